What follows belongs to an exercise in optimizing a design on an open flow for small area, a short achievable clock period and few clock cycles; a production flow would make more cautious choices. At most, simulation tests tie the RTL to the original design; equivalence was not proved. The runs stand in the order in which they began. Some may have run side by side, so a run need not build on the results above it, and the first need not be the original design. Some runs may be left out. An edit can pass the tests and still lose a function that they never use. For runs 2, 3, 5, 6 and 8 to 11, only the layout was checked, not whether the RTL still works. No activity file was given, so power comes from the tool's default toggle rates.

`run.sh`:
```
#!/bin/bash
# synth_recipe.tcl (not shown) runs the flow's synth.tcl, then flattens the netlist and writes it again
# the make line also repeats each setting of config.mk as NAME=value (left out here)
make -C /OpenROAD-flow-scripts/flow DESIGN_CONFIG=/design/flow/config.mk WORK_HOME=/design/flow/orfs CLKGATE_MAP_FILE= SYNTH_SCRIPT=/design/flow/synth_recipe.tcl finish
```
`config.mk`:
```
export PLATFORM = sky130hd
export DESIGN_NAME = alu_core
export DESIGN_NICKNAME = alu_core
export VERILOG_FILES = /design/flow/design.v
export SDC_FILE = /design/flow/constraint.sdc
export NUM_CORES = 4
export LEC_CHECK = 0
export CAP_MARGIN = 20
export CORE_MARGIN = 2
export CORE_UTILIZATION = 40
export PLACE_DENSITY = 0.6
export SLEW_MARGIN = 20
```
`design.v`:
```
package alu_pkg;
    localparam int WORD_W  = 32;
    localparam int SHAMT_W = 5;
    typedef logic [WORD_W-1:0]   word_t;
    typedef logic [2*WORD_W-1:0] dword_t;
    typedef enum logic [4:0] {
        OP_OR    = 5'd0,
        OP_AND   = 5'd1,
        OP_NOR   = 5'd2,
        OP_XOR   = 5'd3,
        OP_SLL   = 5'd4,
        OP_SRL   = 5'd5,
        OP_SRA   = 5'd6,
        OP_ADD   = 5'd7,
        OP_ADDU  = 5'd8,
        OP_SUB   = 5'd9,
        OP_SUBU  = 5'd10,
        OP_SLT   = 5'd11,
        OP_SLTU  = 5'd12,
        OP_CLZ   = 5'd13,
        OP_CLO   = 5'd14,
        OP_MUL   = 5'd15,
        OP_MULT  = 5'd16,
        OP_MULTU = 5'd17,
        OP_MFHI  = 5'd18,
        OP_MFLO  = 5'd19,
        OP_MTHI  = 5'd20,
        OP_MTLO  = 5'd21
    } alu_op_e;
    typedef enum logic [2:0] {
        RES_LOGIC     = 3'd0,
        RES_SHIFT     = 3'd1,
        RES_MOVE      = 3'd2,
        RES_ARITH     = 3'd3,
        RES_MUL       = 3'd4,
        RES_HILO_ONLY = 3'd5
    } res_class_e;
endpackage
package apb_pkg;
    localparam int APB_ADDR_W = 8;
    typedef logic [APB_ADDR_W-1:0] apb_addr_t;
    localparam apb_addr_t ADDR_OPA    = 8'h00;
    localparam apb_addr_t ADDR_OPB    = 8'h04;
    localparam apb_addr_t ADDR_CMD    = 8'h08;
    localparam apb_addr_t ADDR_RESULT = 8'h0C;
    localparam apb_addr_t ADDR_HI     = 8'h10;
    localparam apb_addr_t ADDR_LO     = 8'h14;
    localparam apb_addr_t ADDR_STATUS = 8'h18;
    localparam int STAT_BUSY    = 0;
    localparam int STAT_OVF     = 1;
    localparam int STAT_ILLEGAL = 2;
endpackage
module apb_regs (
    input  logic               clk_i,
    input  logic               rst_n_i,
    input  apb_pkg::apb_addr_t paddr_i,
    input  logic               psel_i,
    input  logic               penable_i,
    input  logic               pwrite_i,
    input  alu_pkg::word_t     pwdata_i,
    output alu_pkg::word_t     prdata_o,
    output logic               pready_o,
    output logic               pslverr_o,
    output logic               launch_o,
    output alu_pkg::alu_op_e   op_o,
    output alu_pkg::word_t     opa_o,
    output alu_pkg::word_t     opb_o,
    input  logic               done_i,
    input  alu_pkg::word_t     result_i,
    input  alu_pkg::word_t     hi_i,
    input  alu_pkg::word_t     lo_i,
    input  logic               ovf_i,
    input  logic               illegal_i
);
    alu_pkg::word_t   opa_q;
    alu_pkg::word_t   opb_q;
    alu_pkg::alu_op_e cmd_q;
    logic    busy_q;
    logic    access;
    logic    mapped;
    logic    writable;
    logic    result_reg;
    logic    wr_ok;
    alu_pkg::word_t   status;
    assign access = psel_i & penable_i;
    always_comb begin
        mapped     = 1'b1;
        writable   = 1'b0;
        result_reg = 1'b0;
        case (paddr_i)
            apb_pkg::ADDR_OPA, apb_pkg::ADDR_OPB, apb_pkg::ADDR_CMD: writable = 1'b1;
            apb_pkg::ADDR_RESULT, apb_pkg::ADDR_HI, apb_pkg::ADDR_LO, apb_pkg::ADDR_STATUS: result_reg = 1'b1;
            default: mapped = 1'b0;
        endcase
    end
    assign pready_o  = ~(access & ~pwrite_i & result_reg & busy_q);
    assign pslverr_o = access & pready_o & (~mapped | (pwrite_i & ~writable));
    assign wr_ok    = access & pwrite_i & writable;
    assign launch_o = wr_ok & (paddr_i == apb_pkg::ADDR_CMD);
    assign op_o     = alu_pkg::alu_op_e'(pwdata_i[4:0]);
    assign opa_o    = opa_q;
    assign opb_o    = opb_q;
    always_ff @(posedge clk_i or negedge rst_n_i) begin
        if (!rst_n_i) begin
            opa_q  <= '0;
            opb_q  <= '0;
            cmd_q  <= alu_pkg::alu_op_e'(0);
            busy_q <= 1'b0;
        end else begin
            if (wr_ok && paddr_i == apb_pkg::ADDR_OPA) begin
                opa_q <= pwdata_i;
            end
            if (wr_ok && paddr_i == apb_pkg::ADDR_OPB) begin
                opb_q <= pwdata_i;
            end
            if (launch_o) begin
                cmd_q <= op_o;
            end
            if (launch_o) begin
                busy_q <= 1'b1;
            end else if (done_i) begin
                busy_q <= 1'b0;
            end
        end
    end
    always_comb begin
        status               = '0;
        status[apb_pkg::STAT_BUSY]    = busy_q;
        status[apb_pkg::STAT_OVF]     = ovf_i;
        status[apb_pkg::STAT_ILLEGAL] = illegal_i;
        case (paddr_i)
            apb_pkg::ADDR_OPA:    prdata_o = opa_q;
            apb_pkg::ADDR_OPB:    prdata_o = opb_q;
            apb_pkg::ADDR_CMD:    prdata_o = alu_pkg::word_t'(cmd_q);
            apb_pkg::ADDR_RESULT: prdata_o = result_i;
            apb_pkg::ADDR_HI:     prdata_o = hi_i;
            apb_pkg::ADDR_LO:     prdata_o = lo_i;
            apb_pkg::ADDR_STATUS: prdata_o = status;
            default:     prdata_o = '0;
        endcase
    end
endmodule
module alu_decode (
    input  logic             clk_i,
    input  logic             rst_n_i,
    input  logic             launch_i,
    input  alu_pkg::alu_op_e op_i,
    input  alu_pkg::word_t   opa_i,
    input  alu_pkg::word_t   opb_i,
    output logic               dec_valid_o,
    output alu_pkg::alu_op_e   dec_op_o,
    output alu_pkg::res_class_e dec_cls_o,
    output alu_pkg::word_t     dec_a_o,
    output alu_pkg::word_t     dec_b_o,
    output logic               dec_sub_en_o,
    output logic               dec_mul_signed_o,
    output logic               dec_ovf_chk_o,
    output logic               dec_illegal_o
);
    logic    valid_q;
    alu_pkg::alu_op_e op_q;
    alu_pkg::word_t   a_q;
    alu_pkg::word_t   b_q;
    always_ff @(posedge clk_i or negedge rst_n_i) begin
        if (!rst_n_i) begin
            valid_q <= 1'b0;
            op_q    <= alu_pkg::alu_op_e'(0);
            a_q     <= '0;
            b_q     <= '0;
        end else begin
            valid_q <= launch_i;
            if (launch_i) begin
                op_q <= op_i;
                a_q  <= opa_i;
                b_q  <= opb_i;
            end
        end
    end
    assign dec_valid_o = valid_q;
    assign dec_op_o    = op_q;
    assign dec_a_o     = a_q;
    assign dec_b_o     = b_q;
    always_comb begin
        dec_cls_o        = alu_pkg::RES_LOGIC;
        dec_sub_en_o     = 1'b0;
        dec_mul_signed_o = 1'b0;
        dec_ovf_chk_o    = 1'b0;
        dec_illegal_o    = 1'b0;
        case (op_q)
            alu_pkg::OP_OR, alu_pkg::OP_AND, alu_pkg::OP_NOR, alu_pkg::OP_XOR: dec_cls_o = alu_pkg::RES_LOGIC;
            alu_pkg::OP_SLL, alu_pkg::OP_SRL, alu_pkg::OP_SRA: dec_cls_o = alu_pkg::RES_SHIFT;
            alu_pkg::OP_ADDU, alu_pkg::OP_SLTU, alu_pkg::OP_CLZ, alu_pkg::OP_CLO: dec_cls_o = alu_pkg::RES_ARITH;
            alu_pkg::OP_MFHI, alu_pkg::OP_MFLO: dec_cls_o = alu_pkg::RES_MOVE;
            alu_pkg::OP_MULTU, alu_pkg::OP_MTHI, alu_pkg::OP_MTLO: dec_cls_o = alu_pkg::RES_HILO_ONLY;
            alu_pkg::OP_ADD: begin
                dec_cls_o     = alu_pkg::RES_ARITH;
                dec_ovf_chk_o = 1'b1;
            end
            alu_pkg::OP_SUB: begin
                dec_cls_o     = alu_pkg::RES_ARITH;
                dec_sub_en_o  = 1'b1;
                dec_ovf_chk_o = 1'b1;
            end
            alu_pkg::OP_SUBU, alu_pkg::OP_SLT: begin
                dec_cls_o    = alu_pkg::RES_ARITH;
                dec_sub_en_o = 1'b1;
            end
            alu_pkg::OP_MUL: begin
                dec_cls_o        = alu_pkg::RES_MUL;
                dec_mul_signed_o = 1'b1;
            end
            alu_pkg::OP_MULT: begin
                dec_cls_o        = alu_pkg::RES_HILO_ONLY;
                dec_mul_signed_o = 1'b1;
            end
            default: dec_illegal_o = 1'b1;
        endcase
    end
endmodule
module alu_execute (
    input  alu_pkg::word_t hi_i,
    input  alu_pkg::word_t lo_i,
    input  alu_pkg::alu_op_e dec_op_i,
    input  alu_pkg::word_t dec_a_i,
    input  alu_pkg::word_t dec_b_i,
    input  logic           dec_sub_en_i,
    input  logic           dec_mul_signed_i,
    output alu_pkg::word_t  logic_res_o,
    output alu_pkg::word_t  shift_res_o,
    output alu_pkg::word_t  move_res_o,
    output alu_pkg::word_t  arith_res_o,
    output logic            ovf_o,
    output alu_pkg::dword_t prod_o   
);
    alu_pkg::word_t  b_eff;
    alu_pkg::word_t  sum;
    alu_pkg::dword_t mul_a;
    alu_pkg::dword_t mul_b;
    alu_pkg::dword_t product;
    logic   [alu_pkg::SHAMT_W-1:0] shamt;
    function automatic alu_pkg::word_t lead_zeros(alu_pkg::word_t v);
        alu_pkg::word_t cnt;
        logic  stop;
        cnt  = '0;
        stop = 1'b0;
        for (int i = alu_pkg::WORD_W - 1; i >= 0; i--) begin
            if (v[i]) begin
                stop = 1'b1;
            end else if (!stop) begin
                cnt = cnt + 1'b1;
            end
        end
        lead_zeros = cnt;
    endfunction
    always_comb begin
        case (dec_op_i)
            alu_pkg::OP_OR:   logic_res_o = dec_a_i | dec_b_i;
            alu_pkg::OP_AND:  logic_res_o = dec_a_i & dec_b_i;
            alu_pkg::OP_NOR:  logic_res_o = ~(dec_a_i | dec_b_i);
            alu_pkg::OP_XOR:  logic_res_o = dec_a_i ^ dec_b_i;
            default: logic_res_o = '0;
        endcase
    end
    assign shamt = dec_a_i[alu_pkg::SHAMT_W-1:0];
    always_comb begin
        case (dec_op_i)
            alu_pkg::OP_SLL:  shift_res_o = dec_b_i << shamt;
            alu_pkg::OP_SRL:  shift_res_o = dec_b_i >> shamt;
            alu_pkg::OP_SRA:  shift_res_o = alu_pkg::word_t'($signed(dec_b_i) >>> shamt);
            default: shift_res_o = '0;
        endcase
    end
    assign b_eff     = dec_b_i ^ {alu_pkg::WORD_W{dec_sub_en_i}};
    assign sum       = dec_a_i + b_eff + alu_pkg::word_t'(dec_sub_en_i);
    assign ovf_o = (dec_a_i[alu_pkg::WORD_W-1] == b_eff[alu_pkg::WORD_W-1]) &&
                       (sum[alu_pkg::WORD_W-1] != dec_a_i[alu_pkg::WORD_W-1]);
    always_comb begin
        case (dec_op_i)
            alu_pkg::OP_ADD, alu_pkg::OP_ADDU, alu_pkg::OP_SUB, alu_pkg::OP_SUBU: arith_res_o = sum;
            alu_pkg::OP_SLT:  arith_res_o = alu_pkg::word_t'($signed(dec_a_i) < $signed(dec_b_i));
            alu_pkg::OP_SLTU: arith_res_o = alu_pkg::word_t'(dec_a_i < dec_b_i);
            alu_pkg::OP_CLZ:  arith_res_o = lead_zeros(dec_a_i);
            alu_pkg::OP_CLO:  arith_res_o = lead_zeros(~dec_a_i);
            default: arith_res_o = '0;
        endcase
    end
    assign mul_a   = dec_mul_signed_i ? {{alu_pkg::WORD_W{dec_a_i[alu_pkg::WORD_W-1]}}, dec_a_i} : {{alu_pkg::WORD_W{1'b0}}, dec_a_i};
    assign mul_b   = dec_mul_signed_i ? {{alu_pkg::WORD_W{dec_b_i[alu_pkg::WORD_W-1]}}, dec_b_i} : {{alu_pkg::WORD_W{1'b0}}, dec_b_i};
    assign product = mul_a * mul_b;
    always_comb begin
        case (dec_op_i)
            alu_pkg::OP_MTHI: prod_o = {dec_a_i, lo_i};
            alu_pkg::OP_MTLO: prod_o = {hi_i, dec_a_i};
            default: prod_o = product;
        endcase
    end
    assign move_res_o = (dec_op_i == alu_pkg::OP_MFHI) ? hi_i :
                            (dec_op_i == alu_pkg::OP_MFLO) ? lo_i : '0;
endmodule
module alu_result (
    input  logic           clk_i,
    input  logic           rst_n_i,
    input  logic           dec_valid_i,
    input  alu_pkg::res_class_e dec_cls_i,
    input  logic           dec_ovf_chk_i,
    input  logic           dec_illegal_i,
    input  alu_pkg::word_t  logic_res_i,
    input  alu_pkg::word_t  shift_res_i,
    input  alu_pkg::word_t  move_res_i,
    input  alu_pkg::word_t  arith_res_i,
    input  logic            units_ovf_i,
    input  alu_pkg::dword_t prod_i,
    output logic           done_o,
    output alu_pkg::word_t result_o,
    output alu_pkg::word_t hi_o,
    output alu_pkg::word_t lo_o,
    output logic           ovf_o,
    output logic           illegal_o
);
    alu_pkg::word_t result_q;
    alu_pkg::word_t hi_q;
    alu_pkg::word_t lo_q;
    logic  ovf_q;
    logic  illegal_q;
    alu_pkg::word_t sel_res;
    always_comb begin
        case (dec_cls_i)
            alu_pkg::RES_LOGIC: sel_res = logic_res_i;
            alu_pkg::RES_SHIFT: sel_res = shift_res_i;
            alu_pkg::RES_MOVE:  sel_res = move_res_i;
            alu_pkg::RES_ARITH: sel_res = arith_res_i;
            alu_pkg::RES_MUL:   sel_res = prod_i[alu_pkg::WORD_W-1:0];
            default:   sel_res = '0;
        endcase
    end
    always_ff @(posedge clk_i or negedge rst_n_i) begin
        if (!rst_n_i) begin
            result_q  <= '0;
            hi_q      <= '0;
            lo_q      <= '0;
            ovf_q     <= 1'b0;
            illegal_q <= 1'b0;
        end else if (dec_valid_i) begin
            ovf_q     <= dec_ovf_chk_i & units_ovf_i;
            illegal_q <= dec_illegal_i;
            if (!dec_illegal_i && !(dec_ovf_chk_i && units_ovf_i)) begin
                if (dec_cls_i == alu_pkg::RES_HILO_ONLY) begin
                    {hi_q, lo_q} <= prod_i;
                end else begin
                    result_q <= sel_res;
                end
            end
        end
    end
    assign done_o    = dec_valid_i;
    assign result_o  = result_q;
    assign hi_o      = hi_q;
    assign lo_o      = lo_q;
    assign ovf_o     = ovf_q;
    assign illegal_o = illegal_q;
endmodule
module alu_core (
    input  logic               clk_i,
    input  logic               rst_n_i,
    input  apb_pkg::apb_addr_t paddr_i,
    input  logic               psel_i,
    input  logic               penable_i,
    input  logic               pwrite_i,
    input  alu_pkg::word_t     pwdata_i,
    output alu_pkg::word_t     prdata_o,
    output logic               pready_o,
    output logic               pslverr_o
);
    logic    launch;
    alu_pkg::alu_op_e op;
    alu_pkg::word_t   opa;
    alu_pkg::word_t   opb;
    logic    done;
    alu_pkg::word_t   result;
    alu_pkg::word_t   hi;
    alu_pkg::word_t   lo;
    logic    ovf;
    logic    illegal;
    logic       dec_valid;
    alu_pkg::alu_op_e    dec_op;
    alu_pkg::res_class_e dec_cls;
    alu_pkg::word_t      dec_a;
    alu_pkg::word_t      dec_b;
    logic       dec_sub_en;
    logic       dec_mul_signed;
    logic       dec_ovf_chk;
    logic       dec_illegal;
    alu_pkg::word_t      logic_res;
    alu_pkg::word_t      shift_res;
    alu_pkg::word_t      move_res;
    alu_pkg::word_t      arith_res;
    logic       unit_ovf;
    alu_pkg::dword_t     prod;
    apb_regs apb_regs_i (
        .clk_i     (clk_i),
        .rst_n_i   (rst_n_i),
        .paddr_i   (paddr_i),
        .psel_i    (psel_i),
        .penable_i (penable_i),
        .pwrite_i  (pwrite_i),
        .pwdata_i  (pwdata_i),
        .prdata_o  (prdata_o),
        .pready_o  (pready_o),
        .pslverr_o (pslverr_o),
        .launch_o  (launch),
        .op_o      (op),
        .opa_o     (opa),
        .opb_o     (opb),
        .done_i    (done),
        .result_i  (result),
        .hi_i      (hi),
        .lo_i      (lo),
        .ovf_i     (ovf),
        .illegal_i (illegal)
    );
    alu_decode alu_decode_i (
        .clk_i    (clk_i),
        .rst_n_i  (rst_n_i),
        .launch_i (launch),
        .op_i     (op),
        .opa_i    (opa),
        .opb_i    (opb),
        .dec_valid_o      (dec_valid),
        .dec_op_o         (dec_op),
        .dec_cls_o        (dec_cls),
        .dec_a_o          (dec_a),
        .dec_b_o          (dec_b),
        .dec_sub_en_o     (dec_sub_en),
        .dec_mul_signed_o (dec_mul_signed),
        .dec_ovf_chk_o    (dec_ovf_chk),
        .dec_illegal_o    (dec_illegal)
    );
    alu_execute alu_execute_i (
        .hi_i  (hi),
        .lo_i  (lo),
        .dec_op_i         (dec_op),
        .dec_a_i          (dec_a),
        .dec_b_i          (dec_b),
        .dec_sub_en_i     (dec_sub_en),
        .dec_mul_signed_i (dec_mul_signed),
        .logic_res_o      (logic_res),
        .shift_res_o      (shift_res),
        .move_res_o       (move_res),
        .arith_res_o      (arith_res),
        .ovf_o            (unit_ovf),
        .prod_o           (prod)
    );
    alu_result alu_result_i (
        .clk_i     (clk_i),
        .rst_n_i   (rst_n_i),
        .dec_valid_i   (dec_valid),
        .dec_cls_i     (dec_cls),
        .dec_ovf_chk_i (dec_ovf_chk),
        .dec_illegal_i (dec_illegal),
        .logic_res_i   (logic_res),
        .shift_res_i   (shift_res),
        .move_res_i    (move_res),
        .arith_res_i   (arith_res),
        .units_ovf_i   (unit_ovf),
        .prod_i        (prod),
        .done_o    (done),
        .result_o  (result),
        .hi_o      (hi),
        .lo_o      (lo),
        .ovf_o     (ovf),
        .illegal_o (illegal)
    );
endmodule
```
`constraint.sdc`:
```
create_clock -name core_clock -period 20.0 [get_ports {clk_i}]
set_input_delay 4.0000 -clock core_clock [delete_from_list [all_inputs] [get_ports {clk_i}]]
set_output_delay 4.0000 -clock core_clock [all_outputs]
set_load 0.01 [all_outputs]
```
==> flow_summary.json, run 1 <==
{
  "ys.flop_type": "dfrtp_1",
  "clock-root-buffer": "clkbuf_16",
  "start_util_pct": 40.2,
  "io_buffers": 78,
  "status": "finished clean",
  "grt_max_degree": 138,
  "drive_gt1_share_pct": 6.50,
  "synthArstFlopShare_pct": 100,
  "drv_slew": 0,
  "synth_edf_count": 0,
  "ys_warn_count": 4,
  "post_drt_wl_per_cell_um": 28.0,
  "met2_usage_pct": 49.7,
  "finalSetupViolCount": 0,
  "grt_antenna_before_repair": 27,
  "hold_depth": 2,
  "grt_pass1_wl_um": 442000,
  "grt_pass1_vias": 64300,
  "cts_sinks": 233,
  "synth_seq_cells": 233,
  "ios": 79,
  "end_kind": "register",
  "cap_viol_max_count": 0,
  "dieWidth_um": 432,
  "grt_use_met1_pct": 42.9,
  "placed_cell_area_um2": 77000,
  "hold_class": "reg2reg",
  "top_usage_layer": "met2",
  "finClkSkew_ns": 0.0280,
  "cts-htree-levels": 1,
  "path_buf_inv": 2,
  "yosysTopAreaCell": "fa_1",
  "cts_made_buffers": 29,
  "period_share_pct": 93.3,
  "reg2reg_depth": 97,
  "vias": 62600,
  "whs_ns": 0.515,
  "overflow": 0,
  "drc_errors": 0,
  "finalInstanceArea_um2": 78300,
  "yosysSeqAreaShare_pct": 7.95,
  "ant_nets": 0,
  "cp_slowest_cell": "dfrtp_2",
  "cp-start-kind": "register",
  "die_y_um": 432,
  "grt.total_usage_pct": 32.4,
  "coreArea_um2": 183000,
  "critPathMostFrequentCell": "ha_1",
  "path_delay_family": "adder cells",
  "synth_cell_type_count": 122,
  "syn_inst": 8493,
  "nets": 10300,
  "cts_tree": "built",
  "met3_usage_pct": 7.44,
  "synth_nets": 10500,
  "max-slew-margin-rel_pct": 17.7,
  "fmax_ghz": 0.0536,
  "dp_hpwl_um": 240000,
  "syn_to_final_growth_pct": 6.68,
  "first_iter_violations": 6569,
  "dieArea_um2": 187000,
  "vias_per_cell": 5.82,
  "cts.path.max_buffers": 3,
  "synth.area.top_cells": "fa_1 (39%), ha_1 (8.2%), dfrtp_1 (7.9%), inv_1 (7.8%), nand2_1 (6.3%)",
  "mostFrequentLayoutCells": "inv_1 (1515), fa_1 (1441), nand2_1 (1237), nor2_1 (745), ha_1 (477)",
  "yosysTopAreaCellShare_pct": 39.3,
  "worstMarginPinSlew_ns": 1.23,
  "critPathMaxFanout": 28,
  "final_hold_viol_count": 0,
  "crit_type": "reg2reg",
  "gp_congestion": 1.04,
  "crit_arrival_ns": 19.14,
  "layout_commonest_cell": "inv_1",
  "crit_path_max_incr_delay_ns": 0.45,
  "rows": 157,
  "worstPathRequired_ns": 20.48,
  "clk_pin_slew_ns": 0.06,
  "cp.depth": 97,
  "clkLatencyLatePin_ns": 0.60,
  "syn_area_um2": 73400,
  "finalCriticalPeriod_ns": 18.66,
  "drt_wl_total_um": 301000,
  "avgSynthCellArea_um2": 8.64,
  "dr.pass1.iters": 10
}
[flip-flops by register name, summed over array words and instances (netlist names)]
register                count
alu_decode_i.a_q           32
alu_decode_i.b_q           32
alu_result_i.hi_q          32
alu_result_i.lo_q          32
alu_result_i.result_q      32
apb_regs_i.opa_q           32
apb_regs_i.opb_q           32
alu_decode_i.op_q           5
alu_decode_i.valid_q        1
alu_result_i.illegal_q      1
alu_result_i.ovf_q          1
apb_regs_i.busy_q           1
[routing by layer]
| metal | vias to the layer above | routed length [um] |
|---|---|---|
| li1 | 26500 | - |
| met1 | 32200 | 118000 |
| met2 | 3243 | 132000 |
| met3 | 689 | 31000 |
| met4 | 16 | 18900 |
| met5 | - | 104 |
[cells by family (layout without fill, tap and decap cells)]
| kind of cell | after synthesis | count (layout) | share of synthesized area, % |
|---|---|---|---|
| other | 0 | 7 | 0 |
| buffers and inverters | 2000 | 1873 | 10.3 |
| muxes | 238 | 238 | 3.57 |
| adders and majority gates | 1922 | 1922 | 47.5 |
| AOI/OAI and AO/OA | 1186 | 1186 | 10.5 |
| DFF | 233 | 233 | 7.95 |
| xor gates and xnor gates | 366 | 366 | 5.18 |
| and+or+nand+nor | 2548 | 2548 | 15.0 |
[layout make-up]
cell class	count	area, um^2
Tap cell	2385	2980
Sequential cell	233	5880
Inverter	1536	5770
Fill cell	18200	104000
Antenna cell	7	17.5
Timing Repair Buffer	285	2380
Clock buffer	37	796
Multi-Input combinational cell	6260	60200
Clock inverter	15	262
[stage by stage]
stage               setup WS (ns)  std cells  setup TNS (ns)  utilization [%]
finish                       1.34      10800               0             42.8
global route              -0.0121      10800         -0.0197             42.8
floorplan                    1.72       8493               0                -
detailed placement          0.275      10700               0             42.1
CTS                         0.187      10700               0             42.7
global placement            0.430      10700               0             42.1
[final timing paths]
| path | from | to | slack (ns) |
|---|---|---|---|
| max | alu_decode_i.a_q[31] | alu_result_i.result_q[8] | 1.34 |
| min | apb_regs_i.opa_q[9] | alu_decode_i.a_q[9] | 0.51 |
| max reg2reg | alu_decode_i.a_q[31] | alu_result_i.result_q[8] | 1.34 |
| min reg2reg | apb_regs_i.opa_q[9] | alu_decode_i.a_q[9] | 0.51 |
| max in group asynchronous | rst_n_i | alu_decode_i.a_q[3] | 14.94 |
| min in group asynchronous | rst_n_i | apb_regs_i.opb_q[5] | 3.44 |
[synthesized netlist by cell type, types with 24 or more instances]
cell / count
a21o_1: 51
xnor2_1: 232
a31oi_1: 37
nand3_1: 87
fa_1: 1442
o22ai_1: 25
nor2b_1: 40
nor3_1: 113
mux2_2: 92
a222oi_1: 34
buf_1: 120
o211ai_1: 25
nand2_1: 1240
o21a_1: 28
a21oi_1: 263
a221oi_1: 60
ha_1: 478
nor4_1: 27
and2_1: 24
or3_1: 30
nand2b_1: 33
a22oi_1: 45
a211oi_1: 29
mux2i_1: 135
a221o_1: 31
nor2_1: 755
xor2_1: 85
nand4_1: 44
o21ai_0: 377
dfrtp_1: 233
and3_1: 44
inv_1: 1521
clkbuf_1: 325
[worst register-to-register path: cells and delay by family, from the launching register on]
| family | cells | cell delay [ns] |
|---|---|---|
| adders and majority gates | 29 | 8.86 |
| AOI/OAI and AO/OA | 18 | 2.83 |
| muxes | 12 | 2.24 |
| DFF | 1 | 0.45 |
| xor gates and xnor gates | 1 | 0.18 |
| and+or+nand+nor | 35 | 3.62 |
| buffers and inverters | 2 | 0.34 |
[repair_timing]
item                       4_1_cts  5_1_grt
setup buffers                    0        6
resized for setup                0       45
setup endpoints to repair        0        9
hold buffers                     0        0
Testbench counts, summed over its fixed seeds: cycles 139,972.
Power of run 1 is not shown: default switching activity piles up to over one toggle a cycle in this logic, so the estimate is an artifact.
==> inputs of run 2 (changes only) <==
==> design.v (replaced) <==
package alu_pkg;
    localparam int WORD_W  = 32;
    localparam int SHAMT_W = 5;
    typedef logic [WORD_W-1:0]   word_t;
    typedef logic [2*WORD_W-1:0] dword_t;
    typedef enum logic [4:0] {
        OP_OR    = 5'd0,
        OP_AND   = 5'd1,
        OP_NOR   = 5'd2,
        OP_XOR   = 5'd3,
        OP_SLL   = 5'd4,
        OP_SRL   = 5'd5,
        OP_SRA   = 5'd6,
        OP_ADD   = 5'd7,
        OP_ADDU  = 5'd8,
        OP_SUB   = 5'd9,
        OP_SUBU  = 5'd10,
        OP_SLT   = 5'd11,
        OP_SLTU  = 5'd12,
        OP_CLZ   = 5'd13,
        OP_CLO   = 5'd14,
        OP_MUL   = 5'd15,
        OP_MULT  = 5'd16,
        OP_MULTU = 5'd17,
        OP_MFHI  = 5'd18,
        OP_MFLO  = 5'd19,
        OP_MTHI  = 5'd20,
        OP_MTLO  = 5'd21
    } alu_op_e;
    typedef enum logic [2:0] {
        RES_LOGIC     = 3'd0,
        RES_SHIFT     = 3'd1,
        RES_MOVE      = 3'd2,
        RES_ARITH     = 3'd3,
        RES_MUL       = 3'd4,
        RES_HILO_ONLY = 3'd5
    } res_class_e;
endpackage
package apb_pkg;
    localparam int APB_ADDR_W = 8;
    typedef logic [APB_ADDR_W-1:0] apb_addr_t;
    localparam apb_addr_t ADDR_OPA    = 8'h00;
    localparam apb_addr_t ADDR_OPB    = 8'h04;
    localparam apb_addr_t ADDR_CMD    = 8'h08;
    localparam apb_addr_t ADDR_RESULT = 8'h0C;
    localparam apb_addr_t ADDR_HI     = 8'h10;
    localparam apb_addr_t ADDR_LO     = 8'h14;
    localparam apb_addr_t ADDR_STATUS = 8'h18;
    localparam int STAT_BUSY    = 0;
    localparam int STAT_OVF     = 1;
    localparam int STAT_ILLEGAL = 2;
endpackage
module alu_core (
    input  logic               clk_i,
    input  logic               rst_n_i,
    input  apb_pkg::apb_addr_t paddr_i,
    input  logic               psel_i,
    input  logic               penable_i,
    input  logic               pwrite_i,
    input  alu_pkg::word_t     pwdata_i,
    output alu_pkg::word_t     prdata_o,
    output logic               pready_o,
    output logic               pslverr_o
);
    localparam int K     = 4;           
    localparam int NSTEP = 32 / K;
    localparam int CW    = $clog2(NSTEP);
    logic [31:0] opa_q, opb_q, result_q, hi_q, lo_q;
    logic [4:0]  cmd_q;
    logic        ovf_q, ill_q;
    logic        xfer_q;       
    logic        pready_q;
    logic        err_q;
    logic        wopa_q, wopb_q, wcmd_q;   
    logic        wcls_q;       
    logic [31:0] prdata_q;
    logic [CW-1:0] cnt_q;      
    logic          mlow_q;     
    logic          sgn_q;
    logic [32:0]   acc_q;
    wire       setup   = psel_i & ~penable_i;
    wire [2:0] ix      = paddr_i[4:2];
    wire       inrange = (paddr_i[7:5] == 3'd0) && (paddr_i[1:0] == 2'd0);
    wire       a_rw    = inrange && (ix <= 3'd2);           
    wire       a_ro    = inrange && (ix >= 3'd3) && (ix <= 3'd6);
    wire       s_err   = ~(a_rw | a_ro) | (pwrite_i & a_ro);
    wire       s_wcls  = pwrite_i ? a_rw : (a_ro && (ix != 3'd6));
    wire complete = xfer_q & pready_q;
    wire launch   = complete & wcmd_q;
    wire is_sub  = (cmd_q == 5'd9) || (cmd_q == 5'd10) || (cmd_q == 5'd11) || (cmd_q == 5'd12);
    wire [31:0] b_eff = opb_q ^ {32{is_sub}};
    wire [32:0] sum33 = {1'b0, opa_q} + {1'b0, b_eff} + {32'd0, is_sub};
    wire [31:0] sum   = sum33[31:0];
    wire        ovf   = (opa_q[31] == b_eff[31]) && (sum[31] != opa_q[31]);
    wire        slt   = sum[31] ^ ovf;
    wire        sltu  = ~sum33[32];
    wire [31:0] lc_in = (cmd_q[0]) ? opa_q : ~opa_q;    
    logic [5:0] lc;
    always_comb begin
        lc = 6'd32;
        for (int i = 0; i < 32; i++) if (lc_in[i]) lc = 6'(31 - i);
    end
    logic [31:0] sh_in, sh_rev, sh_out;
    wire sh_left = (cmd_q == 5'd4);
    wire sh_ar   = (cmd_q == 5'd6);
    always_comb begin
        for (int i = 0; i < 32; i++) sh_rev[i] = opb_q[31 - i];
    end
    assign sh_in = sh_left ? sh_rev : opb_q;
    wire [31:0] sh_r = 32'($signed({sh_ar & sh_in[31], sh_in}) >>> opa_q[4:0]);
    always_comb begin
        for (int i = 0; i < 32; i++) sh_out[i] = sh_left ? sh_r[31 - i] : sh_r[i];
    end
    wire          m_start = launch && ((cmd_q == 5'd15) || (cmd_q == 5'd16) || (cmd_q == 5'd17));
    wire          m_run   = (cnt_q != '0) | m_start;
    wire          m_sgn   = (cnt_q == '0) ? ((cmd_q == 5'd15) || (cmd_q == 5'd16)) : sgn_q;
    wire          m_low   = (cnt_q == '0) ? (cmd_q == 5'd15) : mlow_q;
    wire          m_last  = (cnt_q == CW'(NSTEP - 1));
    wire [K-1:0]  m_d     = opb_q[cnt_q*K +: K];
    wire signed [32:0]  m_a   = {m_sgn & opa_q[31], opa_q};
    wire signed [K:0]   m_dx  = {m_last & m_sgn & m_d[K-1], m_d};
    wire signed [32:0]  m_acc = (cnt_q == '0) ? 33'sd0 : $signed(acc_q);
    wire signed [K+33:0] m_sum = (K+34)'(m_acc) + (K+34)'(m_a * m_dx);
    wire [31:0]   m_shl   = m_low ? result_q : lo_q;
    wire [31:0]   m_shift = {m_sum[K-1:0], m_shl[31:K]};
    wire [CW-1:0] cnt_d   = m_run ? (m_last ? '0 : cnt_q + 1'b1) : '0;
    logic [31:0] res_alu;
    logic        res_we, hilo_we_hi, hilo_we_lo;
    logic [31:0] res_d, hi_d, lo_d;
    always_comb begin
        res_alu = 32'd0;
        case (cmd_q)
            5'd0:  res_alu = opa_q | opb_q;
            5'd1:  res_alu = opa_q & opb_q;
            5'd2:  res_alu = ~(opa_q | opb_q);
            5'd3:  res_alu = opa_q ^ opb_q;
            5'd4, 5'd5, 5'd6: res_alu = sh_out;
            5'd7, 5'd8, 5'd9, 5'd10: res_alu = sum;
            5'd11: res_alu = {31'd0, slt};
            5'd12: res_alu = {31'd0, sltu};
            5'd13, 5'd14: res_alu = {26'd0, lc};
            5'd18: res_alu = hi_q;
            5'd19: res_alu = lo_q;
            default: res_alu = 32'd0;
        endcase
    end
    wire cmd_res = (cmd_q <= 5'd14) || (cmd_q == 5'd18) || (cmd_q == 5'd19);
    wire cmd_ovf = ((cmd_q == 5'd7) || (cmd_q == 5'd9)) && ovf;
    always_comb begin
        res_d = result_q;
        hi_d  = hi_q;
        lo_d  = lo_q;
        if (launch && cmd_res && !cmd_ovf) res_d = res_alu;
        if (launch && (cmd_q == 5'd20)) hi_d = opa_q;
        if (launch && (cmd_q == 5'd21)) lo_d = opa_q;
        if (m_run) begin
            if (m_low) res_d = m_shift;
            else begin
                lo_d = m_shift;
                if (m_last) hi_d = m_sum[K+31:K];
            end
        end
    end
    logic [31:0] rd_mux;
    always_comb begin
        case (ix)
            3'd0: rd_mux = opa_q;
            3'd1: rd_mux = opb_q;
            3'd2: rd_mux = {27'd0, cmd_q};
            3'd3: rd_mux = res_d;
            3'd4: rd_mux = hi_d;
            3'd5: rd_mux = lo_d;
            3'd6: rd_mux = {29'd0, ill_q, ovf_q, 1'b0};
            default: rd_mux = 32'd0;
        endcase
    end
    wire busy_d = (cnt_d != '0);
    wire wcls   = setup ? s_wcls : wcls_q;
    always_ff @(posedge clk_i) begin
        prdata_q <= rd_mux;
        if (m_run) acc_q <= m_sum[K+32:K];
    end
    always_ff @(posedge clk_i or negedge rst_n_i) begin
        if (!rst_n_i) begin
            opa_q    <= '0;
            opb_q    <= '0;
            cmd_q    <= '0;
            result_q <= '0;
            hi_q     <= '0;
            lo_q     <= '0;
            ovf_q    <= 1'b0;
            ill_q    <= 1'b0;
            xfer_q   <= 1'b0;
            pready_q <= 1'b1;
            err_q    <= 1'b0;
            wopa_q   <= 1'b0;
            wopb_q   <= 1'b0;
            wcmd_q   <= 1'b0;
            wcls_q   <= 1'b0;
            cnt_q    <= '0;
            mlow_q   <= 1'b0;
            sgn_q    <= 1'b0;
        end else begin
            if (setup) begin
                xfer_q <= 1'b1;
                err_q  <= s_err;
                wopa_q <= pwrite_i & inrange & (ix == 3'd0);
                wopb_q <= pwrite_i & inrange & (ix == 3'd1);
                wcmd_q <= pwrite_i & inrange & (ix == 3'd2);
                wcls_q <= s_wcls;
                if (pwrite_i & inrange & (ix == 3'd2)) cmd_q <= pwdata_i[4:0];
            end else if (complete) begin
                xfer_q <= 1'b0;
            end
            pready_q <= ~((setup | (xfer_q & ~pready_q)) & wcls & busy_d);
            if (complete & wopa_q) opa_q <= pwdata_i;
            if (complete & wopb_q) opb_q <= pwdata_i;
            result_q <= res_d;
            hi_q     <= hi_d;
            lo_q     <= lo_d;
            if (launch) begin
                ovf_q <= cmd_ovf;
                ill_q <= (cmd_q >= 5'd22);
            end
            cnt_q <= cnt_d;
            if (m_start) begin
                mlow_q <= (cmd_q == 5'd15);
                sgn_q  <= (cmd_q == 5'd15) || (cmd_q == 5'd16);
            end
        end
    end
    assign prdata_o  = prdata_q;
    assign pready_o  = pready_q;
    assign pslverr_o = err_q;
endmodule
==> flow_summary.json, run 2 <==
{
  "grt_antenna_before_repair": 4,
  "clk_pin_slew_ns": 0.06,
  "synthArstFlopShare_pct": 73.4,
  "cts_resized": 0,
  "dieWidth_um": 255,
  "cp-start-kind": "register",
  "largest_register": "acc_q",
  "rsz0062_at_grt": "no",
  "fmax_ghz": 0.116,
  "cts_tree": "built",
  "worstMarginPinSlew_ns": 1.22,
  "placed_cell_area_um2": 26900,
  "yosysTopAreaCell": "dfrtp_1",
  "syn_inst": 2866,
  "cts.path.max_buffers": 3,
  "drv_slew": 0,
  "gp_congestion": 1.01,
  "dieArea_um2": 64800,
  "period_share_pct": 42.9,
  "synth_seq_cells": 244,
  "dr.pass1.iters": 8,
  "crit_type": "reg2reg",
  "layout_commonest_cell": "nand2_1",
  "avgSynthCellArea_um2": 8.76,
  "largest_register_ffs": 33,
  "status": "finished clean",
  "finClkSkew_ns": 0.0152,
  "holdBufCountCts": 0,
  "finalSetupViolCount": 0,
  "max-slew-margin-rel_pct": 18.2,
  "finalCriticalPeriod_ns": 8.59,
  "grt_pass1_vias": 23400,
  "rows": 91,
  "coreArea_um2": 61800,
  "crit_arrival_ns": 9.05,
  "synth_edf_count": 33,
  "ant_nets": 0,
  "critPathMaxFanout": 32,
  "vias": 24100,
  "drt_wl_total_um": 113000,
  "final_hold_viol_count": 0,
  "cap_viol_max_count": 0,
  "dp_hpwl_um": 83900,
  "drive_gt1_share_pct": 11.2,
  "worstPathRequired_ns": 20.46,
  "post_drt_wl_per_cell_um": 30.4,
  "end_kind": "register",
  "synth_cell_type_count": 87,
  "ios": 79,
  "cts_sinks": 244,
  "vias_per_cell": 6.49,
  "first_iter_violations": 3258,
  "cts_made_buffers": 31,
  "synth.most_common_cell": "nand2_1",
  "fillers": 5986,
  "hold_class": "reg2reg",
  "synthTopCellsByCount": "nand2_1 (419), inv_1 (214), nor2_1 (195), clkbuf_1 (182), dfrtp_1 (178)",
  "finalInstanceArea_um2": 27900,
  "nets": 3198,
  "clock-root-buffer": "clkbuf_16",
  "die_y_um": 255,
  "cts-htree-levels": 1,
  "ys.flop_type": "dfrtp_1",
  "overflow": 0,
  "postCtsSetupRepairBufs": 0,
  "ys_warn_count": 1,
  "io_buffers": 78,
  "start_util_pct": 40.6,
  "mostFrequentLayoutCells": "nand2_1 (419), inv_1 (214), nor2_1 (191), dfrtp_1 (176), ha_1 (170)",
  "grt.total_usage_pct": 34.8,
  "syn_area_um2": 25100,
  "syn_to_final_growth_pct": 11.3,
  "grt_max_degree": 68,
  "grt_pass1_wl_um": 164000,
  "drc_errors": 0,
  "synth.area.top_cells": "dfrtp_1 (18%), fa_1 (11%), ha_1 (8.5%), nand2_1 (6.3%), mux4_2 (5.4%)",
  "yosysSeqAreaShare_pct": 24.3,
  "finalSetupTns_ns": 0,
  "yosysTopAreaCellShare_pct": 17.7,
  "clkLatencyLatePin_ns": 0.62,
  "synth_nets": 3214
}
-- run 2: changes by cell type after synthesis, sizes merged, moves of 231 or more --
cell and change:
fa -1309, inv -1307, nand2 -821, o21ai -231, ha -308, nor2 -565
-- run 2: final timing paths --
| check | start | end | slack [ns] | cells past startpoint |
|---|---|---|---|---|
| max reg2reg | cmd_q[2] | prdata_q[31] | 11.41 | 24 |
| min reg2reg | wcmd_q | wcmd_q | 0.51 | 2 |
| max | cmd_q[2] | prdata_q[31] | 11.41 | 24 |
| max in group asynchronous | rst_n_i | cmd_q[2] | 15.16 | 2 |
| min in group asynchronous | rst_n_i | opb_q[9] | 3.33 | 1 |
| min | wcmd_q | wcmd_q | 0.51 | 2 |
-- run 2: metal layers --
metal	up-vias	global-route usage, %	routed length, um
met3	295	9.11	13600
li1	10200	-	-
met5	-	0	27
met4	4	18.6	7120
met1	12000	46.9	44500
met2	1630	51.0	47500
-- run 2: final cells by class --
| class | instances | area (um^2) | area share, % |
|---|---|---|---|
| diodes | 1 | 2.50 | 0.00896 |
| clock buffers | 46 | 903 | 3.23 |
| clock inverters | 10 | 165 | 0.591 |
| inverters | 218 | 818 | 2.93 |
| repair buffers | 165 | 1430 | 5.11 |
| multi-input cells | 2190 | 17500 | 62.5 |
| flip-flops and latches | 244 | 6110 | 21.9 |
| well taps | 837 | 1050 | 3.75 |
-- run 2: through the flow --
step | util (%) | instances | hold WS (ns) | setup slack (ns)
6_report | 45.2 | 3711 | 0.512 | 11.41
2_1_floorplan | - | 2866 | 0.451 | 13.23
3_3_place_gp | 43.4 | 3654 | 0.475 | 11.81
4_1_cts | 45.2 | 3710 | 0.509 | 11.52
5_1_grt | 45.2 | 3710 | 0.541 | 11.08
3_5_place_dp | 43.4 | 3654 | 0.487 | 11.55
-- run 2: cells by family (layout without fill, tap and decap cells) --
logic type / Yosys count / in the layout / synth area share (%)
AO/OA/AOI/OAI: 711 / 711 / 18.8
XOR/XNOR: 102 / 102 / 3.56
adder cells (fa/ha/maj): 304 / 304 / 19.1
buffers and inverters: 432 / 439 / 6.56
flip-flops: 244 / 244 / 24.3
multiplexers: 243 / 243 / 13.1
other: 0 / 1 / 0
AND/OR/NAND/NOR: 830 / 830 / 14.5
-- run 2: critical path, cell delays in order (launching register included) --
cell	delay, ns
dfrtp_1	0.70
nor2b_1	0.70
and2_1	0.24
nand3_1	0.10
o31a_1	0.15
o21ai_0	0.48
and3_1	0.26
buf_4	0.39
inv_1	0.15
fa_1	0.49
fa_1	0.53
fa_1	0.51
inv_1	0.06
fa_1	0.48
fa_1	0.45
a211oi_1	0.33
o21ai_0	0.25
a22oi_1	0.27
o211ai_1	0.20
a211oi_1	0.58
o31ai_1	0.24
a211oi_1	0.34
xnor2_1	0.13
o21ai_0	0.22
o221ai_1	0.14
Power of run 2 is not shown: the default activity estimate is doubtful for this run.
==> inputs of run 3 (changes only) <==
==> flow/run.sh (new file) <==
#!/bin/bash
set -euo pipefail
bash standard.sh SETUP_SLACK_MARGIN=14.5 finish > standard_flow.log 2>&1
==> standard.sh (new file) <==
#!/bin/bash
# synth_recipe.tcl (not shown) runs the flow's synth.tcl, then flattens the netlist and writes it again
# the make line also repeats each setting of config.mk as NAME=value (left out here)
make -C /OpenROAD-flow-scripts/flow DESIGN_CONFIG=/design/flow/config.mk WORK_HOME=/design/flow/orfs CLKGATE_MAP_FILE= SYNTH_SCRIPT=/design/flow/synth_recipe.tcl "${@:-finish}"
removed: run.sh
==> flow_summary.json, run 3 <==
{
  "coreArea_um2": 61800,
  "cts-htree-levels": 1,
  "synthArstFlopShare_pct": 73.4,
  "grt.total_usage_pct": 34.4,
  "drt_wl_total_um": 112000,
  "max-slew-margin-rel_pct": 24.3,
  "syn_area_um2": 25100,
  "whs_ns": 0.503,
  "yosysTopAreaCellShare_pct": 17.7,
  "fin_util_pct": 48.7,
  "rsz0062_at_grt": "yes",
  "io_buffers": 78,
  "yosysSeqAreaShare_pct": 24.3,
  "grt_max_degree": 67,
  "finClkSkew_ns": 0.0232,
  "cts_made_buffers": 30,
  "synth_comb_area_leader": "adder cells",
  "ys.flop_type": "dfrtp_1",
  "cts.path.max_buffers": 3,
  "drc_errors": 0,
  "yosys.area_share.simple_pct": 14.5,
  "largest_register_ffs": 33,
  "gp_congestion": 1.03,
  "ant_nets": 0,
  "synth_cell_type_count": 87,
  "yosysTopAreaCell": "dfrtp_1",
  "worstPathRequired_ns": 20.46,
  "grt_pass1_vias": 23700,
  "synth.area.top_cells": "dfrtp_1 (18%), fa_1 (11%), ha_1 (8.5%), nand2_1 (6.3%), mux4_2 (5.4%)",
  "vias": 24400,
  "avgSynthCellArea_um2": 8.76,
  "fmax_ghz": 0.155,
  "clkLatencyLatePin_ns": 0.61,
  "cts_tree": "built",
  "syn_inst": 2866,
  "clock-root-buffer": "clkbuf_16",
  "grt_pass1_wl_um": 162000,
  "overflow": 0,
  "dieArea_um2": 64800,
  "synthMuxAreaShare_pct": 13.1,
  "cap_viol_max_count": 0,
  "largest_register": "acc_q",
  "rows": 91,
  "ys_warn_count": 1,
  "synth_edf_count": 33,
  "dieWidth_um": 255,
  "synth_seq_cells": 244,
  "syn_to_final_growth_pct": 19.8,
  "clk_pin_slew_ns": 0.06,
  "placed_cell_area_um2": 27000,
  "status": "finished clean",
  "layout_commonest_cell": "nand2_1",
  "drive_gt1_share_pct": 20.0,
  "synth_nets": 3214,
  "vias_per_cell": 6.42,
  "period_share_pct": 32.2,
  "nets": 3291,
  "finalSetupViolCount": 0,
  "crit_type": "reg2reg",
  "synth-compound-area-share_pct": 18.8,
  "drv_slew": 0,
  "synth-adder-area-share_pct": 19.1,
  "grt_antenna_before_repair": 7,
  "synth.most_common_cell": "nand2_1",
  "mostFrequentLayoutCells": "nand2_1 (411), inv_1 (209), nor2_1 (175), dfrtp_1 (160), ha_1 (152)",
  "critPathMaxFanout": 10,
  "cp-start-kind": "register",
  "final_hold_viol_count": 0,
  "start_util_pct": 40.6,
  "crit_arrival_ns": 6.90,
  "post_drt_wl_per_cell_um": 29.5,
  "ios": 79,
  "finalSetupTns_ns": 0,
  "hold_class": "reg2reg",
  "dr.pass1.iters": 7,
  "synthTopCellsByCount": "nand2_1 (419), inv_1 (214), nor2_1 (195), clkbuf_1 (182), dfrtp_1 (178)",
  "first_iter_violations": 3309,
  "finalInstanceArea_um2": 30100,
  "dp_hpwl_um": 81500,
  "cts_sinks": 244,
  "worstMarginPinSlew_ns": 1.13,
  "finalCriticalPeriod_ns": 6.44,
  "synth_xor_area_share_pct": 3.56,
  "end_kind": "register",
  "die_y_um": 255
}
## run 3: cell counts after synthesis
Identical to the previous run, type by type.
## run 3: logic make-up after synthesis
| family | Yosys count |
|---|---|
| buffers and inverters | 432 |
| AND/OR/NAND/NOR | 830 |
| adder cells (fa/ha/maj) | 304 |
| AO/OA/AOI/OAI | 711 |
| multiplexers | 243 |
| flip-flops | 244 |
| XOR/XNOR | 102 |
## run 3: critical path, cell delays in order, from the launching register on
cell	delay, ns
dfrtp_1	0.36
buf_4	0.21
mux4_2	0.48
nand2_1	0.13
o21ai_4	0.09
buf_12	0.14
and3_4	0.21
buf_4	0.15
buf_12	0.12
buf_16	0.14
nand2_1	0.08
fa_1	0.44
fa_1	0.47
fa_1	0.50
inv_1	0.05
ha_1	0.33
ha_4	0.34
o21ai_0	0.12
o211ai_1	0.23
a31o_2	0.26
a31oi_4	0.12
o311ai_4	0.35
nand2_2	0.15
o31a_1	0.37
xnor2_2	0.18
o21ai_2	0.14
o211ai_1	0.11
## run 3: layer usage
metal | part of all wire, % | vias to the layer above | track usage (%)
met5 | 0.054 | - | 0
met1 | 39 | 12100 | 45.8
li1 | - | 10400 | -
met2 | 43 | 1616 | 51.6
met4 | 6.6 | 6 | 18.7
met3 | 11 | 341 | 8.05
## run 3: cell type report
class / instances / area (um^2)
inverters: 218 / 821
clock inverters: 16 / 229
well taps: 837 / 1050
diodes: 1 / 2.50
clock buffers: 40 / 840
fillers: 5756 / 31700
multi-input cells: 2190 / 18500
flip-flops and latches: 244 / 6140
repair buffers: 259 / 2460
## run 3: timing repair
action	in CTS	in global routing
pin swaps	53	65
setup buffers	53	33
endpoints found under the setup margin	140	112
gates cloned	5	0
resized for setup	186	100
hold buffers	0	0
## run 3: through the flow
step                instances  setup slack (ns)
CTS                      3770             13.69
global placement         3656             12.84
floorplan                2866             14.11
global route             3804             13.36
detailed placement       3656             12.67
finish                   3805             13.56
## run 3: worst paths after layout
path / startpoint / end / slack [ns] / cells after the start
min in group asynchronous: rst_n_i / opb_q[29] / 3.38 / 1
min: wcmd_q / wcmd_q / 0.50 / 2
max: opb_q[27] / prdata_q[30] / 13.56 / 26
max reg2reg: opb_q[27] / prdata_q[30] / 13.56 / 26
max in group asynchronous: rst_n_i / opb_q[7] / 15.26 / 2
min reg2reg: wcmd_q / wcmd_q / 0.50 / 2
Power of run 3 is left out: the tool's default activity adds up to more than one toggle a clock period on the data nets, which glitch-free logic cannot reach.
==> inputs of run 4 (changes only) <==
--- a/design.v
+++ b/design.v
@@ -64,7 +64,7 @@
 );
     localparam int K     = 4;           
     localparam int NSTEP = 32 / K;
-    localparam int CW    = $clog2(NSTEP);
+    localparam int CW    = 3;             
     logic [31:0] opa_q, opb_q, result_q, hi_q, lo_q;
     logic [4:0]  cmd_q;
     logic        ovf_q, ill_q;
@@ -77,7 +77,7 @@
     logic [CW-1:0] cnt_q;      
     logic          mlow_q;     
     logic          sgn_q;
-    logic [32:0]   acc_q;
+    logic          mm_q, ml_q, ms_q;    
     wire       setup   = psel_i & ~penable_i;
     wire [2:0] ix      = paddr_i[4:2];
     wire       inrange = (paddr_i[7:5] == 3'd0) && (paddr_i[1:0] == 2'd0);
@@ -111,18 +111,32 @@
     always_comb begin
         for (int i = 0; i < 32; i++) sh_out[i] = sh_left ? sh_r[31 - i] : sh_r[i];
     end
-    wire          m_start = launch && ((cmd_q == 5'd15) || (cmd_q == 5'd16) || (cmd_q == 5'd17));
+    wire          m_start = launch & mm_q;
     wire          m_run   = (cnt_q != '0) | m_start;
-    wire          m_sgn   = (cnt_q == '0) ? ((cmd_q == 5'd15) || (cmd_q == 5'd16)) : sgn_q;
-    wire          m_low   = (cnt_q == '0) ? (cmd_q == 5'd15) : mlow_q;
+    wire          m_first = (cnt_q == '0);
+    wire          m_sgn   = m_first ? ms_q : sgn_q;
+    wire          m_low   = m_first ? ml_q : mlow_q;
     wire          m_last  = (cnt_q == CW'(NSTEP - 1));
-    wire [K-1:0]  m_d     = opb_q[cnt_q*K +: K];
-    wire signed [32:0]  m_a   = {m_sgn & opa_q[31], opa_q};
-    wire signed [K:0]   m_dx  = {m_last & m_sgn & m_d[K-1], m_d};
-    wire signed [32:0]  m_acc = (cnt_q == '0) ? 33'sd0 : $signed(acc_q);
-    wire signed [K+33:0] m_sum = (K+34)'(m_acc) + (K+34)'(m_a * m_dx);
-    wire [31:0]   m_shl   = m_low ? result_q : lo_q;
-    wire [31:0]   m_shift = {m_sum[K-1:0], m_shl[31:K]};
+    wire [CW-1:0] m_idx   = m_low ? ~cnt_q : cnt_q;
+    wire [K-1:0]  m_d     = opb_q[m_idx*K +: K];
+    wire [32:0]   m_a     = {m_sgn & opa_q[31], opa_q};
+    wire          m_neg   = m_last & m_sgn & ~m_low;    
+    localparam int W = K + 33;
+    wire [W-1:0]  m_acc   = m_first ? '0 :
+                            m_low   ? W'({result_q[31-K:0], {K{1'b0}}}) :
+                                      {{(K+1){m_sgn & hi_q[31]}}, hi_q};
+    logic [W-1:0] m_sum;
+    always_comb begin
+        m_sum = m_acc;
+        for (int i = 0; i < K; i++) begin
+            if (i == K - 1)
+                m_sum = m_sum + ((((W'({{(W-33){m_a[32]}}, m_a})) ^ {W{m_neg}}) & {W{m_d[i]}}) << i)
+                              + W'(m_neg & m_d[i] ? (1 << i) : 0);
+            else
+                m_sum = m_sum + (W'({{(W-33){m_a[32]}}, m_a} & {W{m_d[i]}}) << i);
+        end
+    end
+    wire [31:0]   m_shift = {m_sum[K-1:0], lo_q[31:K]};
     wire [CW-1:0] cnt_d   = m_run ? (m_last ? '0 : cnt_q + 1'b1) : '0;
     logic [31:0] res_alu;
     logic        res_we, hilo_we_hi, hilo_we_lo;
@@ -154,10 +168,10 @@
         if (launch && (cmd_q == 5'd20)) hi_d = opa_q;
         if (launch && (cmd_q == 5'd21)) lo_d = opa_q;
         if (m_run) begin
-            if (m_low) res_d = m_shift;
+            if (m_low) res_d = m_sum[31:0];
             else begin
                 lo_d = m_shift;
-                if (m_last) hi_d = m_sum[K+31:K];
+                hi_d = m_sum[K+31:K];
             end
         end
     end
@@ -178,7 +192,11 @@
     wire wcls   = setup ? s_wcls : wcls_q;
     always_ff @(posedge clk_i) begin
         prdata_q <= rd_mux;
-        if (m_run) acc_q <= m_sum[K+32:K];
+        if (setup) begin
+            mm_q <= (pwdata_i[4:0] == 5'd15) || (pwdata_i[4:0] == 5'd16) || (pwdata_i[4:0] == 5'd17);
+            ml_q <= (pwdata_i[4:0] == 5'd15);
+            ms_q <= (pwdata_i[4:0] == 5'd15) || (pwdata_i[4:0] == 5'd16);
+        end
     end
     always_ff @(posedge clk_i or negedge rst_n_i) begin
         if (!rst_n_i) begin
@@ -224,8 +242,8 @@
             end
             cnt_q <= cnt_d;
             if (m_start) begin
-                mlow_q <= (cmd_q == 5'd15);
-                sgn_q  <= (cmd_q == 5'd15) || (cmd_q == 5'd16);
+                mlow_q <= ml_q;
+                sgn_q  <= ms_q;
             end
         end
     end
==> run.sh (new file) <==
#!/bin/bash
# synth_recipe.tcl (not shown) runs the flow's synth.tcl, then flattens the netlist and writes it again
# the make line also repeats each setting of config.mk as NAME=value (left out here)
make -C /OpenROAD-flow-scripts/flow DESIGN_CONFIG=/design/flow/config.mk WORK_HOME=/design/flow/orfs CLKGATE_MAP_FILE= SYNTH_SCRIPT=/design/flow/synth_recipe.tcl finish
removed: flow/run.sh
removed: standard.sh
==> flow_summary.json, run 4 <==
{
  "top_usage_layer": "met2",
  "max-slew-margin-rel_pct": 25.8,
  "syn_area_um2": 24100,
  "period_share_pct": 42.9,
  "cts-htree-levels": 1,
  "vias_per_cell": 6.53,
  "dieArea_um2": 62200,
  "met3_usage_pct": 7.29,
  "avgSynthCellArea_um2": 8.58,
  "dieWidth_um": 249,
  "cts.path.max_buffers": 3,
  "yosysTopAreaCellShare_pct": 18.5,
  "postCtsSetupRepairBufs": 0,
  "grt_max_degree": 112,
  "start_util_pct": 40.7,
  "hold_class": "reg2reg",
  "dr.pass1.iters": 8,
  "dp_hpwl_um": 77600,
  "rsz0062_at_grt": "no",
  "rows": 89,
  "post_drt_wl_per_cell_um": 28.6,
  "final_hold_viol_count": 0,
  "cellLeakagePower_nw": 11.4,
  "cts_resized": 0,
  "finalSetupViolCount": 0,
  "hp-start": "wopa_q",
  "grt_pass1_vias": 23000,
  "finalSetupTns_ns": 0,
  "cp_slowest_cell": "o31ai_1",
  "nets": 3109,
  "finalInstanceArea_um2": 26800,
  "holdBufCountCts": 0,
  "ant_nets": 0,
  "cts_tree": "built",
  "syn_to_final_growth_pct": 11.5,
  "synth_nets": 3119,
  "cp-start-kind": "register",
  "finClkSkew_ns": 0.0405,
  "syn_inst": 2808,
  "clkLatencyLatePin_ns": 0.61,
  "layout_commonest_cell": "nand2_1",
  "ys_warn_count": 1,
  "crit_arrival_ns": 9.07,
  "placed_cell_area_um2": 25800,
  "cts_sinks": 214,
  "critPathMaxFanout": 39,
  "first_iter_violations": 3151,
  "whs_endpoint": "wopa_q",
  "synthTopCellsByCount": "nand2_1 (326), nor2_1 (239), inv_1 (186), dfrtp_1 (178), clkbuf_1 (174)",
  "clock-root-buffer": "clkbuf_16",
  "cap_viol_max_count": 0,
  "reg2reg_depth": 25,
  "coreArea_um2": 59200,
  "end_kind": "register",
  "synthArstFlopShare_pct": 83.6,
  "worstMarginPinSlew_ns": 1.11,
  "ys.flop_type": "dfrtp_1",
  "p_total_w": 0.00226,
  "mostFrequentLayoutCells": "nand2_1 (326), nor2_1 (235), inv_1 (186), dfrtp_1 (178), ha_1 (166)",
  "crit_type": "reg2reg",
  "reg2reg_from": "cnt_q[0]",
  "synth.most_common_cell": "nand2_1",
  "finalNonFillerCells": 3596,
  "overflow": 0,
  "ios": 79,
  "finalCriticalPeriod_ns": 8.57,
  "vias": 23500,
  "die_y_um": 249,
  "cts_made_buffers": 28,
  "grt.total_usage_pct": 32.7,
  "io_buffers": 78,
  "met2_usage_pct": 51.1,
  "grt_antenna_before_repair": 5,
  "crit_path_max_incr_delay_ns": 0.70,
  "ir_drop_mv": 0.0751,
  "grt_use_met1_pct": 39.7,
  "synth_seq_cells": 214,
  "drive_gt1_share_pct": 13.3,
  "grt_pass1_wl_um": 153000,
  "fin_util_pct": 45.3,
  "gp_congestion": 1.09,
  "synth_cell_type_count": 90,
  "drt_wl_total_um": 103000,
  "reg2reg_to": "prdata_q[22]",
  "clk_pin_slew_ns": 0.06,
  "worstPathRequired_ns": 20.49,
  "yosysTopAreaCell": "dfrtp_1",
  "yosysSeqAreaShare_pct": 21.6,
  "fmax_ghz": 0.117,
  "synth.area.top_cells": "dfrtp_1 (18%), ha_1 (8.6%), fa_1 (8.3%), mux4_2 (6.5%), mux2_2 (5.3%)",
  "placed_cells": 3541,
  "drv_slew": 0,
  "hold_depth": 2,
  "p_per_area_nw_per_um2": 84.1,
  "status": "finished clean",
  "r2r_setup_slack_ns": 11.43,
  "synth_edf_count": 3,
  "drc_errors": 0
}
## run 4: per-stage QoR
stage               worst slack (ns)  hold WS [ns]
floorplan                      12.82         0.449
global placement               11.66         0.469
detailed placement             11.47         0.475
CTS                            11.47         0.491
global route                   11.06         0.524
finish                         11.43         0.489
## run 4: worst max path at each step
stage                         from           end  slack [ns]  depth (start not counted)
after floorplan           cnt_q[0]  prdata_q[22]       12.82                         27
after global placement    cnt_q[0]  prdata_q[22]       11.66                         25
after detailed placement  cnt_q[0]  prdata_q[22]       11.47                         25
after CTS                 cnt_q[0]  prdata_q[22]       11.47                         25
after global routing      cnt_q[0]  prdata_q[22]       11.06                         25
final                     cnt_q[0]  prdata_q[22]       11.43                         25
## run 4: cell type report
class | count | area, um^2
inverters | 193 | 724
repair buffers | 175 | 1500
clock buffers | 34 | 763
fillers | 5828 | 32400
diodes | 3 | 7.51
clock inverters | 18 | 258
multi-input cells | 2186 | 17400
well taps | 773 | 967
flip-flops and latches | 214 | 5210
## run 4: kinds of logic after synthesis
kind of cell | share of synthesized area, %
AO/OA/AOI/OAI | 19.6
XOR/XNOR | 4.61
adder cells (fa/ha/maj) | 17.0
buffers and inverters | 6.49
flip-flops | 21.6
multiplexers | 16.3
AND/OR/NAND/NOR | 14.4
## run 4: per-layer routing
layer,wire (um),vias to the layer above
met4,9350,2
met5,13,-
met1,37400,11500
met2,45300,1584
li1,-,10000
met3,11000,407
## run 4: power breakdown
group	switching, W	internal (W)
logic	0.000726	0.000417
clock network	0.000226	0.000348
registers	0.0000621	0.000480
total	0.00101	0.00125
## run 4: worst max-delay path: cells and delay by family (launching register included)
kind	cells	cell delay [ns]
DFF	1	0.44
buffers and inverters	4	0.61
muxes	4	1.44
adders and majority gates	5	2.02
and+or+nand+nor	3	0.89
xor gates and xnor gates	2	0.74
AOI/OAI and AO/OA	7	2.28
Testbench counts for the RTL of run 4, summed over its fixed seeds: cycles 153,676.
==> inputs of run 5 (changes only) <==
==> design.v (replaced) <==
package alu_pkg;
    localparam int WORD_W  = 32;
    localparam int SHAMT_W = 5;
    typedef logic [WORD_W-1:0]   word_t;
    typedef logic [2*WORD_W-1:0] dword_t;
    typedef enum logic [4:0] {
        OP_OR    = 5'd0,
        OP_AND   = 5'd1,
        OP_NOR   = 5'd2,
        OP_XOR   = 5'd3,
        OP_SLL   = 5'd4,
        OP_SRL   = 5'd5,
        OP_SRA   = 5'd6,
        OP_ADD   = 5'd7,
        OP_ADDU  = 5'd8,
        OP_SUB   = 5'd9,
        OP_SUBU  = 5'd10,
        OP_SLT   = 5'd11,
        OP_SLTU  = 5'd12,
        OP_CLZ   = 5'd13,
        OP_CLO   = 5'd14,
        OP_MUL   = 5'd15,
        OP_MULT  = 5'd16,
        OP_MULTU = 5'd17,
        OP_MFHI  = 5'd18,
        OP_MFLO  = 5'd19,
        OP_MTHI  = 5'd20,
        OP_MTLO  = 5'd21
    } alu_op_e;
    typedef enum logic [2:0] {
        RES_LOGIC     = 3'd0,
        RES_SHIFT     = 3'd1,
        RES_MOVE      = 3'd2,
        RES_ARITH     = 3'd3,
        RES_MUL       = 3'd4,
        RES_HILO_ONLY = 3'd5
    } res_class_e;
endpackage
package apb_pkg;
    localparam int APB_ADDR_W = 8;
    typedef logic [APB_ADDR_W-1:0] apb_addr_t;
    localparam apb_addr_t ADDR_OPA    = 8'h00;
    localparam apb_addr_t ADDR_OPB    = 8'h04;
    localparam apb_addr_t ADDR_CMD    = 8'h08;
    localparam apb_addr_t ADDR_RESULT = 8'h0C;
    localparam apb_addr_t ADDR_HI     = 8'h10;
    localparam apb_addr_t ADDR_LO     = 8'h14;
    localparam apb_addr_t ADDR_STATUS = 8'h18;
    localparam int STAT_BUSY    = 0;
    localparam int STAT_OVF     = 1;
    localparam int STAT_ILLEGAL = 2;
endpackage
module alu_add #(parameter int W = 32) (
    input  logic [W-1:0] a,
    input  logic [W-1:0] b,
    input  logic         ci,
    output logic [W-1:0] s,
    output logic         co,
    output logic [W-1:0] p     
);
    logic [W-1:0] g, gp, pp, g2, p2;
    always_comb begin
        p  = a ^ b;
        g  = a & b;
        g[0] = g[0] | (p[0] & ci);
        gp = g;
        pp = p;
        for (int l = 0; (1 << l) < W; l++) begin
            g2 = gp;
            p2 = pp;
            for (int i = 0; i < W; i++) begin
                if ((i >> l) & 1) begin
                    g2[i] = gp[i] | (pp[i] & gp[((i >> l) << l) - 1]);
                    p2[i] = pp[i] & pp[((i >> l) << l) - 1];
                end
            end
            gp = g2;
            pp = p2;
        end
        s  = p ^ {gp[W-2:0], ci};
        co = gp[W-1];
    end
endmodule
module alu_core (
    input  logic               clk_i,
    input  logic               rst_n_i,
    input  apb_pkg::apb_addr_t paddr_i,
    input  logic               psel_i,
    input  logic               penable_i,
    input  logic               pwrite_i,
    input  alu_pkg::word_t     pwdata_i,
    output alu_pkg::word_t     prdata_o,
    output logic               pready_o,
    output logic               pslverr_o
);
    localparam int K     = 4;           
    localparam int NSTEP = 32 / K;
    localparam int W     = K + 33;      
    logic [31:0] opa_q, opb_q, result_q, hi_q, lo_q;
    logic [4:0]  cmd_q;
    logic        ovf_q, ill_q;
    logic        res_v, hi_v, lo_v;
    logic        xfer_q;       
    logic        pready_q;
    logic        err_q;
    logic        wopa_q, wopb_q, wcmd_q;   
    logic        wcls_q;       
    logic [31:0] prdata_q;
    logic [3:0]  c_lut;        
    logic        c_sub, c_add, c_slt, c_sltu, c_sh, c_shl, c_sra, c_lc, c_clo;
    logic        c_mfhi, c_mflo, c_mthi, c_mtlo, c_ovfchk, c_ill, c_res;
    logic        c_mul, c_ml, c_ms;
    logic [3:0]    cnt_q;      
    logic          mlow_q;     
    logic          sgn_q;
    logic [4:0]    dig_q;      
    logic          run_q;      
    wire       setup   = psel_i & ~penable_i;
    wire [2:0] ix      = paddr_i[4:2];
    wire       inrange = (paddr_i[7:5] == 3'd0) && (paddr_i[1:0] == 2'd0);
    wire       a_rw    = inrange && (ix <= 3'd2);           
    wire       a_ro    = inrange && (ix >= 3'd3) && (ix <= 3'd6);
    wire       s_err   = ~(a_rw | a_ro) | (pwrite_i & a_ro);
    wire       s_wcls  = pwrite_i ? a_rw : (a_ro && (ix != 3'd6));
    wire [4:0] wc      = pwdata_i[4:0];
    wire complete = xfer_q & pready_q;
    wire launch   = complete & wcmd_q;
    wire [31:0] b_eff = opb_q ^ {32{c_sub}};
    wire [31:0] sum, pab;
    wire        cout;
    alu_add #(.W(32)) u_add (.a(opa_q), .b(b_eff), .ci(c_sub), .s(sum), .co(cout), .p(pab));
    wire        ovf   = (opa_q[31] == b_eff[31]) && (sum[31] != opa_q[31]);
    wire        lt    = c_sltu ? ~cout : (sum[31] ^ ovf);
    logic [31:0] lg;
    always_comb begin
        for (int i = 0; i < 32; i++) lg[i] = c_lut[{opa_q[i], opb_q[i]}];
    end
    wire [31:0] lc_in = c_clo ? ~opa_q : opa_q;
    logic [5:0] lc;
    always_comb begin
        lc = 6'd32;
        for (int i = 0; i < 32; i++) if (lc_in[i]) lc = 6'(31 - i);
    end
    logic [31:0] sh_in, sh_out;
    always_comb begin
        for (int i = 0; i < 32; i++) sh_in[i] = c_shl ? opb_q[31 - i] : opb_q[i];
    end
    wire [31:0] sh_r = 32'($signed({c_sra & sh_in[31], sh_in}) >>> opa_q[4:0]);
    always_comb begin
        for (int i = 0; i < 32; i++) sh_out[i] = c_shl ? sh_r[31 - i] : sh_r[i];
    end
    wire [31:0] res_alu = lg
                        | ({32{c_add}} & sum)
                        | {31'd0, c_slt & lt}
                        | ({32{c_sh}} & sh_out)
                        | {26'd0, {6{c_lc}} & lc}
                        | ({32{c_mfhi & hi_v}} & hi_q)
                        | ({32{c_mflo & lo_v}} & lo_q);
    wire cmd_ovf = c_ovfchk & ovf;
    wire          m_start = launch & c_mul;
    wire          m_first = ~run_q;
    wire          m_run   = run_q | m_start;
    wire          m_sgn   = m_first ? c_ms : sgn_q;
    wire          m_low   = m_first ? c_ml : mlow_q;
    wire          m_fix   = (cnt_q == 4'd8);               
    wire          m_last  = m_fix | ((cnt_q == 4'd7) & (m_low | m_sgn));
    function automatic logic [4:0] m_fetch(input logic [31:0] bv, input logic [3:0] j);
        logic [35:0] bx;
        bx = {4'd0, bv};
        m_fetch = {bx[j*4 +: 4], (j == 4'd0) ? 1'b0 : bx[j*4 - 1]};
    endfunction
    wire [4:0]    m_d     = m_first ? (c_ml ? m_fetch(opb_q, 4'd7) : m_fetch(opb_q, 4'd0)) : dig_q;
    wire [3:0]    m_nidx  = m_low ? 4'd6 - cnt_q : cnt_q + 1'b1;
    wire [32:0]   m_a     = {m_sgn & opa_q[31], opa_q};
    logic [33:0]  m_pp0, m_pp1;
    logic         m_n0, m_n1;
    always_comb begin
        logic one0, two0, one1, two1;
        one0 = m_d[1] ^ m_d[0];
        two0 = (m_d[2] & ~m_d[1] & ~m_d[0]) | (~m_d[2] & m_d[1] & m_d[0]);
        m_n0 = m_d[2];
        one1 = m_d[3] ^ m_d[2];
        two1 = (m_d[4] & ~m_d[3] & ~m_d[2]) | (~m_d[4] & m_d[3] & m_d[2]);
        m_n1 = m_d[4];
        m_pp0 = (({34{one0}} & {m_a[32], m_a}) | ({34{two0}} & {m_a, 1'b0})) ^ {34{m_n0}};
        m_pp1 = (({34{one1}} & {m_a[32], m_a}) | ({34{two1}} & {m_a, 1'b0})) ^ {34{m_n1}};
    end
    localparam int MW = 38;
    wire [MW-1:0] m_acc   = m_first ? '0 :
                            m_low   ? MW'({result_q[27:0], 4'd0}) :
                                      {{(MW-32){hi_q[31]}}, hi_q};
    wire [MW-1:0] m_r0    = {{(MW-34){m_pp0[33]}}, m_pp0};
    wire [MW-1:0] m_r1    = {{(MW-36){m_pp1[33]}}, m_pp1, m_n1, m_n0};
    wire [MW-1:0] m_cx    = m_acc ^ m_r0 ^ m_r1;
    wire [MW-1:0] m_cy    = (m_acc & m_r0) | (m_acc & m_r1) | (m_r0 & m_r1);
    wire [MW-1:0] m_sum;
    wire          m_co;
    wire [MW-1:0] m_px;
    alu_add #(.W(MW)) u_madd (.a(m_cx), .b({m_cy[MW-2:0], m_n1}), .ci(m_n1), .s(m_sum), .co(m_co), .p(m_px));
    wire [31:0]   m_shift = {m_sum[3:0], lo_q[31:4]};
    wire [3:0]    cnt_d   = m_run ? (m_last ? 4'd0 : cnt_q + 1'b1) : 4'd0;
    wire res_we = (launch & c_res & ~cmd_ovf) | (m_run & m_low);
    wire hi_we  = (launch & c_mthi) | (m_run & ~m_low);
    wire lo_we  = (launch & c_mtlo) | (m_run & ~m_low & ~m_fix);
    wire [31:0] res_d = m_run ? m_sum[31:0] : res_alu;
    wire [31:0] hi_d  = m_run ? (m_fix ? m_sum[31:0] : m_sum[35:4]) : opa_q;
    wire [31:0] lo_d  = m_run ? m_shift : opa_q;
    logic [31:0] rd_mux;
    always_comb begin
        case (ix)
            3'd0: rd_mux = opa_q;
            3'd1: rd_mux = opb_q;
            3'd2: rd_mux = {27'd0, cmd_q};
            3'd3: rd_mux = result_q & {32{res_v}};
            3'd4: rd_mux = hi_q & {32{hi_v}};
            3'd5: rd_mux = lo_q & {32{lo_v}};
            3'd6: rd_mux = {29'd0, ill_q, ovf_q, 1'b0};
            default: rd_mux = 32'd0;
        endcase
    end
    always_ff @(posedge clk_i) begin
        prdata_q <= rd_mux;
        if (res_we) result_q <= res_d;
        if (hi_we)  hi_q     <= hi_d;
        if (lo_we)  lo_q     <= lo_d;
        dig_q <= m_fetch(opb_q, m_nidx);
        begin
            c_lut    <= (wc == 5'd0) ? 4'b1110 : (wc == 5'd1) ? 4'b1000 :
                        (wc == 5'd2) ? 4'b0001 : (wc == 5'd3) ? 4'b0110 : 4'b0000;
            c_sub    <= (wc == 5'd9) || (wc == 5'd10) || (wc == 5'd11) || (wc == 5'd12);
            c_add    <= (wc >= 5'd7) && (wc <= 5'd10);
            c_slt    <= (wc == 5'd11) || (wc == 5'd12);
            c_sltu   <= (wc == 5'd12);
            c_sh     <= (wc >= 5'd4) && (wc <= 5'd6);
            c_shl    <= (wc == 5'd4);
            c_sra    <= (wc == 5'd6);
            c_lc     <= (wc == 5'd13) || (wc == 5'd14);
            c_clo    <= (wc == 5'd14);
            c_mfhi   <= (wc == 5'd18);
            c_mflo   <= (wc == 5'd19);
            c_mthi   <= (wc == 5'd20);
            c_mtlo   <= (wc == 5'd21);
            c_ovfchk <= (wc == 5'd7) || (wc == 5'd9);
            c_ill    <= (wc >= 5'd22);
            c_res    <= (wc <= 5'd14) || (wc == 5'd18) || (wc == 5'd19);
            c_mul    <= (wc >= 5'd15) && (wc <= 5'd17);
            c_ml     <= (wc == 5'd15);
            c_ms     <= (wc == 5'd15) || (wc == 5'd16);
        end
    end
    always_ff @(posedge clk_i or negedge rst_n_i) begin
        if (!rst_n_i) begin
            opa_q    <= '0;
            opb_q    <= '0;
            cmd_q    <= '0;
            ovf_q    <= 1'b0;
            ill_q    <= 1'b0;
            res_v    <= 1'b0;
            hi_v     <= 1'b0;
            lo_v     <= 1'b0;
            xfer_q   <= 1'b0;
            pready_q <= 1'b1;
            err_q    <= 1'b0;
            wopa_q   <= 1'b0;
            wopb_q   <= 1'b0;
            wcmd_q   <= 1'b0;
            wcls_q   <= 1'b0;
            cnt_q    <= '0;
            run_q    <= 1'b0;
            mlow_q   <= 1'b0;
            sgn_q    <= 1'b0;
        end else begin
            if (setup) begin
                xfer_q <= 1'b1;
                err_q  <= s_err;
                wopa_q <= pwrite_i & inrange & (ix == 3'd0);
                wopb_q <= pwrite_i & inrange & (ix == 3'd1);
                wcmd_q <= pwrite_i & inrange & (ix == 3'd2);
                wcls_q <= s_wcls;
                if (pwrite_i & inrange & (ix == 3'd2)) cmd_q <= wc;
            end else if (complete) begin
                xfer_q <= 1'b0;
            end
            pready_q <= ~((setup ? s_wcls : (xfer_q & ~pready_q & wcls_q)) & ~m_first);
            if (complete & wopa_q) opa_q <= pwdata_i;
            if (complete & wopb_q) opb_q <= pwdata_i;
            if (res_we) res_v <= 1'b1;
            if (hi_we)  hi_v  <= 1'b1;
            if (lo_we)  lo_v  <= 1'b1;
            if (launch) begin
                ovf_q <= cmd_ovf;
                ill_q <= c_ill;
            end
            cnt_q <= cnt_d;
            run_q <= (cnt_d != '0);
            if (m_start) begin
                mlow_q <= c_ml;
                sgn_q  <= c_ms;
            end
        end
    end
    assign prdata_o  = prdata_q;
    assign pready_o  = pready_q;
    assign pslverr_o = err_q;
endmodule
==> flow/run.sh (new file) <==
#!/bin/bash
# The standard layout (standard.sh), with timing repair aimed at a
# shorter achieved period, port buffers of a plain buffer cell, and the
# resizer free to pick any equivalent cell.
set -euo pipefail
bash standard.sh \
    SETUP_SLACK_MARGIN=15 \
    MATCH_CELL_FOOTPRINT=0 \
    "BUFFER_PORTS_ARGS=-buffer_cell sky130_fd_sc_hd__buf_4" \
    finish > standard_flow.log 2>&1
==> standard.sh (new file) <==
#!/bin/bash
# synth_recipe.tcl (not shown) runs the flow's synth.tcl, then flattens the netlist and writes it again
# the make line also repeats each setting of config.mk as NAME=value (left out here)
make -C /OpenROAD-flow-scripts/flow DESIGN_CONFIG=/design/flow/config.mk WORK_HOME=/design/flow/orfs CLKGATE_MAP_FILE= SYNTH_SCRIPT=/design/flow/synth_recipe.tcl "${@:-finish}"
removed: run.sh
==> flow_summary.json, run 5 <==
{
  "finalSetupViolCount": 0,
  "grt_pass1_vias": 20200,
  "yosysSeqAreaShare_pct": 28.8,
  "p_per_area_nw_per_um2": 67.3,
  "crit_arrival_ns": 5.61,
  "vias_per_cell": 6.65,
  "cts-htree-levels": 1,
  "fmax_ghz": 0.190,
  "worstPathRequired_ns": 20.34,
  "io_buffers": 78,
  "max-slew-margin-rel_pct": 28.0,
  "dr.pass1.iters": 9,
  "period_share_pct": 26.3,
  "vias": 21900,
  "nets": 2732,
  "whs_ns": 0.419,
  "finalSetupTns_ns": 0,
  "cap_viol_max_count": 0,
  "synth_edf_count": 96,
  "ys_warn_count": 3,
  "crit_type": "reg2reg",
  "cts.path.max_buffers": 3,
  "reg2reg_to": "hi_q[29]",
  "die_y_um": 237,
  "post_drt_wl_per_cell_um": 29.1,
  "drc_errors": 0,
  "yosysTopAreaCellShare_pct": 13.2,
  "status": "finished clean",
  "cp-start-kind": "register",
  "reg2reg_from": "run_q",
  "gp_congestion": 0.952,
  "synthArstFlopShare_pct": 36.2,
  "drive_gt1_share_pct": 25.2,
  "synth.area.top_cells": "edfxtp_1 (13%), dfrtp_1 (10%), nand2_1 (7.1%), dfxtp_1 (5.4%), mux2i_1 (5.1%)",
  "first_iter_violations": 3266,
  "layout_commonest_cell": "nand2_1",
  "mostFrequentLayoutCells": "nand2_1 (407), nor2_1 (195), buf_4 (168), a21oi_1 (134), o21ai_0 (130)",
  "worstMarginPinSlew_ns": 1.07,
  "syn_inst": 2570,
  "reg2reg_depth": 25,
  "ir_drop_mv": 0.0605,
  "cts_tree": "built",
  "end_kind": "register",
  "cts_made_buffers": 29,
  "finClkSkew_ns": 0.0215,
  "clkLatencyLatePin_ns": 0.59,
  "synth_nets": 2727,
  "syn_to_final_growth_pct": 20.0,
  "synthTopCellsByCount": "nand2_1 (411), clkbuf_1 (230), nor2_1 (208), a21oi_1 (153), o21ai_0 (138)",
  "cellLeakagePower_nw": 10.5,
  "holdBufCountCts": 0,
  "finalCriticalPeriod_ns": 5.27,
  "cts_sinks": 243,
  "drv_slew": 0,
  "wl_met2_um": 41900,
  "hp-start": "c_ill",
  "synth_seq_cells": 243,
  "clk_pin_slew_ns": 0.06,
  "ant_nets": 0,
  "grt_pass1_wl_um": 137000,
  "ios": 79,
  "grt.total_usage_pct": 32.7,
  "avgSynthCellArea_um2": 8.48,
  "clock-root-buffer": "clkbuf_16",
  "drt_wl_total_um": 96000,
  "setup.worst_path.end": "hi_q[29]",
  "hold_class": "reg2reg",
  "rsz0062_at_grt": "yes",
  "dieArea_um2": 56300,
  "drt-met1-wl_um": 37000,
  "rows": 85,
  "grt_antenna_before_repair": 2,
  "synth_cell_type_count": 82,
  "wl_met3_um": 11000,
  "dieWidth_um": 237,
  "r2r_setup_slack_ns": 14.73,
  "grt_max_degree": 78,
  "syn_area_um2": 21800,
  "start_util_pct": 40.5,
  "final_hold_viol_count": 0,
  "crit_path_start": "run_q",
  "yosysTopAreaCell": "edfxtp_1",
  "coreArea_um2": 53800,
  "synth.most_common_cell": "nand2_1",
  "top_layer": "met5",
  "ys.flop_type": "edfxtp_1",
  "overflow": 0,
  "dp_hpwl_um": 63000,
  "critPathMaxFanout": 8
}
run 5: cell count changes in the layout (fill, tap and decap cells not counted), sizes merged, moves of 56 or more:
cell           delta
inv             -152
buf             +134
ha               -98
edfxtp           +93
dfrtp            -91
nand2            +84
clkdlybuf4s50    -75
fa               -56
xnor2            -56
run 5: where the power goes:
part | switching [W] | total [W] | internal, W
Sequential | 0.0000252 | 0.000557 | 0.000532
Clock | 0.000231 | 0.000527 | 0.000296
Combinational | 0.000396 | 0.000675 | 0.000279
Total | 0.000652 | 0.00176 | 0.00111
run 5: logic make-up after synthesis:
family / share of synthesized area [%]
and+or+nand+nor: 17.2
muxes: 14.5
DFF: 28.8
adders and majority gates: 7.99
buffers and inverters: 5.45
xor gates and xnor gates: 3.90
AOI/OAI and AO/OA: 22.2
run 5: metal layers:
metal  vias to the layer above  GRT usage (%)
met5                         -              0
met4                         2           16.0
met3                       317           7.06
met2                      1483           50.3
met1                     10700           43.6
li1                       9407              -
run 5: worst min-delay path by stage:
stage               endpoint  slack (ns)  cells after the start
floorplan              ill_q        0.40                      2
global placement       ill_q        0.42                      2
detailed placement     ill_q        0.42                      2
CTS                    ill_q        0.43                      2
global route           ill_q        0.44                      2
finish                 ill_q        0.42                      2
run 5: layout make-up:
cell class	count	area, um^2
repair buffers	241	2340
clock buffers	39	805
diodes	1	2.50
flip-flops and latches	243	6340
well taps	696	871
fillers	5043	27700
clock inverters	15	115
inverters	37	139
multi-input cells	2023	15500
run 5: through the flow:
| stage | instance area (um^2) | std cells | util (%) | setup WS [ns] | total power (W) |
|---|---|---|---|---|---|
| floorplan | 22100 | 2570 | - | 14.71 | 0.000932 |
| global placement | 23000 | 3143 | 42.8 | 13.56 | 0.00109 |
| detailed placement | 23000 | 3143 | 42.8 | 13.47 | 0.00110 |
| CTS | 25400 | 3263 | 47.2 | 14.75 | 0.00168 |
| global route | 26100 | 3294 | 48.6 | 14.55 | 0.00182 |
| finish | 26100 | 3295 | 48.6 | 14.73 | 0.00176 |
run 5: worst max-delay path, cell delays in order, from the launching register on:
cell	delay (ns)
dfrtp_4	0.55
buf_8	0.17
o21a_4	0.24
nor2_4	0.24
buf_12	0.18
buf_12	0.11
nand2_1	0.06
a21oi_2	0.13
nor2_1	0.06
a221oi_2	0.26
fa_1	0.49
ha_4	0.26
a21o_1	0.19
a21oi_2	0.16
o21bai_1	0.10
a21o_1	0.18
a21o_1	0.19
nand4_1	0.18
o21ai_4	0.10
a21o_1	0.21
a21o_1	0.19
fa_2	0.40
xnor2_2	0.15
a21oi_2	0.07
o21ai_1	0.10
nand2_1	0.06
run 5: what timing repair did:
action,CTS,global route
resized for setup,170,92
cloned,13,1
pin swaps,44,68
endpoints found under the setup margin,131,134
setup buffers,53,29
==> inputs of run 6 (changes only) <==
--- a/flow/run.sh
+++ b/flow/run.sh
@@ -4,7 +4,7 @@
 # resizer free to pick any equivalent cell.
 set -euo pipefail
 bash standard.sh \
-    SETUP_SLACK_MARGIN=15 \
+    SETUP_SLACK_MARGIN=14.6 \
     MATCH_CELL_FOOTPRINT=0 \
     "BUFFER_PORTS_ARGS=-buffer_cell sky130_fd_sc_hd__buf_4" \
     finish > standard_flow.log 2>&1
==> flow_summary.json, run 6 <==
{
  "status": "finished clean",
  "coreArea_um2": 53800,
  "gp_congestion": 0.997,
  "synth_seq_cells": 243,
  "clkLatencyLatePin_ns": 0.59,
  "rows": 85,
  "synth_nets": 2727,
  "finalInstanceArea_um2": 24800,
  "overflow": 0,
  "ant_nets": 0,
  "dr.pass1.iters": 10,
  "cap_viol_max_count": 0,
  "period_share_pct": 26.9,
  "cp-start-kind": "register",
  "holdBufCountCts": 0,
  "ios": 79,
  "mostFrequentLayoutCells": "nand2_1 (410), nor2_1 (204), buf_4 (170), a21oi_1 (145), o21ai_0 (134)",
  "synthTopCellsByCount": "nand2_1 (411), clkbuf_1 (230), nor2_1 (208), a21oi_1 (153), o21ai_0 (138)",
  "grt_max_degree": 78,
  "vias": 21300,
  "post_drt_wl_per_cell_um": 28.2,
  "nets": 2673,
  "cellLeakagePower_nw": 9.94,
  "drive_gt1_share_pct": 19.2,
  "max-slew-margin-rel_pct": 31.7,
  "cts_made_buffers": 28,
  "synth_cell_type_count": 82,
  "layout_commonest_cell": "nand2_1",
  "dp_hpwl_um": 62400,
  "syn_to_final_growth_pct": 13.8,
  "hold_depth": 2,
  "synthArstFlopShare_pct": 36.2,
  "die_y_um": 237,
  "clk_pin_slew_ns": 0.07,
  "yosysTopAreaCell": "edfxtp_1",
  "syn_area_um2": 21800,
  "cts-htree-levels": 1,
  "clock-root-buffer": "clkbuf_16",
  "vias_per_cell": 6.59,
  "hold_class": "reg2reg",
  "fmax_ghz": 0.186,
  "cts.path.max_buffers": 3,
  "drv_slew": 0,
  "cts_tree": "built",
  "drc_errors": 0,
  "syn_inst": 2570,
  "finalSetupTns_ns": 0,
  "fillers": 5228,
  "crit_arrival_ns": 5.71,
  "worstMarginPinSlew_ns": 1.02,
  "grt_pass1_wl_um": 132000,
  "start_util_pct": 40.5,
  "finClkSkew_ns": 0.0193,
  "fin_util_pct": 46.1,
  "drt_wl_total_um": 91400,
  "critPathMaxFanout": 31,
  "ys.flop_type": "edfxtp_1",
  "finalCriticalPeriod_ns": 5.37,
  "worstPathRequired_ns": 20.33,
  "finalSetupViolCount": 0,
  "crit_type": "reg2reg",
  "placed_cell_area_um2": 22900,
  "first_iter_violations": 3143,
  "dieArea_um2": 56300,
  "rsz0062_at_grt": "yes",
  "end_kind": "register",
  "reg2reg_depth": 22,
  "grt.total_usage_pct": 31.4,
  "yosysTopAreaCellShare_pct": 13.2,
  "synth_edf_count": 96,
  "ir_drop_mv": 0.0640,
  "p_per_area_nw_per_um2": 68.5,
  "synth.area.top_cells": "edfxtp_1 (13%), dfrtp_1 (10%), nand2_1 (7.1%), dfxtp_1 (5.4%), mux2i_1 (5.1%)",
  "avgSynthCellArea_um2": 8.48,
  "grt_antenna_before_repair": 6,
  "grt_pass1_vias": 19600,
  "ys_warn_count": 3,
  "yosysSeqAreaShare_pct": 28.8,
  "synth.most_common_cell": "nand2_1",
  "final_hold_viol_count": 0,
  "io_buffers": 78,
  "dieWidth_um": 237,
  "cts_sinks": 243
}
==> run 6: cell counts after synthesis <==
No cell type changed its count.
==> run 6: worst max-delay path, cell delays in order (launching register included) <==
cell and delay, ns:
dfxtp_4 0.43, mux2i_1 0.24, nor2_1 0.07, a21oi_2 0.20, and2_4 0.21, buf_12 0.17, nor3_2 0.07, buf_6 0.20
a221oi_1 0.36, fa_1 0.48, ha_1 0.40, a21o_1 0.20, a21o_1 0.19, a21o_1 0.19, a21o_1 0.21, a221o_1 0.34
a21o_1 0.19, a21o_1 0.19, fa_2 0.35, xnor2_2 0.16, a21oi_1 0.08, o21ai_1 0.10, nand2_1 0.06
==> run 6: path summary, 6_finish.rpt <==
path                       slack, ns     from        end
max in group asynchronous      15.40  rst_n_i  opa_q[15]
setup reg to reg               14.63     c_ml   hi_q[29]
setup / recovery               14.63     c_ml   hi_q[29]
hold reg to reg                 0.42    c_ill      ill_q
min in group asynchronous       3.37  rst_n_i   cnt_q[3]
hold / removal                  0.42    c_ill      ill_q
==> run 6: cell families (layout without fill, tap and decap cells) <==
kind of cell | Yosys count | after routing | synth area share (%)
fa+ha+maj | 113 | 113 | 7.99
flops | 243 | 243 | 28.8
xor+xnor | 97 | 97 | 3.90
other cells | 0 | 2 | 0
simple gates | 856 | 859 | 17.2
buf+inv | 311 | 276 | 5.45
compound gates | 700 | 700 | 22.2
mux | 250 | 250 | 14.5
==> run 6: metal layers <==
metal	global-route usage, %	up-vias	part of all wire [%]
li1	-	9305	-
met1	41.5	10300	39
met2	49.1	1381	44
met3	6.17	305	11
met4	15.4	4	6.2
met5	0	-	0.030
==> run 6: what timing repair did <==
action,in CTS,in global routing
cloned,5,2
endpoints found under the setup margin,57,56
pin swaps,4,16
setup buffers,18,11
gates resized for setup,58,63
endpoints found under the hold margin,0,0
==> run 6: through the flow <==
| step | setup slack [ns] | power, W | cells | hold WS, ns |
|---|---|---|---|---|
| after global routing | 14.35 | 0.00177 | 3234 | 0.445 |
| after global placement | 13.56 | 0.00109 | 3144 | 0.413 |
| final | 14.63 | 0.00170 | 3236 | 0.422 |
| after floorplan | 14.61 | 0.000924 | 2570 | 0.398 |
| after CTS | 14.60 | 0.00166 | 3219 | 0.427 |
| after detailed placement | 13.50 | 0.00110 | 3144 | 0.420 |
==> run 6: final cells by class <==
class	instances	area [um^2]	area share [%]
clock inverter	8	98.8	0.399
inverter	37	139	0.560
sequential	243	6300	25.4
tap	696	871	3.51
clock buffer	44	853	3.44
antenna	2	5.00	0.0202
multi-input combinational	2019	14900	60.2
timing repair buffer	187	1610	6.51
==> run 6: power breakdown <==
group          switching, W  total, W  internal [W]
logic              0.000367  0.000598      0.000231
clock network      0.000226  0.000544      0.000318
registers         0.0000251  0.000557      0.000531
==> inputs of run 7 (changes only) <==
--- a/design.v
+++ b/design.v
@@ -95,6 +95,7 @@
 );
     localparam int K     = 4;           
     localparam int NSTEP = 32 / K;
+    localparam int CW    = 3;           
     localparam int W     = K + 33;      
     logic [31:0] opa_q, opb_q, result_q, hi_q, lo_q;
     logic [4:0]  cmd_q;
@@ -110,10 +111,10 @@
     logic        c_sub, c_add, c_slt, c_sltu, c_sh, c_shl, c_sra, c_lc, c_clo;
     logic        c_mfhi, c_mflo, c_mthi, c_mtlo, c_ovfchk, c_ill, c_res;
     logic        c_mul, c_ml, c_ms;
-    logic [3:0]    cnt_q;      
+    logic [CW-1:0] cnt_q;      
     logic          mlow_q;     
     logic          sgn_q;
-    logic [4:0]    dig_q;      
+    logic [K-1:0]  dig_q;      
     logic          run_q;      
     wire       setup   = psel_i & ~penable_i;
     wire [2:0] ix      = paddr_i[4:2];
@@ -159,51 +160,35 @@
     wire cmd_ovf = c_ovfchk & ovf;
     wire          m_start = launch & c_mul;
     wire          m_first = ~run_q;
-    wire          m_run   = run_q | m_start;
+    wire          m_run   = ~m_first | m_start;
     wire          m_sgn   = m_first ? c_ms : sgn_q;
     wire          m_low   = m_first ? c_ml : mlow_q;
-    wire          m_fix   = (cnt_q == 4'd8);               
-    wire          m_last  = m_fix | ((cnt_q == 4'd7) & (m_low | m_sgn));
-    function automatic logic [4:0] m_fetch(input logic [31:0] bv, input logic [3:0] j);
-        logic [35:0] bx;
-        bx = {4'd0, bv};
-        m_fetch = {bx[j*4 +: 4], (j == 4'd0) ? 1'b0 : bx[j*4 - 1]};
-    endfunction
-    wire [4:0]    m_d     = m_first ? (c_ml ? m_fetch(opb_q, 4'd7) : m_fetch(opb_q, 4'd0)) : dig_q;
-    wire [3:0]    m_nidx  = m_low ? 4'd6 - cnt_q : cnt_q + 1'b1;
+    wire          m_last  = (cnt_q == CW'(NSTEP - 1));
+    wire [K-1:0]  m_d     = m_first ? (c_ml ? opb_q[31:32-K] : opb_q[K-1:0]) : dig_q;
+    wire [CW-1:0] m_nidx  = m_low ? CW'(NSTEP - 2) - cnt_q : cnt_q + 1'b1;
     wire [32:0]   m_a     = {m_sgn & opa_q[31], opa_q};
-    logic [33:0]  m_pp0, m_pp1;
-    logic         m_n0, m_n1;
-    always_comb begin
-        logic one0, two0, one1, two1;
-        one0 = m_d[1] ^ m_d[0];
-        two0 = (m_d[2] & ~m_d[1] & ~m_d[0]) | (~m_d[2] & m_d[1] & m_d[0]);
-        m_n0 = m_d[2];
-        one1 = m_d[3] ^ m_d[2];
-        two1 = (m_d[4] & ~m_d[3] & ~m_d[2]) | (~m_d[4] & m_d[3] & m_d[2]);
-        m_n1 = m_d[4];
-        m_pp0 = (({34{one0}} & {m_a[32], m_a}) | ({34{two0}} & {m_a, 1'b0})) ^ {34{m_n0}};
-        m_pp1 = (({34{one1}} & {m_a[32], m_a}) | ({34{two1}} & {m_a, 1'b0})) ^ {34{m_n1}};
-    end
-    localparam int MW = 38;
-    wire [MW-1:0] m_acc   = m_first ? '0 :
-                            m_low   ? MW'({result_q[27:0], 4'd0}) :
-                                      {{(MW-32){hi_q[31]}}, hi_q};
-    wire [MW-1:0] m_r0    = {{(MW-34){m_pp0[33]}}, m_pp0};
-    wire [MW-1:0] m_r1    = {{(MW-36){m_pp1[33]}}, m_pp1, m_n1, m_n0};
-    wire [MW-1:0] m_cx    = m_acc ^ m_r0 ^ m_r1;
-    wire [MW-1:0] m_cy    = (m_acc & m_r0) | (m_acc & m_r1) | (m_r0 & m_r1);
-    wire [MW-1:0] m_sum;
-    wire          m_co;
-    wire [MW-1:0] m_px;
-    alu_add #(.W(MW)) u_madd (.a(m_cx), .b({m_cy[MW-2:0], m_n1}), .ci(m_n1), .s(m_sum), .co(m_co), .p(m_px));
-    wire [31:0]   m_shift = {m_sum[3:0], lo_q[31:4]};
-    wire [3:0]    cnt_d   = m_run ? (m_last ? 4'd0 : cnt_q + 1'b1) : 4'd0;
+    wire          m_neg   = m_last & m_sgn & ~m_low;    
+    wire [W-1:0]  m_acc   = m_first ? '0 :
+                            m_low   ? W'({result_q[31-K:0], {K{1'b0}}}) :
+                                      {{(K+1){m_sgn & hi_q[31]}}, hi_q};
+    logic [W-1:0] m_sum;
+    always_comb begin
+        m_sum = m_acc;
+        for (int i = 0; i < K; i++) begin
+            if (i == K - 1)
+                m_sum = m_sum + ((((W'({{(W-33){m_a[32]}}, m_a})) ^ {W{m_neg}}) & {W{m_d[i]}}) << i)
+                              + W'(m_neg & m_d[i] ? (1 << i) : 0);
+            else
+                m_sum = m_sum + (W'({{(W-33){m_a[32]}}, m_a} & {W{m_d[i]}}) << i);
+        end
+    end
+    wire [31:0]   m_shift = {m_sum[K-1:0], lo_q[31:K]};
+    wire [CW-1:0] cnt_d   = m_run ? (m_last ? '0 : cnt_q + 1'b1) : '0;
     wire res_we = (launch & c_res & ~cmd_ovf) | (m_run & m_low);
     wire hi_we  = (launch & c_mthi) | (m_run & ~m_low);
-    wire lo_we  = (launch & c_mtlo) | (m_run & ~m_low & ~m_fix);
+    wire lo_we  = (launch & c_mtlo) | (m_run & ~m_low);
     wire [31:0] res_d = m_run ? m_sum[31:0] : res_alu;
-    wire [31:0] hi_d  = m_run ? (m_fix ? m_sum[31:0] : m_sum[35:4]) : opa_q;
+    wire [31:0] hi_d  = m_run ? m_sum[K+31:K] : opa_q;
     wire [31:0] lo_d  = m_run ? m_shift : opa_q;
     logic [31:0] rd_mux;
     always_comb begin
@@ -223,7 +208,7 @@
         if (res_we) result_q <= res_d;
         if (hi_we)  hi_q     <= hi_d;
         if (lo_we)  lo_q     <= lo_d;
-        dig_q <= m_fetch(opb_q, m_nidx);
+        dig_q <= opb_q[m_nidx*K +: K];
         begin
             c_lut    <= (wc == 5'd0) ? 4'b1110 : (wc == 5'd1) ? 4'b1000 :
                         (wc == 5'd2) ? 4'b0001 : (wc == 5'd3) ? 4'b0110 : 4'b0000;
--- a/flow/run.sh
+++ b/flow/run.sh
@@ -4,7 +4,7 @@
 # resizer free to pick any equivalent cell.
 set -euo pipefail
 bash standard.sh \
-    SETUP_SLACK_MARGIN=14.6 \
+    SETUP_SLACK_MARGIN=15 \
     MATCH_CELL_FOOTPRINT=0 \
     "BUFFER_PORTS_ARGS=-buffer_cell sky130_fd_sc_hd__buf_4" \
     finish > standard_flow.log 2>&1
==> flow_summary.json, run 7 <==
{
  "cts_tree": "built",
  "grt_antenna_before_repair": 3,
  "nets": 2709,
  "worstPathRequired_ns": 20.27,
  "regArea_um2": 6260,
  "rows": 86,
  "reg2reg_depth": 23,
  "whs_ns": 0.414,
  "whs_endpoint": "ill_q",
  "vias": 20400,
  "layout_commonest_cell": "nand2_1",
  "p_sw_w": 0.000708,
  "cts_made_buffers": 34,
  "finalCriticalPeriod_ns": 5.50,
  "rsz0062_at_grt": "yes",
  "critPathMaxFanout": 8,
  "synth_edf_count": 96,
  "pwr-share-clk_pct": 33.0,
  "cts_sinks": 241,
  "overflow": 0,
  "clk_pin_slew_ns": 0.06,
  "yosysSeqAreaShare_pct": 27.8,
  "mostFrequentLayoutCells": "nand2_1 (340), buf_4 (138), nor2_1 (136), mux2_2 (131), inv_1 (129)",
  "cellLeakagePower_nw": 10.9,
  "crit_type": "reg2reg",
  "clkLatencyLatePin_ns": 0.55,
  "io_buffers": 78,
  "fmax_ghz": 0.182,
  "yosysTopAreaCellShare_pct": 12.9,
  "seqPwrFrac_pct": 29.0,
  "dr.pass1.iters": 7,
  "syn_inst": 2448,
  "worstMarginPinSlew_ns": 1.15,
  "syn_area_um2": 22400,
  "coreArea_um2": 55200,
  "synth_cell_type_count": 85,
  "path_buf_inv": 5,
  "synth.area.top_cells": "edfxtp_1 (13%), dfrtp_1 (9.6%), fa_1 (9.3%), mux2_2 (6.7%), nand2_1 (5.7%)",
  "synthArstFlopShare_pct": 36.1,
  "ir_drop_mv": 0.0568,
  "drt_wl_total_um": 89900,
  "post_drt_wl_per_cell_um": 27.8,
  "p_sw_share_pct": 36.7,
  "synth_seq_cells": 241,
  "finalSetupViolCount": 0,
  "finClkSkew_ns": 0.0159,
  "dieWidth_um": 240,
  "ys.flop_type": "edfxtp_1",
  "die_y_um": 240,
  "p_per_area_nw_per_um2": 73.6,
  "path_cells": "buf_6, mux2_4, nand3_4, buf_12, xnor2_4, nor2_2, fa_1, inv_2, fa_2, inv_2, ha_4, ha_4, fa_2, a211oi_4, o21ai_4, a2111oi_4, nor4_4, buf_6, or2_1, a21bo_1, a21oi_2, xor2_1, a21oi_1",
  "status": "finished clean",
  "fin_ws_ns": 14.50,
  "dieArea_um2": 57800,
  "fillers": 5153,
  "p_total_w": 0.00193,
  "synthTopCellsByCount": "nand2_1 (342), clkbuf_1 (167), nor2_1 (145), mux2_2 (133), inv_1 (132)",
  "yosysTopAreaCell": "edfxtp_1",
  "hold_depth": 2,
  "clock-root-buffer": "clkbuf_16",
  "syn_to_final_growth_pct": 17.1,
  "first_iter_violations": 2608,
  "synth_nets": 2697,
  "avgSynthCellArea_um2": 9.14,
  "grt.total_usage_pct": 31.2,
  "finalSetupTns_ns": 0,
  "combPwrFrac_pct": 38.0,
  "start_util_pct": 40.5,
  "cts.path.max_buffers": 3,
  "reg2reg_to": "result_q[31]",
  "period_share_pct": 27.5,
  "ant_nets": 0,
  "crit_path_max_incr_delay_ns": 0.53,
  "drv_slew": 0,
  "intPower_w": 0.00122,
  "path_delay_family": "adder cells",
  "grt_pass1_vias": 20200,
  "vias_per_cell": 6.31,
  "ios": 79,
  "synth.most_common_cell": "nand2_1",
  "end_kind": "register",
  "drc_errors": 0,
  "crit_arrival_ns": 5.76,
  "grt_pass1_wl_um": 133000,
  "drive_gt1_share_pct": 23.3,
  "r2r_setup_slack_ns": 14.50,
  "cp_slowest_cell": "fa_2",
  "hp-start": "c_ill",
  "fin_util_pct": 47.5,
  "cp-start-kind": "register",
  "cts-htree-levels": 2,
  "reg2reg_from": "run_q",
  "dpl_worst_slack_ns": 12.69,
  "multi_input_area_um2": 15600,
  "grt_max_degree": 64,
  "dp_hpwl_um": 61700,
  "gp_congestion": 0.959,
  "max-slew-margin-rel_pct": 23.1,
  "cap_viol_max_count": 0,
  "final_hold_viol_count": 0,
  "ys_warn_count": 2,
  "hold_class": "reg2reg"
}
[run 7: cell types whose count changed after synthesis, sizes merged, moves of 23 or more]
cell | before | now
mux2i | 113 | 79
inv | 37 | 135
a21oi | 154 | 114
xor2 | 54 | 77
nor2 | 208 | 145
clkbuf | 230 | 168
fa | 44 | 104
ha | 68 | 100
nand2 | 411 | 343
mux2 | 94 | 140
a221oi | 81 | 24
o21ai | 146 | 117
[run 7: worst register-to-register path, stage by stage (launching register included)]
cell	delay, ns
dfrtp_4	0.52
buf_6	0.13
mux2_4	0.32
nand3_4	0.10
buf_12	0.16
xnor2_4	0.14
nor2_2	0.06
fa_1	0.49
inv_2	0.04
fa_2	0.53
inv_2	0.05
ha_4	0.21
ha_4	0.16
fa_2	0.39
a211oi_4	0.33
o21ai_4	0.12
a2111oi_4	0.38
nor4_4	0.08
buf_6	0.15
or2_1	0.22
a21bo_1	0.18
a21oi_2	0.12
xor2_1	0.22
a21oi_1	0.10
[run 7: kinds of logic (layout without fill, tap and decap cells)]
family | count (synthesis) | after routing | share of synthesized area [%]
flip-flops | 241 | 241 | 27.8
multiplexers | 267 | 267 | 15.5
adder cells (fa/ha/maj) | 204 | 204 | 14.9
XOR/XNOR | 119 | 119 | 4.66
AND/OR/NAND/NOR | 718 | 720 | 14.4
AO/OA/AOI/OAI | 548 | 548 | 16.6
other | 0 | 1 | 0
buffers and inverters | 351 | 386 | 6.08
[run 7: cell type report]
| type | count | area share, % |
|---|---|---|
| flip-flops and latches | 241 | 23.9 |
| repair buffers | 189 | 6.63 |
| diodes | 1 | 0.00955 |
| well taps | 748 | 3.57 |
| clock buffers | 46 | 3.66 |
| clock inverters | 15 | 0.740 |
| multi-input cells | 1858 | 59.5 |
| inverters | 136 | 1.95 |
[run 7: metal layers]
layer	vias to the layer above	part of all wire (%)	track usage (%)
met5	-	0.036	0
met2	1227	45	49.3
met1	10100	39	40.3
met4	4	6.0	15.6
met3	293	10	7.10
li1	8793	-	-
[run 7: power by group through the flow]
stage	combinational (W)	clock (W)	sequential [W]
after global placement	0.000578	0	0.000566
final	0.000734	0.000637	0.000558
after detailed placement	0.000590	0	0.000566
after CTS	0.000684	0.000644	0.000557
after global routing	0.000792	0.000664	0.000559
after floorplan	0.000433	0	0.000545
[run 7: how the worst max path moves through the flow]
stage | from | to | cells past startpoint
2_1_floorplan | paddr_i[6] | cmd_q[1] | 4
3_3_place_gp | run_q | hi_q[30] | 20
3_5_place_dp | run_q | hi_q[30] | 20
4_1_cts | run_q | result_q[31] | 22
5_1_grt | run_q | result_q[31] | 24
6_report | run_q | result_q[31] | 23
[run 7: through the flow]
| step | cells | cell area, um^2 |
|---|---|---|
| floorplan | 2448 | 22600 |
| global placement | 3113 | 23600 |
| detailed placement | 3113 | 23600 |
| CTS | 3220 | 25800 |
| global route | 3233 | 26200 |
| finish | 3234 | 26200 |
[run 7: timing repair]
action | 4_1_cts | 5_1_grt
setup buffers | 43 | 13
pin swaps | 53 | 40
gates cloned | 3 | 0
endpoints found under the setup margin | 136 | 74
hold buffers | 0 | 0
resized for setup | 126 | 71
Testbench counts for the RTL of run 7, summed over its fixed seeds: cycles 155,960.
==> inputs of run 8 (changes only) <==
--- a/design.v
+++ b/design.v
@@ -56,6 +56,7 @@
     input  logic         ci,
     output logic [W-1:0] s,
     output logic         co,
+    output logic         cm,   
     output logic [W-1:0] p     
 );
     logic [W-1:0] g, gp, pp, g2, p2;
@@ -79,6 +80,7 @@
         end
         s  = p ^ {gp[W-2:0], ci};
         co = gp[W-1];
+        cm = gp[W-2];
     end
 endmodule
 module alu_core (
@@ -95,7 +97,6 @@
 );
     localparam int K     = 4;           
     localparam int NSTEP = 32 / K;
-    localparam int CW    = 3;           
     localparam int W     = K + 33;      
     logic [31:0] opa_q, opb_q, result_q, hi_q, lo_q;
     logic [4:0]  cmd_q;
@@ -107,14 +108,27 @@
     logic        wopa_q, wopb_q, wcmd_q;   
     logic        wcls_q;       
     logic [31:0] prdata_q;
-    logic [3:0]  c_lut;        
-    logic        c_sub, c_add, c_slt, c_sltu, c_sh, c_shl, c_sra, c_lc, c_clo;
-    logic        c_mfhi, c_mflo, c_mthi, c_mtlo, c_ovfchk, c_ill, c_res;
-    logic        c_mul, c_ml, c_ms;
-    logic [CW-1:0] cnt_q;      
+    logic        c_sub, c_shl, c_sra, c_clo, c_mul, c_ml, c_ms;
+    logic [4:0]  cmd_s;        
+    wire         c_lx     = (cmd_s == 5'd0) || (cmd_s == 5'd3);    
+    wire         c_lg     = (cmd_s == 5'd0) || (cmd_s == 5'd1);    
+    wire         c_ln     = (cmd_s == 5'd2);                       
+    wire         c_add    = (cmd_s >= 5'd7) && (cmd_s <= 5'd10);
+    wire         c_slt    = (cmd_s == 5'd11) || (cmd_s == 5'd12);
+    wire         c_sltu   = (cmd_s == 5'd12);
+    wire         c_sh     = (cmd_s >= 5'd4) && (cmd_s <= 5'd6);
+    wire         c_lc     = (cmd_s == 5'd13) || (cmd_s == 5'd14);
+    wire         c_mfhi   = (cmd_s == 5'd18);
+    wire         c_mflo   = (cmd_s == 5'd19);
+    wire         c_mthi   = (cmd_s == 5'd20);
+    wire         c_mtlo   = (cmd_s == 5'd21);
+    wire         c_ovfchk = (cmd_s == 5'd7) || (cmd_s == 5'd9);
+    wire         c_ill    = (cmd_s >= 5'd22);
+    wire         c_res    = (cmd_s <= 5'd14) || (cmd_s == 5'd18) || (cmd_s == 5'd19);
+    logic [3:0]    cnt_q;      
     logic          mlow_q;     
     logic          sgn_q;
-    logic [K-1:0]  dig_q;      
+    logic [4:0]    dig_q;      
     logic          run_q;      
     wire       setup   = psel_i & ~penable_i;
     wire [2:0] ix      = paddr_i[4:2];
@@ -127,15 +141,12 @@
     wire complete = xfer_q & pready_q;
     wire launch   = complete & wcmd_q;
     wire [31:0] b_eff = opb_q ^ {32{c_sub}};
-    wire [31:0] sum, pab;
+    wire [31:0] sum;
     wire        cout;
-    alu_add #(.W(32)) u_add (.a(opa_q), .b(b_eff), .ci(c_sub), .s(sum), .co(cout), .p(pab));
     wire        ovf   = (opa_q[31] == b_eff[31]) && (sum[31] != opa_q[31]);
     wire        lt    = c_sltu ? ~cout : (sum[31] ^ ovf);
-    logic [31:0] lg;
-    always_comb begin
-        for (int i = 0; i < 32; i++) lg[i] = c_lut[{opa_q[i], opb_q[i]}];
-    end
+    wire [31:0] lx, lg_and;        
+    wire [31:0] lg    = ({32{c_lx}} & lx) | ({32{c_lg}} & lg_and) | ({32{c_ln}} & ~(lx | lg_and));
     wire [31:0] lc_in = c_clo ? ~opa_q : opa_q;
     logic [5:0] lc;
     always_comb begin
@@ -160,74 +171,93 @@
     wire cmd_ovf = c_ovfchk & ovf;
     wire          m_start = launch & c_mul;
     wire          m_first = ~run_q;
-    wire          m_run   = ~m_first | m_start;
+    wire          m_run   = run_q | m_start;
     wire          m_sgn   = m_first ? c_ms : sgn_q;
     wire          m_low   = m_first ? c_ml : mlow_q;
-    wire          m_last  = (cnt_q == CW'(NSTEP - 1));
-    wire [K-1:0]  m_d     = m_first ? (c_ml ? opb_q[31:32-K] : opb_q[K-1:0]) : dig_q;
-    wire [CW-1:0] m_nidx  = m_low ? CW'(NSTEP - 2) - cnt_q : cnt_q + 1'b1;
-    wire [32:0]   m_a     = {m_sgn & opa_q[31], opa_q};
-    wire          m_neg   = m_last & m_sgn & ~m_low;    
-    wire [W-1:0]  m_acc   = m_first ? '0 :
-                            m_low   ? W'({result_q[31-K:0], {K{1'b0}}}) :
-                                      {{(K+1){m_sgn & hi_q[31]}}, hi_q};
-    logic [W-1:0] m_sum;
-    always_comb begin
-        m_sum = m_acc;
-        for (int i = 0; i < K; i++) begin
-            if (i == K - 1)
-                m_sum = m_sum + ((((W'({{(W-33){m_a[32]}}, m_a})) ^ {W{m_neg}}) & {W{m_d[i]}}) << i)
-                              + W'(m_neg & m_d[i] ? (1 << i) : 0);
-            else
-                m_sum = m_sum + (W'({{(W-33){m_a[32]}}, m_a} & {W{m_d[i]}}) << i);
-        end
-    end
-    wire [31:0]   m_shift = {m_sum[K-1:0], lo_q[31:K]};
-    wire [CW-1:0] cnt_d   = m_run ? (m_last ? '0 : cnt_q + 1'b1) : '0;
+    wire          m_fix   = (cnt_q == 4'd8);               
+    wire          m_last  = m_fix | ((cnt_q == 4'd7) & (m_low | m_sgn));
+    function automatic logic [4:0] m_fetch(input logic [31:0] bv, input logic [3:0] j);
+        logic [35:0] bx;
+        bx = {4'd0, bv};
+        m_fetch = {bx[j*4 +: 4], (j == 4'd0) ? 1'b0 : bx[j*4 - 1]};
+    endfunction
+    wire [4:0]    m_d     = m_first ? (c_ml ? m_fetch(opb_q, 4'd7) : m_fetch(opb_q, 4'd0)) : dig_q;
+    wire [3:0]    m_nidx  = m_low ? 4'd6 - cnt_q : cnt_q + 1'b1;
+    wire [32:0]   m_a     = {m_run & m_sgn & opa_q[31], opa_q};
+    logic [33:0]  m_pp0, m_pp1;
+    logic         m_n0, m_n1;
+    always_comb begin
+        logic one0, two0, one1, two1, i0, i1;
+        one0 = m_run ? (m_d[1] ^ m_d[0]) : 1'b1;
+        two0 = m_run & ((m_d[2] & ~m_d[1] & ~m_d[0]) | (~m_d[2] & m_d[1] & m_d[0]));
+        i0   = m_run & m_d[2];
+        m_n0 = m_run ? m_d[2] : c_sub;
+        one1 = m_run & (m_d[3] ^ m_d[2]);
+        two1 = m_run & ((m_d[4] & ~m_d[3] & ~m_d[2]) | (~m_d[4] & m_d[3] & m_d[2]));
+        i1   = m_run & m_d[4];
+        m_n1 = i1;
+        m_pp0 = (({34{one0}} & {m_a[32], m_a}) | ({34{two0}} & {m_a, 1'b0})) ^ {34{i0}};
+        m_pp1 = (({34{one1}} & {m_a[32], m_a}) | ({34{two1}} & {m_a, 1'b0})) ^ {34{i1}};
+    end
+    localparam int MW = 38;
+    wire [MW-1:0] m_acc   = ~m_run  ? MW'(b_eff) :
+                            m_first ? '0 :
+                            m_low   ? MW'({result_q[27:0], 4'd0}) :
+                                      {{(MW-32){hi_q[31]}}, hi_q};
+    wire [MW-1:0] m_r0    = {{(MW-34){m_pp0[33]}}, m_pp0};
+    wire [MW-1:0] m_r1    = {{(MW-36){m_pp1[33]}}, m_pp1, m_n1, m_n0};
+    wire [MW-1:0] m_cx    = m_acc ^ m_r0 ^ m_r1;
+    wire [MW-1:0] m_cy    = (m_acc & m_r0) | (m_acc & m_r1) | (m_r0 & m_r1);
+    wire [MW-1:0] m_sum;
+    wire          m_co, m_cm;
+    wire [MW-1:0] m_px;
+    alu_add #(.W(MW)) u_madd (.a(m_cx), .b({m_cy[MW-2:0], m_n1}), .ci(m_n1), .s(m_sum), .co(m_co), .cm(m_cm), .p(m_px));
+    wire [31:0]   m_shift = {m_sum[3:0], lo_q[31:4]};
+    assign sum    = m_sum[31:0];
+    assign cout   = m_sum[32];
+    assign lx     = m_cx[31:0];
+    assign lg_and = m_cy[31:0];
+    wire [3:0]    cnt_d   = m_run ? (m_last ? 4'd0 : cnt_q + 1'b1) : 4'd0;
     wire res_we = (launch & c_res & ~cmd_ovf) | (m_run & m_low);
     wire hi_we  = (launch & c_mthi) | (m_run & ~m_low);
-    wire lo_we  = (launch & c_mtlo) | (m_run & ~m_low);
+    wire lo_we  = (launch & c_mtlo) | (m_run & ~m_low & ~m_fix);
     wire [31:0] res_d = m_run ? m_sum[31:0] : res_alu;
-    wire [31:0] hi_d  = m_run ? m_sum[K+31:K] : opa_q;
+    wire [31:0] hi_d  = m_run ? (m_fix ? m_sum[31:0] : m_sum[35:4]) : opa_q;
     wire [31:0] lo_d  = m_run ? m_shift : opa_q;
-    logic [31:0] rd_mux;
-    always_comb begin
-        case (ix)
-            3'd0: rd_mux = opa_q;
-            3'd1: rd_mux = opb_q;
-            3'd2: rd_mux = {27'd0, cmd_q};
-            3'd3: rd_mux = result_q & {32{res_v}};
-            3'd4: rd_mux = hi_q & {32{hi_v}};
-            3'd5: rd_mux = lo_q & {32{lo_v}};
-            3'd6: rd_mux = {29'd0, ill_q, ovf_q, 1'b0};
-            default: rd_mux = 32'd0;
+    logic [31:0] rd_lo, rd_hi;
+    always_comb begin
+        case (ix[1:0])
+            2'd0: rd_lo = opa_q;
+            2'd1: rd_lo = opb_q;
+            2'd2: rd_lo = {27'd0, cmd_q};
+            default: rd_lo = result_q & {32{res_v}};
         endcase
-    end
+        case (ix[1:0])
+            2'd0: rd_hi = hi_q & {32{hi_v}};
+            2'd1: rd_hi = lo_q & {32{lo_v}};
+            2'd2: rd_hi = {29'd0, ill_q, ovf_q, 1'b0};
+            default: rd_hi = 32'd0;
+        endcase
+    end
+    wire  [31:0] rd_mux = ix[2] ? rd_hi : rd_lo;
     always_ff @(posedge clk_i) begin
         prdata_q <= rd_mux;
         if (res_we) result_q <= res_d;
         if (hi_we)  hi_q     <= hi_d;
         if (lo_we)  lo_q     <= lo_d;
-        dig_q <= opb_q[m_nidx*K +: K];
+        dig_q  <= m_fetch(opb_q, m_nidx);
+        cmd_s  <= wc;
+        pready_q <= ~((setup | (xfer_q & ~pready_q)) & s_wcls & run_q);
+        err_q  <= s_err;
+        wopa_q <= pwrite_i & inrange & (ix == 3'd0);
+        wopb_q <= pwrite_i & inrange & (ix == 3'd1);
+        wcmd_q <= pwrite_i & inrange & (ix == 3'd2);
+        wcls_q <= s_wcls;
         begin
-            c_lut    <= (wc == 5'd0) ? 4'b1110 : (wc == 5'd1) ? 4'b1000 :
-                        (wc == 5'd2) ? 4'b0001 : (wc == 5'd3) ? 4'b0110 : 4'b0000;
             c_sub    <= (wc == 5'd9) || (wc == 5'd10) || (wc == 5'd11) || (wc == 5'd12);
-            c_add    <= (wc >= 5'd7) && (wc <= 5'd10);
-            c_slt    <= (wc == 5'd11) || (wc == 5'd12);
-            c_sltu   <= (wc == 5'd12);
-            c_sh     <= (wc >= 5'd4) && (wc <= 5'd6);
             c_shl    <= (wc == 5'd4);
             c_sra    <= (wc == 5'd6);
-            c_lc     <= (wc == 5'd13) || (wc == 5'd14);
             c_clo    <= (wc == 5'd14);
-            c_mfhi   <= (wc == 5'd18);
-            c_mflo   <= (wc == 5'd19);
-            c_mthi   <= (wc == 5'd20);
-            c_mtlo   <= (wc == 5'd21);
-            c_ovfchk <= (wc == 5'd7) || (wc == 5'd9);
-            c_ill    <= (wc >= 5'd22);
-            c_res    <= (wc <= 5'd14) || (wc == 5'd18) || (wc == 5'd19);
             c_mul    <= (wc >= 5'd15) && (wc <= 5'd17);
             c_ml     <= (wc == 5'd15);
             c_ms     <= (wc == 5'd15) || (wc == 5'd16);
@@ -244,12 +274,6 @@
             hi_v     <= 1'b0;
             lo_v     <= 1'b0;
             xfer_q   <= 1'b0;
-            pready_q <= 1'b1;
-            err_q    <= 1'b0;
-            wopa_q   <= 1'b0;
-            wopb_q   <= 1'b0;
-            wcmd_q   <= 1'b0;
-            wcls_q   <= 1'b0;
             cnt_q    <= '0;
             run_q    <= 1'b0;
             mlow_q   <= 1'b0;
@@ -257,22 +281,16 @@
         end else begin
             if (setup) begin
                 xfer_q <= 1'b1;
-                err_q  <= s_err;
-                wopa_q <= pwrite_i & inrange & (ix == 3'd0);
-                wopb_q <= pwrite_i & inrange & (ix == 3'd1);
-                wcmd_q <= pwrite_i & inrange & (ix == 3'd2);
-                wcls_q <= s_wcls;
-                if (pwrite_i & inrange & (ix == 3'd2)) cmd_q <= wc;
             end else if (complete) begin
                 xfer_q <= 1'b0;
             end
-            pready_q <= ~((setup ? s_wcls : (xfer_q & ~pready_q & wcls_q)) & ~m_first);
             if (complete & wopa_q) opa_q <= pwdata_i;
             if (complete & wopb_q) opb_q <= pwdata_i;
             if (res_we) res_v <= 1'b1;
             if (hi_we)  hi_v  <= 1'b1;
             if (lo_we)  lo_v  <= 1'b1;
             if (launch) begin
+                cmd_q <= cmd_s;
                 ovf_q <= cmd_ovf;
                 ill_q <= c_ill;
             end
--- a/flow/run.sh
+++ b/flow/run.sh
@@ -4,7 +4,7 @@
 # resizer free to pick any equivalent cell.
 set -euo pipefail
 bash standard.sh \
-    SETUP_SLACK_MARGIN=15 \
+    SETUP_SLACK_MARGIN=14.8 \
     MATCH_CELL_FOOTPRINT=0 \
     "BUFFER_PORTS_ARGS=-buffer_cell sky130_fd_sc_hd__buf_4" \
     finish > standard_flow.log 2>&1
--- a/config.mk
+++ b/config.mk
@@ -5,6 +5,7 @@
 export SDC_FILE = /design/flow/constraint.sdc
 export NUM_CORES = 4
 export LEC_CHECK = 0
+export ABC_AREA = 1
 export CAP_MARGIN = 20
 export CORE_MARGIN = 2
 export CORE_UTILIZATION = 40
==> flow_summary.json, run 8 <==
{
  "vias_per_cell": 6.27,
  "finalInstanceArea_um2": 22600,
  "finalSetupTns_ns": 0,
  "met3_usage_pct": 7.22,
  "crit_type": "reg2reg",
  "nets": 2764,
  "max-slew-margin-rel_pct": 30.0,
  "fmax_ghz": 0.169,
  "drv_slew": 0,
  "ys.flop_type": "edfxtp_1",
  "drive_gt1_share_pct": 15.8,
  "finalCriticalPeriod_ns": 5.90,
  "vias": 20500,
  "top_usage_layer": "met2",
  "ys_warn_count": 2,
  "placed_cells": 3130,
  "synth_seq_cells": 232,
  "syn_area_um2": 18700,
  "cts_tree": "built",
  "hp-start": "lo_v",
  "critPathMaxFanout": 8,
  "syn_inst": 2545,
  "cp_slowest_cell": "fa_2",
  "clk_pin_slew_ns": 0.07,
  "dr.pass1.iters": 7,
  "synth.area.top_cells": "edfxtp_1 (15%), nand2_1 (11%), dfrtp_1 (11%), o21ai_0 (8.5%), inv_1 (6.1%)",
  "finClkSkew_ns": 0.0172,
  "overflow": 0,
  "ir_drop_mv": 0.0731,
  "syn_to_final_growth_pct": 21.0,
  "cellLeakagePower_nw": 9.76,
  "whs_endpoint": "lo_v",
  "ios": 79,
  "dpl_worst_slack_ns": 12.45,
  "gp_congestion": 1.03,
  "rsz0062_at_grt": "yes",
  "met2_usage_pct": 58.2,
  "r2r_setup_slack_ns": 14.10,
  "dieWidth_um": 220,
  "synth.most_common_cell": "nand2_1",
  "mostFrequentLayoutCells": "nand2_1 (558), o21ai_0 (310), inv_1 (283), buf_4 (183)",
  "reg2reg_depth": 38,
  "end_kind": "register",
  "ant_nets": 0,
  "grt.total_usage_pct": 39.9,
  "post_drt_wl_per_cell_um": 29.6,
  "worstPathRequired_ns": 20.31,
  "layout_commonest_cell": "nand2_1",
  "start_util_pct": 40.4,
  "finalNonFillerCells": 3271,
  "yosysTopAreaCell": "edfxtp_1",
  "cap_viol_max_count": 0,
  "io_buffers": 78,
  "worstMarginPinSlew_ns": 1.05,
  "dp_hpwl_um": 67300,
  "dieArea_um2": 48400,
  "grt_use_met1_pct": 53.0,
  "synthArstFlopShare_pct": 35.3,
  "drt_wl_total_um": 96900,
  "die_y_um": 220,
  "fin_ws_ns": 14.10,
  "reg2reg_from": "run_q",
  "placed_cell_area_um2": 20000,
  "drc_errors": 0,
  "diodes": 0,
  "status": "finished clean",
  "crit_path_max_incr_delay_ns": 0.51,
  "cp-start-kind": "register",
  "p_per_area_nw_per_um2": 62.2,
  "finalSetupViolCount": 0,
  "hold_depth": 1,
  "avgSynthCellArea_um2": 7.33,
  "holdBufCountCts": 0,
  "synth_edf_count": 96,
  "fillers": 4684,
  "synthTopCellsByCount": "nand2_1 (571), o21ai_0 (317), inv_1 (301), o22ai_1 (130), clkbuf_1 (128)",
  "coreArea_um2": 46300,
  "cts_sinks": 232,
  "final_hold_viol_count": 0,
  "yosysTopAreaCellShare_pct": 15.4,
  "crit_arrival_ns": 6.21,
  "cts-htree-levels": 1,
  "clock-root-buffer": "clkbuf_16",
  "hold_class": "reg2reg",
  "reg2reg_to": "result_q[31]",
  "cts_made_buffers": 29,
  "first_iter_violations": 3013,
  "period_share_pct": 29.5,
  "grt_pass1_wl_um": 138000,
  "rows": 79,
  "cts.path.max_buffers": 3,
  "grt_pass1_vias": 19200,
  "grt_max_degree": 94,
  "yosysSeqAreaShare_pct": 32.2,
  "clkLatencyLatePin_ns": 0.61,
  "grt_antenna_before_repair": 1,
  "synth_cell_type_count": 58,
  "synth_nets": 2668
}
run 8: changes by cell type in the layout (fill, tap and decap cells not counted), moves of 53 or more:
cell	change
fa_1	-66
o22ai_1	+103
inv_1	+154
mux2_2	-131
ha_1	-53
o21ai_0	+243
nand2_1	+218
run 8: area by class of cell:
cell class | count | area (um^2) | share of cell area, %
sequential | 232 | 6030 | 26.7
multi-input combinational | 1842 | 11500 | 51.0
inverter | 319 | 1260 | 5.60
tap | 607 | 759 | 3.36
timing repair inverter | 1 | 11.3 | 0.0499
clock inverter | 19 | 203 | 0.898
clock buffer | 35 | 811 | 3.59
timing repair buffer | 216 | 2000 | 8.84
run 8: report_power, final:
part / internal, W / switching (W) / leakage [nW]
clock: 0.000321 / 0.000248 / 0.496
combinational: 0.000115 / 0.000204 / 7.09
sequential: 0.000505 / 0.0000116 / 2.18
total: 0.000941 / 0.000464 / 9.76
run 8: critical path, delay by kind of cell (launching register included):
family	cells	cell delay, ns
buf+inv	13	1.65
simple gates	16	1.40
compound gates	5	0.87
fa+ha+maj	2	0.82
flops	1	0.39
mux	1	0.29
xor+xnor	1	0.15
run 8: timing repair:
action,4_1_cts,5_1_grt
pin swaps,42,34
endpoints found under the hold margin,0,0
gates resized for setup,130,53
setup buffers,51,22
cloned,14,0
endpoints found under the setup margin,119,78
run 8: stage by stage:
stage               total power [W]  utilization [%]  hold slack (ns)
CTS                         0.00138             47.9            0.471
detailed placement         0.000789             43.2            0.454
global placement           0.000788             43.1            0.455
finish                      0.00141             48.8            0.468
floorplan                  0.000686                -            0.438
global route                0.00145             48.8            0.486
run 8: layer usage:
layer,part of all wire [%],vias up
li1,-,8924
met1,39,9748
met2,41,1461
met3,11,365
met4,8.6,0
met5,0,-
run 8: worst max path at each step:
stage	startpoint	endpoint	slack [ns]	cells after the start
final	run_q	result_q[31]	14.10	38
after global placement	run_q	result_q[0]	12.55	36
after detailed placement	run_q	result_q[0]	12.45	36
after CTS	run_q	result_q[0]	14.14	38
after global routing	run_q	result_q[0]	13.89	35
after floorplan	opb_q[29]	result_q[0]	14.75	36
run 8: cells by family after synthesis:
kind of cell,share of synthesized area [%]
multiplexers,2.26
AND/OR/NAND/NOR,17.7
adder cells (fa/ha/maj),6.84
XOR/XNOR,6.76
buffers and inverters,9.50
flip-flops,32.2
AO/OA/AOI/OAI,24.7
==> inputs of run 9 (changes only) <==
--- a/config.mk
+++ b/config.mk
@@ -8,6 +8,7 @@
 export ABC_AREA = 1
 export CAP_MARGIN = 20
 export CORE_MARGIN = 2
-export CORE_UTILIZATION = 40
-export PLACE_DENSITY = 0.6
+export CORE_UTILIZATION = 60
+export CTS_BUF_LIST = sky130_fd_sc_hd__clkbuf_8
+export PLACE_DENSITY = 0.72
 export SLEW_MARGIN = 20
==> flow_summary.json, run 9 <==
{
  "status": "finished clean",
  "crit_arrival_ns": 6.43,
  "drive_gt1_share_pct": 14.3,
  "whs_ns": 0.480,
  "synthTopCellsByCount": "nand2_1 (571), o21ai_0 (317), inv_1 (301), o22ai_1 (130), clkbuf_1 (128)",
  "yosysSeqAreaShare_pct": 32.2,
  "cts_tree": "built",
  "coreArea_um2": 30600,
  "period_share_pct": 30.2,
  "dr.pass1.iters": 11,
  "ys_warn_count": 2,
  "synth.area.top_cells": "edfxtp_1 (15%), nand2_1 (11%), dfrtp_1 (11%), o21ai_0 (8.5%), inv_1 (6.1%)",
  "top_usage_layer": "met2",
  "final_hold_viol_count": 0,
  "vias": 21400,
  "first_iter_violations": 3845,
  "grt_pass1_vias": 19600,
  "p_sw_share_pct": 33.2,
  "fillers": 2488,
  "ios": 79,
  "ys.flop_type": "edfxtp_1",
  "synth.most_common_cell": "nand2_1",
  "grt_antenna_before_repair": 0,
  "cellLeakagePower_nw": 9.55,
  "yosys.area_share.simple_pct": 17.7,
  "rows": 64,
  "finalSetupTns_ns": 0,
  "io_buffers": 78,
  "intPower_w": 0.000900,
  "dieArea_um2": 32500,
  "overflow": 0,
  "gp_congestion": 1.10,
  "cap_viol_max_count": 0,
  "max-slew-margin-rel_pct": 30.2,
  "grt_max_degree": 94,
  "die_y_um": 180,
  "syn_to_final_growth_pct": 16.4,
  "crit_path_max_incr_delay_ns": 0.58,
  "clk_pin_slew_ns": 0.07,
  "drt_wl_total_um": 88000,
  "cts_made_buffers": 43,
  "clkLatencyLatePin_ns": 0.66,
  "cp-start-kind": "register",
  "holdBufCountCts": 0,
  "mostFrequentLayoutCells": "nand2_1 (557), o21ai_0 (311), inv_1 (294), buf_4 (153), o22ai_1 (119)",
  "synth_comb_area_leader": "compound AO/OA/AOI/OAI gates",
  "placed_cell_area_um2": 19700,
  "cts.path.max_buffers": 3,
  "rsz0062_at_grt": "yes",
  "worstPathRequired_ns": 20.39,
  "synthMuxAreaShare_pct": 2.26,
  "cts_sinks": 232,
  "critPathMaxFanout": 8,
  "finalInstanceArea_um2": 21700,
  "yosysTopAreaCellShare_pct": 15.4,
  "p_sw_w": 0.000446,
  "dieWidth_um": 180,
  "avgSynthCellArea_um2": 7.33,
  "cts-htree-levels": 2,
  "fin_util_pct": 71.0,
  "met2_usage_pct": 71.0,
  "synth-adder-area-share_pct": 6.84,
  "yosysTopAreaCell": "edfxtp_1",
  "synth_cell_type_count": 58,
  "vias_per_cell": 7.01,
  "end_kind": "register",
  "seqPwrFrac_pct": 38.5,
  "dp_hpwl_um": 58300,
  "grt_pass1_wl_um": 126000,
  "drc_errors": 0,
  "syn_inst": 2545,
  "p_per_area_nw_per_um2": 62.0,
  "synth_nets": 2668,
  "fmax_ghz": 0.166,
  "pwr-share-clk_pct": 38.8,
  "start_util_pct": 61.0,
  "ir_drop_mv": 0.0734,
  "synth_xor_area_share_pct": 6.76,
  "syn_area_um2": 18700,
  "clock-root-buffer": "clkbuf_8",
  "cp_slowest_cell": "fa_2",
  "finClkSkew_ns": 0.0361,
  "drv_slew": 0,
  "crit_type": "reg2reg",
  "nets": 2740,
  "hold_class": "reg2reg",
  "layout_commonest_cell": "nand2_1",
  "ant_nets": 0,
  "post_drt_wl_per_cell_um": 28.9,
  "grt_use_met1_pct": 65.7,
  "combPwrFrac_pct": 22.7,
  "met3_usage_pct": 20.0,
  "synth-compound-area-share_pct": 24.7,
  "synth_seq_cells": 232,
  "worstMarginPinSlew_ns": 1.04,
  "finalCriticalPeriod_ns": 6.04,
  "grt.total_usage_pct": 52.1,
  "synth_edf_count": 96,
  "synthArstFlopShare_pct": 35.3,
  "finalSetupViolCount": 0
}
run 9: cell types whose count changed in the layout (fill, tap and decap cells not counted), moves of 5 or more:
cell,previous run,this run
o22ai_1,112,119
nor2_1,100,105
clkbuf_16,42,6
o22ai_2,11,6
clkbuf_8,2,60
buf_4,183,153
clkinv_4,6,1
inv_1,283,294
run 9: worst max-delay path: cells and delay by family, from the launching register on:
family                     cells  cell delay, ns
AOI/OAI and AO/OA             10            1.62
xor gates and xnor gates       1            0.21
adders and majority gates      3            1.29
buffers and inverters          7            0.80
DFF                            1            0.40
muxes                          1            0.29
and+or+nand+nor               12            1.14
run 9: layer usage:
layer  routed length [um]  part of all wire [%]
met5                    0                     0
met4                 9330                    11
met1                29600                    34
met3                15200                    17
met2                33900                    38
run 9: power groups by stage:
| stage | logic, W | registers (W) | clock network, W |
|---|---|---|---|
| after detailed placement | 0.000253 | 0.000526 | 0 |
| after floorplan | 0.000163 | 0.000523 | 0 |
| after global routing | 0.000321 | 0.000518 | 0.000539 |
| final | 0.000306 | 0.000518 | 0.000523 |
| after CTS | 0.000265 | 0.000517 | 0.000515 |
| after global placement | 0.000249 | 0.000526 | 0 |
run 9: cells by family after synthesis:
family	Yosys count
simple gates	816
compound gates	762
buf+inv	471
flops	232
xor+xnor	144
fa+ha+maj	78
mux	42
run 9: final cells by class:
cell class	instances	area (um^2)	area share [%]
timing repair inverter	3	30.0	0.138
clock buffer	59	812	3.74
timing repair buffer	176	1570	7.24
clock inverter	20	144	0.662
antenna	1	2.50	0.0115
inverter	319	1260	5.79
sequential	232	6020	27.7
tap	396	495	2.28
multi-input combinational	1842	11400	52.4
run 9: stage by stage:
stage          instances  setup slack (ns)  power [W]
6_report            3048             13.96    0.00135
5_1_grt             3047             13.76    0.00138
4_1_cts             3022             14.22    0.00130
3_5_place_dp        2913             13.17   0.000779
3_3_place_gp        2913             13.27   0.000775
2_1_floorplan       2545             14.75   0.000686
run 9: final timing paths:
kind / startpoint / to / slack (ns) / cells past startpoint
min in group asynchronous: rst_n_i / opb_q[31] / 3.17 / 1
max reg2reg: run_q / result_q[0] / 13.96 / 34
max in group asynchronous: rst_n_i / opb_q[1] / 15.56 / 2
min reg2reg: lo_v / lo_v / 0.48 / 1
max: run_q / result_q[0] / 13.96 / 34
min: lo_v / lo_v / 0.48 / 1
run 9: what timing repair did:
item	in CTS	in global routing
hold endpoints to repair	0	0
setup endpoints to repair	117	90
pin swaps	24	32
setup buffers	21	24
cloned	9	1
gates resized for setup	75	66
==> inputs of run 10 (changes only) <==
--- a/design.v
+++ b/design.v
@@ -144,7 +144,7 @@
     wire [31:0] sum;
     wire        cout;
     wire        ovf   = (opa_q[31] == b_eff[31]) && (sum[31] != opa_q[31]);
-    wire        lt    = c_sltu ? ~cout : (sum[31] ^ ovf);
+    wire        lt    = c_sltu ? ~cout : ((opa_q[31] ^ opb_q[31]) ? opa_q[31] : sum[31]);
     wire [31:0] lx, lg_and;        
     wire [31:0] lg    = ({32{c_lx}} & lx) | ({32{c_lg}} & lg_and) | ({32{c_ln}} & ~(lx | lg_and));
     wire [31:0] lc_in = c_clo ? ~opa_q : opa_q;
==> flow_summary.json, run 10 <==
{
  "status": "finished clean",
  "synth.area.top_cells": "edfxtp_1 (15%), nand2_1 (11%), dfrtp_1 (11%), o21ai_0 (8.9%), inv_1 (6.1%)",
  "worstMarginPinSlew_ns": 1.19,
  "synth_edf_count": 96,
  "drc_errors": 0,
  "dpl_worst_slack_ns": 12.75,
  "crit_arrival_ns": 6.16,
  "hold_class": "reg2reg",
  "grt_max_degree": 83,
  "gp_congestion": 1.06,
  "finalCriticalPeriod_ns": 5.83,
  "ant_nets": 0,
  "cts_tree": "built",
  "dieArea_um2": 32600,
  "synth_seq_cells": 232,
  "drive_gt1_share_pct": 15.5,
  "synth_cell_type_count": 60,
  "cellLeakagePower_nw": 9.73,
  "finalSetupTns_ns": 0,
  "start_util_pct": 61.0,
  "finalSetupViolCount": 0,
  "final_hold_viol_count": 0,
  "grt.total_usage_pct": 55.0,
  "cts-htree-levels": 2,
  "syn_area_um2": 18700,
  "syn_to_final_growth_pct": 18.1,
  "ys.flop_type": "edfxtp_1",
  "cts_sinks": 232,
  "fin_ws_ns": 14.17,
  "vias": 22200,
  "worstPathRequired_ns": 20.32,
  "vias_per_cell": 7.23,
  "mostFrequentLayoutCells": "nand2_1 (548), o21ai_0 (321), inv_1 (303), buf_4 (169), o22ai_1 (121)",
  "first_iter_violations": 4813,
  "layout_commonest_cell": "nand2_1",
  "cts_made_buffers": 41,
  "synthTopCellsByCount": "nand2_1 (561), o21ai_0 (333), inv_1 (304), clkbuf_1 (137), o22ai_1 (131)",
  "die_y_um": 181,
  "synthArstFlopShare_pct": 35.3,
  "clk_pin_slew_ns": 0.07,
  "finClkSkew_ns": 0.0361,
  "crit_path_start": "mlow_q",
  "grt_pass1_wl_um": 132000,
  "avgSynthCellArea_um2": 7.34,
  "dp_hpwl_um": 61500,
  "p_per_area_nw_per_um2": 59.4,
  "rows": 64,
  "synth_nets": 2671,
  "cts.path.max_buffers": 3,
  "cap_viol_max_count": 0,
  "drv_slew": 0,
  "yosysTopAreaCellShare_pct": 15.4,
  "max-slew-margin-rel_pct": 20.7,
  "ios": 79,
  "hp-start": "lo_v",
  "dieWidth_um": 181,
  "period_share_pct": 29.2,
  "fillers": 2332,
  "rsz0062_at_grt": "yes",
  "nets": 2763,
  "ir_drop_mv": 0.0728,
  "fmax_ghz": 0.171,
  "post_drt_wl_per_cell_um": 30.5,
  "end_kind": "register",
  "syn_inst": 2548,
  "clock-root-buffer": "clkbuf_8",
  "crit_type": "reg2reg",
  "io_buffers": 78,
  "clkLatencyLatePin_ns": 0.59,
  "dr.pass1.iters": 12,
  "synth.most_common_cell": "nand2_1",
  "drt_wl_total_um": 93900,
  "grt_pass1_vias": 20600,
  "yosysSeqAreaShare_pct": 32.2,
  "grt_antenna_before_repair": 4,
  "cp-start-kind": "register",
  "coreArea_um2": 30700,
  "yosysTopAreaCell": "edfxtp_1",
  "reg2reg_from": "mlow_q",
  "overflow": 0,
  "ys_warn_count": 2,
  "critPathMaxFanout": 16
}
[run 10: kinds of logic (layout without fill, tap and decap cells)]
family	after synthesis	count (layout)	synth area share (%)
flip-flops	232	232	32.2
AND/OR/NAND/NOR	803	805	17.4
XOR/XNOR	146	146	6.83
other	0	5	0
adder cells (fa/ha/maj)	78	78	6.82
buffers and inverters	475	598	9.56
multiplexers	41	41	2.20
AO/OA/AOI/OAI	773	773	25.0
[run 10: power by group]
group / internal [W] / leakage, nW / switching, W
registers: 0.000505 / 2.18 / 0.0000138
logic: 0.000115 / 7.07 / 0.000210
clock network: 0.000240 / 0.487 / 0.000228
[run 10: path summary, 6_finish.rpt]
check	cells after the start	to	slack, ns
setup / recovery	26	result_q[0]	14.17
hold / removal	1	lo_v	0.49
setup reg to reg	26	result_q[0]	14.17
hold reg to reg	1	lo_v	0.49
max in group asynchronous	1	opb_q[1]	15.98
min in group asynchronous	1	opa_q[22]	3.46
[run 10: worst max-delay path, stage by stage (launching register included)]
cell	delay, ns
dfrtp_1	0.52
nand2_1	0.38
nand2_8	0.31
buf_4	0.27
nand2_4	0.27
o22ai_1	0.31
fa_1	0.52
inv_2	0.12
ha_4	0.21
a21oi_2	0.15
nor2_1	0.06
nor2_1	0.14
nor2_1	0.06
nor2_2	0.19
o21bai_2	0.12
a21oi_2	0.19
o21bai_2	0.11
a21oi_2	0.20
o21ai_4	0.10
fa_2	0.58
o21ai_1	0.07
a211oi_2	0.20
nand4_1	0.16
a21oi_2	0.16
nand2_1	0.06
nand2_1	0.05
nand2_1	0.04
[run 10: repair_timing]
item                       CTS  global route
setup buffers               42            29
gates resized for setup    109            87
hold buffers                 0             0
cloned                      10             2
pin swaps                   34            37
setup endpoints to repair  129            85
[run 10: metrics by stage]
stage               utilization, %  instances  hold WS [ns]  total power, W  cell area (um^2)
CTS                           69.9       3038         0.493         0.00124             21400
detailed placement            64.1       2910         0.455        0.000780             19700
finish                        72.0       3074         0.487         0.00131             22100
global placement              64.1       2910         0.452        0.000776             19700
global route                  72.0       3070         0.485         0.00134             22100
floorplan                        -       2548         0.438        0.000685             18800
[run 10: layout make-up]
type | instances | area, um^2 | share of cell area [%]
Antenna cell | 5 | 12.5 | 0.0566
Clock buffer | 50 | 688 | 3.12
Clock inverter | 26 | 140 | 0.634
Inverter | 317 | 1270 | 5.73
Multi-Input combinational cell | 1843 | 11600 | 52.4
Sequential cell | 232 | 6030 | 27.3
Tap cell | 396 | 495 | 2.24
Timing Repair Buffer | 204 | 1870 | 8.48
Timing Repair inverter | 1 | 11.3 | 0.0510
[run 10: metal layers]
metal	share of wire, %	global-route usage (%)
met1	32	66.2
met2	39	77.3
met3	18	22.9
met4	11	43.5
met5	0.12	0
==> inputs of run 11 (changes only) <==
--- a/config.mk
+++ b/config.mk
@@ -5,7 +5,6 @@
 export SDC_FILE = /design/flow/constraint.sdc
 export NUM_CORES = 4
 export LEC_CHECK = 0
-export ABC_AREA = 1
 export CAP_MARGIN = 20
 export CORE_MARGIN = 2
 export CORE_UTILIZATION = 60
==> flow_summary.json, run 11 <==
{
  "crit_arrival_ns": 6.44,
  "grt_pass1_wl_um": 124000,
  "syn_inst": 2201,
  "synthTopCellsByCount": "nand2_1 (236), o21ai_0 (164), clkbuf_1 (161), a21oi_1 (156), nor2_1 (152)",
  "clk_pin_slew_ns": 0.06,
  "finalSetupTns_ns": 0,
  "reg2reg_from": "c_ml",
  "hold_class": "reg2reg",
  "io_buffers": 78,
  "dr.pass1.iters": 10,
  "clock-root-buffer": "clkbuf_8",
  "synth_nets": 2324,
  "ant_nets": 0,
  "cap_viol_max_count": 0,
  "yosysSeqAreaShare_pct": 31.2,
  "dieWidth_um": 183,
  "avgSynthCellArea_um2": 8.76,
  "met3_usage_pct": 20.5,
  "fmax_ghz": 0.163,
  "die_y_um": 183,
  "dp_hpwl_um": 54800,
  "first_iter_violations": 3697,
  "worstMarginPinSlew_ns": 1.31,
  "grt_max_degree": 83,
  "start_util_pct": 60.9,
  "hold_depth": 2,
  "met2_usage_pct": 70.9,
  "cellLeakagePower_nw": 9.18,
  "crit_type": "reg2reg",
  "drv_slew": 0,
  "synth_edf_count": 96,
  "drive_gt1_share_pct": 22.4,
  "synth.most_common_cell": "nand2_1",
  "grt_pass1_vias": 19000,
  "cts_made_buffers": 41,
  "end_kind": "register",
  "max-slew-margin-rel_pct": 11.7,
  "reg2reg_depth": 26,
  "p_per_area_nw_per_um2": 64.4,
  "cts_tree": "built",
  "top_usage_layer": "met2",
  "dpl_worst_slack_ns": 13.29,
  "rows": 65,
  "finalSetupViolCount": 0,
  "drc_errors": 0,
  "crit_path_start": "c_ml",
  "finalCriticalPeriod_ns": 6.15,
  "cts_sinks": 232,
  "dieArea_um2": 33600,
  "critPathMaxFanout": 16,
  "drt_wl_total_um": 87900,
  "status": "finished clean",
  "vias": 20200,
  "overflow": 0,
  "finClkSkew_ns": 0.0508,
  "gp_congestion": 1.04,
  "syn_area_um2": 19300,
  "cts-htree-levels": 2,
  "grt.total_usage_pct": 51.1,
  "hp-start": "cmd_q[1]",
  "coreArea_um2": 31600,
  "syn_to_final_growth_pct": 17.1,
  "fillers": 2389,
  "worstPathRequired_ns": 20.30,
  "synth.area.top_cells": "edfxtp_1 (15%), dfrtp_1 (11%), mux2i_1 (6.6%), dfxtp_1 (5.6%), mux2_2 (5.2%)",
  "cp-start-kind": "register",
  "vias_per_cell": 7.48,
  "rsz0062_at_grt": "yes",
  "clkLatencyLatePin_ns": 0.61,
  "fin_ws_ns": 13.86,
  "ys_warn_count": 2,
  "ir_drop_mv": 0.0716,
  "cts.path.max_buffers": 3,
  "synthArstFlopShare_pct": 35.3,
  "synth_cell_type_count": 74,
  "layout_commonest_cell": "nand2_1",
  "grt_antenna_before_repair": 5,
  "period_share_pct": 30.7,
  "synth_seq_cells": 232,
  "mostFrequentLayoutCells": "nand2_1 (232), buf_4 (170), o21ai_0 (151), nor2_1 (144), a21oi_1 (143)",
  "post_drt_wl_per_cell_um": 32.6,
  "nets": 2385,
  "yosysTopAreaCellShare_pct": 15.0,
  "ios": 79,
  "grt_use_met1_pct": 62.8,
  "ys.flop_type": "edfxtp_1",
  "yosysTopAreaCell": "edfxtp_1",
  "final_hold_viol_count": 0
}
==> run 11: logic make-up (layout without fill, tap and decap cells) <==
family,Yosys count,after routing,share of synthesized area (%)
AO/OA/AOI/OAI,644,647,21.8
XOR/XNOR,141,141,6.44
adder cells (fa/ha/maj),78,78,6.62
buffers and inverters,290,378,5.76
flip-flops,232,232,31.2
multiplexers,244,244,15.1
other,0,2,0
AND/OR/NAND/NOR,572,574,13.2
==> run 11: final cells by class <==
class | instances | area, um^2 | share of cell area, %
diodes | 2 | 5.00 | 0.0222
inverters | 94 | 357 | 1.58
well taps | 402 | 503 | 2.23
clock buffers | 52 | 716 | 3.17
clock inverters | 23 | 154 | 0.681
flip-flops and latches | 232 | 6040 | 26.7
repair buffers | 209 | 1940 | 8.58
multi-input cells | 1684 | 12900 | 57.0
==> run 11: final timing paths <==
kind                       slack, ns           end
max                            13.86  result_q[25]
min                             0.49      cmd_q[1]
max reg2reg                    13.86  result_q[25]
min reg2reg                     0.49      cmd_q[1]
max in group asynchronous      15.54      opb_q[0]
min in group asynchronous       3.28     opb_q[21]
==> run 11: where the power goes <==
part	switching (W)	internal [W]	total (W)
Sequential	0.0000266	0.000509	0.000536
Clock	0.000216	0.000260	0.000476
Combinational	0.000268	0.000174	0.000443
==> run 11: worst max-delay path: stages, from the launching register on <==
cell,delay [ns]
dfxtp_4,0.44
mux2i_4,0.27
o21ai_4,0.10
or3_4,0.38
a21oi_4,0.20
buf_12,0.15
buf_6,0.13
clkbuf_16,0.19
a22oi_1,0.09
xnor2_1,0.18
fa_1,0.57
inv_1,0.06
ha_1,0.20
a21o_1,0.21
a21o_1,0.19
a21o_1,0.20
a21oi_2,0.20
o221ai_1,0.20
a211o_1,0.33
buf_4,0.15
buf_6,0.10
buf_6,0.11
xor2_4,0.18
nor3b_4,0.25
o2111ai_4,0.20
buf_6,0.23
a22o_4,0.31
==> run 11: stage by stage <==
stage	instance area, um^2	utilization, %	hold WS [ns]	std cells	total power (W)
after global placement	20300	64.2	0.461	2549	0.000901
final	22600	71.4	0.490	2698	0.00145
after CTS	22100	69.9	0.488	2674	0.00141
after detailed placement	20300	64.2	0.474	2549	0.000907
after floorplan	19400	-	0.445	2201	0.000776
after global routing	22600	71.4	0.512	2696	0.00149
==> run 11: routing by layer <==
metal	wire length (um)	part of all wire, %
met1	29200	33
met2	34300	39
met3	14900	17
met4	9470	11
met5	158	0.18
==> run 11: what timing repair did <==
item                       4_1_cts  5_1_grt
hold buffers                     0        0
resized for setup              106       47
gates cloned                    10        3
pin swaps                       38       22
setup buffers                   40       18
setup endpoints to repair      120       79
==> inputs of run 12 (changes only) <==
--- a/design.v
+++ b/design.v
@@ -110,9 +110,8 @@
     logic [31:0] prdata_q;
     logic        c_sub, c_shl, c_sra, c_clo, c_mul, c_ml, c_ms;
     logic [4:0]  cmd_s;        
-    wire         c_lx     = (cmd_s == 5'd0) || (cmd_s == 5'd3);    
-    wire         c_lg     = (cmd_s == 5'd0) || (cmd_s == 5'd1);    
-    wire         c_ln     = (cmd_s == 5'd2);                       
+    wire  [3:0]  c_lut  = (cmd_s == 5'd0) ? 4'b1110 : (cmd_s == 5'd1) ? 4'b1000 :
+                          (cmd_s == 5'd2) ? 4'b0001 : (cmd_s == 5'd3) ? 4'b0110 : 4'b0000;
     wire         c_add    = (cmd_s >= 5'd7) && (cmd_s <= 5'd10);
     wire         c_slt    = (cmd_s == 5'd11) || (cmd_s == 5'd12);
     wire         c_sltu   = (cmd_s == 5'd12);
@@ -141,12 +140,15 @@
     wire complete = xfer_q & pready_q;
     wire launch   = complete & wcmd_q;
     wire [31:0] b_eff = opb_q ^ {32{c_sub}};
-    wire [31:0] sum;
-    wire        cout;
-    wire        ovf   = (opa_q[31] == b_eff[31]) && (sum[31] != opa_q[31]);
-    wire        lt    = c_sltu ? ~cout : ((opa_q[31] ^ opb_q[31]) ? opa_q[31] : sum[31]);
-    wire [31:0] lx, lg_and;        
-    wire [31:0] lg    = ({32{c_lx}} & lx) | ({32{c_lg}} & lg_and) | ({32{c_ln}} & ~(lx | lg_and));
+    wire [31:0] sum, pab;
+    wire        cout, c31;
+    alu_add #(.W(32)) u_add (.a(opa_q), .b(b_eff), .ci(c_sub), .s(sum), .co(cout), .cm(c31), .p(pab));
+    wire        ovf   = cout ^ c31;
+    wire        lt    = c_sltu ? ~cout : (sum[31] ^ ovf);
+    logic [31:0] lg;
+    always_comb begin
+        for (int i = 0; i < 32; i++) lg[i] = c_lut[{opa_q[i], opb_q[i]}];
+    end
     wire [31:0] lc_in = c_clo ? ~opa_q : opa_q;
     logic [5:0] lc;
     always_comb begin
@@ -183,25 +185,22 @@
     endfunction
     wire [4:0]    m_d     = m_first ? (c_ml ? m_fetch(opb_q, 4'd7) : m_fetch(opb_q, 4'd0)) : dig_q;
     wire [3:0]    m_nidx  = m_low ? 4'd6 - cnt_q : cnt_q + 1'b1;
-    wire [32:0]   m_a     = {m_run & m_sgn & opa_q[31], opa_q};
+    wire [32:0]   m_a     = {m_sgn & opa_q[31], opa_q};
     logic [33:0]  m_pp0, m_pp1;
     logic         m_n0, m_n1;
     always_comb begin
-        logic one0, two0, one1, two1, i0, i1;
-        one0 = m_run ? (m_d[1] ^ m_d[0]) : 1'b1;
-        two0 = m_run & ((m_d[2] & ~m_d[1] & ~m_d[0]) | (~m_d[2] & m_d[1] & m_d[0]));
-        i0   = m_run & m_d[2];
-        m_n0 = m_run ? m_d[2] : c_sub;
-        one1 = m_run & (m_d[3] ^ m_d[2]);
-        two1 = m_run & ((m_d[4] & ~m_d[3] & ~m_d[2]) | (~m_d[4] & m_d[3] & m_d[2]));
-        i1   = m_run & m_d[4];
-        m_n1 = i1;
-        m_pp0 = (({34{one0}} & {m_a[32], m_a}) | ({34{two0}} & {m_a, 1'b0})) ^ {34{i0}};
-        m_pp1 = (({34{one1}} & {m_a[32], m_a}) | ({34{two1}} & {m_a, 1'b0})) ^ {34{i1}};
+        logic one0, two0, one1, two1;
+        one0 = m_d[1] ^ m_d[0];
+        two0 = (m_d[2] & ~m_d[1] & ~m_d[0]) | (~m_d[2] & m_d[1] & m_d[0]);
+        m_n0 = m_d[2];
+        one1 = m_d[3] ^ m_d[2];
+        two1 = (m_d[4] & ~m_d[3] & ~m_d[2]) | (~m_d[4] & m_d[3] & m_d[2]);
+        m_n1 = m_d[4];
+        m_pp0 = (({34{one0}} & {m_a[32], m_a}) | ({34{two0}} & {m_a, 1'b0})) ^ {34{m_n0}};
+        m_pp1 = (({34{one1}} & {m_a[32], m_a}) | ({34{two1}} & {m_a, 1'b0})) ^ {34{m_n1}};
     end
     localparam int MW = 38;
-    wire [MW-1:0] m_acc   = ~m_run  ? MW'(b_eff) :
-                            m_first ? '0 :
+    wire [MW-1:0] m_acc   = m_first ? '0 :
                             m_low   ? MW'({result_q[27:0], 4'd0}) :
                                       {{(MW-32){hi_q[31]}}, hi_q};
     wire [MW-1:0] m_r0    = {{(MW-34){m_pp0[33]}}, m_pp0};
@@ -213,10 +212,6 @@
     wire [MW-1:0] m_px;
     alu_add #(.W(MW)) u_madd (.a(m_cx), .b({m_cy[MW-2:0], m_n1}), .ci(m_n1), .s(m_sum), .co(m_co), .cm(m_cm), .p(m_px));
     wire [31:0]   m_shift = {m_sum[3:0], lo_q[31:4]};
-    assign sum    = m_sum[31:0];
-    assign cout   = m_sum[32];
-    assign lx     = m_cx[31:0];
-    assign lg_and = m_cy[31:0];
     wire [3:0]    cnt_d   = m_run ? (m_last ? 4'd0 : cnt_q + 1'b1) : 4'd0;
     wire res_we = (launch & c_res & ~cmd_ovf) | (m_run & m_low);
     wire hi_we  = (launch & c_mthi) | (m_run & ~m_low);
--- a/config.mk
+++ b/config.mk
@@ -5,6 +5,7 @@
 export SDC_FILE = /design/flow/constraint.sdc
 export NUM_CORES = 4
 export LEC_CHECK = 0
+export ABC_AREA = 1
 export CAP_MARGIN = 20
 export CORE_MARGIN = 2
 export CORE_UTILIZATION = 60
==> flow_summary.json, run 12 <==
{
  "cp_slowest_cell": "dfrtp_2",
  "grt_pass1_wl_um": 127000,
  "fmax_ghz": 0.188,
  "mostFrequentLayoutCells": "nand2_1 (618), o21ai_0 (371), inv_1 (307), a21oi_1 (186), buf_4 (147)",
  "grt_antenna_before_repair": 2,
  "cp-start-kind": "register",
  "whs_ns": 0.474,
  "combPwrFrac_pct": 32.5,
  "p_total_w": 0.00153,
  "grt_max_degree": 97,
  "intPower_w": 0.000959,
  "synthArstFlopShare_pct": 35.3,
  "dr.pass1.iters": 12,
  "yosysTopAreaCellShare_pct": 14.3,
  "cts-htree-levels": 2,
  "status": "finished clean",
  "grt_pass1_vias": 20600,
  "finClkSkew_ns": 0.0281,
  "post_drt_wl_per_cell_um": 26.7,
  "synth_nets": 2989,
  "cts_sinks": 232,
  "start_util_pct": 60.5,
  "drive_gt1_share_pct": 11.6,
  "dp_hpwl_um": 62800,
  "drt_wl_total_um": 89500,
  "rsz0062_at_grt": "yes",
  "drv_slew": 0,
  "cellLeakagePower_nw": 10.3,
  "yosysTopAreaCell": "edfxtp_1",
  "synth_seq_cells": 232,
  "cts_tree": "built",
  "synth.most_common_cell": "nand2_1",
  "die_y_um": 187,
  "ys_warn_count": 3,
  "clock-root-buffer": "clkbuf_8",
  "yosys.area_share.simple_pct": 19.4,
  "clk_pin_slew_ns": 0.06,
  "pwr-share-clk_pct": 33.5,
  "cts.path.max_buffers": 3,
  "fin_util_pct": 68.8,
  "synthMuxAreaShare_pct": 2.04,
  "vias": 23000,
  "dieWidth_um": 187,
  "ant_nets": 0,
  "first_iter_violations": 4346,
  "vias_per_cell": 6.86,
  "grt.total_usage_pct": 47.9,
  "finalSetupTns_ns": 0,
  "drc_errors": 0,
  "coreArea_um2": 33400,
  "ios": 79,
  "syn_inst": 2832,
  "synth_edf_count": 96,
  "synth_cell_type_count": 63,
  "synth_xor_area_share_pct": 6.51,
  "synth_comb_area_leader": "compound AO/OA/AOI/OAI gates",
  "p_per_area_nw_per_um2": 66.9,
  "io_buffers": 78,
  "cts_made_buffers": 42,
  "syn_to_final_growth_pct": 13.7,
  "crit_type": "reg2reg",
  "critPathMaxFanout": 17,
  "crit_path_max_incr_delay_ns": 0.52,
  "dieArea_um2": 35100,
  "worstPathRequired_ns": 20.39,
  "overflow": 0,
  "layout_commonest_cell": "nand2_1",
  "finalSetupViolCount": 0,
  "synth-compound-area-share_pct": 24.4,
  "p_sw_share_pct": 37.5,
  "synth.area.top_cells": "edfxtp_1 (14%), nand2_1 (12%), dfrtp_1 (10%), o21ai_0 (9.2%), inv_1 (5.7%)",
  "clkLatencyLatePin_ns": 0.64,
  "nets": 3032,
  "yosysSeqAreaShare_pct": 29.8,
  "holdBufCountCts": 0,
  "seqPwrFrac_pct": 34.0,
  "period_share_pct": 26.7,
  "end_kind": "register",
  "worstMarginPinSlew_ns": 1.17,
  "p_sw_w": 0.000576,
  "placed_cells": 3229,
  "finalCriticalPeriod_ns": 5.33,
  "avgSynthCellArea_um2": 7.13,
  "final_hold_viol_count": 0,
  "gp_congestion": 1.08,
  "cap_viol_max_count": 0,
  "rows": 67,
  "crit_arrival_ns": 5.72,
  "finalNonFillerCells": 3356,
  "syn_area_um2": 20200,
  "synthTopCellsByCount": "nand2_1 (630), o21ai_0 (373), inv_1 (304), a21oi_1 (191), clkbuf_1 (126)",
  "ys.flop_type": "edfxtp_1",
  "critPathMostFrequentCell": "inv_1",
  "ir_drop_mv": 0.0833,
  "hold_class": "reg2reg",
  "synth-adder-area-share_pct": 8.58,
  "max-slew-margin-rel_pct": 20.3
}
[run 12: cell type report]
class                           instances  area (um^2)
Multi-Input combinational cell       2108        12700
Sequential cell                       232         6030
Timing Repair Buffer                  166         1490
Fill cell                            2765        10400
Timing Repair inverter                  3         23.8
Clock inverter                         27          245
Inverter                              322         1270
Antenna cell                            1         2.50
Clock buffer                           49          674
Tap cell                              448          561
[run 12: logic make-up (layout without fill, tap and decap cells)]
group           Yosys count  after routing
flops                   232            232
fa+ha+maj               112            112
other cells               0              1
xor+xnor                150            150
compound gates          855            855
buf+inv                 492            567
simple gates            950            950
mux                      41             41
[run 12: routing by layer]
layer	global-route usage, %	part of all wire [%]	wire length, um
met1	63.4	36	32400
met2	68.1	40	35400
met3	18.2	16	14800
met4	24.8	7.7	6860
met5	0	0.070	63
[run 12: through the flow]
stage | setup WS, ns | instance area [um^2]
CTS | 14.70 | 22400
global placement | 13.62 | 21100
floorplan | 14.82 | 20200
global route | 14.54 | 22900
finish | 14.67 | 22900
detailed placement | 13.47 | 21100
[run 12: worst max-delay path, delay by kind of cell, from the launching register on]
kind	cells	cell delay (ns)
AND/OR/NAND/NOR	11	1.32
buffers and inverters	10	1.17
flip-flops	1	0.52
XOR/XNOR	1	0.18
AO/OA/AOI/OAI	7	1.08
adder cells (fa/ha/maj)	2	0.83
[run 12: power by group through the flow]
stage | Combinational [W] | Clock [W] | Sequential, W
6_report | 0.000499 | 0.000514 | 0.000522
3_3_place_gp | 0.000414 | 0 | 0.000529
2_1_floorplan | 0.000287 | 0 | 0.000522
4_1_cts | 0.000435 | 0.000508 | 0.000520
5_1_grt | 0.000527 | 0.000529 | 0.000521
3_5_place_dp | 0.000424 | 0 | 0.000529
[run 12: repair_timing]
action,CTS,global route
pin swaps,7,20
resized for setup,44,64
endpoints found under the setup margin,112,82
cloned,5,4
setup buffers,14,27
[run 12: final timing paths]
path / start / end / slack (ns) / cells past startpoint
setup / recovery: opb_q[30] / hi_q[31] / 14.67 / 31
hold / removal: lo_v / lo_v / 0.47 / 1
setup reg to reg: opb_q[30] / hi_q[31] / 14.67 / 31
hold reg to reg: lo_v / lo_v / 0.47 / 1
max in group asynchronous: rst_n_i / opb_q[30] / 15.65 / 2
min in group asynchronous: rst_n_i / lo_v / 3.32 / 1
Testbench counts for the RTL of run 12, summed over its fixed seeds: cycles 156,718.
==> inputs of run 13 (changes only) <==
--- a/design.v
+++ b/design.v
@@ -110,8 +110,9 @@
     logic [31:0] prdata_q;
     logic        c_sub, c_shl, c_sra, c_clo, c_mul, c_ml, c_ms;
     logic [4:0]  cmd_s;        
-    wire  [3:0]  c_lut  = (cmd_s == 5'd0) ? 4'b1110 : (cmd_s == 5'd1) ? 4'b1000 :
-                          (cmd_s == 5'd2) ? 4'b0001 : (cmd_s == 5'd3) ? 4'b0110 : 4'b0000;
+    wire         c_lx     = (cmd_s == 5'd0) || (cmd_s == 5'd3);    
+    wire         c_lg     = (cmd_s == 5'd0) || (cmd_s == 5'd1);    
+    wire         c_ln     = (cmd_s == 5'd2);                       
     wire         c_add    = (cmd_s >= 5'd7) && (cmd_s <= 5'd10);
     wire         c_slt    = (cmd_s == 5'd11) || (cmd_s == 5'd12);
     wire         c_sltu   = (cmd_s == 5'd12);
@@ -127,7 +128,9 @@
     logic [3:0]    cnt_q;      
     logic          mlow_q;     
     logic          sgn_q;
-    logic [4:0]    dig_q;      
+    logic          one0_q, two0_q, inv0_q, n0_q, one1_q, two1_q, inv1_q;
+    logic          asb_q, asr_q, ash_q;    
+    logic          asg_q;                  
     logic          run_q;      
     wire       setup   = psel_i & ~penable_i;
     wire [2:0] ix      = paddr_i[4:2];
@@ -140,15 +143,12 @@
     wire complete = xfer_q & pready_q;
     wire launch   = complete & wcmd_q;
     wire [31:0] b_eff = opb_q ^ {32{c_sub}};
-    wire [31:0] sum, pab;
-    wire        cout, c31;
-    alu_add #(.W(32)) u_add (.a(opa_q), .b(b_eff), .ci(c_sub), .s(sum), .co(cout), .cm(c31), .p(pab));
-    wire        ovf   = cout ^ c31;
-    wire        lt    = c_sltu ? ~cout : (sum[31] ^ ovf);
-    logic [31:0] lg;
-    always_comb begin
-        for (int i = 0; i < 32; i++) lg[i] = c_lut[{opa_q[i], opb_q[i]}];
-    end
+    wire [31:0] sum;
+    wire        cout;
+    wire        ovf   = (opa_q[31] == b_eff[31]) && (sum[31] != opa_q[31]);
+    wire        lt    = c_sltu ? ~cout : ((opa_q[31] ^ opb_q[31]) ? opa_q[31] : sum[31]);
+    wire [31:0] lx, lg_and;        
+    wire [31:0] lg    = ({32{c_lx}} & lx) | ({32{c_lg}} & lg_and) | ({32{c_ln}} & ~(lx | lg_and));
     wire [31:0] lc_in = c_clo ? ~opa_q : opa_q;
     logic [5:0] lc;
     always_comb begin
@@ -183,26 +183,16 @@
         bx = {4'd0, bv};
         m_fetch = {bx[j*4 +: 4], (j == 4'd0) ? 1'b0 : bx[j*4 - 1]};
     endfunction
-    wire [4:0]    m_d     = m_first ? (c_ml ? m_fetch(opb_q, 4'd7) : m_fetch(opb_q, 4'd0)) : dig_q;
     wire [3:0]    m_nidx  = m_low ? 4'd6 - cnt_q : cnt_q + 1'b1;
-    wire [32:0]   m_a     = {m_sgn & opa_q[31], opa_q};
-    logic [33:0]  m_pp0, m_pp1;
-    logic         m_n0, m_n1;
-    always_comb begin
-        logic one0, two0, one1, two1;
-        one0 = m_d[1] ^ m_d[0];
-        two0 = (m_d[2] & ~m_d[1] & ~m_d[0]) | (~m_d[2] & m_d[1] & m_d[0]);
-        m_n0 = m_d[2];
-        one1 = m_d[3] ^ m_d[2];
-        two1 = (m_d[4] & ~m_d[3] & ~m_d[2]) | (~m_d[4] & m_d[3] & m_d[2]);
-        m_n1 = m_d[4];
-        m_pp0 = (({34{one0}} & {m_a[32], m_a}) | ({34{two0}} & {m_a, 1'b0})) ^ {34{m_n0}};
-        m_pp1 = (({34{one1}} & {m_a[32], m_a}) | ({34{two1}} & {m_a, 1'b0})) ^ {34{m_n1}};
-    end
+    wire [32:0]   m_a     = {asg_q & opa_q[31], opa_q};
+    wire [33:0]   m_pp0   = (({34{one0_q}} & {m_a[32], m_a}) | ({34{two0_q}} & {m_a, 1'b0})) ^ {34{inv0_q}};
+    wire [33:0]   m_pp1   = (({34{one1_q}} & {m_a[32], m_a}) | ({34{two1_q}} & {m_a, 1'b0})) ^ {34{inv1_q}};
+    wire          m_n0    = n0_q;
+    wire          m_n1    = inv1_q;
     localparam int MW = 38;
-    wire [MW-1:0] m_acc   = m_first ? '0 :
-                            m_low   ? MW'({result_q[27:0], 4'd0}) :
-                                      {{(MW-32){hi_q[31]}}, hi_q};
+    wire [MW-1:0] m_acc   = ({MW{asb_q}} & MW'(b_eff))
+                          | ({MW{asr_q}} & MW'({result_q[27:0], 4'd0}))
+                          | ({MW{ash_q}} & {{(MW-32){hi_q[31]}}, hi_q});
     wire [MW-1:0] m_r0    = {{(MW-34){m_pp0[33]}}, m_pp0};
     wire [MW-1:0] m_r1    = {{(MW-36){m_pp1[33]}}, m_pp1, m_n1, m_n0};
     wire [MW-1:0] m_cx    = m_acc ^ m_r0 ^ m_r1;
@@ -212,6 +202,10 @@
     wire [MW-1:0] m_px;
     alu_add #(.W(MW)) u_madd (.a(m_cx), .b({m_cy[MW-2:0], m_n1}), .ci(m_n1), .s(m_sum), .co(m_co), .cm(m_cm), .p(m_px));
     wire [31:0]   m_shift = {m_sum[3:0], lo_q[31:4]};
+    assign sum    = m_sum[31:0];
+    assign cout   = m_sum[32];
+    assign lx     = m_cx[31:0];
+    assign lg_and = m_cy[31:0];
     wire [3:0]    cnt_d   = m_run ? (m_last ? 4'd0 : cnt_q + 1'b1) : 4'd0;
     wire res_we = (launch & c_res & ~cmd_ovf) | (m_run & m_low);
     wire hi_we  = (launch & c_mthi) | (m_run & ~m_low);
@@ -240,7 +234,38 @@
         if (res_we) result_q <= res_d;
         if (hi_we)  hi_q     <= hi_d;
         if (lo_we)  lo_q     <= lo_d;
-        dig_q  <= m_fetch(opb_q, m_nidx);
+        begin
+            logic [4:0] dn, df0, df7, d;
+            logic       nmul, nml, nms;
+            dn   = m_fetch(opb_q, m_nidx);
+            df0  = m_fetch(opb_q, 4'd0);
+            df7  = m_fetch(opb_q, 4'd7);
+            nmul = (wc >= 5'd15) && (wc <= 5'd17);
+            nml  = (wc == 5'd15);
+            nms  = (wc == 5'd15) || (wc == 5'd16);
+            d    = (cnt_d != 4'd0) ? dn : (nml ? df7 : df0);
+            if ((cnt_d != 4'd0) || nmul) begin
+                one0_q <= d[1] ^ d[0];
+                two0_q <= (d[2] & ~d[1] & ~d[0]) | (~d[2] & d[1] & d[0]);
+                inv0_q <= d[2];
+                n0_q   <= d[2];
+                one1_q <= d[3] ^ d[2];
+                two1_q <= (d[4] & ~d[3] & ~d[2]) | (~d[4] & d[3] & d[2]);
+                inv1_q <= d[4];
+            end else begin
+                one0_q <= 1'b1;
+                two0_q <= 1'b0;
+                inv0_q <= 1'b0;
+                n0_q   <= (wc == 5'd9) || (wc == 5'd10) || (wc == 5'd11) || (wc == 5'd12);
+                one1_q <= 1'b0;
+                two1_q <= 1'b0;
+                inv1_q <= 1'b0;
+            end
+            asb_q <= (cnt_d == 4'd0) & ~nmul;
+            asr_q <= (cnt_d != 4'd0) & m_low;
+            ash_q <= (cnt_d != 4'd0) & ~m_low;
+            asg_q <= (cnt_d != 4'd0) ? m_sgn : (nmul & nms);
+        end
         cmd_s  <= wc;
         pready_q <= ~((setup | (xfer_q & ~pready_q)) & s_wcls & run_q);
         err_q  <= s_err;
==> flow_summary.json, run 13 <==
{
  "synth.area.top_cells": "edfxtp_1 (16%), nand2_1 (12%), dfrtp_1 (11%), o21ai_0 (9.2%), dfxtp_1 (6.5%)",
  "finalNonFillerCells": 2977,
  "critPathMaxFanout": 1,
  "cellLeakagePower_nw": 9.37,
  "placed_cell_area_um2": 19300,
  "avgSynthCellArea_um2": 7.40,
  "grt_pass1_wl_um": 122000,
  "ys.flop_type": "edfxtp_1",
  "crit_type": "reg2out",
  "vias_per_cell": 6.91,
  "ios": 79,
  "fmax_ghz": 0.190,
  "cts_made_buffers": 43,
  "synth_edf_count": 96,
  "clk_pin_slew_ns": 0.06,
  "synth_seq_cells": 238,
  "crit_arrival_ns": 1.26,
  "dp_hpwl_um": 58100,
  "finalSetupViolCount": 0,
  "synth.most_common_cell": "nand2_1",
  "reg2reg_depth": 28,
  "reg2reg_to": "result_q[0]",
  "hold_class": "reg2reg",
  "yosysSeqAreaShare_pct": 33.1,
  "drc_errors": 0,
  "synth_nets": 2631,
  "die_y_um": 180,
  "crit_path_start": "prdata_q[28]",
  "vias": 20600,
  "path_delay_family": "flip-flops",
  "finClkSkew_ns": 0.0233,
  "cts.path.max_buffers": 3,
  "drv_slew": 0,
  "syn_inst": 2507,
  "cts_tree": "built",
  "drt_wl_total_um": 85300,
  "rsz0062_at_grt": "no",
  "grt_max_degree": 98,
  "period_share_pct": 26.3,
  "worstMarginPinSlew_ns": 1.13,
  "holdBufCountCts": 0,
  "overflow": 0,
  "finalCriticalPeriod_ns": 5.26,
  "grt_pass1_vias": 19000,
  "rows": 64,
  "cp-start-kind": "register",
  "yosysTopAreaCellShare_pct": 15.5,
  "hp-start": "lo_v",
  "r2r_setup_slack_ns": 14.99,
  "synthArstFlopShare_pct": 34.5,
  "syn_to_final_growth_pct": 13.2,
  "finalSetupTns_ns": 0,
  "hold_depth": 1,
  "start_util_pct": 60.8,
  "reg2reg_from": "inv0_q",
  "path_cells": "buf_4",
  "p_per_area_nw_per_um2": 68.4,
  "ys_warn_count": 2,
  "final_hold_viol_count": 0,
  "coreArea_um2": 30500,
  "cts_sinks": 238,
  "clock-root-buffer": "clkbuf_8",
  "end_kind": "primary output",
  "synthTopCellsByCount": "nand2_1 (574), o21ai_0 (339), inv_1 (272), clkbuf_1 (127), o22ai_1 (115)",
  "drive_gt1_share_pct": 11.7,
  "dr.pass1.iters": 10,
  "yosysTopAreaCell": "edfxtp_1",
  "path_buf_inv": 1,
  "status": "finished clean",
  "post_drt_wl_per_cell_um": 28.7,
  "whs_endpoint": "lo_v",
  "cp_slowest_cell": "dfxtp_1",
  "worstPathRequired_ns": 16.00,
  "diodes": 0,
  "finalInstanceArea_um2": 21000,
  "syn_area_um2": 18500,
  "clkLatencyLatePin_ns": 0.65,
  "io_buffers": 78,
  "layout_commonest_cell": "nand2_1",
  "dieWidth_um": 180,
  "mostFrequentLayoutCells": "nand2_1 (571), o21ai_0 (337), inv_1 (277), buf_4 (124), a21oi_1 (111)",
  "fin_util_pct": 68.8,
  "ant_nets": 0,
  "cap_viol_max_count": 0,
  "synth_cell_type_count": 59,
  "cts-htree-levels": 2,
  "dieArea_um2": 32300,
  "grt_antenna_before_repair": 3,
  "nets": 2670,
  "crit_path_max_incr_delay_ns": 0.43,
  "first_iter_violations": 3860,
  "max-slew-margin-rel_pct": 24.7,
  "ir_drop_mv": 0.0578,
  "placed_cells": 2857,
  "gp_congestion": 1.07,
  "grt.total_usage_pct": 50.7
}
## run 13: cell count changes after synthesis, moves of 11 or more
cell      before  now
nor2_1       124  107
o211ai_1      45   30
buf_1         30   19
a22oi_1       12   31
xor2_1       108   88
inv_1        304  272
a21oi_1      191  113
ha_1          68   39
o21ai_0      373  339
nand3_1      122   73
nand2_1      630  574
a221oi_1      13   30
o221ai_1      17   38
## run 13: metal layers
metal	vias to the layer above	wire, um	global-route usage [%]
met5	-	22	0
met4	4	8140	35.2
met3	528	14200	17.3
met2	1950	33800	71.8
met1	9378	29100	65.0
li1	8724	-	-
## run 13: area by class of cell
cell class	count	area, um^2
sequential	238	6170
clock inverter	32	206
timing repair inverter	2	16.3
fill	2546	9520
inverter	283	1160
timing repair buffer	149	1400
clock buffer	48	661
tap	396	495
multi-input combinational	1829	10900
## run 13: cell families (layout without fill, tap and decap cells)
| logic type | Yosys count | after routing | share of synthesized area, % |
|---|---|---|---|
| xor gates and xnor gates | 134 | 134 | 6.37 |
| muxes | 38 | 38 | 2.06 |
| and+or+nand+nor | 816 | 816 | 17.8 |
| buffers and inverters | 440 | 514 | 9.04 |
| AOI/OAI and AO/OA | 762 | 762 | 24.7 |
| adders and majority gates | 79 | 79 | 6.95 |
| DFF | 238 | 238 | 33.1 |
## run 13: worst max path at each step
| stage | end | slack (ns) | cells past startpoint |
|---|---|---|---|
| final | prdata_o[28] | 14.74 | 1 |
| after global routing | result_q[0] | 14.72 | 29 |
| after CTS | result_q[0] | 14.79 | 27 |
| after detailed placement | prdata_q[1] | 13.47 | 8 |
| after global placement | prdata_q[25] | 13.59 | 8 |
| after floorplan | result_q[0] | 14.81 | 31 |
## run 13: metrics by stage
stage	hold slack (ns)	power, W	worst slack [ns]
final	0.481	0.00144	14.74
after floorplan	0.440	0.000792	14.81
after detailed placement	0.465	0.000918	13.47
after global placement	0.452	0.000909	13.59
after global routing	0.525	0.00148	14.72
after CTS	0.480	0.00140	14.79
## run 13: what timing repair did
item	CTS	global route
setup buffers	22	11
gates resized for setup	49	56
pin swaps	2	13
setup endpoints to repair	83	48
hold endpoints to repair	0	0
cloned	2	4
## run 13: where the power goes
group | internal [W] | leakage [nW] | switching [W]
Sequential | 0.000521 | 2.23 | 0.0000167
Clock | 0.000249 | 0.511 | 0.000237
Combinational | 0.000138 | 6.63 | 0.000275
Total | 0.000907 | 9.37 | 0.000529
Testbench counts for the RTL of run 13, summed over its fixed seeds: cycles 156,718.
==> inputs of run 14 (changes only) <==
==> flow/run.sh (replaced) <==
#!/bin/bash
# The standard layout (standard.sh), with timing repair aimed at a
# shorter achieved period, port buffers of a plain buffer cell, and the
# resizer free to pick any equivalent cell.
set -euo pipefail
bash standard.sh \
    SETUP_SLACK_MARGIN=15.1 \
    MATCH_CELL_FOOTPRINT=0 \
    "BUFFER_PORTS_ARGS=-buffer_cell sky130_fd_sc_hd__buf_2" \
    finish > standard_flow.log 2>&1
==> flow_summary.json, run 14 <==
{
  "syn_inst": 2507,
  "mostFrequentLayoutCells": "nand2_1 (567), o21ai_0 (330), inv_1 (261), o22ai_1 (109), a21oi_1 (109)",
  "placed_cells": 2858,
  "drt_wl_total_um": 85700,
  "crit_path_start": "prdata_q[27]",
  "drv_slew": 0,
  "overflow": 0,
  "ant_nets": 0,
  "critPathMaxFanout": 1,
  "cts_tree": "built",
  "period_share_pct": 25.5,
  "crit_type": "reg2out",
  "vias": 20900,
  "max-slew-margin-rel_pct": 30.9,
  "synthMuxAreaShare_pct": 2.06,
  "drc_errors": 0,
  "grt_antenna_before_repair": 4,
  "reg2reg_to": "result_q[0]",
  "cellLeakagePower_nw": 9.59,
  "grt_max_degree": 98,
  "path_cells": "buf_6",
  "synth_seq_cells": 238,
  "cp_slowest_cell": "dfxtp_4",
  "grt.total_usage_pct": 51.1,
  "fillers": 2532,
  "dieWidth_um": 180,
  "regArea_um2": 6230,
  "synth_comb_area_leader": "compound AO/OA/AOI/OAI gates",
  "synthArstFlopShare_pct": 34.5,
  "cts_made_buffers": 45,
  "yosysTopAreaCellShare_pct": 15.5,
  "whs_ns": 0.477,
  "cts.path.max_buffers": 3,
  "grt_pass1_wl_um": 124000,
  "rsz0062_at_grt": "yes",
  "path_buf_inv": 1,
  "rows": 64,
  "p_per_area_nw_per_um2": 70.0,
  "setup.worst_path.end": "prdata_o[27]",
  "coreArea_um2": 30500,
  "met3_usage_pct": 20.2,
  "crit_arrival_ns": 1.10,
  "hold_depth": 1,
  "cp-start-kind": "register",
  "reg2reg_from": "opb_q[5]",
  "multi_input_area_um2": 11000,
  "worstMarginPinSlew_ns": 1.03,
  "vias_per_cell": 6.93,
  "finalCriticalPeriod_ns": 5.10,
  "layout_commonest_cell": "nand2_1",
  "holdBufCountCts": 0,
  "synth_edf_count": 96,
  "io_buffers": 78,
  "yosysTopAreaCell": "edfxtp_1",
  "r2r_setup_slack_ns": 15.02,
  "finalSetupTns_ns": 0,
  "cap_viol_max_count": 0,
  "fin_util_pct": 70.9,
  "yosysSeqAreaShare_pct": 33.1,
  "crit_path_max_incr_delay_ns": 0.37,
  "grt_use_met1_pct": 64.8,
  "finalNonFillerCells": 3020,
  "synthTopCellsByCount": "nand2_1 (574), o21ai_0 (339), inv_1 (272), clkbuf_1 (127), o22ai_1 (115)",
  "grt_pass1_vias": 19300,
  "ios": 79,
  "fmax_ghz": 0.196,
  "cts-htree-levels": 2,
  "syn_area_um2": 18500,
  "yosys.area_share.simple_pct": 17.8,
  "reg2reg_depth": 25,
  "synth.most_common_cell": "nand2_1",
  "finalSetupViolCount": 0,
  "drive_gt1_share_pct": 15.6,
  "synth.area.top_cells": "edfxtp_1 (16%), nand2_1 (12%), dfrtp_1 (11%), o21ai_0 (9.2%), dfxtp_1 (6.5%)",
  "status": "finished clean",
  "synth_cell_type_count": 59,
  "path_delay_family": "flip-flops",
  "first_iter_violations": 4024,
  "synth-adder-area-share_pct": 6.95,
  "synth_xor_area_share_pct": 6.37,
  "cp.depth": 1,
  "clkLatencyLatePin_ns": 0.62,
  "gp_congestion": 1.10,
  "ys_warn_count": 2,
  "start_util_pct": 60.8,
  "ir_drop_mv": 0.0658,
  "cts_sinks": 238,
  "dp_hpwl_um": 56800,
  "ys.flop_type": "edfxtp_1",
  "die_y_um": 180,
  "syn_to_final_growth_pct": 16.6,
  "top_usage_layer": "met2",
  "finClkSkew_ns": 0.0333,
  "worstPathRequired_ns": 16.00,
  "synth-compound-area-share_pct": 24.7,
  "nets": 2709,
  "clock-root-buffer": "clkbuf_8",
  "synth_nets": 2631,
  "end_kind": "primary output",
  "dr.pass1.iters": 9,
  "hold_class": "reg2reg",
  "post_drt_wl_per_cell_um": 28.4,
  "met2_usage_pct": 70.4,
  "final_hold_viol_count": 0,
  "clk_pin_slew_ns": 0.06,
  "avgSynthCellArea_um2": 7.40,
  "dieArea_um2": 32300
}
## run 14: cell counts after synthesis
No cell type changed its count.
## run 14: power breakdown
| part | total, W | internal, W | switching, W |
|---|---|---|---|
| sequential | 0.000539 | 0.000522 | 0.0000170 |
| combinational | 0.000433 | 0.000148 | 0.000286 |
| clock | 0.000542 | 0.000294 | 0.000248 |
| total | 0.00151 | 0.000963 | 0.000551 |
## run 14: stage by stage
step	cell area, um^2	setup WS, ns	total power [W]
after floorplan	18700	15.03	0.000793
after global placement	19200	13.52	0.000904
after detailed placement	19200	13.40	0.000915
after CTS	21000	14.90	0.00146
after global routing	21600	14.87	0.00156
final	21600	14.90	0.00151
## run 14: worst min path at each step
stage | from | end
after floorplan | hi_v | hi_v
after global placement | hi_v | hi_v
after detailed placement | lo_v | lo_v
after CTS | lo_v | lo_v
after global routing | hi_v | hi_v
final | lo_v | lo_v
## run 14: kinds of logic (layout without fill, tap and decap cells)
group	Yosys count	in the layout
AND/OR/NAND/NOR	816	816
adder cells (fa/ha/maj)	79	79
AO/OA/AOI/OAI	762	762
multiplexers	38	38
buffers and inverters	440	555
other	0	2
flip-flops	238	238
XOR/XNOR	134	134
## run 14: routing by layer
layer	up-vias	wire (um)
li1	8801	-
met1	9492	28600
met2	2082	33100
met3	560	15300
met4	6	8530
met5	-	163
## run 14: cell type report
class	instances	share of cell area [%]
inverter	283	5.46
multi-input combinational	1829	50.9
timing repair inverter	7	0.266
sequential	238	28.8
antenna	2	0.0231
timing repair buffer	181	7.64
clock buffer	52	3.31
clock inverter	32	1.26
tap	396	2.29
## run 14: timing repair
action	in CTS	in global routing
pin swaps	9	18
gates resized for setup	145	75
endpoints found under the setup margin	139	111
setup buffers	32	31
gates cloned	8	5
==> inputs of run 15 (changes only) <==
--- a/flow/run.sh
+++ b/flow/run.sh
@@ -4,7 +4,7 @@
 # resizer free to pick any equivalent cell.
 set -euo pipefail
 bash standard.sh \
-    SETUP_SLACK_MARGIN=15.1 \
+    SETUP_SLACK_MARGIN=14.8 \
     MATCH_CELL_FOOTPRINT=0 \
     "BUFFER_PORTS_ARGS=-buffer_cell sky130_fd_sc_hd__buf_2" \
     finish > standard_flow.log 2>&1
--- a/config.mk
+++ b/config.mk
@@ -10,5 +10,7 @@
 export CORE_MARGIN = 2
 export CORE_UTILIZATION = 60
 export CTS_BUF_LIST = sky130_fd_sc_hd__clkbuf_8
+export CTS_CLUSTER_DIAMETER = 80
+export CTS_CLUSTER_SIZE = 12
 export PLACE_DENSITY = 0.72
 export SLEW_MARGIN = 20
==> flow_summary.json, run 15 <==
{
  "period_share_pct": 26.1,
  "clk_pin_slew_ns": 0.10,
  "nets": 2665,
  "yosysSeqAreaShare_pct": 33.1,
  "rsz0062_at_grt": "yes",
  "die_y_um": 180,
  "first_iter_violations": 4074,
  "synth.most_common_cell": "nand2_1",
  "syn_inst": 2507,
  "grt_max_degree": 98,
  "grt_antenna_before_repair": 8,
  "finalCriticalPeriod_ns": 5.21,
  "cts_made_buffers": 24,
  "status": "finished clean",
  "finClkSkew_ns": 0.0429,
  "drt_wl_total_um": 82800,
  "placed_cell_area_um2": 19200,
  "cp_slowest_cell": "inv_1",
  "io_buffers": 78,
  "ant_nets": 0,
  "post_drt_wl_per_cell_um": 28.0,
  "hold_class": "reg2reg",
  "cts_sinks": 238,
  "vias": 20200,
  "synthTopCellsByCount": "nand2_1 (574), o21ai_0 (339), inv_1 (272), clkbuf_1 (127), o22ai_1 (115)",
  "p_total_w": 0.00126,
  "regArea_um2": 6160,
  "cap_viol_max_count": 0,
  "gp_congestion": 1.06,
  "ys.flop_type": "edfxtp_1",
  "crit_arrival_ns": 5.75,
  "drv_slew": 0,
  "p_per_area_nw_per_um2": 61.8,
  "synth_seq_cells": 238,
  "grt_pass1_vias": 18200,
  "finalInstanceArea_um2": 20300,
  "worstPathRequired_ns": 20.54,
  "synth_edf_count": 96,
  "yosysTopAreaCell": "edfxtp_1",
  "finalSetupViolCount": 0,
  "clock-root-buffer": "clkbuf_8",
  "synth.area.top_cells": "edfxtp_1 (16%), nand2_1 (12%), dfrtp_1 (11%), o21ai_0 (9.2%), dfxtp_1 (6.5%)",
  "syn_area_um2": 18500,
  "grt_pass1_wl_um": 119000,
  "clkLatencyLatePin_ns": 0.62,
  "cts-htree-levels": 1,
  "drc_errors": 0,
  "cp-start-kind": "input pin",
  "crit_type": "in2reg",
  "yosysTopAreaCellShare_pct": 15.5,
  "coreArea_um2": 30500,
  "syn_to_final_growth_pct": 9.72,
  "crit_path_max_incr_delay_ns": 0.77,
  "dieArea_um2": 32300,
  "drive_gt1_share_pct": 10.4,
  "synthArstFlopShare_pct": 34.5,
  "mostFrequentLayoutCells": "nand2_1 (572), o21ai_0 (337), inv_1 (280), o22ai_1 (112), a21oi_1 (112)",
  "fillers": 2691,
  "end_kind": "register",
  "finalSetupTns_ns": 0,
  "avgSynthCellArea_um2": 7.40,
  "whs_ns": 0.479,
  "ys_warn_count": 2,
  "cellLeakagePower_nw": 9.12,
  "synth_nets": 2631,
  "vias_per_cell": 6.82,
  "synth_cell_type_count": 59,
  "dp_hpwl_um": 57600,
  "dr.pass1.iters": 8,
  "max-slew-margin-rel_pct": 21.8,
  "fin_util_pct": 66.7,
  "critPathMaxFanout": 21,
  "worstMarginPinSlew_ns": 1.17,
  "ir_drop_mv": 0.0623,
  "diodes": 0,
  "rows": 64,
  "cts_tree": "built",
  "grt.total_usage_pct": 49.4,
  "overflow": 0,
  "final_hold_viol_count": 0,
  "fmax_ghz": 0.192,
  "dieWidth_um": 180,
  "layout_commonest_cell": "nand2_1",
  "start_util_pct": 60.8,
  "path_cells": "buf_2, nand2_1, inv_1, nand2_1, inv_1, a221oi_1, a21oi_1",
  "multi_input_area_um2": 10900,
  "ios": 79,
  "cts.path.max_buffers": 3
}
[run 15: cell counts after synthesis]
Identical to the previous run, type by type.
[run 15: path summary, 6_finish.rpt]
check | start | endpoint | slack [ns] | depth (start not counted)
max | paddr_i[2] | prdata_q[21] | 14.79 | 7
min | hi_v | hi_v | 0.48 | 1
max reg2reg | opb_q[5] | result_q[0] | 14.93 | 25
min reg2reg | hi_v | hi_v | 0.48 | 1
max in group asynchronous | rst_n_i | opa_q[4] | 15.84 | 2
min in group asynchronous | rst_n_i | opa_q[19] | 3.18 | 1
[run 15: worst max-delay path, delay by kind of cell]
| kind | cells | cell delay, ns |
|---|---|---|
| compound gates | 2 | 0.47 |
| simple gates | 2 | 0.18 |
| buf+inv | 3 | 1.09 |
[run 15: cell families (layout without fill, tap and decap cells)]
group,after synthesis,after routing,synth area share (%)
compound gates,762,762,24.7
flops,238,238,33.1
simple gates,816,816,17.8
mux,38,38,2.06
buf+inv,440,492,9.04
fa+ha+maj,79,79,6.95
xor+xnor,134,134,6.37
[run 15: area by class of cell]
cell class                      instances  share of cell area (%)
Clock buffer                           25                    1.69
Clock inverter                         19                   0.400
Inverter                              283                    5.60
Multi-Input combinational cell       1829                    53.5
Sequential cell                       238                    30.3
Tap cell                              396                    2.44
Timing Repair Buffer                  163                    6.05
Timing Repair inverter                  2                  0.0738
[run 15: metal layers]
layer | GRT usage, % | part of all wire, % | vias to the layer above
li1 | - | - | 8689
met1 | 64.2 | 35 | 9191
met2 | 69.8 | 40 | 1778
met3 | 16.3 | 16 | 480
met4 | 33.1 | 9.2 | 12
met5 | 1.48 | 0.16 | -
[run 15: timing repair]
item                       4_1_cts  5_1_grt
hold buffers                     0        0
setup endpoints to repair       83       56
cloned                           4        3
setup buffers                   17       29
pin swaps                        4        5
resized for setup               53       29
[run 15: per-stage QoR]
stage / cells / setup WS (ns)
global route: 2955 / 14.67
detailed placement: 2858 / 13.45
finish: 2955 / 14.79
global placement: 2858 / 13.65
CTS: 2923 / 14.72
floorplan: 2507 / 14.81
[run 15: power by group]
part	total, W	switching (W)	leakage (nW)	internal [W]
combinational	0.000412	0.000274	6.61	0.000138
clock	0.000309	0.000192	0.279	0.000117
sequential	0.000536	0.0000158	2.23	0.000520
total	0.00126	0.000481	9.12	0.000776
==> inputs of run 16 (changes only) <==
--- a/flow/run.sh
+++ b/flow/run.sh
@@ -4,7 +4,7 @@
 # resizer free to pick any equivalent cell.
 set -euo pipefail
 bash standard.sh \
-    SETUP_SLACK_MARGIN=14.8 \
+    SETUP_SLACK_MARGIN=15.1 \
     MATCH_CELL_FOOTPRINT=0 \
     "BUFFER_PORTS_ARGS=-buffer_cell sky130_fd_sc_hd__buf_2" \
     finish > standard_flow.log 2>&1
==> flow_summary.json, run 16 <==
{
  "avgSynthCellArea_um2": 7.40,
  "drc_errors": 0,
  "ant_nets": 0,
  "crit_path_max_incr_delay_ns": 0.39,
  "yosysTopAreaCell": "edfxtp_1",
  "dieWidth_um": 180,
  "fin_ws_ns": 14.85,
  "period_share_pct": 25.7,
  "placed_cell_area_um2": 19200,
  "yosysTopAreaCellShare_pct": 15.5,
  "grt_pass1_vias": 19000,
  "gp_congestion": 1.10,
  "path_cells": "buf_6",
  "cp-start-kind": "register",
  "nets": 2691,
  "layout_commonest_cell": "nand2_1",
  "worstPathRequired_ns": 16.00,
  "dr.pass1.iters": 12,
  "die_y_um": 180,
  "synth.area.top_cells": "edfxtp_1 (16%), nand2_1 (12%), dfrtp_1 (11%), o21ai_0 (9.2%), dfxtp_1 (6.5%)",
  "path_buf_inv": 1,
  "cp_slowest_cell": "dfxtp_2",
  "cap_viol_max_count": 0,
  "finClkSkew_ns": 0.0443,
  "mostFrequentLayoutCells": "nand2_1 (568), o21ai_0 (333), inv_1 (267), a21oi_1 (110), o22ai_1 (109)",
  "finalSetupViolCount": 0,
  "grt_antenna_before_repair": 7,
  "critPathMaxFanout": 1,
  "rows": 64,
  "drv_slew": 0,
  "max-slew-margin-rel_pct": 30.4,
  "ios": 79,
  "cts-htree-levels": 1,
  "syn_area_um2": 18500,
  "synth_edf_count": 96,
  "finalCriticalPeriod_ns": 5.15,
  "clock-root-buffer": "clkbuf_8",
  "syn_inst": 2507,
  "io_buffers": 78,
  "drive_gt1_share_pct": 14.2,
  "synthArstFlopShare_pct": 34.5,
  "drt_wl_total_um": 85100,
  "synth_nets": 2631,
  "yosysSeqAreaShare_pct": 33.1,
  "ys_warn_count": 2,
  "clkLatencyLatePin_ns": 0.65,
  "path_delay_family": "flip-flops",
  "dp_hpwl_um": 56800,
  "synth_seq_cells": 238,
  "vias": 20800,
  "hold_class": "reg2reg",
  "rsz0062_at_grt": "yes",
  "dpl_worst_slack_ns": 13.40,
  "finalInstanceArea_um2": 21100,
  "cts_sinks": 238,
  "grt_max_degree": 98,
  "start_util_pct": 60.8,
  "clk_pin_slew_ns": 0.10,
  "final_hold_viol_count": 0,
  "crit_type": "reg2out",
  "cts_made_buffers": 25,
  "crit_arrival_ns": 1.15,
  "cts.path.max_buffers": 3,
  "post_drt_wl_per_cell_um": 28.5,
  "first_iter_violations": 4042,
  "crit_path_start": "prdata_q[20]",
  "reg2reg_from": "opa_q[1]",
  "end_kind": "primary output",
  "status": "finished clean",
  "fmax_ghz": 0.194,
  "cts_tree": "built",
  "vias_per_cell": 6.96,
  "synthTopCellsByCount": "nand2_1 (574), o21ai_0 (339), inv_1 (272), clkbuf_1 (127), o22ai_1 (115)",
  "syn_to_final_growth_pct": 13.8,
  "placed_cells": 2858,
  "ys.flop_type": "edfxtp_1",
  "dieArea_um2": 32300,
  "synth.most_common_cell": "nand2_1",
  "cellLeakagePower_nw": 9.35,
  "coreArea_um2": 30500,
  "synth_cell_type_count": 59,
  "grt.total_usage_pct": 50.4,
  "finalSetupTns_ns": 0,
  "grt_pass1_wl_um": 122000,
  "worstMarginPinSlew_ns": 1.04,
  "p_per_area_nw_per_um2": 61.4,
  "ir_drop_mv": 0.0675,
  "overflow": 0,
  "hp-start": "lo_v",
  "finalNonFillerCells": 2986,
  "fillers": 2586
}
## run 16: repair_timing
item / CTS / global route
hold buffers: 0 / 0
setup buffers: 29 / 38
gates resized for setup: 146 / 68
gates cloned: 8 / 3
pin swaps: 9 / 17
endpoints found under the setup margin: 139 / 114
## run 16: area by class of cell
class / instances / area [um^2] / share of cell area [%]
clock buffers: 27 / 372 / 1.76
flip-flops and latches: 238 / 6230 / 29.5
clock inverters: 18 / 90.1 / 0.427
repair buffers: 185 / 1680 / 7.97
well taps: 396 / 495 / 2.35
inverters: 283 / 1180 / 5.60
multi-input cells: 1829 / 11000 / 52.1
repair inverters: 5 / 40.0 / 0.190
diodes: 5 / 12.5 / 0.0593
## run 16: kinds of logic (layout without fill, tap and decap cells)
logic type | count (synthesis) | in the layout | synth area share (%)
XOR/XNOR | 134 | 134 | 6.37
AO/OA/AOI/OAI | 762 | 762 | 24.7
adder cells (fa/ha/maj) | 79 | 79 | 6.95
other | 0 | 5 | 0
multiplexers | 38 | 38 | 2.06
AND/OR/NAND/NOR | 816 | 816 | 17.8
flip-flops | 238 | 238 | 33.1
buffers and inverters | 440 | 518 | 9.04
## run 16: routing by layer
layer | vias to the layer above | GRT usage, % | wire (um)
met3 | 526 | 19.3 | 14600
met4 | 6 | 36.4 | 8300
met1 | 9425 | 64.5 | 29000
li1 | 8741 | - | -
met5 | - | 0 | 41
met2 | 2088 | 69.1 | 33200
## run 16: power by group
| part | internal [W] | switching (W) |
|---|---|---|
| registers | 0.000521 | 0.0000168 |
| logic | 0.000146 | 0.000283 |
| clock network | 0.000127 | 0.000201 |
| total | 0.000794 | 0.000501 |
## run 16: worst paths after layout
kind	endpoint	slack [ns]	cells past startpoint
min in group asynchronous	cnt_q[0]	3.32	1
min	lo_v	0.49	1
max	prdata_o[20]	14.85	1
max reg2reg	result_q[0]	14.97	28
min reg2reg	lo_v	0.49	1
max in group asynchronous	opa_q[1]	15.62	2
## run 16: per-stage QoR
stage	power, W	utilization [%]	hold slack (ns)
global route	0.00133	69.1	0.504
detailed placement	0.000915	63.0	0.466
global placement	0.000904	63.0	0.451
floorplan	0.000793	-	0.440
CTS	0.00125	67.2	0.489
finish	0.00130	69.2	0.490
==> inputs of run 17 (changes only) <==
--- a/flow/run.sh
+++ b/flow/run.sh
@@ -4,7 +4,7 @@
 # resizer free to pick any equivalent cell.
 set -euo pipefail
 bash standard.sh \
-    SETUP_SLACK_MARGIN=15.1 \
+    SETUP_SLACK_MARGIN=14.6 \
     MATCH_CELL_FOOTPRINT=0 \
     "BUFFER_PORTS_ARGS=-buffer_cell sky130_fd_sc_hd__buf_2" \
     finish > standard_flow.log 2>&1
==> flow_summary.json, run 17 <==
{
  "period_share_pct": 27.4,
  "synth.area.top_cells": "edfxtp_1 (16%), nand2_1 (12%), dfrtp_1 (11%), o21ai_0 (9.2%), dfxtp_1 (6.5%)",
  "grt_antenna_before_repair": 1,
  "post_drt_wl_per_cell_um": 28.2,
  "synth-adder-area-share_pct": 6.95,
  "ios": 79,
  "cp-start-kind": "register",
  "grt_pass1_vias": 18500,
  "final_hold_viol_count": 0,
  "worstPathRequired_ns": 20.41,
  "grt_max_degree": 98,
  "cap_viol_max_count": 0,
  "crit_type": "reg2reg",
  "clkLatencyLatePin_ns": 0.66,
  "synth_nets": 2631,
  "grt.total_usage_pct": 49.4,
  "synth_cell_type_count": 59,
  "mostFrequentLayoutCells": "nand2_1 (571), o21ai_0 (338), inv_1 (281), o22ai_1 (113), a21oi_1 (112)",
  "yosysTopAreaCell": "edfxtp_1",
  "worstMarginPinSlew_ns": 1.04,
  "dieWidth_um": 180,
  "max-slew-margin-rel_pct": 30.3,
  "layout_commonest_cell": "nand2_1",
  "clock-root-buffer": "clkbuf_8",
  "ys_warn_count": 2,
  "clk_pin_slew_ns": 0.10,
  "seqPwrFrac_pct": 42.4,
  "synth_edf_count": 96,
  "avgSynthCellArea_um2": 7.40,
  "end_kind": "register",
  "finalInstanceArea_um2": 20100,
  "cts_made_buffers": 24,
  "r2r_setup_slack_ns": 14.52,
  "ys.flop_type": "edfxtp_1",
  "p_per_area_nw_per_um2": 63.1,
  "critPathMaxFanout": 19,
  "hold_class": "reg2reg",
  "critPathMostFrequentCell": "nand2_1",
  "crit_arrival_ns": 5.89,
  "crit_path_max_incr_delay_ns": 0.63,
  "synthMuxAreaShare_pct": 2.06,
  "rsz0062_at_grt": "yes",
  "finalSetupTns_ns": 0,
  "nets": 2644,
  "yosys.area_share.simple_pct": 17.8,
  "synth-compound-area-share_pct": 24.7,
  "vias_per_cell": 6.94,
  "cts-htree-levels": 1,
  "finClkSkew_ns": 0.0623,
  "drt_wl_total_um": 82700,
  "finalSetupViolCount": 0,
  "yosysSeqAreaShare_pct": 33.1,
  "die_y_um": 180,
  "grt_use_met1_pct": 64.7,
  "start_util_pct": 60.8,
  "synth_xor_area_share_pct": 6.37,
  "synth.most_common_cell": "nand2_1",
  "drive_gt1_share_pct": 9.26,
  "drc_errors": 0,
  "met3_usage_pct": 15.6,
  "placed_cell_area_um2": 19200,
  "vias": 20400,
  "combPwrFrac_pct": 31.6,
  "yosysTopAreaCellShare_pct": 15.5,
  "overflow": 0,
  "dp_hpwl_um": 57500,
  "p_total_w": 0.00127,
  "met2_usage_pct": 69.5,
  "p_sw_share_pct": 38.8,
  "p_sw_w": 0.000491,
  "top_usage_layer": "met2",
  "dieArea_um2": 32300,
  "synthTopCellsByCount": "nand2_1 (574), o21ai_0 (339), inv_1 (272), clkbuf_1 (127), o22ai_1 (115)",
  "syn_area_um2": 18500,
  "cts_sinks": 238,
  "ir_drop_mv": 0.0535,
  "ant_nets": 0,
  "finalCriticalPeriod_ns": 5.48,
  "coreArea_um2": 30500,
  "cellLeakagePower_nw": 9.00,
  "dpl_worst_slack_ns": 12.77,
  "status": "finished clean",
  "fmax_ghz": 0.182,
  "first_iter_violations": 3489,
  "synthArstFlopShare_pct": 34.5,
  "synth_comb_area_leader": "compound AO/OA/AOI/OAI gates",
  "fin_ws_ns": 14.52,
  "cts.path.max_buffers": 3,
  "syn_inst": 2507,
  "drv_slew": 0,
  "syn_to_final_growth_pct": 8.15,
  "dr.pass1.iters": 10,
  "holdBufCountCts": 0,
  "cts_tree": "built",
  "intPower_w": 0.000774,
  "gp_congestion": 1.09,
  "synth_seq_cells": 238,
  "grt_pass1_wl_um": 120000,
  "pwr-share-clk_pct": 26.0,
  "whs_ns": 0.486,
  "rows": 64,
  "io_buffers": 78,
  "cp_slowest_cell": "fa_1"
}
-- run 17: what timing repair did --
action,in CTS,in global routing
setup buffers,7,18
pin swaps,3,2
cloned,3,2
resized for setup,36,20
endpoints found under the setup margin,71,62
-- run 17: worst paths after layout --
check                      startpoint           to  cells after the start
max                             ash_q  result_q[0]                     28
min                              hi_v         hi_v                      1
max reg2reg                     ash_q  result_q[0]                     28
min reg2reg                      hi_v         hi_v                      1
max in group asynchronous     rst_n_i     opa_q[1]                      2
min in group asynchronous     rst_n_i         lo_v                      1
-- run 17: layout make-up --
class	count	area [um^2]
Clock inverter	19	115
Tap cell	396	495
Inverter	283	1130
Antenna cell	3	7.51
Fill cell	2738	10500
Timing Repair Buffer	140	962
Multi-Input combinational cell	1830	10800
Sequential cell	238	6150
Timing Repair inverter	3	20.0
Clock buffer	24	330
-- run 17: metal layers --
| layer | routed length, um | vias to the layer above |
|---|---|---|
| li1 | - | 8657 |
| met1 | 29100 | 9420 |
| met2 | 32500 | 1833 |
| met3 | 13400 | 453 |
| met4 | 7700 | 0 |
| met5 | 0 | - |
-- run 17: metrics by stage --
step / utilization (%) / cells
after floorplan: - / 2507
after global placement: 62.8 / 2860
after detailed placement: 62.8 / 2860
after CTS: 64.8 / 2913
after global routing: 65.7 / 2933
final: 65.7 / 2936
-- run 17: cells by family after synthesis --
| logic type | Yosys count |
|---|---|
| flip-flops | 238 |
| AND/OR/NAND/NOR | 816 |
| buffers and inverters | 440 |
| adder cells (fa/ha/maj) | 79 |
| AO/OA/AOI/OAI | 762 |
| XOR/XNOR | 134 |
| multiplexers | 38 |
-- run 17: critical path: cells and delay by family (launching register included) --
kind | cells | cell delay [ns]
and+or+nand+nor | 14 | 1.05
AOI/OAI and AO/OA | 7 | 1.31
adders and majority gates | 3 | 1.47
DFF | 1 | 0.32
buffers and inverters | 4 | 1.02
-- run 17: power groups by stage --
stage	logic (W)	registers, W	clock network (W)
after floorplan	0.000253	0.000538	0
after global placement	0.000358	0.000546	0
after detailed placement	0.000368	0.000546	0
after CTS	0.000374	0.000535	0.000323
after global routing	0.000425	0.000536	0.000337
final	0.000400	0.000537	0.000329
==> inputs of run 18 (changes only) <==
--- a/flow/run.sh
+++ b/flow/run.sh
@@ -4,7 +4,7 @@
 # resizer free to pick any equivalent cell.
 set -euo pipefail
 bash standard.sh \
-    SETUP_SLACK_MARGIN=14.6 \
+    SETUP_SLACK_MARGIN=14.8 \
     MATCH_CELL_FOOTPRINT=0 \
     "BUFFER_PORTS_ARGS=-buffer_cell sky130_fd_sc_hd__buf_2" \
     finish > standard_flow.log 2>&1
--- a/config.mk
+++ b/config.mk
@@ -8,9 +8,9 @@
 export ABC_AREA = 1
 export CAP_MARGIN = 20
 export CORE_MARGIN = 2
-export CORE_UTILIZATION = 60
+export CORE_UTILIZATION = 68
 export CTS_BUF_LIST = sky130_fd_sc_hd__clkbuf_8
 export CTS_CLUSTER_DIAMETER = 80
 export CTS_CLUSTER_SIZE = 12
-export PLACE_DENSITY = 0.72
+export PLACE_DENSITY = 0.78
 export SLEW_MARGIN = 20
==> flow_summary.json, run 18 <==
{
  "status": "finished clean",
  "mostFrequentLayoutCells": "nand2_1 (572), o21ai_0 (338), inv_1 (283), o22ai_1 (113), a21oi_1 (112)",
  "synth_seq_cells": 238,
  "dieArea_um2": 28600,
  "drive_gt1_share_pct": 9.23,
  "cts_made_buffers": 23,
  "ir_drop_mv": 0.0786,
  "worstMarginPinSlew_ns": 1.00,
  "synth_cell_type_count": 59,
  "syn_to_final_growth_pct": 7.70,
  "p_total_w": 0.00124,
  "regArea_um2": 6160,
  "avgSynthCellArea_um2": 7.40,
  "syn_inst": 2507,
  "synthTopCellsByCount": "nand2_1 (574), o21ai_0 (339), inv_1 (272), clkbuf_1 (127), o22ai_1 (115)",
  "grt.total_usage_pct": 55.9,
  "clk_pin_slew_ns": 0.10,
  "grt_antenna_before_repair": 5,
  "ios": 79,
  "finalCriticalPeriod_ns": 5.29,
  "multi_input_area_um2": 10900,
  "grt_max_degree": 98,
  "cts_tree": "built",
  "dp_hpwl_um": 57000,
  "coreArea_um2": 26900,
  "critPathMostFrequentCell": "nand2_1",
  "hold_class": "reg2reg",
  "fillers": 2110,
  "finalSetupTns_ns": 0,
  "start_util_pct": 69.0,
  "finalSetupViolCount": 0,
  "path_buf_inv": 5,
  "vias_per_cell": 7.21,
  "rows": 60,
  "cellLeakagePower_nw": 8.98,
  "cts.path.max_buffers": 3,
  "first_iter_violations": 4134,
  "cap_viol_max_count": 0,
  "syn_area_um2": 18500,
  "crit_type": "reg2reg",
  "end_kind": "register",
  "yosysTopAreaCellShare_pct": 15.5,
  "period_share_pct": 26.4,
  "worstPathRequired_ns": 20.36,
  "drt_wl_total_um": 81200,
  "ys_warn_count": 2,
  "critPathMaxFanout": 24,
  "synthArstFlopShare_pct": 34.5,
  "final_hold_viol_count": 0,
  "synth.most_common_cell": "nand2_1",
  "gp_congestion": 1.16,
  "clock-root-buffer": "clkbuf_8",
  "grt_pass1_wl_um": 118000,
  "post_drt_wl_per_cell_um": 28.2,
  "synth.area.top_cells": "edfxtp_1 (16%), nand2_1 (12%), dfrtp_1 (11%), o21ai_0 (9.2%), dfxtp_1 (6.5%)",
  "p_per_area_nw_per_um2": 62.0,
  "fmax_ghz": 0.189,
  "yosysSeqAreaShare_pct": 33.1,
  "whs_ns": 0.465,
  "cts-htree-levels": 1,
  "grt_pass1_vias": 19000,
  "ys.flop_type": "edfxtp_1",
  "cp_slowest_cell": "fa_1",
  "max-slew-margin-rel_pct": 33.0,
  "drv_slew": 0,
  "overflow": 0,
  "yosysTopAreaCell": "edfxtp_1",
  "nets": 2643,
  "path_delay_family": "adder cells",
  "vias": 20700,
  "crit_arrival_ns": 5.64,
  "clkLatencyLatePin_ns": 0.65,
  "io_buffers": 78,
  "layout_commonest_cell": "nand2_1",
  "rsz0062_at_grt": "yes",
  "dr.pass1.iters": 9,
  "finClkSkew_ns": 0.0483,
  "die_y_um": 169,
  "synth_nets": 2631,
  "dieWidth_um": 169,
  "crit_path_max_incr_delay_ns": 0.55,
  "cts_sinks": 238,
  "synth_edf_count": 96,
  "cp-start-kind": "register",
  "ant_nets": 0,
  "drc_errors": 0
}
## run 18: kinds of logic (layout without fill, tap and decap cells)
logic type	count (synthesis)	in the layout	synth area share, %
flip-flops	238	238	33.1
adder cells (fa/ha/maj)	79	79	6.95
other	0	2	0
buffers and inverters	440	468	9.04
AND/OR/NAND/NOR	816	817	17.8
XOR/XNOR	134	134	6.37
AO/OA/AOI/OAI	762	762	24.7
multiplexers	38	38	2.06
## run 18: path summary, 6_finish.rpt
kind	start	end	slack [ns]	cells after the start
max in group asynchronous	rst_n_i	opa_q[4]	15.98	1
max reg2reg	inv0_q	result_q[0]	14.72	29
min reg2reg	result_q[31]	prdata_q[31]	0.47	2
min in group asynchronous	rst_n_i	opa_q[21]	3.42	1
max	inv0_q	result_q[0]	14.72	29
min	result_q[31]	prdata_q[31]	0.47	2
## run 18: routing by layer
| layer | vias up | global-route usage, % | part of all wire (%) |
|---|---|---|---|
| li1 | 8654 | - | - |
| met1 | 9305 | 67.6 | 32 |
| met2 | 2147 | 77.8 | 39 |
| met3 | 632 | 23.2 | 18 |
| met4 | 6 | 45.3 | 11 |
| met5 | - | 2.26 | 0.085 |
## run 18: worst min-delay path: cells and delay by family (launching register included)
kind	cells	cell delay, ns
AOI/OAI and AO/OA	2	0.15
DFF	1	0.33
## run 18: layout make-up
| cell class | count | share of cell area [%] |
|---|---|---|
| Clock inverter | 19 | 0.395 |
| Sequential cell | 238 | 30.8 |
| Clock buffer | 23 | 1.59 |
| Timing Repair Buffer | 139 | 4.85 |
| Tap cell | 341 | 2.14 |
| Antenna cell | 2 | 0.0251 |
| Timing Repair inverter | 4 | 0.157 |
| Multi-Input combinational cell | 1830 | 54.4 |
| Inverter | 283 | 5.63 |
## run 18: timing repair
action                                  in CTS  in global routing
gates resized for setup                     50                 17
endpoints found under the setup margin      70                 71
cloned                                       7                  0
pin swaps                                    7                  4
setup buffers                               16                  9
hold buffers                                 0                  0
## run 18: per-stage QoR
step | worst slack (ns) | util (%) | instances | cell area [um^2]
floorplan | 14.81 | - | 2507 | 18600
global placement | 13.29 | 71.0 | 2803 | 19100
detailed placement | 13.09 | 71.0 | 2803 | 19100
CTS | 14.77 | 73.8 | 2868 | 19800
global route | 14.52 | 74.3 | 2877 | 20000
finish | 14.72 | 74.3 | 2879 | 20000
## run 18: where the power goes
group | total, W | switching (W) | internal (W) | leakage (nW)
Sequential | 0.000537 | 0.0000172 | 0.000520 | 2.23
Combinational | 0.000401 | 0.000271 | 0.000131 | 6.48
Clock | 0.000300 | 0.000192 | 0.000108 | 0.267
Total | 0.00124 | 0.000480 | 0.000759 | 8.98

afterwards: timing with drivers on the ports:
In the flow no input, the clock included, has a driving cell. The finished layouts below were timed again as built, in two steps.
Step 1 sets driving cells, clkbuf_16 on the clock port and buf_2 on the other inputs (assumed; they add their load-dependent delay and slew).
Step 2, shift: input delay + t, output delay - t, t = (earliest + latest rising clock arrival at the registers) / 2. This alone moves slack from input paths to output paths.
Three values: no drivers, after step 1, after step 2; two values: the first two.
run	shift t [ns]	setup WS [ns]	pins driven straight from the clock port
run 1	0.646	1.340 / 1.340 / 1.340	1
run 2	0.681	11.411 / 11.411 / 11.411	1
run 3	0.659	13.562 / 13.562 / 13.271	1
run 4	0.655	11.428 / 11.428 / 11.428	1
run 5	0.641	14.732 / 14.696 / 14.407	1
run 6	0.638	14.626 / 14.603 / 14.055	1
run 7	0.600	14.505 / 14.505 / 14.369	1
run 8	0.663	14.098 / 14.098 / 14.098	1
run 9	0.697	13.962 / 13.962 / 13.962	1
run 10	0.621	14.165 / 14.165 / 14.165	1
run 11	0.639	13.855 / 13.855 / 13.855	1
run 12	0.681	14.669 / 14.669 / 14.117	1
run 13	0.694	14.744 / 14.694 / 14.083	1
run 14	0.659	14.897 / 14.845 / 14.426	1
run 15	0.651	14.788 / 14.763 / 14.116	1
run 16	0.679	14.851 / 14.800 / 14.458	1
run 17	0.679	14.520 / 14.520 / 14.037	1
run 18	0.672	14.715 / 14.702 / 14.177	1
After both steps setup and hold are still met in every run listed. The setup slack of run 15, which loses most, moves by -0.025 ns with the drivers and by -0.672 ns with both steps.
